Background: an optimization exercise with open tools, aiming at small area and a short achievable clock period. Do not read the settings as production practice. At most, simulation tests tie the RTL to the original design; equivalence was not proved. The runs stand in the order in which they began. Some may have run side by side, so a run need not build on the results above it, and the first need not be the original design. Some runs may be left out. An edit can pass the tests and still lose a function that they never use. For runs 3 to 5, 21 and 23 to 25, only the layout was checked, not whether the RTL still works. Power figures rest on the tool's default switching activity, not on a simulated workload.

==> flow/design.v <==
package spiPkg;
    localparam int addrWidth = 7;
    localparam int dataWidth = 8;
    localparam int memDepth = 128;
    localparam int debounceCycles = 3;
    localparam int debounceWidth = $clog2(debounceCycles);
    localparam int bitCountWidth = $clog2(dataWidth + 1);
    localparam int rawPinCount = 3;
    localparam logic [rawPinCount-1:0] rawPinsIdle = 3'b010;
    localparam int stateWidth = 3;
    localparam logic [stateWidth-1:0] stateIdle = 3'd0;
    localparam logic [stateWidth-1:0] stateAddressLoad = 3'd1;
    localparam logic [stateWidth-1:0] stateBranch = 3'd2;
    localparam logic [stateWidth-1:0] stateDataLoad = 3'd3;
    localparam logic [stateWidth-1:0] stateRead = 3'd4;
    localparam logic [stateWidth-1:0] stateWrite = 3'd5;
    typedef struct packed {
        logic sclkRise;
        logic sclkFall;
        logic csN;
        logic mosi;
    } spiPins;
    typedef struct packed {
        logic addrLatch;
        logic shiftLoad;
        logic memWrite;
        logic misoEnable;
    } ctrlStrobes;
endpackage
`timescale 1ns/100ps
import spiPkg::*;
module inputConditioner
(
    input  logic   clk,
    input  logic   reset,
    input  logic   sclk,
    input  logic   csN,
    input  logic   mosi,
    output spiPkg::spiPins pins
);
    logic [rawPinCount-1:0]   rawPins;
    logic [rawPinCount-1:0]   syncStage1;
    logic [rawPinCount-1:0]   syncStage2;
    logic [rawPinCount-1:0]   stablePins;
    logic [debounceWidth-1:0] stableCount [rawPinCount];
    logic                     sclkPrev;
    assign rawPins = {mosi, csN, sclk};
    always_ff @(posedge clk) begin
        if (reset) begin
            syncStage1 <= rawPinsIdle;
            syncStage2 <= rawPinsIdle;
        end else begin
            syncStage1 <= rawPins;
            syncStage2 <= syncStage1;
        end
    end
    always_ff @(posedge clk) begin
        if (reset) begin
            stablePins <= rawPinsIdle;
            for (int i = 0; i < rawPinCount; i++) begin
                stableCount[i] <= '0;
            end
        end else begin
            for (int i = 0; i < rawPinCount; i++) begin
                if (syncStage2[i] == stablePins[i]) begin
                    stableCount[i] <= '0;
                end else if (stableCount[i] == debounceWidth'(debounceCycles - 1)) begin
                    stablePins[i] <= syncStage2[i];
                    stableCount[i] <= '0;
                end else begin
                    stableCount[i] <= stableCount[i] + 1'b1;
                end
            end
        end
    end
    always_ff @(posedge clk) begin
        if (reset) begin
            sclkPrev <= 1'b0;
        end else begin
            sclkPrev <= stablePins[0];
        end
    end
    assign pins.sclkRise = stablePins[0] & ~sclkPrev;
    assign pins.sclkFall = ~stablePins[0] & sclkPrev;
    assign pins.csN = stablePins[1];
    assign pins.mosi = stablePins[2];
endmodule
`timescale 1ns/100ps
import spiPkg::*;
module shiftRegister
(
    input  logic                 clk,
    input  logic                 reset,
    input  spiPkg::spiPins               pins,
    input  spiPkg::ctrlStrobes           strobes,
    input  logic [dataWidth-1:0] parallelIn,
    output logic [dataWidth-1:0] parallelOut,
    output logic                 miso
);
    logic [dataWidth-1:0] shiftReg;
    always_ff @(posedge clk) begin
        if (reset) begin
            shiftReg <= '0;
        end else if (strobes.shiftLoad) begin
            shiftReg <= parallelIn;
        end else if (pins.sclkRise) begin
            shiftReg <= {shiftReg[dataWidth-2:0], pins.mosi};
        end
    end
    always_ff @(posedge clk) begin
        if (reset) begin
            miso <= 1'b0;
        end else if (pins.sclkFall) begin
            miso <= shiftReg[dataWidth-1];
        end
    end
    assign parallelOut = shiftReg;
endmodule
`timescale 1ns/100ps
import spiPkg::*;
module spiController
(
    input  logic       clk,
    input  logic       reset,
    input  spiPkg::spiPins     pins,
    input  logic       rwBit,
    output spiPkg::ctrlStrobes strobes
);
    logic [stateWidth-1:0]    state;
    logic [bitCountWidth-1:0] bitCount;
    always_ff @(posedge clk) begin
        if (reset || pins.csN) begin
            state <= stateIdle;
            bitCount <= '0;
            strobes <= '0;
        end else begin
            strobes.addrLatch <= 1'b0;
            strobes.shiftLoad <= 1'b0;
            strobes.memWrite <= 1'b0;
            case (state)
                stateIdle: begin
                    state <= stateAddressLoad;
                    bitCount <= '0;
                end
                stateAddressLoad: begin
                    if (pins.sclkRise) begin
                        if (bitCount == bitCountWidth'(addrWidth)) begin
                            bitCount <= '0;
                            state <= stateBranch;
                            strobes.addrLatch <= 1'b1;
                        end else begin
                            bitCount <= bitCount + 1'b1;
                        end
                    end
                end
                stateBranch: begin
                    if (rwBit) begin
                        state <= stateDataLoad;
                        strobes.shiftLoad <= 1'b1;
                    end else begin
                        state <= stateWrite;
                    end
                end
                stateDataLoad: begin
                    state <= stateRead;
                end
                stateRead: begin
                    if (pins.sclkFall) begin
                        if (bitCount == bitCountWidth'(dataWidth)) begin
                            strobes.misoEnable <= 1'b0;
                            bitCount <= '0;
                            state <= stateIdle;
                        end else begin
                            strobes.misoEnable <= 1'b1;
                            bitCount <= bitCount + 1'b1;
                        end
                    end
                end
                stateWrite: begin
                    if (pins.sclkRise) begin
                        if (bitCount == bitCountWidth'(dataWidth - 1)) begin
                            strobes.memWrite <= 1'b1;
                            bitCount <= '0;
                            state <= stateIdle;
                        end else begin
                            bitCount <= bitCount + 1'b1;
                        end
                    end
                end
                default: begin
                    state <= stateIdle;
                    bitCount <= '0;
                    strobes.misoEnable <= 1'b0;
                end
            endcase
        end
    end
endmodule
`timescale 1ns/100ps
import spiPkg::*;
module dataMemory
(
    input  logic                 clk,
    input  spiPkg::ctrlStrobes           strobes,
    input  logic [dataWidth-1:0] busIn,
    output logic [dataWidth-1:0] readData
);
    logic [dataWidth-1:0] mem [memDepth];
    logic [addrWidth-1:0] addrReg;
    logic [addrWidth-1:0] busAddr;
    logic [addrWidth-1:0] readAddr;
    assign busAddr = busIn[dataWidth-1 -: addrWidth];
    assign readAddr = strobes.addrLatch ? busAddr : addrReg;
    always_ff @(posedge clk) begin
        if (strobes.addrLatch) begin
            addrReg <= busAddr;
        end
        if (strobes.memWrite) begin
            mem[addrReg] <= busIn;
        end
        readData <= mem[readAddr];
    end
endmodule
`timescale 1ns/100ps
import spiPkg::*;
module spiMemory
(
    input  logic clk,
    input  logic reset,
    input  logic sclk,
    input  logic csN,
    input  logic mosi,
    output logic miso,
    output logic misoEnable
);
    spiPkg::spiPins               pins;
    spiPkg::ctrlStrobes           strobes;
    logic [dataWidth-1:0] parallelOut;
    logic [dataWidth-1:0] readData;
    logic                 rwBit;
    inputConditioner i_inputConditioner (
        .clk   (clk),
        .reset (reset),
        .sclk  (sclk),
        .csN   (csN),
        .mosi  (mosi),
        .pins  (pins)
    );
    assign rwBit = parallelOut[0];
    spiController i_spiController (
        .clk     (clk),
        .reset   (reset),
        .pins    (pins),
        .rwBit   (rwBit),
        .strobes (strobes)
    );
    shiftRegister i_shiftRegister (
        .clk         (clk),
        .reset       (reset),
        .pins        (pins),
        .strobes     (strobes),
        .parallelIn  (readData),
        .parallelOut (parallelOut),
        .miso        (miso)
    );
    dataMemory i_dataMemory (
        .clk      (clk),
        .strobes  (strobes),
        .busIn    (parallelOut),
        .readData (readData)
    );
    assign misoEnable = strobes.misoEnable;
endmodule
==> flow/run.sh <==
#!/bin/bash
# synth_recipe.tcl (not shown) runs the flow's synth.tcl, then flattens the netlist and writes it again
# the make line also repeats each setting of config.mk as NAME=value (left out here)
make -C /OpenROAD-flow-scripts/flow DESIGN_CONFIG=/design/flow/config.mk WORK_HOME=/design/flow/orfs CLKGATE_MAP_FILE= SYNTH_SCRIPT=/design/flow/synth_recipe.tcl finish
==> flow/config.mk <==
export PLATFORM = sky130hd
export DESIGN_NAME = spiMemory
export DESIGN_NICKNAME = spiMemory
export VERILOG_FILES = /design/flow/design.v
export SDC_FILE = /design/flow/constraint.sdc
export NUM_CORES = 4
export LEC_CHECK = 0
export CAP_MARGIN = 20
export CORE_MARGIN = 2
export CORE_UTILIZATION = 50
export SLEW_MARGIN = 20
==> flow/constraint.sdc <==
create_clock -name core_clock -period 4.0 [get_ports {clk}]
set_input_delay 0.8000 -clock core_clock [delete_from_list [all_inputs] [get_ports {clk}]]
set_output_delay 0.8000 -clock core_clock [all_outputs]
set_load 0.01 [all_outputs]
==> reports/results.tsv, run 1 <==
stage	metric	value	unit
sta	Max Fclk	0.273	GHz
global_route	global-route wire length before repair	159000	um
logic_synthesis	mapped cell area	42700	sq um
final_layout	post-layout net count	3105	
min_path	worst hold path class	flop to flop	
sta	final setup TNS	0	ns
final_layout	Final Non-Filler Cells	4330	
clocking	Clock Latency Late Sink	0.69	ns
global_route	number of global-route vias before repair	24800	
clocking	maximum clock path buffer count	3	
logic_synthesis	Area contributors post-synth	edfxtp_1 72%, nand2_1 5.4%, mux2i_1 5.3%	
sta	setup ws final	0.337	ns
detailed_routing	Final ANT Viol Nets	0	
sta	final hold vios	0	
global_route	GRT Total Usage	0.246	
detailed_routing	first drt pass iteration count	5	
critical_path	Critical Path Source Type	flop	
global_route	largest net degree at the start of global routing	156	
clocking	CTS tree	built	
place	DP Worst Slack	0.385	ns
sta	Setup-failing EPs final	0	
sta	RSZ-0062 raised after global routing	no	
run_status	status	no timing/DRC/antenna violations	
place	DP Wirelength	66500	um
detailed_routing	vias per cell	5.89	
logic_synthesis	YS warnings	5	
floorplanning	# rows	107	
logic_synthesis	area share of the largest cell type after synthesis	0.720	
detailed_routing	drt total wl	108000	um
place	dpl cells	4127	
detailed_routing	total number of vias	25500	
global_route	global route overflow	0	
clocking	clock tree sinks	1075	
final_layout	# fillers	6760	
clocking	Clock Root Buffer	clkbuf_16	
logic_synthesis	Yosys reg bits	1075	
logic_synthesis	number of synthesized flops with an enable pin	1024	
critical_path	CP required	4.59	ns
detailed_routing	routed len/inst	24.9	um
logic_synthesis	area leader, netlist	edfxtp_1	
final_layout	multi-input logic area	10200	sq um
logic_synthesis	Syn Nets	3046	
logic_synthesis	Distinct cells, synth	47	
power_and_ir_drop	VDD IR-drop max	0.365	mV
floorplanning	initial core utilization	0.503	
clocking	Clock transition at path regs	0.06	ns
logic_synthesis	Avg Cell Area, Syn	14.1	sq um
sta	Least-Margin Pin Slew	1.18	ns
sta	Tcrit/Tclk final	0.916	
place	placer congestion estimate	0.883	
floorplanning	core area	84900	sq um
floorplanning	Die Wd	296	um
clocking	CTS Hold Bufs	0	
critical_path	Setup CP Type	flop to flop	
logic_synthesis	async set-reset flop share out of synthesis	0	
clocking	CTS Buf Count	110	
power_and_ir_drop	Power Density	475	nW/um^2
clocking	postcts setup bufs	0	
clocking	H-tree depth	3	
final_layout	commonest non-fill, non-tap cells in the layout	1,024 x edfxtp_1, 610 x nand2_1, 331 x nand3_1	
final_layout	share of layout cells above drive strength 1	0.0998	
sta	clk_skew	0.0293	ns
job	MaxCap Viol Count	0	
power_and_ir_drop	Lkg Pwr	16.1	nW
sta	max-slew violation count	0	
logic_synthesis	Gate Count Post-Synth	3036	
final_layout	ant diodes	0	
floorplanning	die area	87700	sq um
critical_path	CP max FO	38	
clocking	post_cts resized	0	
critical_path	Arr. time, crit path	4.25	ns
detailed_routing	DRC Markers	0	
detailed_routing	Initial DRC Count	2672	
final_layout	Synth-to-Final Area Change	12.2	%
power_and_ir_drop	Pwr Total	22.8	mW
sta	headroom to the max-slew limit	0.214	
floorplanning	I/O Pins	7	
place	Port Buf Inserts	6	
sta	Tmin final	3.66	ns
global_route	initial antenna violation count	0	
final_layout	Register Area	31800	sq um
final_layout	most common cell after layout, fill and taps aside	edfxtp_1	
critical_path	critical path capture point type	flop	
logic_synthesis	dominant synthesized flop cell	edfxtp_1	
floorplanning	die extent in y	296	um
logic_synthesis	register area share after synthesis	0.744	
sequential cells by signal, summed over array words and instances, names as in the netlist:
signal / flops
i_dataMemory.mem: 1024
i_dataMemory.readData: 8
i_shiftRegister.shiftReg: 8
i_dataMemory.addrReg: 7
i_inputConditioner.stableCount: 6
i_spiController.bitCount: 4
i_spiController.strobes: 4
i_inputConditioner.stablePins: 3
i_inputConditioner.syncStage1: 3
i_inputConditioner.syncStage2: 3
i_spiController.state: 3
i_inputConditioner.sclkPrev: 1
i_shiftRegister.miso: 1
cells by family (layout without fill, tap and decap cells):
kind of cell               count (synthesis)  after routing  synth area share
muxes                                    258            258            0.0705
adders and majority gates                  5              5           0.00147
AOI/OAI and AO/OA                        269            269            0.0402
and+or+nand+nor                         1237           1237             0.124
xor gates and xnor gates                   3              3          0.000616
DFF                                     1075           1075             0.744
buffers and inverters                    189            339            0.0188
worst paths after layout:
kind / from / to / slack, ns / cells past startpoint
setup / recovery: i_spiController.strobes[3]$_SDFF_PP0_ / i_dataMemory.readData[1]$_DFF_P_ / 0.34 / 11
hold / removal: i_inputConditioner.syncStage1[1]$_SDFF_PP1_ / i_inputConditioner.syncStage2[1]$_SDFF_PP1_ / 0.41 / 1
setup reg to reg: i_spiController.strobes[3]$_SDFF_PP0_ / i_dataMemory.readData[1]$_DFF_P_ / 0.34 / 11
hold reg to reg: i_inputConditioner.syncStage1[1]$_SDFF_PP1_ / i_inputConditioner.syncStage2[1]$_SDFF_PP1_ / 0.41 / 1
Yosys cell counts (all sizes together), types with 22 or more instances:
cell type,number
nor4,22
mux4,33
o221ai,28
buf,72
nor2,192
a21oi,134
dfxtp,51
edfxtp,1024
mux2i,225
nand3,331
nor3,25
clkbuf,99
nand2,610
per-stage QoR:
stage                     hold slack (ns)  utilization  cell area [sq um]
after floorplan                     0.389            -              42700
after global placement              0.398        0.524              44500
after detailed placement            0.404        0.524              44500
after CTS                           0.413        0.564              47900
after global routing                0.427        0.564              47900
final                               0.413        0.564              47900
critical path, cell delays in order, from the launching register on:
cell,delay (ns)
dfxtp_1,0.39
buf_4,0.37
mux2i_4,0.11
inv_1,0.09
buf_4,0.57
nor2_1,0.23
nand3_1,0.32
a21oi_1,0.08
nor4_1,0.64
buf_4,0.26
nand3_1,0.20
nor3_1,0.29
per-layer routing:
| metal | GRT usage | share of wire | wire length (um) |
|---|---|---|---|
| met1 | 0.349 | 0.42 | 45300 |
| met2 | 0.385 | 0.47 | 50400 |
| met3 | 0.0470 | 0.082 | 8880 |
| met4 | 0.0847 | 0.030 | 3220 |
| met5 | 0 | 0 | 0 |
layout make-up:
class | instances | share of cell area
Clock buffer | 144 | 0.0623
Clock inverter | 59 | 0.00847
Inverter | 18 | 0.00162
Multi-Input combinational cell | 1772 | 0.212
Sequential cell | 1075 | 0.664
Tap cell | 1144 | 0.0299
Timing Repair Buffer | 118 | 0.0214
report_power, final:
part | total, mW | internal, mW | switching [mW]
Clock | 9.67 | 5.48 | 4.19
Combinational | 0.917 | 0.305 | 0.612
Sequential | 12.2 | 12.1 | 0.0209
Total | 22.8 | 17.9 | 4.82
==> run 2, diff against run 1 <==
--- a/flow/design.v
+++ b/flow/design.v
@@ -4,9 +4,12 @@
     localparam int memDepth = 128;
     localparam int debounceCycles = 3;
     localparam int debounceWidth = $clog2(debounceCycles);
-    localparam int bitCountWidth = $clog2(dataWidth + 1);
     localparam int rawPinCount = 3;
     localparam logic [rawPinCount-1:0] rawPinsIdle = 3'b010;
+    localparam int readTapStep = 8;
+    localparam int readTaps = memDepth / readTapStep;
+    localparam int writePortStep = 32;
+    localparam int writePorts = memDepth / writePortStep;
     localparam int stateWidth = 3;
     localparam logic [stateWidth-1:0] stateIdle = 3'd0;
     localparam logic [stateWidth-1:0] stateAddressLoad = 3'd1;
@@ -14,6 +17,7 @@
     localparam logic [stateWidth-1:0] stateDataLoad = 3'd3;
     localparam logic [stateWidth-1:0] stateRead = 3'd4;
     localparam logic [stateWidth-1:0] stateWrite = 3'd5;
+    localparam logic [stateWidth-1:0] stateWriteCommit = 3'd6;
     typedef struct packed {
         logic sclkRise;
         logic sclkFall;
@@ -21,10 +25,11 @@
         logic mosi;
     } spiPins;
     typedef struct packed {
-        logic addrLatch;
-        logic shiftLoad;
-        logic memWrite;
-        logic misoEnable;
+        logic addrLoad;     
+        logic lastAddrBit;  
+        logic addrLatch;    
+        logic shiftLoad;    
+        logic memWrite;     
     } ctrlStrobes;
 endpackage
 `timescale 1ns/100ps
@@ -124,102 +129,142 @@
     input  logic       reset,
     input  spiPkg::spiPins     pins,
     input  logic       rwBit,
-    output spiPkg::ctrlStrobes strobes
-);
-    logic [stateWidth-1:0]    state;
-    logic [bitCountWidth-1:0] bitCount;
+    output spiPkg::ctrlStrobes strobes,
+    output logic       misoEnable
+);
+    logic [stateWidth-1:0] state;
+    logic [2:0]            bitCount;
     always_ff @(posedge clk) begin
         if (reset || pins.csN) begin
             state <= stateIdle;
             bitCount <= '0;
-            strobes <= '0;
-        end else begin
-            strobes.addrLatch <= 1'b0;
-            strobes.shiftLoad <= 1'b0;
-            strobes.memWrite <= 1'b0;
+            misoEnable <= 1'b0;
+        end else begin
             case (state)
-                stateIdle: begin
+                stateIdle, stateWriteCommit: begin
                     state <= stateAddressLoad;
                     bitCount <= '0;
                 end
                 stateAddressLoad: begin
                     if (pins.sclkRise) begin
-                        if (bitCount == bitCountWidth'(addrWidth)) begin
-                            bitCount <= '0;
+                        bitCount <= bitCount + 1'b1;
+                        if (bitCount == 3'd7) begin
                             state <= stateBranch;
-                            strobes.addrLatch <= 1'b1;
+                        end
+                    end
+                end
+                stateBranch: begin
+                    state <= rwBit ? stateDataLoad : stateWrite;
+                end
+                stateDataLoad: begin
+                    state <= stateRead;
+                end
+                stateRead: begin
+                    if (pins.sclkFall) begin
+                        if (!misoEnable) begin
+                            misoEnable <= 1'b1;
                         end else begin
                             bitCount <= bitCount + 1'b1;
+                            if (bitCount == 3'd7) begin
+                                misoEnable <= 1'b0;
+                                state <= stateIdle;
+                            end
                         end
                     end
                 end
-                stateBranch: begin
-                    if (rwBit) begin
-                        state <= stateDataLoad;
-                        strobes.shiftLoad <= 1'b1;
-                    end else begin
-                        state <= stateWrite;
-                    end
-                end
-                stateDataLoad: begin
-                    state <= stateRead;
-                end
-                stateRead: begin
-                    if (pins.sclkFall) begin
-                        if (bitCount == bitCountWidth'(dataWidth)) begin
-                            strobes.misoEnable <= 1'b0;
-                            bitCount <= '0;
-                            state <= stateIdle;
-                        end else begin
-                            strobes.misoEnable <= 1'b1;
-                            bitCount <= bitCount + 1'b1;
-                        end
-                    end
-                end
                 stateWrite: begin
                     if (pins.sclkRise) begin
-                        if (bitCount == bitCountWidth'(dataWidth - 1)) begin
-                            strobes.memWrite <= 1'b1;
-                            bitCount <= '0;
-                            state <= stateIdle;
-                        end else begin
-                            bitCount <= bitCount + 1'b1;
+                        bitCount <= bitCount + 1'b1;
+                        if (bitCount == 3'd7) begin
+                            state <= stateWriteCommit;
                         end
                     end
                 end
                 default: begin
                     state <= stateIdle;
                     bitCount <= '0;
-                    strobes.misoEnable <= 1'b0;
+                    misoEnable <= 1'b0;
                 end
             endcase
         end
     end
+    assign strobes.addrLoad = (state == stateAddressLoad);
+    assign strobes.lastAddrBit = (bitCount == 3'd7);
+    assign strobes.addrLatch = (state == stateBranch);
+    assign strobes.shiftLoad = (state == stateDataLoad);
+    assign strobes.memWrite = (state == stateWriteCommit);
 endmodule
 `timescale 1ns/100ps
 import spiPkg::*;
 module dataMemory
 (
     input  logic                 clk,
-    input  spiPkg::ctrlStrobes           strobes,
+    input  spiPkg::spiPins       pins,
+    input  spiPkg::ctrlStrobes   strobes,
     input  logic [dataWidth-1:0] busIn,
     output logic [dataWidth-1:0] readData
 );
-    logic [dataWidth-1:0] mem [memDepth];
+    localparam int posWidth = $clog2(memDepth);
+    localparam int tapWidth = $clog2(readTaps);
+    localparam int portWidth = $clog2(writePorts);
+    logic [memDepth-1:0][dataWidth-1:0] ring;
+    logic [memDepth-1:0][dataWidth-1:0] ringNext;
+    logic [posWidth-1:0]  rotation;
+    logic [posWidth-1:0]  nextRotation;
     logic [addrWidth-1:0] addrReg;
-    logic [addrWidth-1:0] busAddr;
-    logic [addrWidth-1:0] readAddr;
-    assign busAddr = busIn[dataWidth-1 -: addrWidth];
-    assign readAddr = strobes.addrLatch ? busAddr : addrReg;
-    always_ff @(posedge clk) begin
+    logic [dataWidth-1:0] heldData;
+    logic                 writePending;
+    logic [addrWidth-1:0] nextCandidate;
+    logic [posWidth-1:0]  nextCandidatePos;
+    logic                 tapHit;
+    logic [tapWidth-1:0]  tapIndex;
+    logic [dataWidth-1:0] tapData;
+    logic [posWidth-1:0]  writeRowNextPos;
+    logic                 writeNow;
+    logic [portWidth-1:0] writePort;
+    assign nextRotation = rotation + 1'b1;
+    always_comb begin
+        if (pins.sclkRise && !(strobes.addrLoad && strobes.lastAddrBit)) begin
+            nextCandidate = {busIn[addrWidth-2:0], pins.mosi};
+        end else if (strobes.addrLatch) begin
+            nextCandidate = busIn[dataWidth-1 -: addrWidth];
+        end else begin
+            nextCandidate = busIn[addrWidth-1:0];
+        end
+    end
+    assign nextCandidatePos = nextCandidate + nextRotation;
+    assign writeRowNextPos = addrReg + nextRotation;
+    assign writeNow = writePending && (writeRowNextPos[posWidth-portWidth-1:0] == '0);
+    assign writePort = writeRowNextPos[posWidth-1 -: portWidth];
+    always_comb begin
+        ringNext = {ring[memDepth-2:0], ring[memDepth-1]};
+        for (int j = 0; j < writePorts; j++) begin
+            if (writeNow && writePort == portWidth'(j)) begin
+                ringNext[j * writePortStep] = heldData;
+            end
+        end
+    end
+    assign tapData = ring[{tapIndex, {(posWidth-tapWidth){1'b0}}}];
+    always_ff @(posedge clk) begin
+        rotation <= nextRotation;
+        tapHit <= (nextCandidatePos[posWidth-tapWidth-1:0] == '0);
+        tapIndex <= nextCandidatePos[posWidth-1 -: tapWidth];
+        ring <= ringNext;
         if (strobes.addrLatch) begin
-            addrReg <= busAddr;
+            addrReg <= busIn[dataWidth-1 -: addrWidth];
         end
         if (strobes.memWrite) begin
-            mem[addrReg] <= busIn;
-        end
-        readData <= mem[readAddr];
-    end
+            writePending <= 1'b1;
+        end else if (writeNow) begin
+            writePending <= 1'b0;
+        end
+        if (strobes.memWrite) begin
+            heldData <= busIn;
+        end else if (tapHit && !writePending) begin
+            heldData <= tapData;
+        end
+    end
+    assign readData = tapHit ? tapData : heldData;
 endmodule
 `timescale 1ns/100ps
 import spiPkg::*;
@@ -233,8 +278,8 @@
     output logic miso,
     output logic misoEnable
 );
-    spiPkg::spiPins               pins;
-    spiPkg::ctrlStrobes           strobes;
+    spiPkg::spiPins       pins;
+    spiPkg::ctrlStrobes   strobes;
     logic [dataWidth-1:0] parallelOut;
     logic [dataWidth-1:0] readData;
     logic                 rwBit;
@@ -248,11 +293,12 @@
     );
     assign rwBit = parallelOut[0];
     spiController i_spiController (
-        .clk     (clk),
-        .reset   (reset),
-        .pins    (pins),
-        .rwBit   (rwBit),
-        .strobes (strobes)
+        .clk        (clk),
+        .reset      (reset),
+        .pins       (pins),
+        .rwBit      (rwBit),
+        .strobes    (strobes),
+        .misoEnable (misoEnable)
     );
     shiftRegister i_shiftRegister (
         .clk         (clk),
@@ -265,9 +311,9 @@
     );
     dataMemory i_dataMemory (
         .clk      (clk),
+        .pins     (pins),
         .strobes  (strobes),
         .busIn    (parallelOut),
         .readData (readData)
     );
-    assign misoEnable = strobes.misoEnable;
-endmodule
+endmodule
==> run 2 against run 1 <==
Against the previous run:
- worst setup slack improved by 0.46 ns
- synthesized area decreased by 42%
- flip-flop and latch count rose by 9
- via count down 62%
- clock skew shrank 0.0081 ns
- non-clock buffer count decreased by 104
- clock-buffer cell count is 9 lower
- synthesized cell count is 53% lower
- wire length decreased by 69%
- fmax grew 14%
- design area down 40%
- global-route usage shrank 11 points
==> reports/results.tsv, run 2 <==
stage	metric	value	unit	change
run_status	status	no timing/DRC/antenna violations		
job	MaxCap Viol Count	0		unchanged
detailed_routing	routed len/inst	14.7	um	-41%
sta	Max Fclk	0.312	GHz	+14%
sta	Setup-failing EPs final	0		unchanged
critical_path	Critical Path Source Type	flop		
final_layout	Synth-to-Final Area Change	16.4	%	
sta	Tcrit/Tclk final	0.802		-0.114
critical_path	critical-path cell list	ha_1 > nand3_2 > xnor2_1 > ha_1 > a21o_1 > a31oi_1 > xnor2_1 > nor3b_4 > mux2_2		
floorplanning	Die Wd	227	um	-23%
clocking	post_cts resized	0		unchanged
global_route	largest net degree at the start of global routing	24		-85%
global_route	global-route wire length before repair	51800	um	-67%
final_layout	Largest register FFs	1024		unchanged
floorplanning	I/O Pins	7		unchanged
logic_synthesis	number of synthesized flops with an enable pin	15		-99%
clocking	CTS tree	built		
global_route	GRT Total Usage	0.134		-0.113
clocking	CTS Hold Bufs	0		unchanged
logic_synthesis	mapped cell area	24900	sq um	-42%
clocking	clock tree sinks	1084		+0.84%
min_path	worst hold path class	flop to flop		
detailed_routing	vias per cell	4.31		-27%
place	Port Buf Inserts	6		unchanged
final_layout	most common cell after layout, fill and taps aside	dfxtp_1		
floorplanning	core area	49100	sq um	-42%
critical_path	R2R Path End	i_dataMemory.ring[6]$_DFF_P_		
critical_path	number of cells on the critical path	9		-2
detailed_routing	total number of vias	9649		-62%
clocking	postcts setup bufs	0		unchanged
critical_path	Crit path largest cell delay	0.57	ns	-0.07 ns
critical_path	Crit path buffers/inverters	0		-4
logic_synthesis	dominant synthesized flop cell	dfxtp_1		
sta	final setup TNS	0	ns	unchanged
logic_synthesis	Area contributors post-synth	dfxtp_1 86%, mux4_2 3.6%, edfxtp_1 1.8%		
critical_path	end point of the critical path	i_dataMemory.ring[6]$_DFF_P_		
clocking	Clock Root Buffer	clkbuf_16		
critical_path	CP required	4.49	ns	-0.10 ns
final_layout	commonest non-fill, non-tap cells in the layout	1,067 x dfxtp_1, 100 x clkbuf_16, 40 x mux4_2, 40 x mux2_2, 37 x nand2_1		
clocking	H-tree depth	3		unchanged
logic_synthesis	synth cell count leaders	1,069 x dfxtp_1, 40 x mux2_2, 40 x mux4_2, 37 x nand2_1, 28 x a21oi_1		
clocking	Clock Latency Late Sink	0.62	ns	-0.07 ns
logic_synthesis	Gate Count Post-Synth	1413		-53%
logic_synthesis	largest family of logic cells by synthesized area	multiplexers		
critical_path	CP top delay family	simple AND/OR/NAND/NOR gates		
global_route	global route overflow	0		unchanged
logic_synthesis	most frequent cell after synthesis	dfxtp_1		
critical_path	R2R setup slack	0.79	ns	+0.46 ns
place	DP Wirelength	19200	um	-71%
logic_synthesis	post-synthesis mux area share	0.0592		-0.0113
detailed_routing	DRC Markers	0		unchanged
final_layout	largest reg by FF count	i_dataMemory.ring		
global_route	number of global-route vias before repair	9753		-61%
detailed_routing	Final ANT Viol Nets	0		unchanged
logic_synthesis	XOR/XNOR Fraction of Synth Area	0.00826		+0.00764
final_layout	# fillers	3718		-45%
clocking	Clock transition at path regs	0.06	ns	about the same
floorplanning	die extent in y	227	um	-23%
logic_synthesis	Distinct cells, synth	46		-2.1%
sta	headroom to the max-slew limit	0.323		+0.109
final_layout	share of layout cells above drive strength 1	0.167		+0.0671
critical_path	critical path capture point type	flop		
logic_synthesis	async set-reset flop share out of synthesis	0		unchanged
clocking	maximum clock path buffer count	3		unchanged
floorplanning	die area	51500	sq um	-41%
critical_path	reg-to-reg startpoint	i_dataMemory.rotation[0]$_DFF_P_		
clocking	CTS Buf Count	95		-14%
logic_synthesis	simple-gate share of the synthesized area	0.0208		-0.103
logic_synthesis	register area share after synthesis	0.879		+0.135
logic_synthesis	Avg Cell Area, Syn	17.6	sq um	+25%
detailed_routing	first drt pass iteration count	4		-1
floorplanning	initial core utilization	0.507		+0.00386
critical_path	CP max-delay cell	nor3b_4		
logic_synthesis	area leader, netlist	dfxtp_1		
critical_path	Setup crit start	i_dataMemory.rotation[0]$_DFF_P_		
final_layout	final core occ	0.590		+0.0259
logic_synthesis	Syn Nets	1440		-53%
global_route	initial antenna violation count	1		+1
detailed_routing	drt total wl	32900	um	-69%
place	placer congestion estimate	0.801		-9.3%
sta	Least-Margin Pin Slew	1.01	ns	-0.162 ns
sta	Tmin final	3.21	ns	-0.457 ns
sta	RSZ-0062 raised after global routing	no		
sta	clk_skew	0.0211	ns	-0.00812 ns
logic_synthesis	Yosys reg bits	1084		+0.84%
logic_synthesis	adder-cell share of the synthesized area	0.0117		+0.0102
critical_path	Worst Reg2Reg Path Length in Cells	9		-2
critical_path	Setup CP Type	flop to flop		
final_layout	largest registers	i_dataMemory.ring x1024, i_dataMemory.heldData x8, i_shiftRegister.shiftReg x8		
floorplanning	# rows	81		-24%
logic_synthesis	YS warnings	5		unchanged
detailed_routing	Initial DRC Count	496		-81%
logic_synthesis	area share of the largest cell type after synthesis	0.861		+0.141
final_layout	post-layout net count	1528		-51%
logic_synthesis	complex-gate fraction of the synthesized area	0.0148		-0.0254
critical_path	CP max FO	8		-79%
sta	final hold vios	0		unchanged
sta	max-slew violation count	0		unchanged
critical_path	Arr. time, crit path	3.70	ns	-0.55 ns
==> run 2: cell count changes in the layout (fill, tap and decap cells not counted), moves of 105 or more <==
cell	previous run	this run
dfxtp_1	43	1067
edfxtp_1	1024	15
nand2_1	610	37
nand3_1	331	5
mux2i_1	222	12
nor2_1	192	20
a21oi_1	133	28
==> run 2: how the worst min path moves through the flow <==
stage	end	depth (start not counted)	startpoint
after global placement	i_dataMemory.ring[425]$_DFF_P_	0	i_dataMemory.ring[417]$_DFF_P_
final	i_dataMemory.ring[171]$_DFF_P_	0	i_dataMemory.ring[163]$_DFF_P_
after CTS	i_dataMemory.ring[312]$_DFF_P_	0	i_dataMemory.ring[304]$_DFF_P_
after floorplan	i_dataMemory.ring[1000]$_DFF_P_	0	i_dataMemory.ring[992]$_DFF_P_
after detailed placement	i_dataMemory.ring[199]$_DFF_P_	0	i_dataMemory.ring[191]$_DFF_P_
after global routing	i_dataMemory.ring[312]$_DFF_P_	0	i_dataMemory.ring[304]$_DFF_P_
==> run 2: final cells by class <==
type	instances	area, sq um	area share
timing repair buffer	14	120	0.00415
antenna	1	2.50	0.0000865
clock inverter	37	427	0.0147
sequential	1084	21900	0.755
inverter	14	52.6	0.00182
tap	664	831	0.0287
clock buffer	135	2790	0.0966
multi-input combinational	292	2860	0.0987
==> run 2: logic make-up (layout without fill, tap and decap cells) <==
family | after synthesis | after routing
buffers and inverters | 37 | 200
flip-flops | 1084 | 1084
XOR/XNOR | 21 | 21
multiplexers | 92 | 92
AND/OR/NAND/NOR | 99 | 99
adder cells (fa/ha/maj) | 22 | 22
AO/OA/AOI/OAI | 58 | 58
other | 0 | 1
==> run 2: routing by layer <==
| metal | wire length (um) | track usage | up-vias |
|---|---|---|---|
| li1 | - | - | 4798 |
| met4 | 924 | 0.0586 | 0 |
| met1 | 17200 | 0.191 | 4649 |
| met2 | 13700 | 0.192 | 131 |
| met3 | 1170 | 0.0356 | 71 |
| met5 | 0 | 0 | - |
==> run 2: worst register-to-register path: cells and delay by family (launching register included) <==
kind	cells	cell delay [ns]
and+or+nand+nor	2	0.70
adders and majority gates	2	0.58
xor gates and xnor gates	2	0.55
AOI/OAI and AO/OA	2	0.48
muxes	1	0.41
DFF	1	0.37
==> run 2: per-stage QoR <==
| step | worst slack, ns | area [sq um] | hold slack [ns] | std cells |
|---|---|---|---|---|
| 2_1_floorplan | 1.20 | 24900 | 0.310 | 1413 |
| 3_3_place_gp | 0.898 | 25700 | 0.310 | 2068 |
| 3_5_place_dp | 0.775 | 25700 | 0.312 | 2068 |
| 4_1_cts | 0.744 | 28900 | 0.309 | 2240 |
| 5_1_grt | 0.504 | 28900 | 0.310 | 2240 |
| 6_report | 0.793 | 28900 | 0.309 | 2241 |
Power of run 2 is not shown: the default activity estimate is doubtful for this run.
==> run 3, diff against run 2 <==
--- a/flow/design.v
+++ b/flow/design.v
@@ -215,11 +215,9 @@
     logic [dataWidth-1:0] heldData;
     logic                 writePending;
     logic [addrWidth-1:0] nextCandidate;
-    logic [posWidth-1:0]  nextCandidatePos;
     logic                 tapHit;
     logic [tapWidth-1:0]  tapIndex;
     logic [dataWidth-1:0] tapData;
-    logic [posWidth-1:0]  writeRowNextPos;
     logic                 writeNow;
     logic [portWidth-1:0] writePort;
     assign nextRotation = rotation + 1'b1;
@@ -232,10 +230,9 @@
             nextCandidate = busIn[addrWidth-1:0];
         end
     end
-    assign nextCandidatePos = nextCandidate + nextRotation;
-    assign writeRowNextPos = addrReg + nextRotation;
-    assign writeNow = writePending && (writeRowNextPos[posWidth-portWidth-1:0] == '0);
-    assign writePort = writeRowNextPos[posWidth-1 -: portWidth];
+    assign writeNow = writePending &&
+        (rotation[posWidth-portWidth-1:0] == ~addrReg[posWidth-portWidth-1:0]);
+    assign writePort = rotation[posWidth-1 -: portWidth] + addrReg[posWidth-1 -: portWidth] + 1'b1;
     always_comb begin
         ringNext = {ring[memDepth-2:0], ring[memDepth-1]};
         for (int j = 0; j < writePorts; j++) begin
@@ -247,8 +244,8 @@
     assign tapData = ring[{tapIndex, {(posWidth-tapWidth){1'b0}}}];
     always_ff @(posedge clk) begin
         rotation <= nextRotation;
-        tapHit <= (nextCandidatePos[posWidth-tapWidth-1:0] == '0);
-        tapIndex <= nextCandidatePos[posWidth-1 -: tapWidth];
+        tapHit <= (nextCandidate[posWidth-tapWidth-1:0] == ~rotation[posWidth-tapWidth-1:0]);
+        tapIndex <= nextCandidate[posWidth-1 -: tapWidth] + rotation[posWidth-1 -: tapWidth] + 1'b1;
         ring <= ringNext;
         if (strobes.addrLatch) begin
             addrReg <= busIn[dataWidth-1 -: addrWidth];
==> run 3 against run 2 <==
Against the previous run:
- fmax grew 26%
- hold slack gained 0.0031 ns
- sequential share of layout area grew 0.19 points
- cell count grew 0.40%
- worst setup slack gained 0.66 ns
- via count grew 0.57%
- design area shrank 0.25%
- wire length shrank 0.46%
- critical path type unchanged
- critical endpoint is now i_dataMemory.ring[775]$_DFF_P_
==> reports/results.tsv, run 3 <==
stage	metric	value	unit	change
run_status	status	no timing/DRC/antenna violations		
clocking	H-tree depth	3		unchanged
sta	Max Fclk	0.392	GHz	+26%
logic_synthesis	complex-gate fraction of the synthesized area	0.0153		+0.000523
global_route	met3 Use GR	0.0384		+0.00276
place	dpl cells	2074		+0.29%
clocking	clock tree sinks	1084		unchanged
logic_synthesis	YS warnings	5		unchanged
logic_synthesis	adder-cell share of the synthesized area	0.00589		-0.00579
sta	clk_skew	0.0157	ns	-0.00545 ns
detailed_routing	DRC Markers	0		unchanged
logic_synthesis	largest family of logic cells by synthesized area	multiplexers		
logic_synthesis	Distinct cells, synth	40		-13%
floorplanning	# rows	81		unchanged
sta	max-slew violation count	0		unchanged
logic_synthesis	Area contributors post-synth	dfxtp_1 87%, mux4_2 2.9%, edfxtp_1 1.8%		
final_layout	share of layout cells above drive strength 1	0.162		-0.00484
global_route	GRT Total Usage	0.136		+0.00222
logic_synthesis	dominant synthesized flop cell	dfxtp_1		
floorplanning	core area	48800	sq um	-0.41%
logic_synthesis	simple-gate share of the synthesized area	0.0218		+0.000976
clocking	CTS tree	built		
critical_path	critical path capture point type	flop		
detailed_routing	first drt pass iteration count	5		+1
final_layout	largest registers	i_dataMemory.ring x1024, i_dataMemory.heldData x8, i_shiftRegister.shiftReg x8		
logic_synthesis	Syn Nets	1435		-0.35%
critical_path	critical-path cell list	inv_1 > ha_1 > xor2_1 > xnor2_1 > nand2_1 > nor3_2 > mux2_2		
floorplanning	initial core utilization	0.505		-0.00189
clocking	Clock Latency Late Sink	0.63	ns	about the same
critical_path	Crit path largest cell delay	0.79	ns	+0.22 ns
global_route	met2 Use GR	0.202		+0.0107
sta	RSZ-0062 raised after global routing	no		
critical_path	CP top delay family	simple AND/OR/NAND/NOR gates		
floorplanning	I/O Pins	7		unchanged
logic_synthesis	synth cell count leaders	1,069 x dfxtp_1, 45 x nand2_1, 35 x mux2_2, 32 x mux4_2, 28 x o21ai_0		
logic_synthesis	post-synthesis mux area share	0.0574		-0.00181
detailed_routing	total number of vias	9704		+0.57%
global_route	met1 usage	0.186		-0.00518
final_layout	most common cell after layout, fill and taps aside	dfxtp_1		
sta	Tmin final	2.55	ns	-0.658 ns
critical_path	CP max-delay cell	nor3_2		
clocking	post_cts resized	0		unchanged
clocking	Clock Root Buffer	clkbuf_16		
sta	Tcrit/Tclk final	0.637		-0.164
floorplanning	die extent in y	226	um	-0.39%
final_layout	Register Area	21900	sq um	unchanged
place	Port Buf Inserts	6		unchanged
final_layout	Synth-to-Final Area Change	17.1	%	
clocking	CTS Hold Bufs	0		unchanged
logic_synthesis	async set-reset flop share out of synthesis	0		unchanged
sta	worst hold slack	0.312	ns	+0.00306 ns
logic_synthesis	XOR/XNOR Fraction of Synth Area	0.00746		-0.000797
detailed_routing	drt total wl	32800	um	-0.46%
final_layout	post-layout net count	1523		-0.33%
global_route	global-route wire length before repair	52700	um	+1.6%
final_layout	Final Non-Filler Cells	2250		+0.40%
sta	Setup-failing EPs final	0		unchanged
critical_path	Arr. time, crit path	3.06	ns	-0.64 ns
logic_synthesis	register area share after synthesis	0.886		+0.00696
global_route	initial antenna violation count	0		-1
global_route	global routing's busiest layer	met2		
logic_synthesis	most frequent cell after synthesis	dfxtp_1		
job	MaxCap Viol Count	0		unchanged
global_route	largest net degree at the start of global routing	24		unchanged
logic_synthesis	Gate Count Post-Synth	1419		+0.42%
final_layout	# fillers	3709		-0.24%
critical_path	Critical Path Source Type	flop		
critical_path	Setup CP Type	flop to flop		
logic_synthesis	area leader, netlist	dfxtp_1		
sta	Least-Margin Pin Slew	1.03	ns	+0.0132 ns
detailed_routing	vias per cell	4.31		+0.17%
min_path	worst hold path class	flop to flop		
final_layout	commonest non-fill, non-tap cells in the layout	1,067 x dfxtp_1, 100 x clkbuf_16, 45 x nand2_1		
sta	headroom to the max-slew limit	0.311		-0.0116
clocking	maximum clock path buffer count	3		unchanged
sta	final setup TNS	0	ns	unchanged
floorplanning	die area	51100	sq um	-0.77%
global_route	number of global-route vias before repair	9845		+0.94%
logic_synthesis	area share of the largest cell type after synthesis	0.868		+0.00682
place	DP Wirelength	18500	um	-3.6%
final_layout	multi-input logic area	2670	sq um	-6.6%
logic_synthesis	number of synthesized flops with an enable pin	15		unchanged
critical_path	Crit path buffers/inverters	1		+1
floorplanning	Die Wd	226	um	-0.39%
final_layout	largest reg by FF count	i_dataMemory.ring		
logic_synthesis	mapped cell area	24700	sq um	-0.79%
detailed_routing	Initial DRC Count	421		-15%
final_layout	ant diodes	0		-1
logic_synthesis	Avg Cell Area, Syn	17.4	sq um	-1.2%
place	placer congestion estimate	0.796		-0.70%
final_layout	Largest register FFs	1024		unchanged
global_route	global route overflow	0		unchanged
critical_path	CP required	4.51	ns	+0.02 ns
clocking	Clock transition at path regs	0.07	ns	about the same
clocking	postcts setup bufs	0		unchanged
logic_synthesis	Yosys reg bits	1084		unchanged
detailed_routing	Final ANT Viol Nets	0		unchanged
clocking	CTS Buf Count	95		unchanged
sta	final hold vios	0		unchanged
critical_path	CP max FO	8		unchanged
detailed_routing	routed len/inst	14.6	um	-0.86%
==> run 3: logic make-up (layout without fill, tap and decap cells) <==
| group | Yosys count | after routing |
|---|---|---|
| adder cells (fa/ha/maj) | 11 | 11 |
| multiplexers | 93 | 93 |
| AND/OR/NAND/NOR | 111 | 111 |
| flip-flops | 1084 | 1084 |
| XOR/XNOR | 21 | 21 |
| AO/OA/AOI/OAI | 63 | 63 |
| buffers and inverters | 36 | 203 |
==> run 3: final timing paths <==
kind / startpoint / depth (start not counted) / slack (ns) / end
worst min-delay path: i_dataMemory.ring[652]$_DFF_P_ / 0 / 0.31 / i_dataMemory.ring[660]$_DFF_P_
worst max-delay path: i_dataMemory.rotation[5]$_DFF_P_ / 7 / 1.45 / i_dataMemory.ring[775]$_DFF_P_
worst max register to register: i_dataMemory.rotation[5]$_DFF_P_ / 7 / 1.45 / i_dataMemory.ring[775]$_DFF_P_
worst min register to register: i_dataMemory.ring[652]$_DFF_P_ / 0 / 0.31 / i_dataMemory.ring[660]$_DFF_P_
==> run 3: worst reg2reg max path: stages, from the launching register on <==
cell and delay, ns:
dfxtp_1 0.41, inv_1 0.07, ha_1 0.18, xor2_1 0.15, xnor2_1 0.26, nand2_1 0.15
nor3_2 0.79, mux2_2 0.43
==> run 3: layer usage <==
metal	part of all wire	wire, um
met2	0.43	14000
met4	0.029	942
met5	0	0
met1	0.50	16500
met3	0.040	1310
==> run 3: metrics by stage <==
stage | area [sq um] | util | setup WS [ns]
2_1_floorplan | 24700 | - | 1.66
3_3_place_gp | 25500 | 0.523 | 1.41
3_5_place_dp | 25500 | 0.523 | 1.39
4_1_cts | 28900 | 0.591 | 1.38
5_1_grt | 28900 | 0.591 | 1.24
6_report | 28900 | 0.591 | 1.45
==> run 3: final cells by class <==
type / instances / area share
Clock buffer: 146 / 0.103
Clock inverter: 30 / 0.0130
Inverter: 12 / 0.00156
Multi-Input combinational cell: 299 / 0.0925
Sequential cell: 1084 / 0.757
Tap cell: 664 / 0.0288
Timing Repair Buffer: 15 / 0.00442
Power of run 3 is not shown: the default activity estimate is doubtful for this run.
==> run 4, diff against run 3 <==
--- a/flow/design.v
+++ b/flow/design.v
@@ -219,6 +219,7 @@
     logic [tapWidth-1:0]  tapIndex;
     logic [dataWidth-1:0] tapData;
     logic                 writeNow;
+    logic [writePorts-1:0] writeSelect;
     logic [portWidth-1:0] writePort;
     assign nextRotation = rotation + 1'b1;
     always_comb begin
@@ -236,8 +237,8 @@
     always_comb begin
         ringNext = {ring[memDepth-2:0], ring[memDepth-1]};
         for (int j = 0; j < writePorts; j++) begin
-            if (writeNow && writePort == portWidth'(j)) begin
-                ringNext[j * writePortStep] = heldData;
+            if (writeSelect[j]) begin
+                ringNext[j * writePortStep + 1] = heldData;
             end
         end
     end
@@ -250,9 +251,12 @@
         if (strobes.addrLatch) begin
             addrReg <= busIn[dataWidth-1 -: addrWidth];
         end
+        for (int j = 0; j < writePorts; j++) begin
+            writeSelect[j] <= writeNow && writePort == portWidth'(j);
+        end
         if (strobes.memWrite) begin
             writePending <= 1'b1;
-        end else if (writeNow) begin
+        end else if (|writeSelect) begin
             writePending <= 1'b0;
         end
         if (strobes.memWrite) begin
--- a/flow/config.mk
+++ b/flow/config.mk
@@ -7,5 +7,9 @@
 export LEC_CHECK = 0
 export CAP_MARGIN = 20
 export CORE_MARGIN = 2
-export CORE_UTILIZATION = 50
+export CORE_UTILIZATION = 70
+export CTS_BUF_LIST = sky130_fd_sc_hd__clkbuf_4 sky130_fd_sc_hd__clkbuf_8 sky130_fd_sc_hd__clkbuf_16
+export CTS_CLUSTER_DIAMETER = 40
+export CTS_CLUSTER_SIZE = 16
+export SETUP_SLACK_MARGIN = 2.0
 export SLEW_MARGIN = 20
==> run 4 against run 3 <==
Against the previous run:
- utilization increased by 22 points
- synthesized area is 0.56% higher
- still clean on timing, DRC and antenna
- clock skew rose by 0.0032 ns
- critical path type unchanged
- synthesized cell count is 0.42% higher
- hold slack lost 0.00098 ns
- critical path depth grew 3
- cell count is 11% lower
==> reports/results.tsv, run 4 <==
stage	metric	value	unit	change
logic_synthesis	area share of the largest cell type after synthesis	0.866		-0.00163
final_layout	largest registers	i_dataMemory.ring x1024, i_dataMemory.heldData x8, i_shiftRegister.shiftReg x8		
final_layout	largest reg by FF count	i_dataMemory.ring		
detailed_routing	total number of vias	9992		+3.0%
critical_path	Crit path largest cell delay	0.34	ns	-0.45 ns
global_route	largest net degree at the start of global routing	18		-25%
global_route	global route overflow	0		unchanged
final_layout	share of layout cells above drive strength 1	0.170		+0.00774
sta	clk_skew	0.0189	ns	+0.00320 ns
global_route	met2 Use GR	0.348		+0.146
floorplanning	I/O Pins	7		unchanged
critical_path	CP max-delay cell	dfxtp_2		
critical_path	Critical Path Source Type	flop		
final_layout	most common cell after layout, fill and taps aside	dfxtp_1		
global_route	GRT Total Usage	0.222		+0.0859
critical_path	critical path capture point type	flop		
sta	worst hold slack	0.311	ns	-0.000983 ns
global_route	met3 Use GR	0.0517		+0.0133
sta	RSZ-0062 raised after global routing	yes		
logic_synthesis	async set-reset flop share out of synthesis	0		unchanged
logic_synthesis	Avg Cell Area, Syn	17.4	sq um	+0.14%
floorplanning	die area	36900	sq um	-28%
logic_synthesis	XOR/XNOR Fraction of Synth Area	0.00777		+0.000311
critical_path	reg-to-reg startpoint	i_spiController.bitCount[1]$_SDFFE_PP0P_		
place	Port Buf Inserts	6		unchanged
logic_synthesis	most frequent cell after synthesis	dfxtp_1		
sta	Tcrit/Tclk final	0.530		-0.107
floorplanning	# rows	68		-16%
logic_synthesis	adder-cell share of the synthesized area	0.00585		-0.0000330
floorplanning	Die Wd	192	um	-15%
detailed_routing	drt total wl	39300	um	+20%
min_path	Hold EP	i_dataMemory.ring[702]$_DFF_P_		
global_route	initial antenna violation count	3		+3
logic_synthesis	Distinct cells, synth	47		+18%
run_status	status	no timing/DRC/antenna violations		
logic_synthesis	synth cell count leaders	1,073 x dfxtp_1, 43 x mux2_2, 39 x nand2_1, 30 x mux4_2, 20 x mux2i_1		
final_layout	Synth-to-Final Area Change	14.0	%	
place	DP Wirelength	19400	um	+4.9%
detailed_routing	first drt pass iteration count	4		-1
logic_synthesis	register area share after synthesis	0.884		-0.00173
detailed_routing	routed len/inst	19.6	um	+35%
clocking	Clock Latency Late Sink	0.61	ns	-0.02 ns
logic_synthesis	simple-gate share of the synthesized area	0.0215		-0.000223
sta	setup ws final	1.88	ns	+0.429 ns
clocking	CTS Buf Count	82		-14%
critical_path	R2R setup slack	1.88	ns	+0.43 ns
detailed_routing	Initial DRC Count	546		+30%
logic_synthesis	complex-gate fraction of the synthesized area	0.0156		+0.000267
min_path	worst hold path class	flop to flop		
logic_synthesis	dominant synthesized flop cell	dfxtp_1		
sta	final setup TNS	0	ns	unchanged
global_route	global-route wire length before repair	60100	um	+14%
logic_synthesis	Gate Count Post-Synth	1425		+0.42%
floorplanning	core area	34700	sq um	-29%
clocking	Clock Root Buffer	clkbuf_16		
critical_path	Worst Reg2Reg Path Length in Cells	10		+3
final_layout	commonest non-fill, non-tap cells in the layout	1,062 x dfxtp_1, 87 x clkbuf_16, 43 x mux2_2		
place	dpl cells	1863		-10%
clocking	Clock transition at path regs	0.07	ns	about the same
clocking	clock tree sinks	1088		+0.37%
critical_path	critical-path cell list	ha_4 > ha_4 > a21oi_4 > nand2_2 > o21ai_2 > ha_1 > a21o_1 > a21oi_2 > xnor2_1 > xnor2_1		
min_path	Hold Crit Depth	0		unchanged
sta	final hold vios	0		unchanged
final_layout	post-layout net count	1535		+0.79%
logic_synthesis	number of synthesized flops with an enable pin	15		unchanged
clocking	CTS tree	built		
clocking	maximum clock path buffer count	3		unchanged
logic_synthesis	area leader, netlist	dfxtp_1		
logic_synthesis	mapped cell area	24800	sq um	+0.56%
job	MaxCap Viol Count	0		unchanged
sta	Least-Margin Pin Slew	1.09	ns	+0.0635 ns
sta	max-slew violation count	0		unchanged
critical_path	R2R Path End	i_dataMemory.tapIndex[3]$_DFF_P_		
detailed_routing	vias per cell	4.98		+16%
global_route	global routing's busiest layer	met2		
sta	headroom to the max-slew limit	0.272		-0.0396
place	placer congestion estimate	0.786		-1.3%
detailed_routing	DRC Markers	0		unchanged
min_path	min-delay src	i_dataMemory.ring[694]$_DFF_P_		
sta	Max Fclk	0.472	GHz	+20%
logic_synthesis	Yosys reg bits	1088		+0.37%
sta	Setup-failing EPs final	0		unchanged
floorplanning	initial core utilization	0.714		+0.210
logic_synthesis	YS warnings	5		unchanged
critical_path	CP required	4.51	ns	about the same
floorplanning	die extent in y	192	um	-15%
global_route	number of global-route vias before repair	10500		+7.0%
logic_synthesis	post-synthesis mux area share	0.0570		-0.000422
clocking	H-tree depth	3		unchanged
critical_path	Arr. time, crit path	2.64	ns	-0.42 ns
sta	Tmin final	2.12	ns	-0.429 ns
critical_path	CP max FO	6		-2
final_layout	Final Non-Filler Cells	2005		-11%
detailed_routing	Final ANT Viol Nets	0		unchanged
logic_synthesis	largest family of logic cells by synthesized area	multiplexers		
global_route	met1 usage	0.301		+0.115
place	DP Worst Slack	1.63	ns	+0.244 ns
final_layout	Largest register FFs	1024		unchanged
logic_synthesis	Area contributors post-synth	dfxtp_1 87%, mux4_2 2.7%, mux2_2 2.0%		
logic_synthesis	Syn Nets	1441		+0.42%
critical_path	Setup CP Type	flop to flop		
## run 4: cell types whose count changed after synthesis, sizes merged, moves of 2 or more
cell,change
nand2,-6
buf,+5
xnor2,+5
dfxtp,+4
xor2,-4
nand3,-3
a21oi,-2
and2,+2
and3,+2
inv,-2
mux2i,+2
nor4,+2
or2,-2
## run 4: worst max path at each step
stage,startpoint,endpoint,slack [ns]
2_1_floorplan,i_spiController.state[2]$_SDFFE_PP0P_,i_dataMemory.tapIndex[3]$_DFF_P_,2.01
3_5_place_dp,i_inputConditioner.stablePins[0]$_SDFFE_PP0P_,i_dataMemory.tapIndex[3]$_DFF_P_,1.63
3_3_place_gp,i_dataMemory.tapIndex[0]$_DFF_P_,i_dataMemory.heldData[5]$_DFFE_PP_,1.68
4_1_cts,i_spiController.misoEnable$_SDFFE_PP0P_,misoEnable,1.94
6_report,i_spiController.bitCount[1]$_SDFFE_PP0P_,i_dataMemory.tapIndex[3]$_DFF_P_,1.88
5_1_grt,i_spiController.bitCount[1]$_SDFFE_PP0P_,i_dataMemory.tapIndex[3]$_DFF_P_,1.78
## run 4: cell type report
class,count,area [sq um]
fillers,1649,6440
flip-flops and latches,1088,22000
clock inverters,19,258
inverters,10,37.5
diodes,1,2.50
clock buffers,95,2230
multi-input cells,298,2790
well taps,455,569
repair buffers,39,425
## run 4: metrics by stage
step | cell area (sq um) | util
6_report | 28300 | 0.814
5_1_grt | 28300 | 0.814
4_1_cts | 28100 | 0.809
3_5_place_dp | 25400 | 0.730
3_3_place_gp | 25400 | 0.730
2_1_floorplan | 24800 | -
## run 4: routing by layer
metal,vias to the layer above,share of wire
met5,-,0
met4,0,0.027
met3,78,0.049
met2,214,0.47
met1,4888,0.46
li1,4812,-
## run 4: critical path, delay by kind of cell, from the launching register on
kind,cells,cell delay (ns)
xor gates and xnor gates,2,0.31
and+or+nand+nor,1,0.09
DFF,1,0.34
AOI/OAI and AO/OA,4,0.71
adders and majority gates,3,0.58
## run 4: kinds of logic (layout without fill, tap and decap cells)
kind of cell             after synthesis  in the layout
AO/OA/AOI/OAI                         61             61
other                                  0              1
flip-flops                          1088           1088
XOR/XNOR                              22             22
multiplexers                          95             95
adder cells (fa/ha/maj)               11             11
AND/OR/NAND/NOR                      109            109
buffers and inverters                 39            163
## run 4: timing repair
item                                    CTS  global route
endpoints found under the setup margin   21            16
hold buffers                              0             0
pin swaps                                 6            10
endpoints found under the hold margin     0             0
resized for setup                        29            20
cloned                                    1             2
setup buffers                            16             8
Power of run 4 is not shown: the default activity estimate is doubtful for this run.
==> run 5, diff against run 4 <==
--- a/flow/design.v
+++ b/flow/design.v
@@ -214,7 +214,8 @@
     logic [addrWidth-1:0] addrReg;
     logic [dataWidth-1:0] heldData;
     logic                 writePending;
-    logic [addrWidth-1:0] nextCandidate;
+    logic                 newCandidate;
+    logic [posWidth-1:0]  candidatePos;
     logic                 tapHit;
     logic [tapWidth-1:0]  tapIndex;
     logic [dataWidth-1:0] tapData;
@@ -222,15 +223,9 @@
     logic [writePorts-1:0] writeSelect;
     logic [portWidth-1:0] writePort;
     assign nextRotation = rotation + 1'b1;
-    always_comb begin
-        if (pins.sclkRise && !(strobes.addrLoad && strobes.lastAddrBit)) begin
-            nextCandidate = {busIn[addrWidth-2:0], pins.mosi};
-        end else if (strobes.addrLatch) begin
-            nextCandidate = busIn[dataWidth-1 -: addrWidth];
-        end else begin
-            nextCandidate = busIn[addrWidth-1:0];
-        end
-    end
+    assign newCandidate = pins.sclkRise && !(strobes.addrLoad && strobes.lastAddrBit);
+    assign tapHit = (candidatePos[posWidth-tapWidth-1:0] == '0);
+    assign tapIndex = candidatePos[posWidth-1 -: tapWidth];
     assign writeNow = writePending &&
         (rotation[posWidth-portWidth-1:0] == ~addrReg[posWidth-portWidth-1:0]);
     assign writePort = rotation[posWidth-1 -: portWidth] + addrReg[posWidth-1 -: portWidth] + 1'b1;
@@ -245,8 +240,11 @@
     assign tapData = ring[{tapIndex, {(posWidth-tapWidth){1'b0}}}];
     always_ff @(posedge clk) begin
         rotation <= nextRotation;
-        tapHit <= (nextCandidate[posWidth-tapWidth-1:0] == ~rotation[posWidth-tapWidth-1:0]);
-        tapIndex <= nextCandidate[posWidth-1 -: tapWidth] + rotation[posWidth-1 -: tapWidth] + 1'b1;
+        if (newCandidate) begin
+            candidatePos <= {busIn[addrWidth-2:0], pins.mosi} + nextRotation;
+        end else begin
+            candidatePos <= candidatePos + 1'b1;
+        end
         ring <= ringNext;
         if (strobes.addrLatch) begin
             addrReg <= busIn[dataWidth-1 -: addrWidth];
==> flow/config.mk (replaced) <==
export PLATFORM = sky130hd
export DESIGN_NAME = spiMemory
export DESIGN_NICKNAME = spiMemory
export VERILOG_FILES = /design/flow/design.v
export SDC_FILE = /design/flow/constraint.sdc
export NUM_CORES = 4
export LEC_CHECK = 0
export CAP_MARGIN = 20
export CORE_MARGIN = 2
export CORE_UTILIZATION = 75
export CTS_BUF_LIST = sky130_fd_sc_hd__clkbuf_8
export CTS_CLUSTER_DIAMETER = 45
export CTS_CLUSTER_SIZE = 18
export SETUP_SLACK_MARGIN = 2.2
export SLEW_MARGIN = 20
==> run 5 against run 4 <==
Against the previous run:
- still clean
- first-iteration DRC count increased by 5.1%
- utilization increased by 1.7 points
- clock-buffer cell count is 19 lower
- via count shrank 0.37%
- critical path depth down 2
- design area is 3.8% lower
- wire length is 8.0% lower
- non-clock buffer count fell by 2
- largest cell class unchanged
==> reports/results.tsv, run 5 <==
stage	metric	value	unit	change
power_and_ir_drop	Psw	3.59	mW	
floorplanning	initial core utilization	0.765		+0.0503
global_route	GRT Total Usage	0.213		-0.00923
detailed_routing	vias per cell	5.00		+0.33%
logic_synthesis	register area share after synthesis	0.879		-0.00570
logic_synthesis	XOR/XNOR Fraction of Synth Area	0.00896		+0.00119
detailed_routing	total number of vias	9955		-0.37%
clocking	maximum clock path buffer count	3		unchanged
clocking	Clock Root Buffer	clkbuf_8		
sta	Setup-failing EPs final	0		unchanged
global_route	global route overflow	0		unchanged
logic_synthesis	Syn Nets	1480		+2.7%
critical_path	CP max-delay cell	dfxtp_4		
logic_synthesis	Gate Count Post-Synth	1458		+2.3%
sta	Max Fclk	0.492	GHz	+4.3%
power_and_ir_drop	Power Density	615	nW/um^2	
logic_synthesis	post-synthesis mux area share	0.0528		-0.00412
sta	max-slew violation count	0		unchanged
clocking	H-tree depth	3		unchanged
final_layout	Largest register FFs	1024		unchanged
sta	Tcrit/Tclk final	0.508		-0.0220
critical_path	Crit path largest cell delay	0.38	ns	+0.04 ns
detailed_routing	DRC Markers	0		unchanged
critical_path	CP required	4.53	ns	+0.02 ns
power_and_ir_drop	Lkg Pwr	10.7	nW	
place	Port Buf Inserts	6		unchanged
final_layout	most common cell after layout, fill and taps aside	dfxtp_1		
place	DP Worst Slack	1.49	ns	-0.148 ns
job	MaxCap Viol Count	0		unchanged
sta	Least-Margin Pin Slew	0.941	ns	-0.150 ns
final_layout	ant diodes	0		-1
critical_path	critical-path cell list	ha_4 > nand3_2 > xnor2_2 > ha_1 > or3_4 > a21oi_2 > a21oi_1 > and3_1		
sta	Tmin final	2.03	ns	-0.0879 ns
critical_path	Setup CP Type	flop to flop		
final_layout	largest reg by FF count	i_dataMemory.ring		
place	dpl cells	1879		+0.86%
power_and_ir_drop	Switching Share	0.214		
detailed_routing	Final ANT Viol Nets	0		unchanged
logic_synthesis	Avg Cell Area, Syn	17.2	sq um	-1.4%
logic_synthesis	synth cell count leaders	1,075 x dfxtp_1, 40 x mux2_2, 39 x nand2_1, 31 x nor2_1, 25 x mux4_2		
sta	clk_skew	0.0229	ns	+0.00400 ns
detailed_routing	Initial DRC Count	574		+5.1%
logic_synthesis	number of synthesized flops with an enable pin	15		unchanged
sta	final hold vios	0		unchanged
power_and_ir_drop	VDD IR-drop max	0.540	mV	
logic_synthesis	mapped cell area	25000	sq um	+0.83%
clocking	CTS tree	built		
logic_synthesis	Distinct cells, synth	49		+4.3%
logic_synthesis	adder-cell share of the synthesized area	0.00881		+0.00295
global_route	largest net degree at the start of global routing	25		+7
power_and_ir_drop	Pint	13.1	mW	
clocking	Clock transition at path regs	0.13	ns	+0.06 ns
place	DP Wirelength	20500	um	+5.8%
final_layout	share of layout cells above drive strength 1	0.152		-0.0181
global_route	number of global-route vias before repair	10200		-3.3%
detailed_routing	routed len/inst	18.2	um	-7.3%
place	placer congestion estimate	0.747		-4.9%
logic_synthesis	largest family of logic cells by synthesized area	multiplexers		
power_and_ir_drop	sequential share of power	0.662		
final_layout	commonest non-fill, non-tap cells in the layout	1,060 x dfxtp_1, 76 x clkbuf_8, 39 x nand2_1		
detailed_routing	drt total wl	36200	um	-8.0%
critical_path	Arr. time, crit path	2.57	ns	-0.07 ns
floorplanning	I/O Pins	7		unchanged
detailed_routing	first drt pass iteration count	6		+2
final_layout	Synth-to-Final Area Change	8.77	%	
sta	setup ws final	1.97	ns	+0.0879 ns
run_status	status	no timing/DRC/antenna violations		
floorplanning	core area	32700	sq um	-5.8%
floorplanning	die extent in y	187	um	-2.9%
floorplanning	# rows	66		-2.9%
logic_synthesis	YS warnings	5		unchanged
logic_synthesis	most frequent cell after synthesis	dfxtp_1		
critical_path	critical path capture point type	flop		
clocking	Clock Latency Late Sink	0.64	ns	+0.03 ns
critical_path	CP top delay family	simple AND/OR/NAND/NOR gates		
floorplanning	Die Wd	187	um	-2.9%
clocking	clock tree sinks	1090		+0.18%
logic_synthesis	simple-gate share of the synthesized area	0.0234		+0.00187
sta	headroom to the max-slew limit	0.373		+0.101
critical_path	CP max FO	3		-3
min_path	worst hold path class	flop to flop		
sta	RSZ-0062 raised after global routing	yes		
floorplanning	die area	34800	sq um	-5.8%
logic_synthesis	area share of the largest cell type after synthesis	0.861		-0.00555
logic_synthesis	complex-gate fraction of the synthesized area	0.0185		+0.00292
logic_synthesis	async set-reset flop share out of synthesis	0		unchanged
clocking	CTS Buf Count	71		-13%
final_layout	Final Non-Filler Cells	1991		-0.70%
logic_synthesis	Area contributors post-synth	dfxtp_1 86%, mux4_2 2.3%, edfxtp_1 1.8%		
critical_path	Crit path buffers/inverters	0		unchanged
final_layout	largest registers	i_dataMemory.ring x1024, i_dataMemory.heldData x8, i_shiftRegister.shiftReg x8		
critical_path	Critical Path Source Type	flop		
power_and_ir_drop	Clk network pwr share	0.286		
logic_synthesis	dominant synthesized flop cell	dfxtp_1		
sta	final setup TNS	0	ns	unchanged
global_route	global-route wire length before repair	55800	um	-7.1%
logic_synthesis	Yosys reg bits	1090		+0.18%
final_layout	# fillers	1503		-8.9%
power_and_ir_drop	power share of the combinational group	0.052		
final_layout	post-layout net count	1557		+1.4%
logic_synthesis	area leader, netlist	dfxtp_1		
clocking	CTS Hold Bufs	0		unchanged
global_route	initial antenna violation count	0		-3
## run 5: cell types whose count changed after synthesis, sizes merged, moves of 3 or more
| cell | change |
|---|---|
| nor2 | +13 |
| mux2i | -8 |
| a31oi | +7 |
| clkbuf | +6 |
| ha | +6 |
| a21oi | +5 |
| inv | +3 |
| mux2 | -3 |
| nand3 | +3 |
| or2 | +3 |
## run 5: layout make-up
cell class | count | area (sq um) | area share
clock buffer | 76 | 1050 | 0.0385
clock inverter | 11 | 66.3 | 0.00244
inverter | 13 | 48.8 | 0.00179
multi-input combinational | 322 | 3030 | 0.111
sequential | 1090 | 22000 | 0.809
tap | 442 | 553 | 0.0203
timing repair buffer | 37 | 439 | 0.0161
## run 5: per-layer routing
metal / share of wire / track usage / wire length [um] / vias to the layer above
li1: - / - / - / 4847
met1: 0.46 / 0.297 / 16800 / 4788
met2: 0.46 / 0.333 / 16600 / 226
met3: 0.045 / 0.0412 / 1640 / 94
met4: 0.032 / 0.0870 / 1160 / 0
met5: 0 / 0 / 0 / -
## run 5: power by group through the flow
stage	combinational, mW	sequential, mW	clock (mW)
4_1_cts	0.846	11.1	4.85
3_5_place_dp	0.430	11.4	0
3_3_place_gp	0.425	11.4	0
2_1_floorplan	0.516	11.2	0
6_report	0.868	11.1	4.78
5_1_grt	0.910	11.1	5.26
## run 5: worst paths after layout
check	startpoint	to	slack [ns]	cells after the start
setup / recovery	i_dataMemory.rotation[0]$_DFF_P_	i_dataMemory.candidatePos[5]$_DFF_P_	1.97	8
setup reg to reg	i_dataMemory.rotation[0]$_DFF_P_	i_dataMemory.candidatePos[5]$_DFF_P_	1.97	8
hold / removal	i_dataMemory.ring[429]$_DFF_P_	i_dataMemory.ring[437]$_DFF_P_	0.31	0
hold reg to reg	i_dataMemory.ring[429]$_DFF_P_	i_dataMemory.ring[437]$_DFF_P_	0.31	0
## run 5: kinds of logic (layout without fill, tap and decap cells)
| family | after synthesis | after routing |
|---|---|---|
| fa+ha+maj | 17 | 17 |
| flops | 1090 | 1090 |
| buf+inv | 46 | 137 |
| compound gates | 73 | 73 |
| mux | 84 | 84 |
| simple gates | 124 | 124 |
| xor+xnor | 24 | 24 |
## run 5: timing repair
action,CTS,global route
pin swaps,14,6
gates cloned,2,0
endpoints found under the setup margin,39,22
setup buffers,20,3
resized for setup,56,17
## run 5: worst register-to-register path: stages, from the launching register on
cell     delay, ns
dfxtp_4       0.38
ha_4          0.17
nand3_2       0.10
xnor2_2       0.22
ha_1          0.30
or3_4         0.38
a21oi_2       0.15
a21oi_1       0.06
and3_1        0.18
## run 5: stage by stage
step                area, sq um  hold WS (ns)  power, mW  utilization
finish                    27200         0.310       16.7        0.832
CTS                       27100         0.317       16.8        0.828
global route              27200         0.321       17.3        0.832
global placement          25500         0.309       11.8        0.781
detailed placement        25500         0.312       11.8        0.781
floorplan                 25100         0.310       11.7            -
==> run 6, diff against run 5 <==
--- a/flow/design.v
+++ b/flow/design.v
@@ -224,7 +224,7 @@
     logic [portWidth-1:0] writePort;
     assign nextRotation = rotation + 1'b1;
     assign newCandidate = pins.sclkRise && !(strobes.addrLoad && strobes.lastAddrBit);
-    assign tapHit = (candidatePos[posWidth-tapWidth-1:0] == '0);
+    assign tapHit = (candidatePos[posWidth-tapWidth-1:0] == (posWidth-tapWidth)'(readTapStep - 2));
     assign tapIndex = candidatePos[posWidth-1 -: tapWidth];
     assign writeNow = writePending &&
         (rotation[posWidth-portWidth-1:0] == ~addrReg[posWidth-portWidth-1:0]);
@@ -237,11 +237,11 @@
             end
         end
     end
-    assign tapData = ring[{tapIndex, {(posWidth-tapWidth){1'b0}}}];
+    assign tapData = ring[{tapIndex, (posWidth-tapWidth)'(readTapStep - 1)}];
     always_ff @(posedge clk) begin
         rotation <= nextRotation;
         if (newCandidate) begin
-            candidatePos <= {busIn[addrWidth-2:0], pins.mosi} + nextRotation;
+            candidatePos <= {busIn[addrWidth-2:0], pins.mosi} + rotation;
         end else begin
             candidatePos <= candidatePos + 1'b1;
         end
--- a/flow/config.mk
+++ b/flow/config.mk
@@ -9,7 +9,7 @@
 export CORE_MARGIN = 2
 export CORE_UTILIZATION = 75
 export CTS_BUF_LIST = sky130_fd_sc_hd__clkbuf_8
-export CTS_CLUSTER_DIAMETER = 45
-export CTS_CLUSTER_SIZE = 18
-export SETUP_SLACK_MARGIN = 2.2
+export CTS_CLUSTER_DIAMETER = 40
+export CTS_CLUSTER_SIZE = 20
+export SETUP_SLACK_MARGIN = 2.3
 export SLEW_MARGIN = 20
==> run 6 against run 5 <==
Against the previous run:
- critical path depth is 2 lower
- via count is 2.0% higher
- combinational power is 15% lower
- wire length is 11% higher
- critical endpoint is now i_dataMemory.heldData[2]$_DFFE_PP_
- clock power is 18% higher
- global-route usage is 2.1 points higher
- clock-buffer cell count is 2 higher
- non-clock buffer count is 2 higher
- flip-flop and latch count stayed put
- power is 5.0% higher
- sequential share of layout area is 1.3 points lower
==> reports/results.tsv, run 6 <==
stage	metric	value	unit	change
critical_path	Crit path buffers/inverters	2		+2
logic_synthesis	Gate Count Post-Synth	1449		-0.62%
detailed_routing	Final ANT Viol Nets	0		unchanged
critical_path	Critical Path Source Type	flop		
critical_path	Crit path largest cell delay	0.51	ns	+0.13 ns
clocking	Clock transition at path regs	0.11	ns	-0.02 ns
detailed_routing	vias per cell	4.99		-0.12%
critical_path	Setup crit start	i_dataMemory.candidatePos[5]$_DFF_P_		
global_route	largest net degree at the start of global routing	34		+36%
logic_synthesis	number of synthesized flops with an enable pin	15		unchanged
floorplanning	initial core utilization	0.755		-0.00989
min_path	worst hold path class	flop to flop		
critical_path	CP max FO	8		+5
job	MaxCap Viol Count	0		unchanged
critical_path	CP top delay family	multiplexers		
power_and_ir_drop	Power Density	635	nW/um^2	+3.3%
clocking	maximum clock path buffer count	3		unchanged
floorplanning	Die Wd	187	um	+0.22%
sta	final hold vios	0		unchanged
final_layout	final core occ	0.831		-0.00113
final_layout	# fillers	1506		+0.20%
detailed_routing	DRC Markers	0		unchanged
logic_synthesis	register area share after synthesis	0.875		-0.00398
logic_synthesis	async set-reset flop share out of synthesis	0		unchanged
logic_synthesis	area leader, netlist	dfxtp_1		
sta	Tcrit/Tclk final	0.486		-0.0220
clocking	clock tree sinks	1090		unchanged
final_layout	ant diodes	0		unchanged
final_layout	share of layout cells above drive strength 1	0.170		+0.0180
final_layout	Register Area	22000	sq um	about the same
critical_path	CP max-delay cell	dfxtp_4		
critical_path	critical path capture point type	flop		
sta	max-slew violation count	0		unchanged
global_route	number of global-route vias before repair	10500		+3.0%
place	placer congestion estimate	0.789		+5.6%
global_route	GRT Total Usage	0.234		+0.0215
logic_synthesis	Syn Nets	1470		-0.68%
clocking	CTS tree	built		
floorplanning	die area	35000	sq um	+0.45%
logic_synthesis	Distinct cells, synth	48		-2.0%
global_route	initial antenna violation count	2		+2
min_path	min-delay src	i_dataMemory.ring[814]$_DFF_P_		
logic_synthesis	Yosys reg bits	1090		unchanged
logic_synthesis	dominant synthesized flop cell	dfxtp_1		
logic_synthesis	Avg Cell Area, Syn	17.3	sq um	+1.1%
logic_synthesis	mapped cell area	25100	sq um	+0.46%
final_layout	most common cell after layout, fill and taps aside	dfxtp_1		
critical_path	CP required	4.44	ns	-0.09 ns
sta	Least-Margin Pin Slew	0.802	ns	-0.138 ns
logic_synthesis	most frequent cell after synthesis	dfxtp_1		
run_status	status	no timing/DRC/antenna violations		
logic_synthesis	area share of the largest cell type after synthesis	0.857		-0.00390
power_and_ir_drop	Lkg Pwr	11.1	nW	+3.1%
sta	final setup TNS	0	ns	unchanged
sta	Tmin final	1.94	ns	-0.0879 ns
detailed_routing	first drt pass iteration count	5		-1
detailed_routing	Initial DRC Count	604		+5.2%
sta	headroom to the max-slew limit	0.464		+0.0915
power_and_ir_drop	VDD IR-drop max	0.519	mV	-3.8%
sta	Max Fclk	0.514	GHz	+4.5%
critical_path	critical-path cell list	buf_12 > buf_16 > mux4_2 > mux2i_1 > mux2_4 > o21ai_2		
floorplanning	core area	33300	sq um	+1.8%
logic_synthesis	YS warnings	5		unchanged
final_layout	Synth-to-Final Area Change	10.0	%	
final_layout	multi-input logic area	3040	sq um	+0.33%
global_route	global route overflow	0		unchanged
final_layout	largest registers	i_dataMemory.ring x1024, i_dataMemory.heldData x8, i_shiftRegister.shiftReg x8		
global_route	global-route wire length before repair	60900	um	+9.0%
place	Port Buf Inserts	6		unchanged
detailed_routing	routed len/inst	19.7	um	+8.4%
logic_synthesis	synth cell count leaders	1,075 x dfxtp_1, 40 x mux2_2, 36 x nand2_1, 25 x mux4_1, 22 x mux2i_1		
detailed_routing	drt total wl	40000	um	+11%
floorplanning	I/O Pins	7		unchanged
clocking	Clock Latency Late Sink	0.69	ns	+0.05 ns
floorplanning	# rows	67		+1.5%
critical_path	Arr. time, crit path	2.38	ns	-0.19 ns
final_layout	commonest non-fill, non-tap cells in the layout	1,058 x dfxtp_1, 78 x clkbuf_8, 36 x nand2_1		
clocking	CTS Buf Count	76		+7.0%
sta	RSZ-0062 raised after global routing	yes		
critical_path	reg-to-reg startpoint	i_dataMemory.candidatePos[5]$_DFF_P_		
place	DP Wirelength	21300	um	+3.7%
sta	clk_skew	0.0309	ns	+0.00807 ns
logic_synthesis	Area contributors post-synth	dfxtp_1 86%, mux4_1 2.6%, edfxtp_1 1.8%		
final_layout	Largest register FFs	1024		unchanged
detailed_routing	total number of vias	10200		+2.0%
sta	Setup-failing EPs final	0		unchanged
final_layout	largest reg by FF count	i_dataMemory.ring		
critical_path	Setup CP Type	flop to flop		
clocking	H-tree depth	3		unchanged
final_layout	post-layout net count	1557		unchanged
floorplanning	die extent in y	187	um	+0.22%
clocking	Clock Root Buffer	clkbuf_8		
-- run 6: changes by cell type after synthesis, sizes merged, moves of 3 or more --
cell	previous run	this run
a21oi	22	9
nor2	31	19
mux2i	12	22
a211oi	1	8
clkbuf	20	13
nor3	10	16
buf	13	18
inv	13	10
nand2	39	36
-- run 6: what timing repair did --
item	CTS	global route
gates cloned	3	0
resized for setup	71	24
pin swaps	7	4
endpoints found under the setup margin	36	26
setup buffers	23	4
hold buffers	0	0
-- run 6: worst paths after layout --
| kind | end | slack (ns) | cells after the start |
|---|---|---|---|
| setup / recovery | i_dataMemory.heldData[2]$_DFFE_PP_ | 2.06 | 6 |
| hold / removal | i_dataMemory.ring[822]$_DFF_P_ | 0.31 | 0 |
| setup reg to reg | i_dataMemory.heldData[2]$_DFFE_PP_ | 2.06 | 6 |
| hold reg to reg | i_dataMemory.ring[822]$_DFF_P_ | 0.31 | 0 |
-- run 6: area by class of cell --
| class | instances | area share |
|---|---|---|
| Clock buffer | 78 | 0.0388 |
| Clock inverter | 49 | 0.0172 |
| Inverter | 10 | 0.00136 |
| Multi-Input combinational cell | 319 | 0.110 |
| Sequential cell | 1090 | 0.796 |
| Tap cell | 448 | 0.0203 |
| Timing Repair Buffer | 39 | 0.0162 |
-- run 6: worst register-to-register path, stage by stage (launching register included) --
cell	delay, ns
dfxtp_4	0.51
buf_12	0.15
buf_16	0.13
mux4_2	0.51
mux2i_1	0.18
mux2_4	0.20
o21ai_2	0.05
-- run 6: kinds of logic after synthesis --
group / count (synthesis) / synth area share
AOI/OAI and AO/OA: 71 / 0.0188
xor gates and xnor gates: 22 / 0.00767
adders and majority gates: 16 / 0.00827
buffers and inverters: 41 / 0.00887
DFF: 1090 / 0.875
muxes: 94 / 0.0591
and+or+nand+nor: 115 / 0.0226
-- run 6: routing by layer --
metal | routed length, um | part of all wire | track usage
met1 | 18500 | 0.46 | 0.335
met2 | 18300 | 0.46 | 0.351
met3 | 2180 | 0.054 | 0.0565
met4 | 1100 | 0.027 | 0.0919
met5 | 0 | 0 | 0
-- run 6: metrics by stage --
step | total power [mW] | std cells | hold WS, ns | worst slack (ns) | instance area (sq um)
final | 17.5 | 2033 | 0.315 | 2.06 | 27600
after global routing | 18.1 | 2033 | 0.321 | 2.01 | 27600
after CTS | 17.6 | 2029 | 0.315 | 2.02 | 27500
after detailed placement | 11.8 | 1876 | 0.312 | 1.44 | 25600
after global placement | 11.8 | 1876 | 0.310 | 1.61 | 25600
after floorplan | 11.7 | 1449 | 0.310 | 2.29 | 25100
-- run 6: power breakdown --
part | total, mW | internal (mW) | switching [mW]
combinational | 0.735 | 0.441 | 0.293
sequential | 11.2 | 10.9 | 0.223
clock | 5.66 | 2.18 | 3.48
total | 17.5 | 13.6 | 4.00
==> run 7, diff against run 6 <==
--- a/flow/config.mk
+++ b/flow/config.mk
@@ -9,7 +9,7 @@
 export CORE_MARGIN = 2
 export CORE_UTILIZATION = 75
 export CTS_BUF_LIST = sky130_fd_sc_hd__clkbuf_8
-export CTS_CLUSTER_DIAMETER = 40
-export CTS_CLUSTER_SIZE = 20
-export SETUP_SLACK_MARGIN = 2.3
+export CTS_CLUSTER_DIAMETER = 45
+export CTS_CLUSTER_SIZE = 18
+export SETUP_SLACK_MARGIN = 2.2
 export SLEW_MARGIN = 20
==> run 7 against run 6 <==
Against the previous run:
- via count down 1.7%
- utilization shrank 1.7 points
- fmax up 1.9%
- power shrank 5.1%
- design area fell by 2.1%
- worst setup slack improved by 0.037 ns
- critical path type is now flop to output pin
- highest routed layer unchanged
==> reports/results.tsv, run 7 <==
stage	metric	value	unit	change
critical_path	CP top delay family	flip-flops		
logic_synthesis	register area share after synthesis	0.875		unchanged
global_route	largest net degree at the start of global routing	34		unchanged
final_layout	# fillers	1622		+7.7%
floorplanning	Die Wd	187	um	unchanged
detailed_routing	drt total wl	35800	um	-10%
detailed_routing	routed len/inst	18.1	um	-8.2%
sta	headroom to the max-slew limit	0.502		+0.0376
detailed_routing	DRC Markers	0		unchanged
sta	clk_skew	0.0309	ns	-0.00000460 ns
logic_synthesis	dominant synthesized flop cell	dfxtp_1		
clocking	Clock transition at path regs	0.12	ns	about the same
final_layout	commonest non-fill, non-tap cells in the layout	1,066 x dfxtp_1, 75 x clkbuf_8, 36 x nand2_1		
global_route	global-route wire length before repair	55100	um	-9.4%
power_and_ir_drop	Pint	13.1	mW	-3.0%
clocking	Clock Latency Late Sink	0.65	ns	-0.04 ns
global_route	global route overflow	0		unchanged
critical_path	CP max-delay cell	dfxtp_4		
min_path	worst hold path class	flop to flop		
final_layout	largest reg by FF count	i_dataMemory.ring		
job	MaxCap Viol Count	0		unchanged
logic_synthesis	Area contributors post-synth	dfxtp_1 86%, mux4_1 2.6%, edfxtp_1 1.8%		
sta	Tcrit/Tclk final	0.477		-0.00918
clocking	CTS tree	built		
final_layout	share of layout cells above drive strength 1	0.136		-0.0336
floorplanning	# rows	67		unchanged
sta	Tmin final	1.91	ns	-0.0367 ns
logic_synthesis	number of synthesized flops with an enable pin	15		unchanged
floorplanning	I/O Pins	7		unchanged
power_and_ir_drop	Lkg Pwr	10.8	nW	-2.5%
logic_synthesis	area leader, netlist	dfxtp_1		
critical_path	Crit path largest cell delay	0.36	ns	-0.15 ns
sta	Setup-failing EPs final	0		unchanged
global_route	initial antenna violation count	0		-2
power_and_ir_drop	VDD IR-drop max	0.418	mV	-19%
detailed_routing	Final ANT Viol Nets	0		unchanged
power_and_ir_drop	Power Density	615	nW/um^2	-3.1%
logic_synthesis	area share of the largest cell type after synthesis	0.857		unchanged
logic_synthesis	Yosys reg bits	1090		unchanged
place	dpl cells	1878		+0.11%
logic_synthesis	async set-reset flop share out of synthesis	0		unchanged
logic_synthesis	most frequent cell after synthesis	dfxtp_1		
power_and_ir_drop	Clk network pwr share	0.290		-0.032
run_status	status	no timing/DRC/antenna violations		
sta	final setup TNS	0	ns	unchanged
critical_path	CP max FO	2		-6
critical_path	Setup CP Type	flop to output pin		
clocking	H-tree depth	3		unchanged
final_layout	ant diodes	0		unchanged
power_and_ir_drop	power share of the combinational group	0.044		+0.002
logic_synthesis	Gate Count Post-Synth	1449		unchanged
final_layout	post-layout net count	1543		-0.90%
logic_synthesis	YS warnings	5		unchanged
power_and_ir_drop	Switching Share	0.211		-0.0171
final_layout	Largest register FFs	1024		unchanged
final_layout	most common cell after layout, fill and taps aside	dfxtp_1		
sta	final hold vios	0		unchanged
power_and_ir_drop	sequential share of power	0.666		+0.030
final_layout	Synth-to-Final Area Change	7.73	%	
final_layout	Final Non-Filler Cells	1983		-2.5%
clocking	CTS Buf Count	72		-5.3%
critical_path	CP required	3.20	ns	-1.24 ns
detailed_routing	total number of vias	9980		-1.7%
logic_synthesis	Distinct cells, synth	48		unchanged
sta	Max Fclk	0.524	GHz	+1.9%
critical_path	Arr. time, crit path	1.11	ns	-1.27 ns
sta	RSZ-0062 raised after global routing	yes		
floorplanning	die area	35000	sq um	unchanged
logic_synthesis	Avg Cell Area, Syn	17.3	sq um	unchanged
logic_synthesis	Syn Nets	1470		unchanged
critical_path	critical-path cell list	buf_6		
detailed_routing	vias per cell	5.03		+0.77%
floorplanning	core area	33300	sq um	unchanged
floorplanning	die extent in y	187	um	unchanged
critical_path	Critical Path Source Type	flop		
final_layout	largest registers	i_dataMemory.ring x1024, i_dataMemory.heldData x8, i_shiftRegister.shiftReg x8		
detailed_routing	Initial DRC Count	511		-15%
clocking	clock tree sinks	1090		unchanged
sta	Least-Margin Pin Slew	0.746	ns	-0.0563 ns
global_route	GRT Total Usage	0.209		-0.0251
clocking	maximum clock path buffer count	3		unchanged
detailed_routing	first drt pass iteration count	5		unchanged
critical_path	Crit path buffers/inverters	1		-1
logic_synthesis	synth cell count leaders	1,075 x dfxtp_1, 40 x mux2_2, 36 x nand2_1, 25 x mux4_1, 22 x mux2i_1		
power_and_ir_drop	Psw	3.51	mW	-12%
global_route	number of global-route vias before repair	10100		-3.5%
floorplanning	initial core utilization	0.755		unchanged
sta	max-slew violation count	0		unchanged
place	DP Wirelength	21200	um	-0.62%
clocking	Clock Root Buffer	clkbuf_8		
place	placer congestion estimate	0.817		+3.6%
logic_synthesis	mapped cell area	25100	sq um	unchanged
critical_path	critical path capture point type	output pin		
place	Port Buf Inserts	6		unchanged
-- run 7: power by group through the flow --
stage,combinational (mW),clock [mW],sequential (mW)
finish,0.740,4.82,11.1
global route,0.779,5.30,11.1
CTS,0.587,4.93,11.1
detailed placement,0.382,0,11.4
global placement,0.372,0,11.4
floorplan,0.477,0,11.2
-- run 7: path summary, 6_finish.rpt --
kind                                                              start  slack (ns)  cells after the start                                  to
worst max-delay path            i_spiController.misoEnable$_SDFFE_PP0P_        2.09                      1                          misoEnable
worst max register to register     i_dataMemory.candidatePos[5]$_DFF_P_        2.10                      6  i_dataMemory.heldData[3]$_DFFE_PP_
worst min register to register           i_dataMemory.ring[658]$_DFF_P_        0.30                      0      i_dataMemory.ring[666]$_DFF_P_
worst min-delay path                     i_dataMemory.ring[658]$_DFF_P_        0.30                      0      i_dataMemory.ring[666]$_DFF_P_
-- run 7: logic make-up after synthesis --
logic type | synth area share
flip-flops | 0.875
AND/OR/NAND/NOR | 0.0226
multiplexers | 0.0591
AO/OA/AOI/OAI | 0.0188
buffers and inverters | 0.00887
XOR/XNOR | 0.00767
adder cells (fa/ha/maj) | 0.00827
-- run 7: repair_timing --
action	CTS	global route
gates resized for setup	49	32
endpoints found under the setup margin	33	34
pin swaps	2	2
hold buffers	0	0
gates cloned	2	1
setup buffers	9	6
endpoints found under the hold margin	0	0
-- run 7: cell type report --
type,count,area (sq um),area share
clock inverters,12,113,0.00416
well taps,448,561,0.0207
multi-input cells,319,2970,0.110
flip-flops and latches,1090,22000,0.813
repair buffers,29,358,0.0132
inverters,10,37.5,0.00139
clock buffers,75,1030,0.0381
-- run 7: per-stage QoR --
stage	util	total power, mW	setup WS, ns	instance area [sq um]	hold slack (ns)
4_1_cts	0.809	16.6	2.06	26900	0.303
2_1_floorplan	-	11.7	2.21	25100	0.310
5_1_grt	0.813	17.2	2.05	27100	0.305
6_report	0.813	16.7	2.09	27100	0.300
3_3_place_gp	0.769	11.8	1.57	25600	0.310
3_5_place_dp	0.769	11.8	1.35	25600	0.312
-- run 7: metal layers --
| layer | vias to the layer above | GRT usage | share of wire |
|---|---|---|---|
| met1 | 4845 | 0.304 | 0.48 |
| met4 | 0 | 0.0772 | 0.024 |
| met2 | 228 | 0.314 | 0.44 |
| met5 | - | 0 | 0 |
| li1 | 4853 | - | - |
| met3 | 54 | 0.0469 | 0.048 |
==> run 8, diff against run 7 <==
--- a/flow/config.mk
+++ b/flow/config.mk
@@ -8,8 +8,8 @@
 export CAP_MARGIN = 20
 export CORE_MARGIN = 2
 export CORE_UTILIZATION = 75
-export CTS_BUF_LIST = sky130_fd_sc_hd__clkbuf_8
-export CTS_CLUSTER_DIAMETER = 45
-export CTS_CLUSTER_SIZE = 18
+export CTS_BUF_LIST = sky130_fd_sc_hd__clkbuf_16
+export CTS_CLUSTER_DIAMETER = 40
+export CTS_CLUSTER_SIZE = 40
 export SETUP_SLACK_MARGIN = 2.2
 export SLEW_MARGIN = 20
==> run 8 against run 7 <==
Against the previous run:
- the run now fails in clock tree synthesis
- synthesized area unchanged
- synthesized cell count did not move
==> reports/results.tsv, run 8 <==
stage	metric	value	unit	change
clocking	CTS Hold Bufs	0		unchanged
logic_synthesis	YS warnings	5		unchanged
place	DP Worst Slack	1.35	ns	unchanged
run_status	status	did not finish		
logic_synthesis	Area contributors post-synth	dfxtp_1 86%, mux4_1 2.6%, edfxtp_1 1.8%		
clocking	postcts setup bufs	17		+8
logic_synthesis	Gate Count Post-Synth	1449		unchanged
logic_synthesis	post-synthesis mux area share	0.0591		unchanged
logic_synthesis	synth cell count leaders	1,075 x dfxtp_1, 40 x mux2_2, 36 x nand2_1, 25 x mux4_1, 22 x mux2i_1		
logic_synthesis	async set-reset flop share out of synthesis	0		unchanged
place	placer congestion estimate	0.817		unchanged
logic_synthesis	largest family of logic cells by synthesized area	multiplexers		
clocking	CTS Buf Count	72		unchanged
logic_synthesis	dominant synthesized flop cell	dfxtp_1		
logic_synthesis	XOR/XNOR Fraction of Synth Area	0.00767		unchanged
logic_synthesis	most frequent cell after synthesis	dfxtp_1		
clocking	post_cts resized	76		+55%
logic_synthesis	Avg Cell Area, Syn	17.3	sq um	unchanged
clocking	maximum clock path buffer count	3		unchanged
logic_synthesis	area share of the largest cell type after synthesis	0.857		unchanged
logic_synthesis	simple-gate share of the synthesized area	0.0226		unchanged
floorplanning	Die Wd	187	um	unchanged
logic_synthesis	Yosys reg bits	1090		unchanged
run_status	Stopped at	clock tree synthesis		
logic_synthesis	register area share after synthesis	0.875		unchanged
clocking	Clock Root Buffer	clkbuf_16		
floorplanning	initial core utilization	0.755		unchanged
place	Port Buf Inserts	6		unchanged
floorplanning	I/O Pins	7		unchanged
logic_synthesis	number of synthesized flops with an enable pin	15		unchanged
logic_synthesis	area leader, netlist	dfxtp_1		
logic_synthesis	Syn Nets	1470		unchanged
clocking	H-tree depth	3		unchanged
floorplanning	# rows	67		unchanged
logic_synthesis	complex-gate fraction of the synthesized area	0.0188		unchanged
logic_synthesis	mapped cell area	25100	sq um	unchanged
logic_synthesis	Distinct cells, synth	48		unchanged
run_status	Log Error	[ERROR DPL-0033] detailed placement checks failed during check placement.		
floorplanning	die extent in y	187	um	unchanged
clocking	clock tree sinks	1090		unchanged
place	DP Wirelength	21200	um	unchanged
logic_synthesis	adder-cell share of the synthesized area	0.00827		unchanged
==> run 8: worst min-delay path by stage <==
stage	endpoint	start	slack, ns	cells past startpoint
floorplan	i_dataMemory.ring[1000]$_DFF_P_	i_dataMemory.ring[992]$_DFF_P_	0.31	0
global placement	i_dataMemory.ring[444]$_DFF_P_	i_dataMemory.ring[436]$_DFF_P_	0.31	0
detailed placement	i_dataMemory.ring[1016]$_DFF_P_	i_dataMemory.ring[1008]$_DFF_P_	0.31	0
==> run 8: power by group through the flow <==
stage | combinational [mW] | sequential (mW) | clock (mW)
after detailed placement | 0.382 | 11.4 | 0
after global placement | 0.372 | 11.4 | 0
after floorplan | 0.477 | 11.2 | 0
==> run 8: kinds of logic after synthesis <==
family          after synthesis
compound gates               71
xor+xnor                     22
fa+ha+maj                    16
buf+inv                      41
flops                      1090
mux                          94
simple gates                115
==> run 8: stage by stage <==
stage | utilization | hold slack (ns) | cell area (sq um) | total power [mW] | cells
global placement | 0.769 | 0.310 | 25600 | 11.8 | 1878
detailed placement | 0.769 | 0.312 | 25600 | 11.8 | 1878
floorplan | - | 0.310 | 25100 | 11.7 | 1449
==> run 9, diff against run 8 <==
--- a/flow/config.mk
+++ b/flow/config.mk
@@ -8,8 +8,8 @@
 export CAP_MARGIN = 20
 export CORE_MARGIN = 2
 export CORE_UTILIZATION = 75
-export CTS_BUF_LIST = sky130_fd_sc_hd__clkbuf_16
-export CTS_CLUSTER_DIAMETER = 40
-export CTS_CLUSTER_SIZE = 40
+export CTS_BUF_LIST = sky130_fd_sc_hd__clkbuf_8
+export CTS_CLUSTER_DIAMETER = 35
+export CTS_CLUSTER_SIZE = 22
 export SETUP_SLACK_MARGIN = 2.2
 export SLEW_MARGIN = 20
==> run 9 against run 8 <==
Against the previous run:
- synthesized cell count is the same
- now clean on timing, DRC and antenna
- synthesized area is the same
==> reports/results.tsv, run 9 <==
stage	metric	value	unit	change
detailed_routing	drt total wl	42700	um	
logic_synthesis	Gate Count Post-Synth	1449		unchanged
place	Port Buf Inserts	6		unchanged
sta	max-slew violation count	0		
floorplanning	Die Wd	187	um	unchanged
critical_path	Worst Reg2Reg Path Length in Cells	6		
detailed_routing	total number of vias	10500		
final_layout	largest reg by FF count	i_dataMemory.ring		
logic_synthesis	Syn Nets	1470		unchanged
critical_path	Arr. time, crit path	2.39	ns	
clocking	CTS Buf Count	94		+31%
logic_synthesis	number of synthesized flops with an enable pin	15		unchanged
global_route	global-route wire length before repair	61800	um	
clocking	maximum clock path buffer count	3		unchanged
clocking	Clock transition at path regs	0.11	ns	
sta	clk_skew	0.0539	ns	
run_status	status	no timing/DRC/antenna violations		
critical_path	Critical Path Source Type	flop		
floorplanning	# rows	67		unchanged
place	DP Worst Slack	1.35	ns	unchanged
sta	final hold vios	0		
global_route	global route overflow	0		
sta	Least-Margin Pin Slew	0.857	ns	
logic_synthesis	async set-reset flop share out of synthesis	0		unchanged
final_layout	commonest non-fill, non-tap cells in the layout	1,064 x dfxtp_1, 98 x clkbuf_8, 36 x nand2_1		
critical_path	CP max FO	6		
critical_path	critical path capture point type	flop		
floorplanning	die area	35000	sq um	
sta	Tcrit/Tclk final	0.493		
min_path	min-delay src	i_dataMemory.ring[460]$_DFF_P_		
final_layout	share of layout cells above drive strength 1	0.193		
critical_path	R2R Path End	i_dataMemory.heldData[7]$_DFFE_PP_		
logic_synthesis	area share of the largest cell type after synthesis	0.857		unchanged
power_and_ir_drop	sequential share of power	0.574		
sta	RSZ-0062 raised after global routing	yes		
final_layout	largest registers	i_dataMemory.ring x1024, i_dataMemory.heldData x8, i_shiftRegister.shiftReg x8		
clocking	Clock Root Buffer	clkbuf_8		
sta	Tmin final	1.97	ns	
min_path	Hold Crit Depth	0		
logic_synthesis	most frequent cell after synthesis	dfxtp_1		
power_and_ir_drop	Pwr Total	19.4	mW	
critical_path	Setup CP Type	flop to flop		
floorplanning	die extent in y	187	um	unchanged
critical_path	reg-to-reg startpoint	i_dataMemory.candidatePos[5]$_DFF_P_		
global_route	GRT Total Usage	0.235		
detailed_routing	Initial DRC Count	635		
logic_synthesis	YS warnings	5		unchanged
logic_synthesis	dominant synthesized flop cell	dfxtp_1		
power_and_ir_drop	Psw	4.73	mW	
logic_synthesis	synth cell count leaders	1,075 x dfxtp_1, 40 x mux2_2, 36 x nand2_1, 25 x mux4_1, 22 x mux2i_1		
detailed_routing	first drt pass iteration count	4		
logic_synthesis	mapped cell area	25100	sq um	unchanged
place	DP Wirelength	21200	um	unchanged
detailed_routing	Final ANT Viol Nets	0		
final_layout	post-layout net count	1572		
final_layout	post-route cell area	28400	sq um	
place	placer congestion estimate	0.817		unchanged
clocking	H-tree depth	3		unchanged
logic_synthesis	area leader, netlist	dfxtp_1		
logic_synthesis	Distinct cells, synth	48		unchanged
logic_synthesis	Yosys reg bits	1090		unchanged
global_route	number of global-route vias before repair	10900		
place	dpl cell area	25600	sq um	unchanged
final_layout	most common cell after layout, fill and taps aside	dfxtp_1		
clocking	CTS tree	built		
sta	headroom to the max-slew limit	0.428		
final_layout	Largest register FFs	1024		
critical_path	CP required	4.42	ns	
floorplanning	I/O Pins	7		unchanged
power_and_ir_drop	Power Density	682	nW/um^2	
power_and_ir_drop	Clk network pwr share	0.386		
power_and_ir_drop	Lkg Pwr	11.4	nW	
final_layout	Synth-to-Final Area Change	13.0	%	
floorplanning	core area	33300	sq um	
power_and_ir_drop	Pint	14.6	mW	
floorplanning	initial core utilization	0.755		unchanged
logic_synthesis	register area share after synthesis	0.875		unchanged
critical_path	R2R setup slack	2.03	ns	
detailed_routing	DRC Markers	0		
logic_synthesis	Avg Cell Area, Syn	17.3	sq um	unchanged
sta	final setup TNS	0	ns	
detailed_routing	vias per cell	5.07		
power_and_ir_drop	power share of the combinational group	0.041		
clocking	Clock Latency Late Sink	0.72	ns	
final_layout	ant diodes	0		
critical_path	Crit path largest cell delay	0.49	ns	
critical_path	CP max-delay cell	mux4_2		
sta	setup ws final	2.03	ns	
min_path	worst hold path class	flop to flop		
global_route	initial antenna violation count	0		
critical_path	critical-path cell list	buf_12 > buf_16 > mux4_2 > mux2i_1 > mux2_4 > o21ai_1		
final_layout	# fillers	1334		
logic_synthesis	Area contributors post-synth	dfxtp_1 86%, mux4_1 2.6%, edfxtp_1 1.8%		
power_and_ir_drop	VDD IR-drop max	0.548	mV	
power_and_ir_drop	Switching Share	0.244		
job	MaxCap Viol Count	0		
global_route	largest net degree at the start of global routing	34		
min_path	Hold EP	i_dataMemory.ring[468]$_DFF_P_		
sta	Max Fclk	0.507	GHz	
detailed_routing	routed len/inst	20.6	um	
clocking	clock tree sinks	1090		unchanged
sta	Setup-failing EPs final	0		
-- run 9: cell counts after synthesis --
Identical to the previous run, type by type.
-- run 9: timing repair --
action	4_1_cts	5_1_grt
cloned	2	1
setup buffers	17	5
hold buffers	0	0
endpoints found under the setup margin	34	33
resized for setup	64	41
pin swaps	3	2
-- run 9: logic make-up (layout without fill, tap and decap cells) --
| family | after synthesis | count (layout) | share of synthesized area |
|---|---|---|---|
| adders and majority gates | 16 | 16 | 0.00827 |
| DFF | 1090 | 1090 | 0.875 |
| AOI/OAI and AO/OA | 71 | 71 | 0.0188 |
| xor gates and xnor gates | 22 | 22 | 0.00767 |
| and+or+nand+nor | 115 | 116 | 0.0226 |
| muxes | 94 | 94 | 0.0591 |
| buffers and inverters | 41 | 221 | 0.00887 |
-- run 9: routing by layer --
layer / wire, um / global-route usage / vias up
li1: - / - / 4997
met1: 18800 / 0.320 / 5146
met2: 20600 / 0.372 / 300
met3: 1990 / 0.0497 / 98
met4: 1350 / 0.0986 / 0
met5: 0 / 0 / -
-- run 9: how the worst max path moves through the flow --
stage / cells after the start / slack (ns) / start / to
after floorplan: 6 / 2.21 / i_dataMemory.rotation[0]$_DFF_P_ / i_dataMemory.candidatePos[6]$_DFF_P_
after global placement: 5 / 1.57 / i_dataMemory.candidatePos[5]$_DFF_P_ / i_dataMemory.heldData[2]$_DFFE_PP_
after detailed placement: 5 / 1.35 / i_dataMemory.candidatePos[5]$_DFF_P_ / i_dataMemory.heldData[2]$_DFFE_PP_
after CTS: 1 / 2.01 / i_spiController.misoEnable$_SDFFE_PP0P_ / misoEnable
after global routing: 1 / 1.99 / i_spiController.misoEnable$_SDFFE_PP0P_ / misoEnable
final: 6 / 2.03 / i_dataMemory.candidatePos[5]$_DFF_P_ / i_dataMemory.heldData[7]$_DFFE_PP_
-- run 9: power groups by stage --
stage	clock network, mW	registers, mW	logic, mW
floorplan	0	11.2	0.477
global placement	0	11.4	0.372
detailed placement	0	11.4	0.382
CTS	7.55	11.1	0.620
global route	7.96	11.1	0.827
finish	7.47	11.1	0.789
-- run 9: critical path, delay by kind of cell (launching register included) --
| kind | cells | cell delay (ns) |
|---|---|---|
| buf+inv | 2 | 0.31 |
| compound gates | 1 | 0.05 |
| mux | 3 | 0.92 |
| flops | 1 | 0.44 |
-- run 9: final cells by class --
type                            count  area, sq um  share of cell area
Tap cell                          448          561              0.0197
Timing Repair Buffer               36          424              0.0149
Inverter                           10         37.5             0.00132
Clock buffer                       98         1350              0.0475
Clock inverter                     77         1050              0.0370
Sequential cell                  1090        22000               0.775
Multi-Input combinational cell    319         2970               0.105
-- run 9: per-stage QoR --
| stage | instances | util | hold WS, ns |
|---|---|---|---|
| 2_1_floorplan | 1449 | - | 0.310 |
| 3_3_place_gp | 1878 | 0.769 | 0.310 |
| 3_5_place_dp | 1878 | 0.769 | 0.312 |
| 4_1_cts | 2072 | 0.848 | 0.307 |
| 5_1_grt | 2078 | 0.853 | 0.307 |
| 6_report | 2078 | 0.853 | 0.301 |
==> run 10, diff against run 9 <==
--- a/flow/config.mk
+++ b/flow/config.mk
@@ -7,9 +7,9 @@
 export LEC_CHECK = 0
 export CAP_MARGIN = 20
 export CORE_MARGIN = 2
-export CORE_UTILIZATION = 75
+export CORE_UTILIZATION = 85
 export CTS_BUF_LIST = sky130_fd_sc_hd__clkbuf_8
-export CTS_CLUSTER_DIAMETER = 35
-export CTS_CLUSTER_SIZE = 22
+export CTS_CLUSTER_DIAMETER = 45
+export CTS_CLUSTER_SIZE = 18
 export SETUP_SLACK_MARGIN = 2.2
 export SLEW_MARGIN = 20
==> run 10 against run 9 <==
Against the previous run:
- the flow now stops in detailed placement
- synthesized area stayed put
- synthesized cell count stayed put
==> reports/results.tsv, run 10 <==
stage	metric	value	unit	change
logic_synthesis	number of synthesized flops with an enable pin	15		unchanged
logic_synthesis	Yosys reg bits	1090		unchanged
place	Port Buf Inserts	6		unchanged
logic_synthesis	register area share after synthesis	0.875		unchanged
place	placer congestion estimate	0.759		-7.1%
logic_synthesis	area leader, netlist	dfxtp_1		
logic_synthesis	Syn Nets	1470		unchanged
floorplanning	I/O Pins	7		unchanged
floorplanning	# rows	62		-7.5%
logic_synthesis	YS warnings	5		unchanged
logic_synthesis	mapped cell area	25100	sq um	unchanged
logic_synthesis	Avg Cell Area, Syn	17.3	sq um	unchanged
run_status	Stopped at	detailed placement		
floorplanning	Die Wd	176	um	-5.9%
logic_synthesis	dominant synthesized flop cell	dfxtp_1		
logic_synthesis	Gate Count Post-Synth	1449		unchanged
logic_synthesis	area share of the largest cell type after synthesis	0.857		unchanged
run_status	Log Error	Error: detail_place.tcl, 38 bad optional access		
logic_synthesis	synth cell count leaders	1,075 x dfxtp_1, 40 x mux2_2, 36 x nand2_1, 25 x mux4_1, 22 x mux2i_1		
floorplanning	initial core utilization	0.868		+0.113
logic_synthesis	Area contributors post-synth	dfxtp_1 86%, mux4_1 2.6%, edfxtp_1 1.8%		
logic_synthesis	Distinct cells, synth	48		unchanged
run_status	status	did not finish		
logic_synthesis	async set-reset flop share out of synthesis	0		unchanged
floorplanning	die extent in y	176	um	-5.9%
logic_synthesis	most frequent cell after synthesis	dfxtp_1		
==> run 10: cell counts after synthesis <==
Identical to the previous run, type by type.
==> run 10: power by group through the flow <==
| stage | clock network, mW | registers (mW) | logic (mW) |
|---|---|---|---|
| 3_3_place_gp | 0 | 11.4 | 0.349 |
| 2_1_floorplan | 0 | 11.2 | 0.477 |
==> run 10: worst max path at each step <==
stage | startpoint | cells past startpoint | end
2_1_floorplan | i_dataMemory.rotation[0]$_DFF_P_ | 6 | i_dataMemory.candidatePos[6]$_DFF_P_
3_3_place_gp | i_dataMemory.candidatePos[5]$_DFF_P_ | 4 | i_dataMemory.heldData[2]$_DFFE_PP_
==> run 10: metrics by stage <==
stage	total power, mW	hold WS (ns)	std cells	setup slack [ns]
floorplan	11.7	0.310	1449	2.21
global placement	11.7	0.310	1813	1.67
==> run 10: kinds of logic after synthesis <==
| logic type | share of synthesized area |
|---|---|
| adders and majority gates | 0.00827 |
| muxes | 0.0591 |
| xor gates and xnor gates | 0.00767 |
| AOI/OAI and AO/OA | 0.0188 |
| buffers and inverters | 0.00887 |
| and+or+nand+nor | 0.0226 |
| DFF | 0.875 |
==> run 11, diff against run 10 <==
--- a/flow/config.mk
+++ b/flow/config.mk
@@ -7,9 +7,9 @@
 export LEC_CHECK = 0
 export CAP_MARGIN = 20
 export CORE_MARGIN = 2
-export CORE_UTILIZATION = 85
+export CORE_UTILIZATION = 75
 export CTS_BUF_LIST = sky130_fd_sc_hd__clkbuf_8
-export CTS_CLUSTER_DIAMETER = 45
-export CTS_CLUSTER_SIZE = 18
+export CTS_CLUSTER_DIAMETER = 55
+export CTS_CLUSTER_SIZE = 19
 export SETUP_SLACK_MARGIN = 2.2
 export SLEW_MARGIN = 20
==> run 11 against run 10 <==
Against the previous run:
- now clean on timing, DRC and antenna
- synthesized cell count is the same
- synthesized area is the same
==> reports/results.tsv, run 11 <==
stage	metric	value	unit	change
run_status	status	no timing/DRC/antenna violations		
detailed_routing	total number of vias	9976		
sta	max-slew violation count	0		
critical_path	CP max-delay cell	dfxtp_4		
logic_synthesis	Yosys reg bits	1090		unchanged
power_and_ir_drop	sequential share of power	0.675		
clocking	Clock Root Buffer	clkbuf_8		
sta	clk_skew	0.0218	ns	
logic_synthesis	YS warnings	5		unchanged
min_path	min-delay src	i_dataMemory.ring[308]$_DFF_P_		
place	Port Buf Inserts	6		unchanged
clocking	maximum clock path buffer count	3		
sta	Least-Margin Pin Slew	0.792	ns	
power_and_ir_drop	Pwr Total	16.4	mW	
min_path	Hold EP	i_dataMemory.ring[316]$_DFF_P_		
final_layout	Final Non-Filler Cells	1982		
clocking	H-tree depth	3		
global_route	global route overflow	0		
power_and_ir_drop	Power Density	610	nW/um^2	
min_path	Hold Crit Depth	0		
floorplanning	initial core utilization	0.755		-0.113
logic_synthesis	synth cell count leaders	1,075 x dfxtp_1, 40 x mux2_2, 36 x nand2_1, 25 x mux4_1, 22 x mux2i_1		
floorplanning	die area	35000	sq um	
detailed_routing	Initial DRC Count	640		
sta	Tmin final	1.93	ns	
sta	setup ws final	2.07	ns	
detailed_routing	routed len/inst	18.0	um	
logic_synthesis	most frequent cell after synthesis	dfxtp_1		
global_route	initial antenna violation count	0		
logic_synthesis	Gate Count Post-Synth	1449		unchanged
sta	Setup-failing EPs final	0		
power_and_ir_drop	power share of the combinational group	0.038		
power_and_ir_drop	Lkg Pwr	10.8	nW	
power_and_ir_drop	Pint	13.0	mW	
logic_synthesis	async set-reset flop share out of synthesis	0		unchanged
sta	final hold vios	0		
final_layout	most common cell after layout, fill and taps aside	dfxtp_1		
detailed_routing	drt total wl	35700	um	
global_route	largest net degree at the start of global routing	34		
sta	headroom to the max-slew limit	0.472		
sta	Max Fclk	0.517	GHz	
final_layout	post-layout net count	1540		
min_path	worst hold path class	flop to flop		
place	DP Wirelength	21200	um	
final_layout	Largest register FFs	1024		
logic_synthesis	area share of the largest cell type after synthesis	0.857		unchanged
logic_synthesis	Syn Nets	1470		unchanged
clocking	Clock transition at path regs	0.11	ns	
floorplanning	I/O Pins	7		unchanged
clocking	clock tree sinks	1090		
logic_synthesis	dominant synthesized flop cell	dfxtp_1		
sta	Tcrit/Tclk final	0.483		
global_route	global-route wire length before repair	54900	um	
critical_path	reg-to-reg startpoint	i_dataMemory.rotation[0]$_DFF_P_		
global_route	GRT Total Usage	0.208		
final_layout	Synth-to-Final Area Change	7.32	%	
detailed_routing	Final ANT Viol Nets	0		
critical_path	Setup CP Type	flop to flop		
critical_path	Crit path largest cell delay	0.38	ns	
critical_path	R2R setup slack	2.07	ns	
clocking	CTS Buf Count	68		
critical_path	CP required	4.51	ns	
critical_path	Worst Reg2Reg Path Length in Cells	6		
place	dpl cells	1878		
clocking	CTS tree	built		
sta	RSZ-0062 raised after global routing	yes		
logic_synthesis	Area contributors post-synth	dfxtp_1 86%, mux4_1 2.6%, edfxtp_1 1.8%		
final_layout	ant diodes	0		
clocking	Clock Latency Late Sink	0.64	ns	
critical_path	R2R Path End	i_dataMemory.candidatePos[6]$_DFF_P_		
critical_path	critical path capture point type	flop		
global_route	number of global-route vias before repair	10100		
critical_path	Critical Path Source Type	flop		
detailed_routing	DRC Markers	0		
final_layout	largest registers	i_dataMemory.ring x1024, i_dataMemory.heldData x8, i_shiftRegister.shiftReg x8		
floorplanning	# rows	67		+8.1%
final_layout	commonest non-fill, non-tap cells in the layout	1,065 x dfxtp_1, 73 x clkbuf_8, 36 x nand2_1		
final_layout	final core occ	0.810		
final_layout	largest reg by FF count	i_dataMemory.ring		
logic_synthesis	Distinct cells, synth	48		unchanged
logic_synthesis	number of synthesized flops with an enable pin	15		unchanged
power_and_ir_drop	Switching Share	0.209		
logic_synthesis	mapped cell area	25100	sq um	unchanged
critical_path	CP max FO	6		
floorplanning	Die Wd	187	um	+6.3%
detailed_routing	first drt pass iteration count	5		
sta	final setup TNS	0	ns	
clocking	CTS Hold Bufs	0		
detailed_routing	vias per cell	5.03		
logic_synthesis	register area share after synthesis	0.875		unchanged
floorplanning	core area	33300	sq um	
power_and_ir_drop	Clk network pwr share	0.287		
floorplanning	die extent in y	187	um	+6.3%
place	DP Worst Slack	1.35	ns	
critical_path	critical-path cell list	ha_2 > fa_2 > a211oi_2 > o21ai_1 > and4_1 > a211oi_1		
logic_synthesis	Avg Cell Area, Syn	17.3	sq um	unchanged
final_layout	share of layout cells above drive strength 1	0.124		
critical_path	Arr. time, crit path	2.45	ns	
power_and_ir_drop	Psw	3.43	mW	
power_and_ir_drop	VDD IR-drop max	0.445	mV	
place	placer congestion estimate	0.817		+7.6%
job	MaxCap Viol Count	0		
logic_synthesis	area leader, netlist	dfxtp_1		
run 11: repair_timing:
item | 4_1_cts | 5_1_grt
cloned | 2 | 0
setup buffers | 11 | 6
endpoints found under the setup margin | 33 | 29
pin swaps | 3 | 1
resized for setup | 53 | 16
run 11: layout make-up:
type                       instances  area (sq um)
tap                              448           561
sequential                      1090         22000
clock inverter                    12          95.1
inverter                          10          37.5
clock buffer                      73          1000
fill                            1654          6320
timing repair buffer              30           309
multi-input combinational        319          2960
run 11: routing by layer:
metal | wire length (um) | GRT usage
met1 | 17100 | 0.303
met2 | 15800 | 0.313
met3 | 1700 | 0.0430
met4 | 1110 | 0.0806
met5 | 0 | 0
run 11: kinds of logic (layout without fill, tap and decap cells):
logic type,Yosys count,after routing,synth area share
adders and majority gates,16,16,0.00827
buffers and inverters,41,125,0.00887
DFF,1090,1090,0.875
AOI/OAI and AO/OA,71,71,0.0188
and+or+nand+nor,115,116,0.0226
xor gates and xnor gates,22,22,0.00767
muxes,94,94,0.0591
run 11: how the worst max path moves through the flow:
stage                                         startpoint                              endpoint  slack [ns]  cells after the start
finish                  i_dataMemory.rotation[0]$_DFF_P_  i_dataMemory.candidatePos[6]$_DFF_P_        2.07                      6
global route            i_dataMemory.rotation[0]$_DFF_P_  i_dataMemory.candidatePos[6]$_DFF_P_        1.98                      6
CTS                    i_shiftRegister.miso$_SDFFE_PP0P_                                  miso        2.06                      1
detailed placement  i_dataMemory.candidatePos[5]$_DFF_P_    i_dataMemory.heldData[2]$_DFFE_PP_        1.35                      5
global placement    i_dataMemory.candidatePos[5]$_DFF_P_    i_dataMemory.heldData[2]$_DFFE_PP_        1.57                      5
floorplan               i_dataMemory.rotation[0]$_DFF_P_  i_dataMemory.candidatePos[6]$_DFF_P_        2.21                      6
run 11: per-stage QoR:
stage          hold WS [ns]  cell area [sq um]
2_1_floorplan         0.310              25100
3_3_place_gp          0.310              25600
3_5_place_dp          0.312              25600
4_1_cts               0.319              26900
5_1_grt               0.323              27000
6_report              0.320              27000
run 11: worst max-delay path, delay by kind of cell (launching register included):
| kind | cells | cell delay (ns) |
|---|---|---|
| AOI/OAI and AO/OA | 3 | 0.66 |
| adders and majority gates | 2 | 0.57 |
| DFF | 1 | 0.38 |
| and+or+nand+nor | 1 | 0.21 |
run 11: power groups by stage:
| stage | logic, mW | registers (mW) | clock network (mW) |
|---|---|---|---|
| 2_1_floorplan | 0.477 | 11.2 | 0 |
| 3_3_place_gp | 0.372 | 11.4 | 0 |
| 3_5_place_dp | 0.382 | 11.4 | 0 |
| 4_1_cts | 0.585 | 11.1 | 4.82 |
| 5_1_grt | 0.645 | 11.1 | 5.18 |
| 6_report | 0.618 | 11.1 | 4.72 |
==> run 12, diff against run 11 <==
==> flow/config.mk (replaced) <==
export PLATFORM = sky130hd
export DESIGN_NAME = spiMemory
export DESIGN_NICKNAME = spiMemory
export VERILOG_FILES = /design/flow/design.v
export SDC_FILE = /design/flow/constraint.sdc
export NUM_CORES = 4
export LEC_CHECK = 0
export ABC_AREA = 1
export CAP_MARGIN = 20
export CORE_MARGIN = 2
export CORE_UTILIZATION = 70
export CTS_BUF_LIST = sky130_fd_sc_hd__clkbuf_16
export CTS_CLUSTER_DIAMETER = 50
export CTS_CLUSTER_SIZE = 30
export SETUP_SLACK_MARGIN = 2.3
export SLEW_MARGIN = 20
==> run 12 against run 11 <==
Against the previous run:
- clock-buffer cell count fell by 21
- non-clock buffer count fell by 12
- register-to-register slack improved by 0.29 ns
- combinational power rose by 130%
- cell count rose by 19%
- wire length rose by 6.5%
- hold slack got worse by 0.0090 ns
- worst setup slack improved by 0.060 ns
- largest cell class unchanged
- highest routed layer unchanged
- power rose by 14%
==> reports/results.tsv, run 12 <==
stage	metric	value	unit	change
floorplanning	core area	35700	sq um	+7.1%
logic_synthesis	Syn Nets	1841		+25%
run_status	status	no timing/DRC/antenna violations		
sta	setup ws final	2.13	ns	+0.0601 ns
logic_synthesis	Distinct cells, synth	39		-19%
clocking	maximum clock path buffer count	3		unchanged
detailed_routing	first drt pass iteration count	8		+3
final_layout	largest reg by FF count	i_dataMemory.ring		
final_layout	largest registers	i_dataMemory.ring x1024, i_dataMemory.heldData x8, i_shiftRegister.shiftReg x8		
floorplanning	die extent in y	194	um	+4.0%
min_path	Hold Crit Depth	0		unchanged
sta	max-slew violation count	0		unchanged
critical_path	Crit path largest cell delay	0.36	ns	-0.02 ns
detailed_routing	routed len/inst	16.2	um	-10%
final_layout	most common cell after layout, fill and taps aside	dfxtp_1		
floorplanning	I/O Pins	7		unchanged
place	DP Worst Slack	1.75	ns	+0.396 ns
power_and_ir_drop	VDD IR-drop max	0.591	mV	+33%
clocking	H-tree depth	2		-1
global_route	number of global-route vias before repair	11400		+13%
critical_path	critical path capture point type	output pin		
final_layout	share of layout cells above drive strength 1	0.0799		-0.0440
sta	Tcrit/Tclk final	0.468		-0.0150
logic_synthesis	mapped cell area	25400	sq um	+1.1%
logic_synthesis	Yosys reg bits	1090		unchanged
sta	RSZ-0062 raised after global routing	yes		
global_route	GRT Total Usage	0.205		-0.00297
power_and_ir_drop	Switching Share	0.242		+0.0335
power_and_ir_drop	Pint	14.3	mW	+9.6%
sta	Tmin final	1.87	ns	-0.0601 ns
critical_path	critical-path cell list	buf_6		
clocking	Clock Latency Late Sink	0.63	ns	about the same
power_and_ir_drop	Lkg Pwr	11.5	nW	+6.5%
critical_path	CP top delay family	flip-flops		
critical_path	CP max-delay cell	dfxtp_2		
detailed_routing	drt total wl	38000	um	+6.5%
logic_synthesis	area share of the largest cell type after synthesis	0.848		-0.00895
job	MaxCap Viol Count	0		unchanged
power_and_ir_drop	Psw	4.56	mW	+33%
critical_path	Arr. time, crit path	1.07	ns	-1.38 ns
sta	Least-Margin Pin Slew	0.813	ns	+0.0216 ns
clocking	CTS Buf Count	51		-25%
final_layout	commonest non-fill, non-tap cells in the layout	1,065 x dfxtp_1, 262 x nand2_1, 113 x inv_1		
logic_synthesis	dominant synthesized flop cell	dfxtp_1		
clocking	Clock Root Buffer	clkbuf_16		
sta	final hold vios	0		unchanged
place	placer congestion estimate	0.850		+4.1%
critical_path	Setup CP Type	flop to output pin		
floorplanning	die area	37800	sq um	+8.1%
sta	Setup-failing EPs final	0		unchanged
detailed_routing	Final ANT Viol Nets	0		unchanged
sta	Max Fclk	0.534	GHz	+3.2%
place	dpl cell area	25900	sq um	+1.0%
critical_path	CP required	3.20	ns	-1.31 ns
critical_path	Crit path buffers/inverters	1		+1
detailed_routing	total number of vias	11400		+14%
power_and_ir_drop	power share of the combinational group	0.076		+0.038
final_layout	post-layout net count	1875		+22%
sta	headroom to the max-slew limit	0.457		-0.0144
global_route	largest net degree at the start of global routing	65		+91%
min_path	worst hold path class	flop to flop		
clocking	CTS tree	built		
detailed_routing	vias per cell	4.85		-3.6%
detailed_routing	Initial DRC Count	657		+2.7%
power_and_ir_drop	Power Density	675	nW/um^2	+11%
logic_synthesis	synth cell count leaders	1,075 x dfxtp_1, 266 x nand2_1, 110 x inv_1, 96 x nand3_1		
logic_synthesis	Avg Cell Area, Syn	13.9	sq um	-20%
logic_synthesis	number of synthesized flops with an enable pin	15		unchanged
global_route	initial antenna violation count	0		unchanged
floorplanning	initial core utilization	0.712		-0.0428
critical_path	Worst Reg2Reg Path Length in Cells	13		+7
final_layout	Largest register FFs	1024		unchanged
critical_path	Critical Path Source Type	flop		
place	DP Wirelength	21400	um	+1.2%
global_route	global-route wire length before repair	59800	um	+8.8%
clocking	Clock transition at path regs	0.10	ns	about the same
logic_synthesis	register area share after synthesis	0.866		-0.00914
logic_synthesis	async set-reset flop share out of synthesis	0		unchanged
sta	final setup TNS	0	ns	unchanged
logic_synthesis	Gate Count Post-Synth	1820		+26%
detailed_routing	DRC Markers	0		unchanged
final_layout	post-route cell area	27900	sq um	+3.4%
clocking	clock tree sinks	1090		unchanged
final_layout	Synth-to-Final Area Change	9.80	%	
logic_synthesis	YS warnings	5		unchanged
place	Port Buf Inserts	6		unchanged
logic_synthesis	most frequent cell after synthesis	dfxtp_1		
floorplanning	Die Wd	194	um	+4.0%
power_and_ir_drop	sequential share of power	0.588		-0.087
floorplanning	# rows	69		+3.0%
sta	worst hold slack	0.311	ns	-0.00904 ns
clocking	CTS Hold Bufs	0		unchanged
logic_synthesis	Area contributors post-synth	dfxtp_1 85%, nand2_1 3.9%, nand3_1 1.9%		
logic_synthesis	area leader, netlist	dfxtp_1		
power_and_ir_drop	Clk network pwr share	0.336		+0.049
final_layout	ant diodes	0		unchanged
sta	clk_skew	0.0343	ns	+0.0125 ns
global_route	global route overflow	0		unchanged
critical_path	number of cells on the critical path	1		-5
critical_path	CP max FO	2		-4
run 12: changes by cell type after synthesis, moves of 9 or more:
cell	before	now
mux4_1	25	0
nor2_1	19	50
mux2i_1	22	0
mux2_2	40	0
a21oi_1	8	34
nor3_1	16	6
xnor2_1	15	3
o21ai_0	17	50
nand2_1	36	266
nand3_1	7	96
inv_1	10	110
nor2b_1	10	0
inv_2	0	9
run 12: metal layers:
metal | wire (um) | global-route usage | vias up
met5 | 0 | 0 | -
met4 | 1050 | 0.0786 | 0
met3 | 1740 | 0.0311 | 75
met2 | 17100 | 0.323 | 227
met1 | 18200 | 0.291 | 5394
li1 | - | - | 5714
run 12: power by group through the flow:
| stage | sequential (mW) | clock (mW) | combinational (mW) |
|---|---|---|---|
| detailed placement | 11.3 | 0 | 1.29 |
| floorplan | 11.3 | 0 | 0.900 |
| global route | 11.1 | 6.84 | 1.55 |
| CTS | 11.1 | 6.46 | 1.33 |
| finish | 11.1 | 6.33 | 1.42 |
| global placement | 11.3 | 0 | 1.25 |
run 12: layout make-up:
type	instances	area [sq um]
timing repair buffer	18	210
fill	2087	7780
multi-input combinational	574	2810
sequential	1090	22000
clock buffer	52	1300
clock inverter	38	519
inverter	119	462
tap	461	577
run 12: cell families (layout without fill, tap and decap cells):
logic type      count (synthesis)  in the layout  synth area share
compound gates                106            106            0.0228
xor+xnor                       13             13           0.00449
fa+ha+maj                      16             16           0.00818
buf+inv                       156            227            0.0257
flops                        1090           1090             0.866
simple gates                  439            439            0.0733
run 12: final timing paths:
check / startpoint / end / slack (ns)
max: i_shiftRegister.miso$_SDFFE_PP0P_ / miso / 2.13
min: i_dataMemory.ring[170]$_DFF_P_ / i_dataMemory.ring[178]$_DFF_P_ / 0.31
max reg2reg: i_dataMemory.rotation[0]$_DFF_P_ / i_dataMemory.candidatePos[6]$_DFF_P_ / 2.36
min reg2reg: i_dataMemory.ring[170]$_DFF_P_ / i_dataMemory.ring[178]$_DFF_P_ / 0.31
run 12: repair_timing:
item / CTS / global route
setup buffers: 4 / 1
gates resized for setup: 32 / 19
endpoints found under the setup margin: 33 / 28
cloned: 0 / 1
pin swaps: 2 / 1
run 12: stage by stage:
| step | utilization | power (mW) | instances |
|---|---|---|---|
| after floorplan | - | 12.2 | 1820 |
| after global placement | 0.725 | 12.5 | 2256 |
| after detailed placement | 0.725 | 12.6 | 2256 |
| after CTS | 0.779 | 18.8 | 2350 |
| after global routing | 0.782 | 19.5 | 2352 |
| final | 0.782 | 18.8 | 2352 |
==> run 13, diff against run 12 <==
--- a/flow/design.v
+++ b/flow/design.v
@@ -43,39 +43,33 @@
     input  logic   mosi,
     output spiPkg::spiPins pins
 );
-    logic [rawPinCount-1:0]   rawPins;
-    logic [rawPinCount-1:0]   syncStage1;
-    logic [rawPinCount-1:0]   syncStage2;
-    logic [rawPinCount-1:0]   stablePins;
-    logic [debounceWidth-1:0] stableCount [rawPinCount];
-    logic                     sclkPrev;
+    logic [rawPinCount-1:0] rawPins;
+    logic [rawPinCount-1:0] syncStage1;
+    logic [rawPinCount-1:0] syncStage2;
+    logic [rawPinCount-1:0] history1;
+    logic [rawPinCount-1:0] history2;
+    logic [rawPinCount-1:0] stablePins;
+    logic                   sclkPrev;
     assign rawPins = {mosi, csN, sclk};
     always_ff @(posedge clk) begin
         if (reset) begin
             syncStage1 <= rawPinsIdle;
             syncStage2 <= rawPinsIdle;
+            history1 <= rawPinsIdle;
+            history2 <= rawPinsIdle;
         end else begin
             syncStage1 <= rawPins;
             syncStage2 <= syncStage1;
+            history1 <= syncStage2;
+            history2 <= history1;
         end
     end
     always_ff @(posedge clk) begin
         if (reset) begin
             stablePins <= rawPinsIdle;
-            for (int i = 0; i < rawPinCount; i++) begin
-                stableCount[i] <= '0;
-            end
         end else begin
-            for (int i = 0; i < rawPinCount; i++) begin
-                if (syncStage2[i] == stablePins[i]) begin
-                    stableCount[i] <= '0;
-                end else if (stableCount[i] == debounceWidth'(debounceCycles - 1)) begin
-                    stablePins[i] <= syncStage2[i];
-                    stableCount[i] <= '0;
-                end else begin
-                    stableCount[i] <= stableCount[i] + 1'b1;
-                end
-            end
+            stablePins <= (syncStage2 & history1 & history2) |
+                          (stablePins & (syncStage2 | history1 | history2));
         end
     end
     always_ff @(posedge clk) begin
==> flow/config.mk (replaced) <==
export PLATFORM = sky130hd
export DESIGN_NAME = spiMemory
export DESIGN_NICKNAME = spiMemory
export VERILOG_FILES = /design/flow/design.v
export SDC_FILE = /design/flow/constraint.sdc
export NUM_CORES = 4
export LEC_CHECK = 0
export ABC_AREA = 1
export CAP_MARGIN = 20
export CORE_MARGIN = 2
export CORE_UTILIZATION = 75
export CTS_BUF_LIST = sky130_fd_sc_hd__clkbuf_8
export CTS_CLUSTER_DIAMETER = 45
export CTS_CLUSTER_SIZE = 18
export SETUP_SLACK_MARGIN = 2.2
export SLEW_MARGIN = 20
==> run 13 against run 12 <==
Against the previous run:
- critical path type unchanged
- largest cell class unchanged
- synthesized area shrank 0.41%
- power down 9.2%
- fmax down 2.5%
- largest power group unchanged
- utilization up 2.6 points
- via count rose by 0.87%
- critical endpoint is now misoEnable
- flip-flop and latch count did not move
- synthesized cell count down 1.1%
==> reports/results.tsv, run 13 <==
stage	metric	value	unit	change
sta	clk_skew	0.0280	ns	-0.00625 ns
logic_synthesis	Area contributors post-synth	dfxtp_1 85%, nand2_1 3.9%, nand3_1 2.1%		
critical_path	reg-to-reg startpoint	i_spiController.state[2]$_SDFFE_PP0P_		
clocking	Clock Root Buffer	clkbuf_8		
critical_path	Setup CP Type	flop to output pin		
detailed_routing	Initial DRC Count	709		+7.9%
logic_synthesis	area share of the largest cell type after synthesis	0.851		+0.00352
logic_synthesis	most frequent cell after synthesis	dfxtp_1		
logic_synthesis	Distinct cells, synth	36		-7.7%
job	MaxCap Viol Count	0		unchanged
final_layout	commonest non-fill, non-tap cells in the layout	1,070 x dfxtp_1, 256 x nand2_1, 110 x inv_1		
final_layout	share of layout cells above drive strength 1	0.0686		-0.0113
place	Port Buf Inserts	6		unchanged
global_route	initial antenna violation count	1		+1
final_layout	ant diodes	0		unchanged
logic_synthesis	number of synthesized flops with an enable pin	15		unchanged
final_layout	post-layout net count	1872		-0.16%
detailed_routing	Final ANT Viol Nets	0		unchanged
sta	Least-Margin Pin Slew	0.846	ns	+0.0328 ns
logic_synthesis	area leader, netlist	dfxtp_1		
critical_path	Critical Path Source Type	flop		
critical_path	CP required	3.20	ns	about the same
detailed_routing	routed len/inst	16.5	um	+2.0%
logic_synthesis	Yosys reg bits	1090		unchanged
floorplanning	die extent in y	188	um	-3.5%
sta	Max Fclk	0.520	GHz	-2.5%
sta	RSZ-0062 raised after global routing	yes		
critical_path	CP max-delay cell	dfxtp_2		
detailed_routing	vias per cell	4.97		+2.5%
final_layout	# fillers	1835		-12%
sta	Tcrit/Tclk final	0.480		+0.0119
critical_path	Setup crit start	i_spiController.misoEnable$_SDFFE_PP0P_		
place	dpl cells	2224		-1.4%
global_route	global-route wire length before repair	60500	um	+1.2%
final_layout	most common cell after layout, fill and taps aside	dfxtp_1		
power_and_ir_drop	Lkg Pwr	11.1	nW	-3.5%
logic_synthesis	async set-reset flop share out of synthesis	0		unchanged
sta	headroom to the max-slew limit	0.435		-0.0219
run_status	status	no timing/DRC/antenna violations		
logic_synthesis	mapped cell area	25300	sq um	-0.41%
clocking	H-tree depth	3		+1
global_route	GRT Total Usage	0.224		+0.0186
critical_path	Crit path buffers/inverters	1		unchanged
detailed_routing	total number of vias	11500		+0.87%
logic_synthesis	register area share after synthesis	0.869		+0.00360
power_and_ir_drop	Power Density	634	nW/um^2	-6.1%
sta	max-slew violation count	0		unchanged
logic_synthesis	dominant synthesized flop cell	dfxtp_1		
logic_synthesis	synth cell count leaders	1,075 x dfxtp_1, 260 x nand2_1, 106 x inv_1, 104 x nand3_1, 47 x o21ai_0		
sta	Tmin final	1.92	ns	+0.0476 ns
detailed_routing	DRC Markers	0		unchanged
global_route	number of global-route vias before repair	11700		+2.7%
final_layout	largest registers	i_dataMemory.ring x1024, i_dataMemory.heldData x8, i_shiftRegister.shiftReg x8		
critical_path	critical path capture point type	output pin		
clocking	Clock Latency Late Sink	0.64	ns	about the same
detailed_routing	drt total wl	38200	um	+0.38%
global_route	global route overflow	0		unchanged
floorplanning	initial core utilization	0.758		+0.0457
logic_synthesis	Syn Nets	1818		-1.2%
critical_path	Arr. time, crit path	1.12	ns	+0.05 ns
place	placer congestion estimate	0.828		-2.6%
clocking	clock tree sinks	1090		unchanged
floorplanning	# rows	67		-2.9%
clocking	Clock transition at path regs	0.10	ns	about the same
critical_path	critical-path cell list	buf_6		
detailed_routing	first drt pass iteration count	5		-3
logic_synthesis	YS warnings	4		-1
critical_path	CP top delay family	flip-flops		
floorplanning	I/O Pins	7		unchanged
floorplanning	die area	35200	sq um	-6.9%
final_layout	Synth-to-Final Area Change	6.56	%	
sta	final hold vios	0		unchanged
critical_path	CP max FO	2		unchanged
global_route	largest net degree at the start of global routing	65		unchanged
min_path	min-delay src	i_dataMemory.ring[333]$_DFF_P_		
logic_synthesis	Gate Count Post-Synth	1800		-1.1%
min_path	worst hold path class	flop to flop		
final_layout	Largest register FFs	1024		unchanged
logic_synthesis	Avg Cell Area, Syn	14.0	sq um	+0.69%
floorplanning	core area	33400	sq um	-6.4%
clocking	maximum clock path buffer count	3		unchanged
place	DP Wirelength	22900	um	+6.7%
sta	final setup TNS	0	ns	unchanged
final_layout	Final Non-Filler Cells	2314		-1.6%
critical_path	Crit path largest cell delay	0.37	ns	about the same
final_layout	largest reg by FF count	i_dataMemory.ring		
sta	Setup-failing EPs final	0		unchanged
clocking	CTS tree	built		
floorplanning	Die Wd	188	um	-3.5%
clocking	CTS Buf Count	71		+39%
power_and_ir_drop	VDD IR-drop max	0.464	mV	-21%
run 13: cell count changes in the layout (fill, tap and decap cells not counted), sizes merged, moves of 5 or more:
cell    previous run  this run
clkbuf            53        74
nand2            268       261
inv              140       121
bufinv             5         0
nand3             96       104
clkinv            11         2
nor2              57        44
run 13: report_power, final:
| part | total, mW | internal (mW) | switching, mW |
|---|---|---|---|
| Sequential | 11.1 | 11.0 | 0.0863 |
| Clock | 4.71 | 1.70 | 3.01 |
| Combinational | 1.31 | 0.349 | 0.965 |
| Total | 17.1 | 13.0 | 4.06 |
run 13: cell type report:
class / instances / area [sq um] / area share
timing repair buffer: 17 / 171 / 0.00636
tap: 448 / 561 / 0.0208
multi-input combinational: 557 / 2680 / 0.0995
inverter: 117 / 449 / 0.0167
sequential: 1090 / 22000 / 0.816
clock buffer: 74 / 1020 / 0.0378
clock inverter: 11 / 77.6 / 0.00288
run 13: timing repair:
action / in CTS / in global routing
gates resized for setup: 21 / 16
hold buffers: 0 / 0
pin swaps: 0 / 1
setup buffers: 1 / 4
setup endpoints to repair: 27 / 26
run 13: kinds of logic after synthesis:
family,synth area share
adder cells (fa/ha/maj),0.00673
XOR/XNOR,0.00381
buffers and inverters,0.0265
flip-flops,0.869
AO/OA/AOI/OAI,0.0226
AND/OR/NAND/NOR,0.0712
run 13: metal layers:
layer  vias to the layer above  routed length (um)  global-route usage
met5                         -                   0                   0
met3                       113                1660              0.0404
met2                       282               17200               0.348
met1                      5443               17700               0.309
met4                         0                1610               0.107
li1                       5671                   -                   -
run 13: final timing paths:
check / end / slack (ns) / cells past startpoint
setup / recovery: misoEnable / 2.08 / 1
hold / removal: i_dataMemory.ring[341]$_DFF_P_ / 0.31 / 0
setup reg to reg: i_spiController.state[1]$_SDFFE_PP0P_ / 2.29 / 5
hold reg to reg: i_dataMemory.ring[341]$_DFF_P_ / 0.31 / 0
run 13: stage by stage:
step	hold WS, ns	area, sq um	power (mW)	worst slack (ns)	utilization
finish	0.315	26900	17.1	2.08	0.807
detailed placement	0.312	25700	12.6	1.67	0.771
CTS	0.317	26800	17.1	2.05	0.805
global route	0.314	26900	17.7	2.02	0.807
floorplan	0.310	25300	12.2	2.30	-
global placement	0.310	25700	12.5	1.81	0.771
==> run 14, diff against run 13 <==
==> flow/flow/run.sh (new file) <==
#!/bin/bash
# The standard layout, with a clock tree whose root and trunk use the strongest
# clock buffer; leaf clusters as in config.mk. Make's output goes to flow_make.log.
set -euo pipefail
export CTS_ARGS="-sink_clustering_enable -repair_clock_nets -sink_clustering_size 18 -sink_clustering_max_diameter 45 -buf_list sky130_fd_sc_hd__clkbuf_8 -root_buf sky130_fd_sc_hd__clkbuf_16 -tree_buf sky130_fd_sc_hd__clkbuf_16"
bash standard.sh finish > flow_make.log 2>&1
==> flow/standard.sh (new file) <==
#!/bin/bash
# synth_recipe.tcl (not shown) runs the flow's synth.tcl, then flattens the netlist and writes it again
# the make line also repeats each setting of config.mk as NAME=value (left out here)
make -C /OpenROAD-flow-scripts/flow DESIGN_CONFIG=/design/flow/config.mk WORK_HOME=/design/flow/orfs CLKGATE_MAP_FILE= SYNTH_SCRIPT=/design/flow/synth_recipe.tcl "${@:-finish}"
removed: flow/run.sh
==> run 14 against run 13 <==
Against the previous run:
- still clean on timing, DRC and antenna
- via count shrank 0.40%
- clock-buffer cell count is the same
- die area is the same
- combinational power grew 4%
- clock skew shrank 0.0028 ns
- fmax grew 2.8%
- synthesized area is the same
- worst setup slack gained 0.053 ns
- hold slack gained 0.00061 ns
- power grew 1.7%
- synthesized cell count is the same
- sequential share of layout area shrank 0.28 points
==> reports/results.tsv, run 14 <==
stage	metric	value	unit	change
clocking	maximum clock path buffer count	3		unchanged
sta	Max Fclk	0.535	GHz	+2.8%
detailed_routing	routed len/inst	16.7	um	+1.0%
critical_path	Arr. time, crit path	2.20	ns	+1.08 ns
detailed_routing	total number of vias	11500		-0.40%
final_layout	final core occ	0.810		+0.00274
final_layout	largest reg by FF count	i_dataMemory.ring		
final_layout	Synth-to-Final Area Change	6.92	%	
final_layout	multi-input logic area	2670	sq um	-0.56%
clocking	CTS Hold Bufs	0		unchanged
logic_synthesis	YS warnings	4		unchanged
place	dpl cell area	25700	sq um	unchanged
critical_path	Critical Path Source Type	flop		
power_and_ir_drop	power share of the combinational group	0.078		about the same
sta	final setup TNS	0	ns	unchanged
global_route	global route overflow	0		unchanged
critical_path	CP required	4.33	ns	+1.13 ns
floorplanning	initial core utilization	0.758		unchanged
detailed_routing	first drt pass iteration count	6		+1
power_and_ir_drop	Lkg Pwr	11.1	nW	+0.44%
critical_path	reg-to-reg startpoint	i_dataMemory.candidatePos[6]$_DFF_P_		
logic_synthesis	Gate Count Post-Synth	1800		unchanged
logic_synthesis	Area contributors post-synth	dfxtp_1 85%, nand2_1 3.9%, nand3_1 2.1%		
critical_path	end point of the critical path	i_dataMemory.heldData[1]$_DFFE_PP_		
sta	RSZ-0062 raised after global routing	yes		
global_route	initial antenna violation count	1		unchanged
clocking	H-tree depth	3		unchanged
floorplanning	# rows	67		unchanged
logic_synthesis	synth cell count leaders	1,075 x dfxtp_1, 260 x nand2_1, 106 x inv_1, 104 x nand3_1, 47 x o21ai_0		
min_path	min-delay src	i_dataMemory.ring[450]$_DFF_P_		
critical_path	critical path capture point type	flop		
run_status	status	no timing/DRC/antenna violations		
logic_synthesis	Syn Nets	1818		unchanged
final_layout	Register Area	22000	sq um	about the same
final_layout	Largest register FFs	1024		unchanged
logic_synthesis	most frequent cell after synthesis	dfxtp_1		
logic_synthesis	dominant synthesized flop cell	dfxtp_1		
global_route	GRT Total Usage	0.224		about the same
detailed_routing	Initial DRC Count	860		+21%
logic_synthesis	mapped cell area	25300	sq um	unchanged
job	MaxCap Viol Count	0		unchanged
floorplanning	die extent in y	188	um	unchanged
power_and_ir_drop	Pint	13.3	mW	+1.7%
critical_path	Worst Reg2Reg Path Length in Cells	3		-2
power_and_ir_drop	Switching Share	0.238		about the same
final_layout	most common cell after layout, fill and taps aside	dfxtp_1		
place	placer congestion estimate	0.828		unchanged
critical_path	CP max FO	10		+8
logic_synthesis	register area share after synthesis	0.869		unchanged
final_layout	commonest non-fill, non-tap cells in the layout	1,071 x dfxtp_1, 257 x nand2_1, 110 x inv_1		
critical_path	R2R setup slack	2.13	ns	-0.16 ns
clocking	Clock Latency Late Sink	0.59	ns	-0.05 ns
detailed_routing	drt total wl	38600	um	+0.96%
sta	Least-Margin Pin Slew	0.828	ns	-0.0185 ns
logic_synthesis	area share of the largest cell type after synthesis	0.851		unchanged
logic_synthesis	async set-reset flop share out of synthesis	0		unchanged
critical_path	Setup CP Type	flop to flop		
logic_synthesis	Distinct cells, synth	36		unchanged
sta	headroom to the max-slew limit	0.447		+0.0123
final_layout	# fillers	1802		-1.8%
detailed_routing	vias per cell	4.96		-0.36%
logic_synthesis	area leader, netlist	dfxtp_1		
power_and_ir_drop	Power Density	643	nW/um^2	+1.4%
sta	Setup-failing EPs final	0		unchanged
global_route	global-route wire length before repair	60400	um	-0.19%
power_and_ir_drop	sequential share of power	0.637		-0.010
final_layout	largest registers	i_dataMemory.ring x1024, i_dataMemory.heldData x8, i_shiftRegister.shiftReg x8		
sta	final hold vios	0		unchanged
clocking	Clock transition at path regs	0.11	ns	about the same
min_path	worst hold path class	flop to flop		
detailed_routing	Final ANT Viol Nets	0		unchanged
detailed_routing	DRC Markers	0		unchanged
critical_path	R2R Path End	i_dataMemory.heldData[1]$_DFFE_PP_		
clocking	CTS Buf Count	71		unchanged
logic_synthesis	Avg Cell Area, Syn	14.0	sq um	unchanged
sta	max-slew violation count	0		unchanged
power_and_ir_drop	Pwr Total	17.4	mW	+1.7%
critical_path	Setup crit start	i_dataMemory.candidatePos[6]$_DFF_P_		
floorplanning	I/O Pins	7		unchanged
place	DP Wirelength	22900	um	unchanged
floorplanning	Die Wd	188	um	unchanged
final_layout	ant diodes	0		unchanged
logic_synthesis	Yosys reg bits	1090		unchanged
power_and_ir_drop	VDD IR-drop max	0.465	mV	+0.17%
power_and_ir_drop	Clk network pwr share	0.285		+0.009
global_route	number of global-route vias before repair	11600		-0.67%
floorplanning	die area	35200	sq um	unchanged
global_route	largest net degree at the start of global routing	65		unchanged
final_layout	post-route cell area	27000	sq um	+0.34%
clocking	Clock Root Buffer	clkbuf_16		
floorplanning	core area	33400	sq um	unchanged
sta	setup ws final	2.13	ns	+0.0531 ns
place	Port Buf Inserts	6		unchanged
sta	Tcrit/Tclk final	0.467		-0.0133
power_and_ir_drop	Psw	4.13	mW	+1.7%
logic_synthesis	number of synthesized flops with an enable pin	15		unchanged
final_layout	post-layout net count	1871		-0.053%
sta	Tmin final	1.87	ns	-0.0531 ns
clocking	CTS tree	built		
final_layout	share of layout cells above drive strength 1	0.0665		-0.00211
sta	clk_skew	0.0252	ns	-0.00279 ns
place	DP Worst Slack	1.67	ns	unchanged
clocking	clock tree sinks	1090		unchanged
[run 14: worst min path at each step]
stage,endpoint,cells after the start
2_1_floorplan,i_dataMemory.ring[1000]$_DFF_P_,0
3_3_place_gp,i_dataMemory.ring[935]$_DFF_P_,0
3_5_place_dp,i_dataMemory.ring[100]$_DFF_P_,0
4_1_cts,i_dataMemory.ring[471]$_DFF_P_,0
5_1_grt,i_dataMemory.ring[341]$_DFF_P_,0
6_report,i_dataMemory.ring[458]$_DFF_P_,0
[run 14: per-stage QoR]
stage / instances / hold slack [ns]
3_5_place_dp: 2224 / 0.312
2_1_floorplan: 1800 / 0.310
3_3_place_gp: 2224 / 0.310
6_report: 2313 / 0.315
5_1_grt: 2313 / 0.314
4_1_cts: 2310 / 0.317
[run 14: metal layers]
metal / routed length (um) / share of wire / global-route usage / vias to the layer above
li1: - / - / - / 5672
met1: 18200 / 0.47 / 0.306 / 5412
met2: 17300 / 0.45 / 0.349 / 277
met3: 1640 / 0.043 / 0.0434 / 102
met4: 1460 / 0.038 / 0.106 / 0
met5: 0 / 0 / 0 / -
[run 14: worst max-delay path: stages, from the launching register on]
cell,delay (ns)
dfxtp_1,0.85
inv_2,0.35
nand3_1,0.29
a31oi_1,0.13
[run 14: logic make-up after synthesis]
family | Yosys count | share of synthesized area
xor gates and xnor gates | 11 | 0.00381
AOI/OAI and AO/OA | 105 | 0.0226
and+or+nand+nor | 428 | 0.0712
adders and majority gates | 13 | 0.00673
DFF | 1090 | 0.869
buffers and inverters | 153 | 0.0265
[run 14: power groups by stage]
stage                     registers, mW  clock network, mW  logic (mW)
after CTS                          11.1               5.05        1.28
final                              11.1               4.96        1.36
after global placement             11.3                  0        1.22
after global routing               11.1               5.41        1.45
after detailed placement           11.3                  0        1.26
after floorplan                    11.3                  0       0.938
[run 14: cell type report]
type,instances,area share
flip-flops and latches,1090,0.813
multi-input cells,557,0.0986
clock buffers,74,0.0414
well taps,448,0.0207
inverters,117,0.0166
repair buffers,16,0.00657
clock inverters,11,0.00287
[run 14: repair_timing]
action | in CTS | in global routing
gates resized for setup | 18 | 15
setup buffers | 1 | 2
gates cloned | 0 | 1
setup endpoints to repair | 27 | 28
==> run 15, diff against run 14 <==
--- a/flow/config.mk
+++ b/flow/config.mk
@@ -12,5 +12,5 @@
 export CTS_BUF_LIST = sky130_fd_sc_hd__clkbuf_8
 export CTS_CLUSTER_DIAMETER = 45
 export CTS_CLUSTER_SIZE = 18
-export SETUP_SLACK_MARGIN = 2.2
+export SETUP_SLACK_MARGIN = 2.4
 export SLEW_MARGIN = 20
==> run 15 against run 14 <==
Against the previous run:
- via count up 3.5%
- first-iteration DRC count is 15% lower
- power increased by 5.9%
- die area stayed put
- non-clock buffer count rose by 30
- hold slack improved by 0.0077 ns
- register-to-register slack better by 0.21 ns
- critical path depth down 2
- global-route usage is 0.89 points higher
- still clean
- sequential share of layout area fell by 2.8 points
==> reports/results.tsv, run 15 <==
stage	metric	value	unit	change
run_status	status	no timing/DRC/antenna violations		
logic_synthesis	Avg Cell Area, Syn	14.0	sq um	unchanged
critical_path	critical path capture point type	output pin		
logic_synthesis	register area share after synthesis	0.869		unchanged
logic_synthesis	adder-cell share of the synthesized area	0.00673		unchanged
logic_synthesis	largest family of logic cells by synthesized area	simple AND/OR/NAND/NOR gates		
logic_synthesis	number of synthesized flops with an enable pin	15		unchanged
detailed_routing	first drt pass iteration count	5		-1
sta	Setup-failing EPs final	0		unchanged
clocking	clock tree sinks	1090		unchanged
floorplanning	core area	33400	sq um	unchanged
final_layout	share of layout cells above drive strength 1	0.127		+0.0608
sta	Tmin final	1.85	ns	-0.0192 ns
floorplanning	I/O Pins	7		unchanged
final_layout	most common cell after layout, fill and taps aside	dfxtp_1		
clocking	Clock Root Buffer	clkbuf_16		
sta	worst hold slack	0.323	ns	+0.00771 ns
detailed_routing	DRC Markers	0		unchanged
clocking	maximum clock path buffer count	3		unchanged
logic_synthesis	area leader, netlist	dfxtp_1		
sta	Tcrit/Tclk final	0.462		-0.00480
logic_synthesis	most frequent cell after synthesis	dfxtp_1		
sta	max-slew violation count	0		unchanged
sta	Max Fclk	0.541	GHz	+1.0%
logic_synthesis	Gate Count Post-Synth	1800		unchanged
global_route	number of global-route vias before repair	11800		+1.8%
detailed_routing	total number of vias	11900		+3.5%
logic_synthesis	synth cell count leaders	1,075 x dfxtp_1, 260 x nand2_1, 106 x inv_1, 104 x nand3_1, 47 x o21ai_0		
final_layout	commonest non-fill, non-tap cells in the layout	1,064 x dfxtp_1, 234 x nand2_1, 113 x inv_1		
logic_synthesis	Area contributors post-synth	dfxtp_1 85%, nand2_1 3.9%, nand3_1 2.1%		
detailed_routing	drt total wl	43600	um	+13%
floorplanning	die extent in y	188	um	unchanged
clocking	CTS Buf Count	71		unchanged
place	Port Buf Inserts	6		unchanged
power_and_ir_drop	VDD IR-drop max	0.505	mV	+8.7%
global_route	global route overflow	0		unchanged
power_and_ir_drop	Lkg Pwr	11.5	nW	+3.8%
final_layout	largest registers	i_dataMemory.ring x1024, i_dataMemory.heldData x8, i_shiftRegister.shiftReg x8		
place	DP Wirelength	23100	um	+1.1%
global_route	initial antenna violation count	0		-1
power_and_ir_drop	Power Density	658	nW/um^2	+2.3%
detailed_routing	vias per cell	5.05		+1.9%
logic_synthesis	XOR/XNOR Fraction of Synth Area	0.00381		unchanged
sta	final setup TNS	0	ns	unchanged
final_layout	# fillers	1615		-10%
floorplanning	die area	35200	sq um	unchanged
critical_path	critical-path cell list	buf_6		
critical_path	reg-to-reg startpoint	i_dataMemory.rotation[0]$_DFF_P_		
final_layout	post-layout net count	1903		+1.7%
final_layout	largest reg by FF count	i_dataMemory.ring		
critical_path	Setup CP Type	flop to output pin		
logic_synthesis	Distinct cells, synth	36		unchanged
critical_path	Arr. time, crit path	1.05	ns	-1.15 ns
place	dpl cell area	25700	sq um	about the same
critical_path	Crit path largest cell delay	0.37	ns	-0.48 ns
final_layout	post-route cell area	28000	sq um	+3.6%
final_layout	Largest register FFs	1024		unchanged
logic_synthesis	complex-gate fraction of the synthesized area	0.0226		unchanged
floorplanning	Die Wd	188	um	unchanged
critical_path	CP max-delay cell	dfxtp_2		
sta	clk_skew	0.0230	ns	-0.00224 ns
sta	final hold vios	0		unchanged
logic_synthesis	YS warnings	4		unchanged
detailed_routing	routed len/inst	18.6	um	+11%
critical_path	Setup crit start	i_shiftRegister.miso$_SDFFE_PP0P_		
logic_synthesis	mapped cell area	25300	sq um	unchanged
detailed_routing	Final ANT Viol Nets	0		unchanged
critical_path	CP top delay family	flip-flops		
sta	headroom to the max-slew limit	0.398		-0.0491
clocking	CTS Hold Bufs	0		unchanged
sta	Least-Margin Pin Slew	0.901	ns	+0.0736 ns
detailed_routing	Initial DRC Count	734		-15%
final_layout	ant diodes	0		unchanged
logic_synthesis	area share of the largest cell type after synthesis	0.851		unchanged
clocking	Clock Latency Late Sink	0.59	ns	about the same
logic_synthesis	Syn Nets	1818		unchanged
floorplanning	initial core utilization	0.758		unchanged
final_layout	Synth-to-Final Area Change	10.7	%	
logic_synthesis	async set-reset flop share out of synthesis	0		unchanged
critical_path	CP required	3.20	ns	-1.13 ns
logic_synthesis	post-synthesis mux area share	0		unchanged
logic_synthesis	dominant synthesized flop cell	dfxtp_1		
sta	RSZ-0062 raised after global routing	yes		
global_route	GRT Total Usage	0.233		+0.00891
critical_path	Crit path buffers/inverters	1		unchanged
global_route	global-route wire length before repair	62100	um	+2.8%
critical_path	Critical Path Source Type	flop		
clocking	H-tree depth	3		unchanged
floorplanning	# rows	67		unchanged
clocking	Clock transition at path regs	0.10	ns	about the same
logic_synthesis	simple-gate share of the synthesized area	0.0712		unchanged
min_path	worst hold path class	flop to flop		
job	MaxCap Viol Count	0		unchanged
clocking	CTS tree	built		
logic_synthesis	Yosys reg bits	1090		unchanged
place	placer congestion estimate	0.815		-1.6%
min_path	min-delay src	i_dataMemory.ring[284]$_DFF_P_		
global_route	largest net degree at the start of global routing	35		-46%
critical_path	CP max FO	2		-8
## run 15: cell count changes in the layout (fill, tap and decap cells not counted), sizes merged
cell,change
clkbuf,+8
clkinv,-1
dlygate4sd2,+1
dlymetal6s2s,-1
inv,+7
clkinvlp,-2
buf,+24
## run 15: final timing paths
path / to / slack (ns) / depth (start not counted)
min reg2reg: i_dataMemory.ring[292]$_DFF_P_ / 0.32 / 0
max: miso / 2.15 / 1
min: i_dataMemory.ring[292]$_DFF_P_ / 0.32 / 0
max reg2reg: i_dataMemory.candidatePos[6]$_DFF_P_ / 2.34 / 12
## run 15: final cells by class
type | instances | area (sq um) | area share
clock buffers | 76 | 1150 | 0.0410
flip-flops and latches | 1090 | 22000 | 0.786
repair inverters | 2 | 20.0 | 0.000715
inverters | 117 | 459 | 0.0164
clock inverters | 13 | 77.6 | 0.00277
multi-input cells | 557 | 3080 | 0.110
well taps | 448 | 561 | 0.0200
repair buffers | 46 | 659 | 0.0236
## run 15: through the flow
stage | total power, mW | setup WS [ns] | cells | util
final | 18.4 | 2.15 | 2349 | 0.839
after global routing | 19.0 | 2.11 | 2349 | 0.839
after CTS | 17.6 | 2.12 | 2324 | 0.814
after detailed placement | 12.6 | 1.75 | 2223 | 0.771
after global placement | 12.5 | 1.85 | 2223 | 0.771
after floorplan | 12.2 | 2.41 | 1800 | -
## run 15: kinds of logic after synthesis
| kind of cell | Yosys count |
|---|---|
| buffers and inverters | 153 |
| XOR/XNOR | 11 |
| AND/OR/NAND/NOR | 428 |
| AO/OA/AOI/OAI | 105 |
| flip-flops | 1090 |
| adder cells (fa/ha/maj) | 13 |
## run 15: power by group
part	switching, mW	leakage, nW	internal, mW	total [mW]
sequential	0.112	8.86	11.0	11.1
combinational	1.40	2.03	0.860	2.26
clock	3.11	0.645	1.95	5.06
total	4.61	11.5	13.8	18.4
## run 15: timing repair
action	in CTS	in global routing
gates cloned	2	11
setup endpoints to repair	29	32
resized for setup	41	107
setup buffers	10	14
pin swaps	3	43
## run 15: per-layer routing
| metal | GRT usage | vias to the layer above | share of wire |
|---|---|---|---|
| li1 | - | 5738 | - |
| met1 | 0.315 | 5710 | 0.45 |
| met2 | 0.375 | 317 | 0.48 |
| met3 | 0.0453 | 94 | 0.046 |
| met4 | 0.0918 | 0 | 0.031 |
| met5 | 0 | - | 0 |
==> run 16, diff against run 15 <==
--- a/flow/config.mk
+++ b/flow/config.mk
@@ -12,5 +12,5 @@
 export CTS_BUF_LIST = sky130_fd_sc_hd__clkbuf_8
 export CTS_CLUSTER_DIAMETER = 45
 export CTS_CLUSTER_SIZE = 18
-export SETUP_SLACK_MARGIN = 2.4
+export SETUP_SLACK_MARGIN = 2.0
 export SLEW_MARGIN = 20
==> run 16 against run 15 <==
Against the previous run:
- still clean
- cell count shrank 1.7%
- hold slack lost 0.0080 ns
- wire length shrank 13%
- power shrank 6.1%
- synthesized area is the same
- fmax shrank 5.3%
- synthesized cell count is the same
- utilization shrank 3.2 points
- clock power shrank 2%
- register-to-register slack lost 0.21 ns
- clock-buffer cell count shrank 2
==> reports/results.tsv, run 16 <==
stage	metric	value	unit	change
run_status	status	no timing/DRC/antenna violations		
floorplanning	# rows	67		unchanged
critical_path	number of cells on the critical path	1		unchanged
floorplanning	Die Wd	188	um	unchanged
critical_path	R2R Path End	i_dataMemory.heldData[1]$_DFFE_PP_		
detailed_routing	drt total wl	37900	um	-13%
global_route	number of global-route vias before repair	11600		-1.8%
sta	Max Fclk	0.512	GHz	-5.3%
critical_path	CP required	3.20	ns	about the same
critical_path	R2R setup slack	2.13	ns	-0.21 ns
logic_synthesis	Area contributors post-synth	dfxtp_1 85%, nand2_1 3.9%, nand3_1 2.1%		
critical_path	Critical Path Source Type	flop		
min_path	worst hold path class	flop to flop		
critical_path	Crit path largest cell delay	0.36	ns	about the same
final_layout	most common cell after layout, fill and taps aside	dfxtp_1		
clocking	CTS Buf Count	71		unchanged
floorplanning	I/O Pins	7		unchanged
final_layout	Largest register FFs	1024		unchanged
clocking	Clock Root Buffer	clkbuf_16		
detailed_routing	Final ANT Viol Nets	0		unchanged
logic_synthesis	area leader, netlist	dfxtp_1		
clocking	Clock transition at path regs	0.11	ns	about the same
floorplanning	die extent in y	188	um	unchanged
global_route	largest net degree at the start of global routing	65		+86%
critical_path	Arr. time, crit path	1.15	ns	+0.10 ns
sta	max-slew violation count	0		unchanged
sta	Tcrit/Tclk final	0.488		+0.0261
critical_path	reg-to-reg startpoint	i_dataMemory.candidatePos[6]$_DFF_P_		
logic_synthesis	Distinct cells, synth	36		unchanged
logic_synthesis	YS warnings	4		unchanged
detailed_routing	DRC Markers	0		unchanged
job	MaxCap Viol Count	0		unchanged
final_layout	post-route cell area	26900	sq um	-3.8%
place	placer congestion estimate	0.828		+1.6%
floorplanning	die area	35200	sq um	unchanged
final_layout	# fillers	1818		+13%
critical_path	Crit path buffers/inverters	1		unchanged
clocking	clock tree sinks	1090		unchanged
final_layout	Final Non-Filler Cells	2309		-1.7%
logic_synthesis	Yosys reg bits	1090		unchanged
clocking	CTS tree	built		
logic_synthesis	Syn Nets	1818		unchanged
floorplanning	initial core utilization	0.758		unchanged
sta	headroom to the max-slew limit	0.432		+0.0339
critical_path	CP max FO	2		unchanged
critical_path	Setup CP Type	flop to output pin		
logic_synthesis	area share of the largest cell type after synthesis	0.851		unchanged
critical_path	end point of the critical path	miso		
power_and_ir_drop	Power Density	642	nW/um^2	-2.4%
critical_path	critical path capture point type	output pin		
logic_synthesis	synth cell count leaders	1,075 x dfxtp_1, 260 x nand2_1, 106 x inv_1, 104 x nand3_1, 47 x o21ai_0		
global_route	global-route wire length before repair	60300	um	-2.9%
logic_synthesis	mapped cell area	25300	sq um	unchanged
logic_synthesis	number of synthesized flops with an enable pin	15		unchanged
power_and_ir_drop	Lkg Pwr	11.1	nW	-4.1%
sta	clk_skew	0.0223	ns	-0.000656 ns
sta	Tmin final	1.95	ns	+0.104 ns
final_layout	largest reg by FF count	i_dataMemory.ring		
detailed_routing	total number of vias	11400		-3.7%
clocking	postcts setup bufs	0		-10
critical_path	critical-path cell list	clkdlybuf4s15_2		
sta	Least-Margin Pin Slew	0.852	ns	-0.0497 ns
final_layout	ant diodes	0		unchanged
logic_synthesis	async set-reset flop share out of synthesis	0		unchanged
global_route	global route overflow	0		unchanged
logic_synthesis	Gate Count Post-Synth	1800		unchanged
critical_path	CP max-delay cell	dfxtp_2		
detailed_routing	first drt pass iteration count	5		unchanged
global_route	GRT Total Usage	0.223		-0.00937
final_layout	post-layout net count	1867		-1.9%
logic_synthesis	most frequent cell after synthesis	dfxtp_1		
clocking	maximum clock path buffer count	3		unchanged
sta	final setup TNS	0	ns	unchanged
floorplanning	core area	33400	sq um	unchanged
detailed_routing	vias per cell	4.95		-2.0%
final_layout	final core occ	0.807		-0.0321
detailed_routing	Initial DRC Count	814		+11%
critical_path	CP top delay family	flip-flops		
final_layout	commonest non-fill, non-tap cells in the layout	1,071 x dfxtp_1, 259 x nand2_1, 110 x inv_1		
logic_synthesis	dominant synthesized flop cell	dfxtp_1		
clocking	Clock Latency Late Sink	0.58	ns	about the same
place	Port Buf Inserts	6		unchanged
final_layout	share of layout cells above drive strength 1	0.0623		-0.0650
place	DP Wirelength	22900	um	-1.1%
detailed_routing	routed len/inst	16.4	um	-12%
sta	final hold vios	0		unchanged
sta	RSZ-0062 raised after global routing	no		
clocking	H-tree depth	3		unchanged
final_layout	largest registers	i_dataMemory.ring x1024, i_dataMemory.heldData x8, i_shiftRegister.shiftReg x8		
final_layout	Synth-to-Final Area Change	6.50	%	
power_and_ir_drop	VDD IR-drop max	0.465	mV	-8.0%
place	dpl cells	2224		+0.045%
logic_synthesis	Avg Cell Area, Syn	14.0	sq um	unchanged
logic_synthesis	register area share after synthesis	0.869		unchanged
global_route	initial antenna violation count	1		+1
sta	Setup-failing EPs final	0		unchanged
critical_path	Setup crit start	i_shiftRegister.miso$_SDFFE_PP0P_		
critical_path	Worst Reg2Reg Path Length in Cells	3		-9
place	dpl cell area	25700	sq um	about the same
min_path	min-delay src	i_dataMemory.ring[450]$_DFF_P_		
[run 16: cell count changes in the layout (fill, tap and decap cells not counted), sizes merged]
cell / before / now
inv: 128 / 121
clkinv: 1 / 2
buf: 35 / 7
clkbuf: 83 / 74
clkinvlp: 3 / 5
clkdlybuf4s50: 3 / 4
dlygate4sd2: 1 / 0
clkdlybuf4s15: 0 / 1
[run 16: layout make-up]
cell class	count	area, sq um	area share
clock buffers	74	1120	0.0416
flip-flops and latches	1090	22000	0.816
repair buffers	12	105	0.00390
clock inverters	11	77.6	0.00288
multi-input cells	557	2640	0.0981
inverters	117	442	0.0164
well taps	448	561	0.0208
[run 16: report_power, final]
group | leakage, nW | internal, mW | switching, mW
sequential | 8.86 | 11.0 | 0.0793
clock | 0.611 | 1.91 | 3.04
combinational | 1.60 | 0.325 | 0.957
total | 11.1 | 13.2 | 4.08
[run 16: metal layers]
metal / track usage / up-vias / part of all wire
met2: 0.349 / 291 / 0.45
met4: 0.106 / 0 / 0.040
li1: - / 5656 / -
met1: 0.306 / 5366 / 0.46
met3: 0.0434 / 106 / 0.047
met5: 0 / - / 0
[run 16: how the worst min path moves through the flow]
stage               cells past startpoint                              end
floorplan                               0  i_dataMemory.ring[1000]$_DFF_P_
global placement                        0   i_dataMemory.ring[935]$_DFF_P_
detailed placement                      0   i_dataMemory.ring[100]$_DFF_P_
CTS                                     0   i_dataMemory.ring[471]$_DFF_P_
global route                            0   i_dataMemory.ring[341]$_DFF_P_
finish                                  0   i_dataMemory.ring[458]$_DFF_P_
[run 16: timing repair]
action / CTS / global route
endpoints found under the setup margin: 9 / 10
resized for setup: 10 / 5
gates cloned: 0 / 0
hold buffers: 0 / 0
endpoints found under the hold margin: 0 / 0
[run 16: cell families after synthesis]
family | Yosys count | synth area share
fa+ha+maj | 13 | 0.00673
simple gates | 428 | 0.0712
compound gates | 105 | 0.0226
xor+xnor | 11 | 0.00381
flops | 1090 | 0.869
buf+inv | 153 | 0.0265
[run 16: through the flow]
step / setup slack (ns) / power (mW) / hold slack [ns]
global placement: 1.81 / 12.5 / 0.310
CTS: 1.99 / 17.4 / 0.317
floorplan: 2.30 / 12.2 / 0.310
detailed placement: 1.67 / 12.6 / 0.312
global route: 2.01 / 17.9 / 0.314
finish: 2.05 / 17.3 / 0.315
==> run 17, diff against run 16 <==
--- a/flow/config.mk
+++ b/flow/config.mk
@@ -12,5 +12,5 @@
 export CTS_BUF_LIST = sky130_fd_sc_hd__clkbuf_8
 export CTS_CLUSTER_DIAMETER = 45
 export CTS_CLUSTER_SIZE = 18
-export SETUP_SLACK_MARGIN = 2.0
+export SETUP_SLACK_MARGIN = 2.1
 export SLEW_MARGIN = 20
==> run 17 against run 16 <==
Against the previous run:
- still clean on timing, DRC and antenna
- hold slack improved by 0.00056 ns
- first-iteration DRC count increased by 3.9%
- synthesized cell count unchanged
- synthesized area unchanged
- combinational power about the same
- critical path type unchanged
- critical endpoint unchanged
==> reports/results.tsv, run 17 <==
stage	metric	value	unit	change
run_status	status	no timing/DRC/antenna violations		
critical_path	Worst Reg2Reg Path Length in Cells	3		unchanged
floorplanning	Die Wd	188	um	unchanged
floorplanning	initial core utilization	0.758		unchanged
sta	Least-Margin Pin Slew	0.829	ns	-0.0229 ns
final_layout	final core occ	0.808		+0.00135
critical_path	Critical Path Source Type	flop		
logic_synthesis	Area contributors post-synth	dfxtp_1 85%, nand2_1 3.9%, nand3_1 2.1%		
power_and_ir_drop	Pint	13.2	mW	about the same
critical_path	critical path capture point type	output pin		
detailed_routing	Final ANT Viol Nets	0		unchanged
logic_synthesis	Avg Cell Area, Syn	14.0	sq um	unchanged
logic_synthesis	async set-reset flop share out of synthesis	0		unchanged
power_and_ir_drop	Switching Share	0.236		about the same
logic_synthesis	dominant synthesized flop cell	dfxtp_1		
power_and_ir_drop	Lkg Pwr	11.1	nW	+0.16%
place	placer congestion estimate	0.828		unchanged
critical_path	R2R Path End	i_dataMemory.heldData[1]$_DFFE_PP_		
power_and_ir_drop	Clk network pwr share	0.286		about the same
power_and_ir_drop	Power Density	642	nW/um^2	about the same
logic_synthesis	register area share after synthesis	0.869		unchanged
global_route	GRT Total Usage	0.224		+0.000457
final_layout	most common cell after layout, fill and taps aside	dfxtp_1		
global_route	initial antenna violation count	1		unchanged
clocking	clock tree sinks	1090		unchanged
critical_path	critical-path cell list	buf_2		
job	MaxCap Viol Count	0		unchanged
place	DP Wirelength	22900	um	unchanged
logic_synthesis	area leader, netlist	dfxtp_1		
sta	final setup TNS	0	ns	unchanged
global_route	global route overflow	0		unchanged
detailed_routing	routed len/inst	16.5	um	+0.41%
sta	max-slew violation count	0		unchanged
clocking	H-tree depth	3		unchanged
global_route	number of global-route vias before repair	11600		+0.060%
sta	RSZ-0062 raised after global routing	yes		
final_layout	post-layout net count	1869		+0.11%
detailed_routing	DRC Markers	0		unchanged
final_layout	share of layout cells above drive strength 1	0.0644		+0.00208
clocking	CTS Hold Bufs	0		unchanged
critical_path	Arr. time, crit path	1.06	ns	-0.09 ns
min_path	worst hold path class	flop to flop		
sta	final hold vios	0		unchanged
floorplanning	die extent in y	188	um	unchanged
logic_synthesis	Syn Nets	1818		unchanged
final_layout	# fillers	1806		-0.66%
clocking	Clock Root Buffer	clkbuf_16		
critical_path	reg-to-reg startpoint	i_dataMemory.candidatePos[6]$_DFF_P_		
critical_path	CP max-delay cell	dfxtp_2		
power_and_ir_drop	Psw	4.08	mW	+0.11%
floorplanning	die area	35200	sq um	unchanged
logic_synthesis	YS warnings	4		unchanged
place	Port Buf Inserts	6		unchanged
final_layout	ant diodes	0		unchanged
critical_path	CP top delay family	flip-flops		
logic_synthesis	area share of the largest cell type after synthesis	0.851		unchanged
final_layout	Largest register FFs	1024		unchanged
power_and_ir_drop	Pwr Total	17.3	mW	+0.10%
min_path	Hold EP	i_dataMemory.ring[415]$_DFF_P_		
detailed_routing	drt total wl	38100	um	+0.50%
min_path	min-delay src	i_dataMemory.ring[407]$_DFF_P_		
sta	Setup-failing EPs final	0		unchanged
detailed_routing	vias per cell	4.94		-0.14%
sta	clk_skew	0.0227	ns	+0.000339 ns
logic_synthesis	mapped cell area	25300	sq um	unchanged
floorplanning	# rows	67		unchanged
clocking	Clock transition at path regs	0.10	ns	about the same
logic_synthesis	Gate Count Post-Synth	1800		unchanged
global_route	largest net degree at the start of global routing	65		unchanged
logic_synthesis	number of synthesized flops with an enable pin	15		unchanged
critical_path	CP max FO	2		unchanged
clocking	maximum clock path buffer count	3		unchanged
final_layout	largest registers	i_dataMemory.ring x1024, i_dataMemory.heldData x8, i_shiftRegister.shiftReg x8		
final_layout	Synth-to-Final Area Change	6.68	%	
sta	worst hold slack	0.316	ns	+0.000561 ns
logic_synthesis	most frequent cell after synthesis	dfxtp_1		
global_route	global-route wire length before repair	60400	um	+0.18%
clocking	Clock Latency Late Sink	0.58	ns	about the same
power_and_ir_drop	power share of the combinational group	0.075		about the same
floorplanning	I/O Pins	7		unchanged
critical_path	Crit path largest cell delay	0.36	ns	about the same
final_layout	commonest non-fill, non-tap cells in the layout	1,071 x dfxtp_1, 259 x nand2_1, 110 x inv_1		
critical_path	R2R setup slack	2.15	ns	+0.02 ns
critical_path	Crit path buffers/inverters	1		unchanged
detailed_routing	first drt pass iteration count	5		unchanged
logic_synthesis	Yosys reg bits	1090		unchanged
min_path	Hold Crit Depth	0		unchanged
floorplanning	core area	33400	sq um	unchanged
final_layout	largest reg by FF count	i_dataMemory.ring		
logic_synthesis	synth cell count leaders	1,075 x dfxtp_1, 260 x nand2_1, 106 x inv_1, 104 x nand3_1, 47 x o21ai_0		
critical_path	Setup CP Type	flop to output pin		
logic_synthesis	Distinct cells, synth	36		unchanged
power_and_ir_drop	sequential share of power	0.639		about the same
sta	Max Fclk	0.536	GHz	+4.8%
place	DP Worst Slack	1.67	ns	unchanged
clocking	CTS tree	built		
power_and_ir_drop	VDD IR-drop max	0.465	mV	about the same
sta	Tmin final	1.86	ns	-0.0890 ns
clocking	CTS Buf Count	71		unchanged
detailed_routing	Initial DRC Count	846		+3.9%
detailed_routing	total number of vias	11400		-0.053%
sta	Tcrit/Tclk final	0.466		-0.0222
sta	setup ws final	2.14	ns	+0.0890 ns
sta	headroom to the max-slew limit	0.447		+0.0145
critical_path	CP required	3.20	ns	about the same
## run 17: cell counts after synthesis
No cell type changed its count.
## run 17: through the flow
step | area, sq um | std cells
2_1_floorplan | 25300 | 1800
3_5_place_dp | 25700 | 2224
6_report | 27000 | 2311
3_3_place_gp | 25700 | 2224
4_1_cts | 26900 | 2310
5_1_grt | 27000 | 2311
## run 17: cells by family after synthesis
| kind of cell | share of synthesized area |
|---|---|
| AND/OR/NAND/NOR | 0.0712 |
| adder cells (fa/ha/maj) | 0.00673 |
| AO/OA/AOI/OAI | 0.0226 |
| buffers and inverters | 0.0265 |
| flip-flops | 0.869 |
| XOR/XNOR | 0.00381 |
## run 17: metal layers
layer	wire, um	share of wire	up-vias	track usage
met1	17900	0.47	5372	0.306
met2	17200	0.45	267	0.350
met4	1460	0.038	0	0.106
met5	0	0	-	0
li1	-	-	5665	-
met3	1580	0.041	109	0.0434
## run 17: area by class of cell
cell class | instances | area, sq um | area share
Inverter | 117 | 447 | 0.0166
Tap cell | 448 | 561 | 0.0208
Sequential cell | 1090 | 22000 | 0.815
Multi-Input combinational cell | 557 | 2650 | 0.0984
Clock inverter | 11 | 77.6 | 0.00288
Clock buffer | 74 | 1120 | 0.0415
Timing Repair Buffer | 14 | 131 | 0.00487
## run 17: worst max-delay path by stage
stage	endpoint	cells after the start	slack (ns)	start
after floorplan	i_dataMemory.heldData[0]$_DFFE_PP_	4	2.30	i_dataMemory.candidatePos[0]$_DFF_P_
after global placement	i_shiftRegister.shiftReg[7]$_SDFFE_PP0P_	4	1.81	reset
after detailed placement	i_spiController.state[1]$_SDFFE_PP0P_	4	1.67	reset
after CTS	misoEnable	1	2.01	i_spiController.misoEnable$_SDFFE_PP0P_
after global routing	i_dataMemory.candidatePos[6]$_DFF_P_	12	2.08	i_dataMemory.rotation[0]$_DFF_P_
final	miso	1	2.14	i_shiftRegister.miso$_SDFFE_PP0P_
## run 17: repair_timing
item / 4_1_cts / 5_1_grt
resized for setup: 13 / 15
endpoints found under the setup margin: 23 / 20
setup buffers: 1 / 1
endpoints found under the hold margin: 0 / 0
## run 17: power by group through the flow
stage / clock (mW) / combinational [mW] / sequential, mW
2_1_floorplan: 0 / 0.938 / 11.3
5_1_grt: 5.41 / 1.40 / 11.1
4_1_cts: 5.05 / 1.27 / 11.1
3_5_place_dp: 0 / 1.26 / 11.3
3_3_place_gp: 0 / 1.22 / 11.3
6_report: 4.95 / 1.29 / 11.1
==> run 18, diff against run 17 <==
--- a/flow/design.v
+++ b/flow/design.v
@@ -6,10 +6,6 @@
     localparam int debounceWidth = $clog2(debounceCycles);
     localparam int rawPinCount = 3;
     localparam logic [rawPinCount-1:0] rawPinsIdle = 3'b010;
-    localparam int readTapStep = 8;
-    localparam int readTaps = memDepth / readTapStep;
-    localparam int writePortStep = 32;
-    localparam int writePorts = memDepth / writePortStep;
     localparam int stateWidth = 3;
     localparam logic [stateWidth-1:0] stateIdle = 3'd0;
     localparam logic [stateWidth-1:0] stateAddressLoad = 3'd1;
@@ -198,66 +194,17 @@
     input  logic [dataWidth-1:0] busIn,
     output logic [dataWidth-1:0] readData
 );
-    localparam int posWidth = $clog2(memDepth);
-    localparam int tapWidth = $clog2(readTaps);
-    localparam int portWidth = $clog2(writePorts);
-    logic [memDepth-1:0][dataWidth-1:0] ring;
-    logic [memDepth-1:0][dataWidth-1:0] ringNext;
-    logic [posWidth-1:0]  rotation;
-    logic [posWidth-1:0]  nextRotation;
+    logic [dataWidth-1:0] mem [memDepth];
     logic [addrWidth-1:0] addrReg;
-    logic [dataWidth-1:0] heldData;
-    logic                 writePending;
-    logic                 newCandidate;
-    logic [posWidth-1:0]  candidatePos;
-    logic                 tapHit;
-    logic [tapWidth-1:0]  tapIndex;
-    logic [dataWidth-1:0] tapData;
-    logic                 writeNow;
-    logic [writePorts-1:0] writeSelect;
-    logic [portWidth-1:0] writePort;
-    assign nextRotation = rotation + 1'b1;
-    assign newCandidate = pins.sclkRise && !(strobes.addrLoad && strobes.lastAddrBit);
-    assign tapHit = (candidatePos[posWidth-tapWidth-1:0] == (posWidth-tapWidth)'(readTapStep - 2));
-    assign tapIndex = candidatePos[posWidth-1 -: tapWidth];
-    assign writeNow = writePending &&
-        (rotation[posWidth-portWidth-1:0] == ~addrReg[posWidth-portWidth-1:0]);
-    assign writePort = rotation[posWidth-1 -: portWidth] + addrReg[posWidth-1 -: portWidth] + 1'b1;
-    always_comb begin
-        ringNext = {ring[memDepth-2:0], ring[memDepth-1]};
-        for (int j = 0; j < writePorts; j++) begin
-            if (writeSelect[j]) begin
-                ringNext[j * writePortStep + 1] = heldData;
-            end
-        end
-    end
-    assign tapData = ring[{tapIndex, (posWidth-tapWidth)'(readTapStep - 1)}];
-    always_ff @(posedge clk) begin
-        rotation <= nextRotation;
-        if (newCandidate) begin
-            candidatePos <= {busIn[addrWidth-2:0], pins.mosi} + rotation;
-        end else begin
-            candidatePos <= candidatePos + 1'b1;
-        end
-        ring <= ringNext;
+    always_ff @(posedge clk) begin
         if (strobes.addrLatch) begin
             addrReg <= busIn[dataWidth-1 -: addrWidth];
         end
-        for (int j = 0; j < writePorts; j++) begin
-            writeSelect[j] <= writeNow && writePort == portWidth'(j);
-        end
         if (strobes.memWrite) begin
-            writePending <= 1'b1;
-        end else if (|writeSelect) begin
-            writePending <= 1'b0;
-        end
-        if (strobes.memWrite) begin
-            heldData <= busIn;
-        end else if (tapHit && !writePending) begin
-            heldData <= tapData;
-        end
-    end
-    assign readData = tapHit ? tapData : heldData;
+            mem[addrReg] <= busIn;
+        end
+    end
+    assign readData = mem[addrReg];
 endmodule
 `timescale 1ns/100ps
 import spiPkg::*;
==> flow/run.sh (new file) <==
#!/bin/bash
# synth_recipe.tcl (not shown) runs the flow's synth.tcl, then flattens the netlist and writes it again
# the make line also repeats each setting of config.mk as NAME=value (left out here)
make -C /OpenROAD-flow-scripts/flow DESIGN_CONFIG=/design/flow/config.mk WORK_HOME=/design/flow/orfs CLKGATE_MAP_FILE= SYNTH_SCRIPT=/design/flow/synth_recipe.tcl finish
==> flow/config.mk (replaced) <==
export PLATFORM = sky130hd
export DESIGN_NAME = spiMemory
export DESIGN_NICKNAME = spiMemory
export VERILOG_FILES = /design/flow/design.v
export SDC_FILE = /design/flow/constraint.sdc
export NUM_CORES = 4
export LEC_CHECK = 0
export CAP_MARGIN = 20
export CORE_MARGIN = 2
export CORE_UTILIZATION = 70
export CTS_BUF_LIST = sky130_fd_sc_hd__clkbuf_8
export CTS_CLUSTER_DIAMETER = 45
export CTS_CLUSTER_SIZE = 18
export SETUP_SLACK_MARGIN = 1.5
export SLEW_MARGIN = 20
removed: flow/flow/run.sh
removed: flow/standard.sh
==> run 18 against run 17 <==
Against the previous run:
- still clean on timing, DRC and antenna
- design area rose by 75%
- worst setup slack got worse by 0.88 ns
- non-clock buffer count rose by 136
- fmax fell by 32%
- global-route usage rose by 10 points
- clock skew rose by 0.022 ns
- utilization fell by 2.4 points
- cell count rose by 40%
==> reports/results.tsv, run 18 <==
stage	metric	value	unit	change
run_status	status	no timing/DRC/antenna violations		
logic_synthesis	synth cell count leaders	1,031 x edfxtp_1, 216 x mux2i_1, 183 x nor2_1, 122 x mux4_2, 64 x o22ai_1		
logic_synthesis	most frequent cell after synthesis	edfxtp_1		
logic_synthesis	Distinct cells, synth	58		+61%
final_layout	largest registers	i_dataMemory.mem x1024, i_shiftRegister.shiftReg x8, i_dataMemory.addrReg x7		
sta	Setup-failing EPs final	0		unchanged
global_route	largest net degree at the start of global routing	94		+45%
place	Port Buf Inserts	6		unchanged
final_layout	post-route cell area	47100	sq um	+75%
logic_synthesis	Syn Nets	2245		+23%
clocking	clock tree sinks	1070		-1.8%
floorplanning	# rows	90		+34%
sta	Tmin final	2.75	ns	+0.883 ns
job	MaxCap Viol Count	0		unchanged
sta	final hold vios	0		unchanged
logic_synthesis	Area contributors post-synth	edfxtp_1 73%, mux4_2 6.5%, mux2i_1 5.1%		
clocking	CTS Buf Count	97		+37%
detailed_routing	Final ANT Viol Nets	0		unchanged
critical_path	Critical Path Source Type	flop		
critical_path	CP top delay family	multiplexers		
clocking	Clock Root Buffer	clkbuf_8		
critical_path	Setup CP Type	flop to flop		
logic_synthesis	Avg Cell Area, Syn	18.9	sq um	+35%
logic_synthesis	mapped cell area	42300	sq um	+67%
critical_path	critical-path cell list	buf_4 > buf_8 > mux4_1 > mux2i_1 > a2111oi_2 > nand4_1 > o32ai_2		
clocking	Clock transition at path regs	0.11	ns	about the same
critical_path	CP required	4.57	ns	+1.37 ns
final_layout	Register Area	31800	sq um	+45%
final_layout	post-layout net count	2374		+27%
min_path	worst hold path class	flop to flop		
logic_synthesis	YS warnings	4		unchanged
clocking	CTS Hold Bufs	0		unchanged
critical_path	Crit path buffers/inverters	2		+1
detailed_routing	DRC Markers	0		unchanged
global_route	initial antenna violation count	2		+1
logic_synthesis	Gate Count Post-Synth	2238		+24%
logic_synthesis	area share of the largest cell type after synthesis	0.732		-0.119
sta	RSZ-0062 raised after global routing	yes		
critical_path	CP max FO	10		+8
global_route	global-route wire length before repair	145000	um	+140%
logic_synthesis	dominant synthesized flop cell	edfxtp_1		
detailed_routing	first drt pass iteration count	6		+1
floorplanning	core area	60000	sq um	+80%
final_layout	# fillers	3121		+73%
sta	Max Fclk	0.364	GHz	-32%
detailed_routing	drt total wl	99700	um	+160%
sta	max-slew violation count	0		unchanged
final_layout	Largest register FFs	1024		unchanged
place	placer congestion estimate	0.936		+13%
detailed_routing	routed wl met2	48200	um	+180%
floorplanning	die extent in y	250	um	+33%
sta	final setup TNS	0	ns	unchanged
sta	worst hold slack	0.438	ns	+0.122 ns
clocking	H-tree depth	3		unchanged
clocking	Clock Latency Late Sink	0.73	ns	+0.15 ns
logic_synthesis	area leader, netlist	edfxtp_1		
floorplanning	die area	62400	sq um	+77%
global_route	GRT Total Usage	0.324		+0.100
detailed_routing	Met3 Wirelength	9620	um	+510%
logic_synthesis	Yosys reg bits	1070		-1.8%
detailed_routing	Metal-1 WL	38700	um	+120%
critical_path	CP max-delay cell	mux2i_1		
floorplanning	Die Wd	250	um	+33%
floorplanning	I/O Pins	7		unchanged
detailed_routing	routed len/inst	30.9	um	+87%
sta	Least-Margin Pin Slew	1.17	ns	+0.344 ns
final_layout	multi-input logic area	10500	sq um	+300%
detailed_routing	vias per cell	6.91		+40%
logic_synthesis	async set-reset flop share out of synthesis	0		unchanged
critical_path	Crit path largest cell delay	0.65	ns	+0.29 ns
logic_synthesis	number of synthesized flops with an enable pin	1031		+1,016
place	DP Wirelength	60300	um	+160%
sta	clk_skew	0.0443	ns	+0.0217 ns
final_layout	Synth-to-Final Area Change	11.3	%	
detailed_routing	top routing layer used	met4		
clocking	CTS tree	built		
detailed_routing	total number of vias	22300		+96%
critical_path	Arr. time, crit path	3.31	ns	+2.25 ns
sta	headroom to the max-slew limit	0.216		-0.230
detailed_routing	Initial DRC Count	2791		+230%
clocking	maximum clock path buffer count	3		unchanged
global_route	global route overflow	0		unchanged
final_layout	final core occ	0.784		-0.0242
logic_synthesis	register area share after synthesis	0.751		-0.118
critical_path	critical path capture point type	flop		
sta	Tcrit/Tclk final	0.687		+0.221
final_layout	most common cell after layout, fill and taps aside	edfxtp_1		
final_layout	largest reg by FF count	i_dataMemory.mem		
final_layout	commonest non-fill, non-tap cells in the layout	1,031 x edfxtp_1, 208 x mux2i_1, 123 x mux4_2		
floorplanning	initial core utilization	0.704		-0.0533
final_layout	share of layout cells above drive strength 1	0.257		+0.192
place	dpl cell area	43300	sq um	+68%
global_route	number of global-route vias before repair	21700		+88%
## run 18: cell count changes after synthesis, sizes merged, moves of 139 or more
cell,delta
mux2i,+216
nand2,-199
dfxtp,-1036
mux4,+159
edfxtp,+1016
nor2,+139
## run 18: kinds of logic (layout without fill, tap and decap cells)
logic type      after synthesis  after routing  share of synthesized area
fa+ha+maj                     2              2                   0.000592
simple gates                402            402                     0.0436
buf+inv                     123            334                     0.0209
other cells                   0              1                          0
mux                         389            389                      0.143
flops                      1070           1070                      0.751
compound gates              252            252                     0.0412
## run 18: per-layer routing
metal | GRT usage | up-vias
met5 | 0 | -
met4 | 0.111 | 0
met3 | 0.0593 | 180
met2 | 0.506 | 1233
met1 | 0.473 | 11500
li1 | - | 9415
## run 18: final timing paths
path,startpoint,to,slack [ns],cells past startpoint
setup / recovery,flop,i_shiftRegister.shiftReg[1]$_SDFFE_PP0P_,1.25,7
hold / removal,i_inputConditioner.syncStage1[1]$_SDFF_PP1_,i_inputConditioner.syncStage2[1]$_SDFF_PP1_,0.44,1
setup reg to reg,flop,i_shiftRegister.shiftReg[1]$_SDFFE_PP0P_,1.25,7
hold reg to reg,i_inputConditioner.syncStage1[1]$_SDFF_PP1_,i_inputConditioner.syncStage2[1]$_SDFF_PP1_,0.44,1
## run 18: final cells by class
class                      count  area share
inverter                       3    0.000266
timing repair buffer         150      0.0357
multi-input combinational   1045       0.223
tap                          782      0.0208
clock inverter                82      0.0156
antenna                        1   0.0000532
sequential                  1070       0.675
clock buffer                  99      0.0290
## run 18: repair_timing
action	CTS	global route
gates resized for setup	126	105
pin swaps	6	21
setup buffers	8	39
gates cloned	8	2
endpoints found under the setup margin	727	430
## run 18: metrics by stage
stage               setup slack (ns)  std cells
global placement               0.924       2990
global route                    1.31       3232
finish                          1.25       3232
floorplan                       1.52       2238
CTS                             1.37       3188
detailed placement             0.867       2991
Power of run 18 is not shown: the default activity estimate is doubtful for this run.
==> run 19, diff against run 18 <==
==> flow/design.v: back to that of run 13 <==
==> flow/flow/run.sh (new file) <==
#!/bin/bash
# The standard layout, with a clock tree whose root and trunk use the strongest
# clock buffer; leaf clusters as in config.mk. Make's output goes to flow_make.log.
set -euo pipefail
export CTS_ARGS="-sink_clustering_enable -repair_clock_nets -sink_clustering_size 18 -sink_clustering_max_diameter 45 -buf_list sky130_fd_sc_hd__clkbuf_8 -root_buf sky130_fd_sc_hd__clkbuf_16 -tree_buf sky130_fd_sc_hd__clkbuf_16"
bash standard.sh finish > flow_make.log 2>&1
==> flow/standard.sh (new file) <==
#!/bin/bash
# synth_recipe.tcl (not shown) runs the flow's synth.tcl, then flattens the netlist and writes it again
# the make line also repeats each setting of config.mk as NAME=value (left out here)
make -C /OpenROAD-flow-scripts/flow DESIGN_CONFIG=/design/flow/config.mk WORK_HOME=/design/flow/orfs CLKGATE_MAP_FILE= SYNTH_SCRIPT=/design/flow/synth_recipe.tcl "${@:-finish}"
--- a/flow/config.mk
+++ b/flow/config.mk
@@ -5,11 +5,13 @@
 export SDC_FILE = /design/flow/constraint.sdc
 export NUM_CORES = 4
 export LEC_CHECK = 0
+export ABC_AREA = 0
+export ABC_CLOCK_PERIOD_IN_PS = 1800
 export CAP_MARGIN = 20
 export CORE_MARGIN = 2
-export CORE_UTILIZATION = 70
+export CORE_UTILIZATION = 75
 export CTS_BUF_LIST = sky130_fd_sc_hd__clkbuf_8
 export CTS_CLUSTER_DIAMETER = 45
 export CTS_CLUSTER_SIZE = 18
-export SETUP_SLACK_MARGIN = 1.5
+export SETUP_SLACK_MARGIN = 2.1
 export SLEW_MARGIN = 20
removed: flow/run.sh
==> run 19 against run 18 <==
Against the previous run:
- non-clock buffer count decreased by 117
- clock-buffer cell count fell by 24
- global-route usage down 8.9 points
- worst setup slack better by 0.78 ns
- hold slack worse by 0.12 ns
- via count fell by 55%
- flip-flop and latch count up 20
- cell count decreased by 39%
- utilization increased by 3.4 points
- die area down 44%
- critical path type unchanged
==> reports/results.tsv, run 19 <==
stage	metric	value	unit	change
logic_synthesis	register area share after synthesis	0.873		+0.123
global_route	initial antenna violation count	2		unchanged
logic_synthesis	Avg Cell Area, Syn	17.4	sq um	-7.7%
clocking	Clock transition at path regs	0.11	ns	about the same
logic_synthesis	synth cell count leaders	1,075 x dfxtp_1, 40 x nand2_1, 35 x mux2_2, 29 x mux4_1		
floorplanning	# rows	67		-26%
logic_synthesis	adder-cell share of the synthesized area	0.00676		+0.00617
global_route	number of global-route vias before repair	10600		-51%
final_layout	most common cell after layout, fill and taps aside	dfxtp_1		
sta	clk_skew	0.0296	ns	-0.0148 ns
detailed_routing	Initial DRC Count	556		-80%
critical_path	Setup CP Type	flop to flop		
detailed_routing	drt total wl	39900	um	-60%
power_and_ir_drop	Lkg Pwr	10.8	nW	
logic_synthesis	number of synthesized flops with an enable pin	15		-99%
clocking	CTS tree	built		
critical_path	Arr. time, crit path	2.31	ns	-1.00 ns
final_layout	share of layout cells above drive strength 1	0.144		-0.113
critical_path	CP max FO	6		-4
sta	Setup-failing EPs final	0		unchanged
final_layout	ant diodes	0		-1
sta	final hold vios	0		unchanged
detailed_routing	vias per cell	5.10		-26%
logic_synthesis	largest family of logic cells by synthesized area	multiplexers		
global_route	GRT Total Usage	0.235		-0.0889
logic_synthesis	area leader, netlist	dfxtp_1		
clocking	CTS Hold Bufs	0		unchanged
clocking	Clock Latency Late Sink	0.59	ns	-0.14 ns
logic_synthesis	most frequent cell after synthesis	dfxtp_1		
min_path	min-delay src	i_dataMemory.ring[415]$_DFF_P_		
logic_synthesis	Syn Nets	1461		-35%
place	DP Wirelength	20800	um	-66%
logic_synthesis	area share of the largest cell type after synthesis	0.855		+0.123
sta	Least-Margin Pin Slew	0.830	ns	-0.343 ns
logic_synthesis	post-synthesis mux area share	0.0596		-0.0833
final_layout	Final Non-Filler Cells	1986		-39%
logic_synthesis	YS warnings	4		unchanged
sta	Tcrit/Tclk final	0.493		-0.194
floorplanning	initial core utilization	0.756		+0.0516
clocking	clock tree sinks	1090		+1.9%
sta	Max Fclk	0.507	GHz	+39%
logic_synthesis	complex-gate fraction of the synthesized area	0.0202		-0.0210
floorplanning	I/O Pins	7		unchanged
floorplanning	die extent in y	187	um	-25%
sta	headroom to the max-slew limit	0.446		+0.230
critical_path	CP top delay family	multiplexers		
clocking	H-tree depth	3		unchanged
place	placer congestion estimate	0.802		-14%
critical_path	critical-path cell list	buf_4 > buf_12 > mux4_2 > mux2i_2 > mux2_4 > o21ai_1		
global_route	global route overflow	0		unchanged
sta	Tmin final	1.97	ns	-0.775 ns
logic_synthesis	Gate Count Post-Synth	1443		-36%
critical_path	Crit path buffers/inverters	2		unchanged
final_layout	Synth-to-Final Area Change	8.28	%	
final_layout	largest reg by FF count	i_dataMemory.ring		
detailed_routing	routed len/inst	20.1	um	-35%
min_path	worst hold path class	flop to flop		
critical_path	reg-to-reg startpoint	i_dataMemory.candidatePos[5]$_DFF_P_		
logic_synthesis	Distinct cells, synth	50		-14%
logic_synthesis	Yosys reg bits	1090		+1.9%
sta	final setup TNS	0	ns	unchanged
clocking	maximum clock path buffer count	3		unchanged
critical_path	critical path capture point type	flop		
sta	RSZ-0062 raised after global routing	yes		
global_route	largest net degree at the start of global routing	34		-64%
detailed_routing	total number of vias	10100		-55%
logic_synthesis	async set-reset flop share out of synthesis	0		unchanged
logic_synthesis	Area contributors post-synth	dfxtp_1 86%, mux4_1 3.0%, edfxtp_1 1.8%		
logic_synthesis	simple-gate share of the synthesized area	0.0251		-0.0186
final_layout	commonest non-fill, non-tap cells in the layout	1,066 x dfxtp_1, 66 x clkbuf_8, 39 x nand2_1		
job	MaxCap Viol Count	0		unchanged
sta	max-slew violation count	0		unchanged
floorplanning	die area	35000	sq um	-44%
final_layout	largest registers	i_dataMemory.ring x1024, i_dataMemory.heldData x8, i_shiftRegister.shiftReg x8		
final_layout	Largest register FFs	1024		unchanged
critical_path	CP max-delay cell	mux4_2		
logic_synthesis	XOR/XNOR Fraction of Synth Area	0.00661		+0.00661
floorplanning	Die Wd	187	um	-25%
power_and_ir_drop	Power Density	625	nW/um^2	
logic_synthesis	mapped cell area	25200	sq um	-40%
place	dpl cells	1871		-37%
power_and_ir_drop	VDD IR-drop max	0.503	mV	
floorplanning	core area	33300	sq um	-45%
critical_path	Setup crit start	i_dataMemory.candidatePos[5]$_DFF_P_		
final_layout	post-layout net count	1539		-35%
critical_path	CP required	4.33	ns	-0.24 ns
detailed_routing	Final ANT Viol Nets	0		unchanged
logic_synthesis	dominant synthesized flop cell	dfxtp_1		
critical_path	Crit path largest cell delay	0.53	ns	-0.12 ns
global_route	global-route wire length before repair	61200	um	-58%
detailed_routing	DRC Markers	0		unchanged
run_status	status	no timing/DRC/antenna violations		
place	Port Buf Inserts	6		unchanged
detailed_routing	first drt pass iteration count	5		-1
critical_path	Critical Path Source Type	flop		
clocking	CTS Buf Count	72		-26%
clocking	Clock Root Buffer	clkbuf_16		
==> run 19: changes by cell type after synthesis, sizes merged, moves of 22 or more <==
cell / previous run / this run
dfxtp: 39 / 1075
clkbuf: 55 / 16
nor2: 183 / 12
buf: 64 / 13
o22ai: 74 / 2
mux4: 159 / 32
nor3: 52 / 15
a21oi: 61 / 17
mux2i: 216 / 20
mux2: 14 / 40
edfxtp: 1031 / 15
nand2: 62 / 40
a22oi: 38 / 0
==> run 19: layout make-up <==
type                    instances  area (sq um)
flip-flops and latches       1090         22000
fillers                      1576          6040
multi-input cells             319          3020
clock buffers                  75          1130
well taps                     448           561
repair buffers                 33           382
clock inverters                16           141
inverters                       5          18.8
==> run 19: metrics by stage <==
stage / util / setup WS [ns] / instance area (sq um) / power, mW / hold slack (ns)
after floorplan: - / 2.12 / 25200 / 11.7 / 0.310
after detailed placement: 0.770 / 1.50 / 25600 / 11.8 / 0.312
after global routing: 0.818 / 1.99 / 27200 / 17.5 / 0.321
after CTS: 0.815 / 1.99 / 27100 / 17.1 / 0.318
final: 0.818 / 2.03 / 27200 / 17.0 / 0.317
after global placement: 0.770 / 1.61 / 25600 / 11.7 / 0.310
==> run 19: metal layers <==
| layer | vias to the layer above | track usage | part of all wire |
|---|---|---|---|
| met4 | 4 | 0.0836 | 0.030 |
| met1 | 4984 | 0.310 | 0.44 |
| li1 | 4837 | - | - |
| met2 | 211 | 0.390 | 0.49 |
| met5 | - | 0 | 0.00060 |
| met3 | 93 | 0.0495 | 0.041 |
==> run 19: final timing paths <==
kind	end	slack (ns)	depth (start not counted)
worst max-delay path	i_dataMemory.heldData[7]$_DFFE_PP_	2.03	6
worst min-delay path	i_dataMemory.ring[423]$_DFF_P_	0.32	0
worst max register to register	i_dataMemory.heldData[7]$_DFFE_PP_	2.03	6
worst min register to register	i_dataMemory.ring[423]$_DFF_P_	0.32	0
==> run 19: power breakdown <==
group,total (mW),internal (mW),switching (mW)
Combinational,0.729,0.414,0.315
Sequential,11.1,10.9,0.173
Clock,5.18,2.03,3.15
Total,17.0,13.4,3.64
==> run 19: logic make-up after synthesis <==
kind of cell / count (synthesis)
muxes: 92
buffers and inverters: 34
and+or+nand+nor: 125
DFF: 1090
xor gates and xnor gates: 19
adders and majority gates: 13
AOI/OAI and AO/OA: 70
==> run 19: timing repair <==
action                     4_1_cts  5_1_grt
hold endpoints to repair         0        0
setup buffers                   14        8
setup endpoints to repair       35       26
cloned                           2        0
pin swaps                        0        0
gates resized for setup         60       21
==> run 20, diff against run 19 <==
--- a/flow/config.mk
+++ b/flow/config.mk
@@ -5,7 +5,7 @@
 export SDC_FILE = /design/flow/constraint.sdc
 export NUM_CORES = 4
 export LEC_CHECK = 0
-export ABC_AREA = 0
+export ABC_AREA = 1
 export ABC_CLOCK_PERIOD_IN_PS = 1800
 export CAP_MARGIN = 20
 export CORE_MARGIN = 2
==> run 20 against run 19 <==
Against the previous run:
- critical endpoint is now miso
- critical path type is now flop to output pin
- largest power group unchanged
- via count rose by 13%
- critical path depth fell by 5
- design area fell by 1.0%
- first-iteration DRC count rose by 52%
- clock power fell by 4.4%
- combinational power rose by 77%
- largest cell class unchanged
==> reports/results.tsv, run 20 <==
stage	metric	value	unit	change
min_path	worst hold path class	flop to flop		
critical_path	CP max-delay cell	dfxtp_2		
logic_synthesis	area leader, netlist	dfxtp_1		
critical_path	CP max FO	2		-4
critical_path	reg-to-reg startpoint	i_dataMemory.candidatePos[6]$_DFF_P_		
power_and_ir_drop	sequential share of power	0.639		-0.014
place	placer congestion estimate	0.828		+3.3%
clocking	H-tree depth	3		unchanged
logic_synthesis	Syn Nets	1818		+24%
floorplanning	die extent in y	188	um	+0.24%
floorplanning	# rows	67		unchanged
detailed_routing	routed wl met2	17200	um	-12%
logic_synthesis	mapped cell area	25300	sq um	+0.48%
final_layout	largest reg by FF count	i_dataMemory.ring		
sta	final hold vios	0		unchanged
final_layout	post-layout net count	1869		+21%
critical_path	R2R setup slack	2.15	ns	+0.12 ns
final_layout	multi-input logic area	2650	sq um	-12%
final_layout	most common cell after layout, fill and taps aside	dfxtp_1		
sta	clk_skew	0.0227	ns	-0.00686 ns
detailed_routing	top routing layer used	met4		
logic_synthesis	Distinct cells, synth	36		-28%
clocking	Clock transition at path regs	0.10	ns	about the same
critical_path	critical-path cell list	buf_2		
global_route	global-route wire length before repair	60400	um	-1.3%
critical_path	number of cells on the critical path	1		-5
logic_synthesis	register area share after synthesis	0.869		-0.00419
critical_path	critical path capture point type	output pin		
floorplanning	I/O Pins	7		unchanged
critical_path	Critical Path Source Type	flop		
sta	final setup TNS	0	ns	unchanged
clocking	Clock Latency Late Sink	0.58	ns	about the same
critical_path	R2R Path End	i_dataMemory.heldData[1]$_DFFE_PP_		
detailed_routing	Met3 Wirelength	1580	um	-4.0%
critical_path	CP required	3.20	ns	-1.13 ns
logic_synthesis	Avg Cell Area, Syn	14.0	sq um	-19%
clocking	Clock Root Buffer	clkbuf_16		
critical_path	Crit path largest cell delay	0.36	ns	-0.17 ns
final_layout	Synth-to-Final Area Change	6.68	%	
sta	Tmin final	1.86	ns	-0.108 ns
sta	Tcrit/Tclk final	0.466		-0.0270
job	MaxCap Viol Count	0		unchanged
logic_synthesis	Area contributors post-synth	dfxtp_1 85%, nand2_1 3.9%, nand3_1 2.1%		
global_route	largest net degree at the start of global routing	65		+91%
logic_synthesis	Yosys reg bits	1090		unchanged
detailed_routing	routed len/inst	16.5	um	-18%
detailed_routing	drt total wl	38100	um	-4.6%
power_and_ir_drop	Psw	4.08	mW	+12%
place	DP Wirelength	22900	um	+9.9%
floorplanning	initial core utilization	0.758		+0.00174
final_layout	ant diodes	0		unchanged
detailed_routing	first drt pass iteration count	5		unchanged
final_layout	commonest non-fill, non-tap cells in the layout	1,071 x dfxtp_1, 259 x nand2_1, 110 x inv_1		
detailed_routing	vias per cell	4.94		-3.2%
clocking	CTS Hold Bufs	0		unchanged
floorplanning	Die Wd	188	um	+0.24%
logic_synthesis	YS warnings	4		unchanged
critical_path	Arr. time, crit path	1.06	ns	-1.25 ns
detailed_routing	DRC Markers	0		unchanged
critical_path	Setup CP Type	flop to output pin		
run_status	status	no timing/DRC/antenna violations		
critical_path	CP top delay family	flip-flops		
final_layout	# fillers	1806		+15%
logic_synthesis	async set-reset flop share out of synthesis	0		unchanged
clocking	CTS tree	built		
critical_path	end point of the critical path	miso		
critical_path	Crit path buffers/inverters	1		-1
detailed_routing	Metal-1 WL	17900	um	+2.1%
global_route	number of global-route vias before repair	11600		+9.4%
logic_synthesis	dominant synthesized flop cell	dfxtp_1		
floorplanning	core area	33400	sq um	+0.25%
sta	Max Fclk	0.536	GHz	+5.8%
final_layout	Register Area	22000	sq um	about the same
clocking	clock tree sinks	1090		unchanged
power_and_ir_drop	Pint	13.2	mW	-1.1%
global_route	GRT Total Usage	0.224		-0.0111
clocking	CTS Buf Count	71		-1.4%
final_layout	post-route cell area	27000	sq um	-1.0%
detailed_routing	Initial DRC Count	846		+52%
global_route	initial antenna violation count	1		-1
power_and_ir_drop	Lkg Pwr	11.1	nW	+3.0%
critical_path	Worst Reg2Reg Path Length in Cells	3		-3
power_and_ir_drop	power share of the combinational group	0.075		+0.032
logic_synthesis	number of synthesized flops with an enable pin	15		unchanged
power_and_ir_drop	Switching Share	0.236		+0.0218
sta	headroom to the max-slew limit	0.447		+0.000743
final_layout	share of layout cells above drive strength 1	0.0644		-0.0793
clocking	maximum clock path buffer count	3		unchanged
power_and_ir_drop	VDD IR-drop max	0.465	mV	-7.5%
critical_path	Setup crit start	i_shiftRegister.miso$_SDFFE_PP0P_		
final_layout	Largest register FFs	1024		unchanged
power_and_ir_drop	Clk network pwr share	0.286		-0.019
logic_synthesis	most frequent cell after synthesis	dfxtp_1		
logic_synthesis	Gate Count Post-Synth	1800		+25%
logic_synthesis	synth cell count leaders	1,075 x dfxtp_1, 260 x nand2_1, 106 x inv_1, 104 x nand3_1, 47 x o21ai_0		
final_layout	largest registers	i_dataMemory.ring x1024, i_dataMemory.heldData x8, i_shiftRegister.shiftReg x8		
floorplanning	die area	35200	sq um	+0.47%
sta	Least-Margin Pin Slew	0.829	ns	-0.00111 ns
power_and_ir_drop	Power Density	642	nW/um^2	+2.7%
global_route	global route overflow	0		unchanged
detailed_routing	Final ANT Viol Nets	0		unchanged
sta	max-slew violation count	0		unchanged
detailed_routing	total number of vias	11400		+13%
place	dpl cell area	25700	sq um	+0.38%
sta	RSZ-0062 raised after global routing	yes		
logic_synthesis	area share of the largest cell type after synthesis	0.851		-0.00411
place	Port Buf Inserts	6		unchanged
sta	Setup-failing EPs final	0		unchanged
[run 20: cell types whose count changed after synthesis, sizes merged, moves of 32 or more]
cell   before  now
inv         5  117
mux2       40    0
mux4       32    0
nand2      40  261
nand3       9  104
nor2       12   44
[run 20: cell type report]
type | count | area share
clock buffers | 74 | 0.0415
clock inverters | 11 | 0.00288
inverters | 117 | 0.0166
multi-input cells | 557 | 0.0984
flip-flops and latches | 1090 | 0.815
well taps | 448 | 0.0208
repair buffers | 14 | 0.00487
[run 20: layer usage]
metal,GRT usage,vias to the layer above
li1,-,5665
met2,0.350,267
met5,0,-
met3,0.0434,109
met4,0.106,0
met1,0.306,5372
[run 20: metrics by stage]
stage	setup slack [ns]	util	hold slack [ns]	power, mW	instances
3_3_place_gp	1.81	0.771	0.310	12.5	2224
2_1_floorplan	2.30	-	0.310	12.2	1800
4_1_cts	2.01	0.807	0.317	17.4	2310
3_5_place_dp	1.67	0.771	0.312	12.6	2224
6_report	2.14	0.808	0.316	17.3	2311
5_1_grt	2.08	0.808	0.314	17.9	2311
[run 20: how the worst min path moves through the flow]
| stage | to | cells past startpoint | start |
|---|---|---|---|
| finish | i_dataMemory.ring[415]$_DFF_P_ | 0 | i_dataMemory.ring[407]$_DFF_P_ |
| global route | i_dataMemory.ring[341]$_DFF_P_ | 0 | i_dataMemory.ring[333]$_DFF_P_ |
| CTS | i_dataMemory.ring[471]$_DFF_P_ | 0 | i_dataMemory.ring[463]$_DFF_P_ |
| detailed placement | i_dataMemory.ring[100]$_DFF_P_ | 0 | i_dataMemory.ring[92]$_DFF_P_ |
| global placement | i_dataMemory.ring[935]$_DFF_P_ | 0 | i_dataMemory.ring[927]$_DFF_P_ |
| floorplan | i_dataMemory.ring[1000]$_DFF_P_ | 0 | i_dataMemory.ring[992]$_DFF_P_ |
[run 20: power by group through the flow]
stage | combinational (mW) | clock, mW | sequential, mW
floorplan | 0.938 | 0 | 11.3
global placement | 1.22 | 0 | 11.3
detailed placement | 1.26 | 0 | 11.3
CTS | 1.27 | 5.05 | 11.1
global route | 1.40 | 5.41 | 11.1
finish | 1.29 | 4.95 | 11.1
[run 20: kinds of logic after synthesis]
group / share of synthesized area
flops: 0.869
simple gates: 0.0712
buf+inv: 0.0265
compound gates: 0.0226
fa+ha+maj: 0.00673
xor+xnor: 0.00381
[run 20: repair_timing]
action | in CTS | in global routing
setup endpoints to repair | 23 | 20
gates resized for setup | 13 | 15
setup buffers | 1 | 1
==> run 21, diff against run 20 <==
--- a/flow/design.v
+++ b/flow/design.v
@@ -231,7 +231,12 @@
             end
         end
     end
-    assign tapData = ring[{tapIndex, (posWidth-tapWidth)'(readTapStep - 1)}];
+    always_comb begin
+        tapData = '0;
+        for (int k = 0; k < readTaps; k++) begin
+            tapData |= ring[k * readTapStep + readTapStep - 1] & {dataWidth{tapIndex == tapWidth'(k)}};
+        end
+    end
     always_ff @(posedge clk) begin
         rotation <= nextRotation;
         if (newCandidate) begin
--- a/flow/config.mk
+++ b/flow/config.mk
@@ -6,7 +6,6 @@
 export NUM_CORES = 4
 export LEC_CHECK = 0
 export ABC_AREA = 1
-export ABC_CLOCK_PERIOD_IN_PS = 1800
 export CAP_MARGIN = 20
 export CORE_MARGIN = 2
 export CORE_UTILIZATION = 75
==> run 21 against run 20 <==
Against the previous run:
- design area grew 0.25%
- utilization rose by 1.8 points
- combinational power down 16%
- wire length up 11%
- sequential share of layout area decreased by 0.14 points
- critical path depth did not move
- largest cell class unchanged
==> reports/results.tsv, run 21 <==
stage	metric	value	unit	change
final_layout	largest reg by FF count	i_dataMemory.ring		
power_and_ir_drop	Power Density	637	nW/um^2	-0.80%
critical_path	Setup CP Type	flop to output pin		
logic_synthesis	Syn Nets	1739		-4.3%
critical_path	Critical Path Source Type	flop		
critical_path	Crit path largest cell delay	0.34	ns	-0.02 ns
clocking	CTS Buf Count	71		unchanged
critical_path	Arr. time, crit path	1.06	ns	about the same
floorplanning	# rows	66		-1.5%
critical_path	critical-path cell list	buf_4		
logic_synthesis	Yosys reg bits	1090		unchanged
place	DP Wirelength	25300	um	+11%
logic_synthesis	Avg Cell Area, Syn	14.5	sq um	+3.3%
detailed_routing	DRC Markers	0		unchanged
global_route	met3 Use GR	0.0455		+0.00209
global_route	met2 Use GR	0.395		+0.0449
floorplanning	initial core utilization	0.764		+0.00611
final_layout	largest registers	i_dataMemory.ring x1024, i_dataMemory.heldData x8, i_shiftRegister.shiftReg x8		
sta	setup ws final	2.14	ns	+0.00801 ns
sta	clk_skew	0.0235	ns	+0.000779 ns
sta	final hold vios	0		unchanged
clocking	CTS Hold Bufs	0		unchanged
sta	Tcrit/Tclk final	0.464		-0.00200
place	placer congestion estimate	0.881		+6.4%
clocking	CTS tree	built		
sta	final setup TNS	0	ns	unchanged
critical_path	Crit path buffers/inverters	1		unchanged
logic_synthesis	Area contributors post-synth	dfxtp_1 86%, nand2_1 3.0%, nand3_1 2.1%		
global_route	number of global-route vias before repair	11700		+0.85%
sta	max-slew violation count	0		unchanged
clocking	Clock Latency Late Sink	0.58	ns	about the same
place	Port Buf Inserts	6		unchanged
final_layout	post-layout net count	1820		-2.6%
floorplanning	core area	32700	sq um	-2.0%
final_layout	Synth-to-Final Area Change	8.24	%	
min_path	worst hold path class	flop to flop		
logic_synthesis	YS warnings	4		unchanged
logic_synthesis	mapped cell area	25000	sq um	-1.2%
job	MaxCap Viol Count	0		unchanged
floorplanning	die extent in y	186	um	-0.59%
clocking	maximum clock path buffer count	3		unchanged
sta	Setup-failing EPs final	0		unchanged
detailed_routing	Initial DRC Count	734		-13%
sta	RSZ-0062 raised after global routing	no		
critical_path	critical path capture point type	output pin		
critical_path	CP max-delay cell	dfxtp_2		
place	dpl cell area	25500	sq um	-0.91%
logic_synthesis	Distinct cells, synth	33		-8.3%
logic_synthesis	async set-reset flop share out of synthesis	0		unchanged
sta	headroom to the max-slew limit	0.431		-0.0163
final_layout	final core occ	0.827		+0.0184
final_layout	commonest non-fill, non-tap cells in the layout	1,066 x dfxtp_1, 197 x nand2_1, 107 x nand3_1		
clocking	Clock Root Buffer	clkbuf_16		
logic_synthesis	register area share after synthesis	0.880		+0.0105
global_route	global route overflow	0		unchanged
logic_synthesis	number of synthesized flops with an enable pin	15		unchanged
critical_path	CP max FO	2		unchanged
sta	Least-Margin Pin Slew	0.853	ns	+0.0244 ns
sta	Tmin final	1.86	ns	-0.00801 ns
critical_path	R2R setup slack	2.14	ns	about the same
floorplanning	die area	34800	sq um	-1.2%
final_layout	share of layout cells above drive strength 1	0.0848		+0.0203
detailed_routing	routed len/inst	18.6	um	+13%
critical_path	CP required	3.20	ns	about the same
power_and_ir_drop	Lkg Pwr	11.2	nW	+0.98%
logic_synthesis	dominant synthesized flop cell	dfxtp_1		
clocking	H-tree depth	3		unchanged
floorplanning	I/O Pins	7		unchanged
final_layout	post-route cell area	27000	sq um	+0.25%
detailed_routing	Final ANT Viol Nets	0		unchanged
global_route	met1 usage	0.328		+0.0219
logic_synthesis	area share of the largest cell type after synthesis	0.862		+0.0103
detailed_routing	total number of vias	11500		+0.60%
detailed_routing	vias per cell	5.08		+2.9%
sta	Max Fclk	0.539	GHz	+0.43%
clocking	Clock transition at path regs	0.11	ns	about the same
global_route	global-route wire length before repair	64300	um	+6.6%
global_route	GRT Total Usage	0.246		+0.0226
logic_synthesis	most frequent cell after synthesis	dfxtp_1		
critical_path	CP top delay family	flip-flops		
sta	worst hold slack	0.314	ns	-0.00176 ns
global_route	largest net degree at the start of global routing	33		-49%
run_status	status	no timing/DRC/antenna violations		
power_and_ir_drop	VDD IR-drop max	0.454	mV	-2.4%
global_route	initial antenna violation count	3		+2
final_layout	most common cell after layout, fill and taps aside	dfxtp_1		
detailed_routing	drt total wl	42100	um	+11%
floorplanning	Die Wd	186	um	-0.59%
logic_synthesis	area leader, netlist	dfxtp_1		
logic_synthesis	Gate Count Post-Synth	1721		-4.4%
final_layout	Largest register FFs	1024		unchanged
logic_synthesis	synth cell count leaders	1,075 x dfxtp_1, 199 x nand2_1, 107 x nand3_1, 84 x nor2_1, 59 x o21ai_0		
clocking	clock tree sinks	1090		unchanged
place	DP Worst Slack	1.68	ns	+0.0195 ns
global_route	global routing's busiest layer	met2		
detailed_routing	first drt pass iteration count	7		+2
==> run 21: cell types whose count changed in the layout (fill, tap and decap cells not counted), sizes merged, moves of 3 or more <==
cell   delta
buf      +13
nand3     +3
o21ai     +9
inv      -55
xor2      -3
nor2     +53
a31oi     -8
xnor2     +4
nand2    -61
==> run 21: power breakdown <==
group | internal (mW) | switching (mW) | total (mW) | leakage [nW]
sequential | 11.0 | 0.118 | 11.1 | 8.87
combinational | 0.322 | 0.760 | 1.08 | 1.68
clock | 1.99 | 3.06 | 5.06 | 0.646
==> run 21: metrics by stage <==
step	total power, mW	std cells
2_1_floorplan	11.7	1721
3_3_place_gp	11.9	2148
3_5_place_dp	12.0	2148
4_1_cts	17.2	2252
5_1_grt	17.7	2259
6_report	17.2	2260
==> run 21: logic make-up (layout without fill, tap and decap cells) <==
group / Yosys count / in the layout / share of synthesized area
AO/OA/AOI/OAI: 107 / 107 / 0.0240
XOR/XNOR: 12 / 12 / 0.00421
adder cells (fa/ha/maj): 13 / 13 / 0.00681
buffers and inverters: 82 / 174 / 0.0141
flip-flops: 1090 / 1090 / 0.880
multiplexers: 1 / 1 / 0.000401
other: 0 / 1 / 0
AND/OR/NAND/NOR: 416 / 420 / 0.0708
==> run 21: layer usage <==
metal / routed length [um] / vias to the layer above
met5: 13 / -
met4: 1960 / 2
met3: 1970 / 117
met2: 19600 / 359
met1: 18600 / 5444
li1: - / 5560
==> run 21: timing repair <==
| action | CTS | global route |
|---|---|---|
| gates cloned | 4 | 0 |
| endpoints found under the hold margin | 0 | 0 |
| setup buffers | 12 | 7 |
| gates resized for setup | 30 | 11 |
| pin swaps | 7 | 2 |
| endpoints found under the setup margin | 26 | 18 |
==> run 21: cell type report <==
cell class / count / area, sq um
Sequential cell: 1090 / 22000
Fill cell: 1670 / 5670
Multi-Input combinational cell: 553 / 2750
Clock buffer: 75 / 1130
Tap cell: 442 / 553
Timing Repair Buffer: 27 / 273
Inverter: 59 / 231
Clock inverter: 13 / 98.8
Antenna cell: 1 / 2.50
==> run 21: path summary, 6_finish.rpt <==
check                                                     startpoint                            endpoint  cells after the start
worst max-delay path               i_shiftRegister.miso$_SDFFE_PP0P_                                miso                      1
worst min-delay path                  i_dataMemory.ring[566]$_DFF_P_      i_dataMemory.ring[574]$_DFF_P_                      0
worst max register to register  i_dataMemory.candidatePos[4]$_DFF_P_  i_dataMemory.heldData[5]$_DFFE_PP_                      8
worst min register to register        i_dataMemory.ring[566]$_DFF_P_      i_dataMemory.ring[574]$_DFF_P_                      0
==> run 22, diff against run 21 <==
--- a/flow/design.v
+++ b/flow/design.v
@@ -231,12 +231,7 @@
             end
         end
     end
-    always_comb begin
-        tapData = '0;
-        for (int k = 0; k < readTaps; k++) begin
-            tapData |= ring[k * readTapStep + readTapStep - 1] & {dataWidth{tapIndex == tapWidth'(k)}};
-        end
-    end
+    assign tapData = ring[{tapIndex, (posWidth-tapWidth)'(readTapStep - 1)}];
     always_ff @(posedge clk) begin
         rotation <= nextRotation;
         if (newCandidate) begin
==> flow/flow/run.sh (replaced) <==
#!/bin/bash
# The standard layout, with a clock tree whose root and trunk use the strongest
# clock buffer; leaf clusters as in config.mk. Make's output goes to flow_make.log.
set -euo pipefail
export CTS_ARGS="-sink_clustering_enable -repair_clock_nets -sink_clustering_size 20 -sink_clustering_max_diameter 50 -buf_list sky130_fd_sc_hd__clkbuf_8 -root_buf sky130_fd_sc_hd__clkbuf_16 -tree_buf sky130_fd_sc_hd__clkbuf_16"
bash standard.sh finish > flow_make.log 2>&1
--- a/flow/config.mk
+++ b/flow/config.mk
@@ -10,7 +10,7 @@
 export CORE_MARGIN = 2
 export CORE_UTILIZATION = 75
 export CTS_BUF_LIST = sky130_fd_sc_hd__clkbuf_8
-export CTS_CLUSTER_DIAMETER = 45
-export CTS_CLUSTER_SIZE = 18
+export CTS_CLUSTER_DIAMETER = 50
+export CTS_CLUSTER_SIZE = 20
 export SETUP_SLACK_MARGIN = 2.1
 export SLEW_MARGIN = 20
==> run 22 against run 21 <==
Against the previous run:
- still clean on timing, DRC and antenna
- hold slack better by 0.012 ns
- power is 2.3% lower
- clock-buffer cell count is 14 lower
- cell count is 1.7% higher
- largest power group unchanged
==> reports/results.tsv, run 22 <==
stage	metric	value	unit	change
critical_path	Crit path buffers/inverters	1		unchanged
sta	worst hold slack	0.326	ns	+0.0119 ns
final_layout	post-layout net count	1861		+2.3%
detailed_routing	drt total wl	37300	um	-11%
critical_path	CP required	3.20	ns	about the same
final_layout	final core occ	0.801		-0.0254
final_layout	most common cell after layout, fill and taps aside	dfxtp_1		
logic_synthesis	XOR/XNOR Fraction of Synth Area	0.00381		-0.000397
detailed_routing	DRC Markers	0		unchanged
logic_synthesis	YS warnings	4		unchanged
logic_synthesis	Avg Cell Area, Syn	14.0	sq um	-3.2%
logic_synthesis	Gate Count Post-Synth	1800		+4.6%
clocking	CTS tree	built		
detailed_routing	first drt pass iteration count	5		-2
logic_synthesis	largest family of logic cells by synthesized area	simple AND/OR/NAND/NOR gates		
logic_synthesis	Area contributors post-synth	dfxtp_1 85%, nand2_1 3.9%, nand3_1 2.1%		
sta	final setup TNS	0	ns	unchanged
global_route	initial antenna violation count	1		-2
clocking	Clock Root Buffer	clkbuf_16		
critical_path	critical path capture point type	output pin		
clocking	H-tree depth	2		-1
detailed_routing	routed len/inst	16.2	um	-13%
detailed_routing	vias per cell	4.91		-3.3%
place	DP Worst Slack	1.67	ns	-0.0195 ns
power_and_ir_drop	VDD IR-drop max	0.507	mV	+12%
logic_synthesis	complex-gate fraction of the synthesized area	0.0226		-0.00143
job	MaxCap Viol Count	0		unchanged
power_and_ir_drop	Lkg Pwr	11.0	nW	-1.9%
floorplanning	Die Wd	188	um	+0.59%
logic_synthesis	mapped cell area	25300	sq um	+1.2%
detailed_routing	total number of vias	11300		-1.7%
logic_synthesis	adder-cell share of the synthesized area	0.00673		-0.0000816
critical_path	CP top delay family	flip-flops		
floorplanning	I/O Pins	7		unchanged
min_path	worst hold path class	flop to flop		
final_layout	largest registers	i_dataMemory.ring x1024, i_dataMemory.heldData x8, i_shiftRegister.shiftReg x8		
detailed_routing	Final ANT Viol Nets	0		unchanged
logic_synthesis	Distinct cells, synth	36		+9.1%
final_layout	share of layout cells above drive strength 1	0.0584		-0.0264
global_route	number of global-route vias before repair	11300		-3.6%
critical_path	Setup CP Type	flop to output pin		
final_layout	largest reg by FF count	i_dataMemory.ring		
logic_synthesis	most frequent cell after synthesis	dfxtp_1		
sta	clk_skew	0.0180	ns	-0.00546 ns
final_layout	# fillers	1844		+10%
clocking	clock tree sinks	1090		unchanged
final_layout	Largest register FFs	1024		unchanged
power_and_ir_drop	Power Density	629	nW/um^2	-1.2%
logic_synthesis	area share of the largest cell type after synthesis	0.851		-0.0103
logic_synthesis	Syn Nets	1818		+4.5%
logic_synthesis	async set-reset flop share out of synthesis	0		unchanged
sta	headroom to the max-slew limit	0.440		+0.00988
global_route	global route overflow	0		unchanged
floorplanning	die extent in y	188	um	+0.59%
sta	Max Fclk	0.535	GHz	-0.72%
critical_path	Arr. time, crit path	1.07	ns	about the same
floorplanning	initial core utilization	0.758		-0.00611
final_layout	commonest non-fill, non-tap cells in the layout	1,071 x dfxtp_1, 258 x nand2_1, 110 x inv_1		
place	Port Buf Inserts	6		unchanged
critical_path	CP max-delay cell	dfxtp_2		
logic_synthesis	synth cell count leaders	1,075 x dfxtp_1, 260 x nand2_1, 106 x inv_1, 104 x nand3_1, 47 x o21ai_0		
clocking	CTS Buf Count	61		-14%
place	DP Wirelength	22900	um	-9.5%
final_layout	Synth-to-Final Area Change	5.76	%	
sta	Tcrit/Tclk final	0.467		+0.00335
floorplanning	# rows	67		+1.5%
global_route	largest net degree at the start of global routing	65		+97%
global_route	global-route wire length before repair	59100	um	-8.2%
logic_synthesis	simple-gate share of the synthesized area	0.0712		+0.000389
final_layout	ant diodes	0		-1
logic_synthesis	dominant synthesized flop cell	dfxtp_1		
sta	Setup-failing EPs final	0		unchanged
floorplanning	core area	33400	sq um	+2.0%
logic_synthesis	number of synthesized flops with an enable pin	15		unchanged
critical_path	CP max FO	2		unchanged
sta	final hold vios	0		unchanged
logic_synthesis	register area share after synthesis	0.869		-0.0105
floorplanning	die area	35200	sq um	+1.2%
clocking	Clock transition at path regs	0.11	ns	about the same
logic_synthesis	post-synthesis mux area share	0		-0.000401
logic_synthesis	area leader, netlist	dfxtp_1		
sta	RSZ-0062 raised after global routing	yes		
place	placer congestion estimate	0.828		-6.0%
critical_path	Crit path largest cell delay	0.35	ns	about the same
global_route	GRT Total Usage	0.218		-0.0284
clocking	maximum clock path buffer count	3		unchanged
critical_path	critical-path cell list	buf_2		
clocking	Clock Latency Late Sink	0.59	ns	about the same
sta	Least-Margin Pin Slew	0.838	ns	-0.0148 ns
run_status	status	no timing/DRC/antenna violations		
logic_synthesis	Yosys reg bits	1090		unchanged
critical_path	Critical Path Source Type	flop		
sta	max-slew violation count	0		unchanged
sta	Tmin final	1.87	ns	+0.0134 ns
detailed_routing	Initial DRC Count	808		+10%
sta	setup ws final	2.13	ns	-0.0134 ns
run 22: logic make-up (layout without fill, tap and decap cells):
logic type,Yosys count,in the layout
xor gates and xnor gates,11,11
buffers and inverters,153,203
and+or+nand+nor,428,428
adders and majority gates,13,13
AOI/OAI and AO/OA,105,105
DFF,1090,1090
run 22: area by class of cell:
class,count,area [sq um],share of cell area
multi-input cells,557,2660,0.0994
flip-flops and latches,1090,22000,0.822
clock inverters,9,52.6,0.00197
repair buffers,16,144,0.00538
clock buffers,61,896,0.0335
well taps,448,561,0.0210
inverters,117,447,0.0167
run 22: path summary, 6_finish.rpt:
kind | start | end | slack [ns] | depth (start not counted)
worst max-delay path | i_spiController.misoEnable$_SDFFE_PP0P_ | misoEnable | 2.13 | 1
worst min-delay path | i_dataMemory.ring[849]$_DFF_P_ | i_dataMemory.ring[857]$_DFF_P_ | 0.33 | 0
worst max register to register | i_dataMemory.candidatePos[6]$_DFF_P_ | i_dataMemory.heldData[1]$_DFFE_PP_ | 2.17 | 3
worst min register to register | i_dataMemory.ring[849]$_DFF_P_ | i_dataMemory.ring[857]$_DFF_P_ | 0.33 | 0
run 22: power breakdown:
group | switching [mW] | total (mW) | internal, mW | leakage [nW]
sequential | 0.0820 | 11.1 | 11.0 | 8.86
combinational | 0.957 | 1.29 | 0.337 | 1.62
clock | 2.93 | 4.46 | 1.53 | 0.499
run 22: layer usage:
metal	share of wire	wire, um	global-route usage	up-vias
met5	0	0	0	-
met4	0.039	1450	0.102	0
met3	0.040	1500	0.0343	100
met2	0.44	16400	0.337	238
met1	0.48	17900	0.308	5310
li1	-	-	-	5643
run 22: timing repair:
item                                   4_1_cts  5_1_grt
setup endpoints to repair                   23       19
pin swaps                                    0        0
setup buffers                                1        3
gates resized for setup                     14       13
endpoints found under the hold margin        0        0
hold buffers                                 0        0
run 22: worst reg2reg max path, cell delays in order, from the launching register on:
cell and delay [ns]:
dfxtp_1 0.82, inv_2 0.35, nand3_1 0.28, a31oi_1 0.12
run 22: metrics by stage:
| step | area [sq um] | std cells | power [mW] |
|---|---|---|---|
| after detailed placement | 25700 | 2224 | 12.6 |
| after floorplan | 25300 | 1800 | 12.2 |
| final | 26700 | 2298 | 16.8 |
| after CTS | 26700 | 2295 | 16.9 |
| after global routing | 26700 | 2298 | 17.4 |
| after global placement | 25700 | 2224 | 12.5 |
==> run 23, diff against run 22 <==
--- a/flow/design.v
+++ b/flow/design.v
@@ -231,7 +231,12 @@
             end
         end
     end
-    assign tapData = ring[{tapIndex, (posWidth-tapWidth)'(readTapStep - 1)}];
+    always_comb begin
+        tapData = '0;
+        for (int k = 0; k < readTaps; k++) begin
+            tapData |= ring[k * readTapStep + readTapStep - 1] & {dataWidth{tapIndex == tapWidth'(k)}};
+        end
+    end
     always_ff @(posedge clk) begin
         rotation <= nextRotation;
         if (newCandidate) begin
==> run 23 against run 22 <==
Against the previous run:
- hold slack about the same
- cell count fell by 2.6%
- via count is 0.29% lower
- synthesized cell count is 4.4% lower
- synthesized area fell by 1.2%
- fmax grew 0.46%
- worst setup slack gained 0.0085 ns
- clock-buffer cell count is 4 higher
- first-iteration DRC count grew 1.6%
- global-route usage grew 1.6 points
==> reports/results.tsv, run 23 <==
stage	metric	value	unit	change
logic_synthesis	complex-gate fraction of the synthesized area	0.0240		+0.00143
logic_synthesis	Avg Cell Area, Syn	14.5	sq um	+3.3%
logic_synthesis	YS warnings	4		unchanged
global_route	global route overflow	0		unchanged
critical_path	CP required	3.20	ns	about the same
logic_synthesis	async set-reset flop share out of synthesis	0		unchanged
logic_synthesis	Gate Count Post-Synth	1721		-4.4%
global_route	number of global-route vias before repair	11300		+0.57%
logic_synthesis	mapped cell area	25000	sq um	-1.2%
logic_synthesis	most frequent cell after synthesis	dfxtp_1		
detailed_routing	Initial DRC Count	821		+1.6%
logic_synthesis	XOR/XNOR Fraction of Synth Area	0.00421		+0.000397
final_layout	Largest register FFs	1024		unchanged
final_layout	share of layout cells above drive strength 1	0.0774		+0.0190
power_and_ir_drop	Psw	3.79	mW	-4.5%
sta	Tcrit/Tclk final	0.465		-0.00213
clocking	CTS tree	built		
sta	headroom to the max-slew limit	0.452		+0.0111
floorplanning	Die Wd	186	um	-0.59%
logic_synthesis	synth cell count leaders	1,075 x dfxtp_1, 199 x nand2_1, 107 x nand3_1, 84 x nor2_1, 59 x o21ai_0		
logic_synthesis	register area share after synthesis	0.880		+0.0105
critical_path	CP top delay family	flip-flops		
job	MaxCap Viol Count	0		unchanged
floorplanning	I/O Pins	7		unchanged
detailed_routing	total number of vias	11300		-0.29%
final_layout	most common cell after layout, fill and taps aside	dfxtp_1		
global_route	initial antenna violation count	2		+1
critical_path	CP max-delay cell	dfxtp_2		
place	DP Wirelength	25300	um	+11%
power_and_ir_drop	Lkg Pwr	11.0	nW	+0.57%
clocking	H-tree depth	2		unchanged
sta	clk_skew	0.0267	ns	+0.00868 ns
clocking	CTS Buf Count	61		unchanged
clocking	Clock Latency Late Sink	0.59	ns	about the same
logic_synthesis	area share of the largest cell type after synthesis	0.862		+0.0103
sta	Max Fclk	0.537	GHz	+0.46%
sta	final setup TNS	0	ns	unchanged
global_route	global-route wire length before repair	61800	um	+4.6%
run_status	status	no timing/DRC/antenna violations		
sta	max-slew violation count	0		unchanged
sta	RSZ-0062 raised after global routing	yes		
logic_synthesis	number of synthesized flops with an enable pin	15		unchanged
power_and_ir_drop	Power Density	623	nW/um^2	-0.94%
detailed_routing	routed len/inst	18.0	um	+11%
sta	final hold vios	0		unchanged
detailed_routing	vias per cell	5.03		+2.3%
clocking	clock tree sinks	1090		unchanged
logic_synthesis	Syn Nets	1739		-4.3%
sta	Tmin final	1.86	ns	-0.00853 ns
logic_synthesis	area leader, netlist	dfxtp_1		
logic_synthesis	dominant synthesized flop cell	dfxtp_1		
final_layout	Synth-to-Final Area Change	7.22	%	
critical_path	Crit path buffers/inverters	1		unchanged
global_route	largest net degree at the start of global routing	33		-49%
final_layout	largest reg by FF count	i_dataMemory.ring		
detailed_routing	DRC Markers	0		unchanged
logic_synthesis	largest family of logic cells by synthesized area	simple AND/OR/NAND/NOR gates		
power_and_ir_drop	Clk network pwr share	0.277		+0.012
critical_path	CP max FO	2		unchanged
final_layout	largest registers	i_dataMemory.ring x1024, i_dataMemory.heldData x8, i_shiftRegister.shiftReg x8		
logic_synthesis	Area contributors post-synth	dfxtp_1 86%, nand2_1 3.0%, nand3_1 2.1%		
logic_synthesis	adder-cell share of the synthesized area	0.00681		+0.0000816
sta	Least-Margin Pin Slew	0.822	ns	-0.0167 ns
sta	Setup-failing EPs final	0		unchanged
floorplanning	core area	32700	sq um	-2.0%
critical_path	Critical Path Source Type	flop		
final_layout	commonest non-fill, non-tap cells in the layout	1,066 x dfxtp_1, 196 x nand2_1, 107 x nand3_1		
critical_path	critical-path cell list	buf_6		
min_path	worst hold path class	flop to flop		
detailed_routing	drt total wl	40300	um	+8.0%
global_route	GRT Total Usage	0.234		+0.0164
place	Port Buf Inserts	6		unchanged
clocking	Clock transition at path regs	0.12	ns	about the same
floorplanning	# rows	66		-1.5%
critical_path	Setup CP Type	flop to output pin		
logic_synthesis	post-synthesis mux area share	0.000401		+0.000401
logic_synthesis	simple-gate share of the synthesized area	0.0708		-0.000389
clocking	CTS Hold Bufs	0		unchanged
critical_path	Arr. time, crit path	1.06	ns	about the same
floorplanning	die area	34800	sq um	-1.2%
critical_path	Crit path largest cell delay	0.36	ns	about the same
power_and_ir_drop	sequential share of power	0.664		+0.006
floorplanning	die extent in y	186	um	-0.59%
power_and_ir_drop	Pint	12.9	mW	+0.38%
floorplanning	initial core utilization	0.764		+0.00611
power_and_ir_drop	VDD IR-drop max	0.472	mV	-6.9%
final_layout	post-layout net count	1804		-3.1%
final_layout	post-route cell area	26800	sq um	+0.17%
critical_path	critical path capture point type	output pin		
logic_synthesis	Yosys reg bits	1090		unchanged
logic_synthesis	Distinct cells, synth	33		-8.3%
clocking	Clock Root Buffer	clkbuf_16		
power_and_ir_drop	Pwr Total	16.7	mW	-0.77%
place	dpl cell area	25500	sq um	-0.91%
power_and_ir_drop	Switching Share	0.227		-0.00890
place	placer congestion estimate	0.881		+6.4%
clocking	maximum clock path buffer count	3		unchanged
power_and_ir_drop	power share of the combinational group	0.059		-0.018
detailed_routing	first drt pass iteration count	5		unchanged
detailed_routing	Final ANT Viol Nets	0		unchanged
==> run 23: cell count changes after synthesis, sizes merged, moves of 4 or more <==
cell,delta
nand2,-61
nor2,+49
buf,-14
a31oi,-8
xnor2,+4
o21ai,+9
inv,-59
==> run 23: worst register-to-register path: cells and delay by family (launching register included) <==
kind	cells	cell delay (ns)
AO/OA/AOI/OAI	1	0.11
flip-flops	1	0.49
buffers and inverters	1	0.26
AND/OR/NAND/NOR	6	0.75
==> run 23: power groups by stage <==
stage / clock [mW] / sequential [mW] / combinational [mW]
after global placement: 0 / 11.3 / 0.669
after floorplan: 0 / 11.3 / 0.493
after CTS: 4.68 / 11.1 / 0.932
after detailed placement: 0 / 11.3 / 0.691
after global routing: 5.06 / 11.1 / 1.01
final: 4.62 / 11.1 / 0.979
==> run 23: layout make-up <==
cell class	count	area, sq um
tap	442	553
antenna	1	2.50
clock inverter	8	75.1
fill	1739	5920
multi-input combinational	553	2760
clock buffer	65	951
timing repair buffer	21	213
inverter	59	230
sequential	1090	22000
==> run 23: kinds of logic after synthesis <==
| group | after synthesis |
|---|---|
| compound gates | 107 |
| xor+xnor | 12 |
| fa+ha+maj | 13 |
| buf+inv | 82 |
| flops | 1090 |
| mux | 1 |
| simple gates | 416 |
==> run 23: worst paths after layout <==
path / from / endpoint / slack, ns / depth (start not counted)
hold / removal: i_dataMemory.ring[109]$_DFF_P_ / i_dataMemory.ring[117]$_DFF_P_ / 0.33 / 0
hold reg to reg: i_dataMemory.ring[109]$_DFF_P_ / i_dataMemory.ring[117]$_DFF_P_ / 0.33 / 0
setup reg to reg: i_dataMemory.candidatePos[3]$_DFF_P_ / i_dataMemory.heldData[5]$_DFFE_PP_ / 2.15 / 8
setup / recovery: i_shiftRegister.miso$_SDFFE_PP0P_ / miso / 2.14 / 1
==> run 23: repair_timing <==
action                     in CTS  in global routing
resized for setup              27                 20
cloned                          3                  1
setup endpoints to repair      26                 20
hold endpoints to repair        0                  0
pin swaps                       5                  2
setup buffers                  12                  1
==> run 23: metal layers <==
layer | GRT usage | vias to the layer above | part of all wire
met5 | 0 | - | 0
met4 | 0.106 | 0 | 0.047
met3 | 0.0412 | 117 | 0.047
met2 | 0.375 | 319 | 0.45
met1 | 0.319 | 5291 | 0.46
li1 | - | 5531 | -
==> run 23: stage by stage <==
| step | cells | utilization | setup WS [ns] | hold WS [ns] |
|---|---|---|---|---|
| floorplan | 1721 | - | 2.22 | 0.310 |
| global placement | 2148 | 0.779 | 1.80 | 0.310 |
| detailed placement | 2148 | 0.779 | 1.68 | 0.312 |
| CTS | 2236 | 0.817 | 2.07 | 0.326 |
| global route | 2238 | 0.819 | 2.07 | 0.334 |
| finish | 2239 | 0.819 | 2.14 | 0.326 |
==> run 24, diff against run 23 <==
--- a/flow/design.v
+++ b/flow/design.v
@@ -6,10 +6,6 @@
     localparam int debounceWidth = $clog2(debounceCycles);
     localparam int rawPinCount = 3;
     localparam logic [rawPinCount-1:0] rawPinsIdle = 3'b010;
-    localparam int readTapStep = 8;
-    localparam int readTaps = memDepth / readTapStep;
-    localparam int writePortStep = 32;
-    localparam int writePorts = memDepth / writePortStep;
     localparam int stateWidth = 3;
     localparam logic [stateWidth-1:0] stateIdle = 3'd0;
     localparam logic [stateWidth-1:0] stateAddressLoad = 3'd1;
@@ -198,71 +194,42 @@
     input  logic [dataWidth-1:0] busIn,
     output logic [dataWidth-1:0] readData
 );
-    localparam int posWidth = $clog2(memDepth);
-    localparam int tapWidth = $clog2(readTaps);
-    localparam int portWidth = $clog2(writePorts);
-    logic [memDepth-1:0][dataWidth-1:0] ring;
-    logic [memDepth-1:0][dataWidth-1:0] ringNext;
-    logic [posWidth-1:0]  rotation;
-    logic [posWidth-1:0]  nextRotation;
-    logic [addrWidth-1:0] addrReg;
-    logic [dataWidth-1:0] heldData;
-    logic                 writePending;
-    logic                 newCandidate;
-    logic [posWidth-1:0]  candidatePos;
-    logic                 tapHit;
-    logic [tapWidth-1:0]  tapIndex;
-    logic [dataWidth-1:0] tapData;
-    logic                 writeNow;
-    logic [writePorts-1:0] writeSelect;
-    logic [portWidth-1:0] writePort;
-    assign nextRotation = rotation + 1'b1;
-    assign newCandidate = pins.sclkRise && !(strobes.addrLoad && strobes.lastAddrBit);
-    assign tapHit = (candidatePos[posWidth-tapWidth-1:0] == (posWidth-tapWidth)'(readTapStep - 2));
-    assign tapIndex = candidatePos[posWidth-1 -: tapWidth];
-    assign writeNow = writePending &&
-        (rotation[posWidth-portWidth-1:0] == ~addrReg[posWidth-portWidth-1:0]);
-    assign writePort = rotation[posWidth-1 -: portWidth] + addrReg[posWidth-1 -: portWidth] + 1'b1;
-    always_comb begin
-        ringNext = {ring[memDepth-2:0], ring[memDepth-1]};
-        for (int j = 0; j < writePorts; j++) begin
-            if (writeSelect[j]) begin
-                ringNext[j * writePortStep + 1] = heldData;
+    logic [dataWidth-1:0] mem [memDepth];
+    logic [addrWidth-1:0] busAddr;
+    logic [3:0]           selLow;
+    logic [3:0]           selMid;
+    logic [7:0]           selHigh;
+    logic [memDepth-1:0]  rowSelect;
+    assign busAddr = busIn[dataWidth-1 -: addrWidth];
+    always_ff @(posedge clk) begin
+        if (strobes.addrLatch) begin
+            for (int i = 0; i < 4; i++) begin
+                selLow[i] <= (busAddr[1:0] == 2'(i));
+                selMid[i] <= (busAddr[3:2] == 2'(i));
+            end
+            for (int i = 0; i < 8; i++) begin
+                selHigh[i] <= (busAddr[6:4] == 3'(i));
             end
         end
     end
     always_comb begin
-        tapData = '0;
-        for (int k = 0; k < readTaps; k++) begin
-            tapData |= ring[k * readTapStep + readTapStep - 1] & {dataWidth{tapIndex == tapWidth'(k)}};
+        for (int r = 0; r < memDepth; r++) begin
+            rowSelect[r] = selHigh[r / 16] & selMid[(r / 4) % 4] & selLow[r % 4];
         end
     end
     always_ff @(posedge clk) begin
-        rotation <= nextRotation;
-        if (newCandidate) begin
-            candidatePos <= {busIn[addrWidth-2:0], pins.mosi} + rotation;
-        end else begin
-            candidatePos <= candidatePos + 1'b1;
-        end
-        ring <= ringNext;
-        if (strobes.addrLatch) begin
-            addrReg <= busIn[dataWidth-1 -: addrWidth];
-        end
-        for (int j = 0; j < writePorts; j++) begin
-            writeSelect[j] <= writeNow && writePort == portWidth'(j);
-        end
-        if (strobes.memWrite) begin
-            writePending <= 1'b1;
-        end else if (|writeSelect) begin
-            writePending <= 1'b0;
+        for (int r = 0; r < memDepth; r++) begin
+            if (strobes.memWrite && rowSelect[r]) begin
+                mem[r] <= busIn;
+            end
         end
-        if (strobes.memWrite) begin
-            heldData <= busIn;
-        end else if (tapHit && !writePending) begin
-            heldData <= tapData;
+    end
+    always_comb begin
+        readData = '0;
+        for (int r = 0; r < memDepth; r++) begin
+            readData |= mem[r] & {dataWidth{rowSelect[r]}};
         end
     end
-    assign readData = tapHit ? tapData : heldData;
 endmodule
 `timescale 1ns/100ps
 import spiPkg::*;
==> flow/run.sh (new file) <==
#!/bin/bash
# synth_recipe.tcl (not shown) runs the flow's synth.tcl, then flattens the netlist and writes it again
# the make line also repeats each setting of config.mk as NAME=value (left out here)
make -C /OpenROAD-flow-scripts/flow DESIGN_CONFIG=/design/flow/config.mk WORK_HOME=/design/flow/orfs CLKGATE_MAP_FILE= SYNTH_SCRIPT=/design/flow/synth_recipe.tcl finish
==> flow/config.mk (replaced) <==
export PLATFORM = sky130hd
export DESIGN_NAME = spiMemory
export DESIGN_NICKNAME = spiMemory
export VERILOG_FILES = /design/flow/design.v
export SDC_FILE = /design/flow/constraint.sdc
export NUM_CORES = 4
export LEC_CHECK = 0
export CAP_MARGIN = 20
export CORE_MARGIN = 2
export CORE_UTILIZATION = 70
export CTS_BUF_LIST = sky130_fd_sc_hd__clkbuf_8
export CTS_CLUSTER_DIAMETER = 45
export CTS_CLUSTER_SIZE = 18
export SETUP_SLACK_MARGIN = 2.0
export SLEW_MARGIN = 20
removed: flow/flow/run.sh
removed: flow/standard.sh
==> run 24 against run 23 <==
Against the previous run:
- the flow now stops in global routing
- synthesized cell count increased by 37%
- synthesized area increased by 62%
==> reports/results.tsv, run 24 <==
stage	metric	value	unit	change
logic_synthesis	YS warnings	5		+1
clocking	H-tree depth	3		+1
place	placer congestion estimate	1.18		+33%
logic_synthesis	Distinct cells, synth	52		+58%
global_route	largest net degree at the start of global routing	83		
place	dpl cell area	42400	sq um	+67%
floorplanning	initial core utilization	0.705		-0.0587
run_status	Stopped at	global routing		
floorplanning	I/O Pins	7		unchanged
clocking	CTS Hold Bufs	0		unchanged
logic_synthesis	async set-reset flop share out of synthesis	0		unchanged
logic_synthesis	Avg Cell Area, Syn	17.2	sq um	+19%
logic_synthesis	most frequent cell after synthesis	edfxtp_1		
logic_synthesis	area leader, netlist	edfxtp_1		
logic_synthesis	Area contributors post-synth	edfxtp_1 77%, a22oi_1 4.3%, a22o_1 2.4%		
floorplanning	Die Wd	244	um	+31%
logic_synthesis	register area share after synthesis	0.788		-0.0917
floorplanning	# rows	88		+33%
floorplanning	die extent in y	244	um	+31%
logic_synthesis	Gate Count Post-Synth	2351		+37%
logic_synthesis	area share of the largest cell type after synthesis	0.772		-0.0895
run_status	status	did not finish		
logic_synthesis	mapped cell area	40400	sq um	+62%
logic_synthesis	synth cell count leaders	1,040 x edfxtp_1, 232 x a22oi_1, 136 x clkbuf_1, 133 x nor2b_1, 127 x and3_1		
place	Port Buf Inserts	6		unchanged
run_status	Log Error	[ERROR GRT-0232] Routing congestion too high. Check the congestion heatmap in the GUI.		
global_route	global route overflow	1		
clocking	maximum clock path buffer count	3		unchanged
clocking	clock tree sinks	1072		-1.7%
clocking	Clock Root Buffer	clkbuf_8		
logic_synthesis	dominant synthesized flop cell	edfxtp_1		
place	dpl cells	3129		+46%
logic_synthesis	Yosys reg bits	1072		-1.7%
global_route	GRT Total Usage	0.682		
logic_synthesis	Syn Nets	2358		+36%
place	DP Wirelength	121000	um	+380%
logic_synthesis	number of synthesized flops with an enable pin	1040		+1,025
clocking	CTS Buf Count	103		+69%
run 24: cell count changes after synthesis, sizes merged, moves of 112 or more:
cell / delta
a22o: +112
a22oi: +230
and3: +129
clkbuf: +130
dfxtp: -1043
edfxtp: +1025
nand2: -153
nor2b: +133
run 24: per-layer routing:
metal | track usage | overflow
met2 | 0.824 | 1
met3 | 0.546 | 0
met1 | 0.720 | 0
met5 | 0.310 | 0
met4 | 0.598 | 0
run 24: power groups by stage:
stage          registers [mW]  logic, mW  clock network (mW)
2_1_floorplan            12.4    0.00544                   0
4_1_cts                  12.1     0.0120                7.24
3_3_place_gp             12.4     0.0112                   0
3_5_place_dp             12.4     0.0118                   0
run 24: how the worst max path moves through the flow:
stage                                startpoint  slack, ns                                       end  cells past startpoint
3_5_place_dp   i_dataMemory.selMid[0]$_DFFE_PP_       0.18  i_shiftRegister.shiftReg[3]$_SDFFE_PP0P_                      7
2_1_floorplan  i_dataMemory.selLow[2]$_DFFE_PP_       1.80  i_shiftRegister.shiftReg[7]$_SDFFE_PP0P_                      9
3_3_place_gp   i_dataMemory.selMid[0]$_DFFE_PP_        0.1  i_shiftRegister.shiftReg[3]$_SDFFE_PP0P_                      7
4_1_cts        i_dataMemory.selMid[3]$_DFFE_PP_       1.14  i_shiftRegister.shiftReg[3]$_SDFFE_PP0P_                      7
run 24: cell families after synthesis:
group / count (synthesis) / share of synthesized area
DFF: 1072 / 0.788
AOI/OAI and AO/OA: 565 / 0.112
and+or+nand+nor: 497 / 0.0727
buffers and inverters: 210 / 0.0251
muxes: 5 / 0.00124
adders and majority gates: 2 / 0.000619
run 24: repair_timing:
action | CTS
endpoints found under the setup margin | 1032
setup buffers | 127
pin swaps | 85
gates resized for setup | 489
cloned | 11
run 24: stage by stage:
stage | hold slack (ns) | power [mW] | worst slack [ns]
4_1_cts | 0.418 | 19.4 | 1.14
3_5_place_dp | 0.395 | 12.4 | 0.181
3_3_place_gp | 0.395 | 12.4 | 0.0960
2_1_floorplan | 0.389 | 12.4 | 1.80
==> run 25, diff against run 24 <==
--- a/flow/config.mk
+++ b/flow/config.mk
@@ -7,7 +7,7 @@
 export LEC_CHECK = 0
 export CAP_MARGIN = 20
 export CORE_MARGIN = 2
-export CORE_UTILIZATION = 70
+export CORE_UTILIZATION = 50
 export CTS_BUF_LIST = sky130_fd_sc_hd__clkbuf_8
 export CTS_CLUSTER_DIAMETER = 45
 export CTS_CLUSTER_SIZE = 18
==> run 25 against run 24 <==
Against the previous run:
- the run now finishes clean
- synthesized area unchanged
- synthesized cell count unchanged
==> reports/results.tsv, run 25 <==
stage	metric	value	unit	change
final_layout	Largest register FFs	1024		
logic_synthesis	register area share after synthesis	0.788		unchanged
detailed_routing	Initial DRC Count	7257		
sta	clk_skew	0.0410	ns	
sta	Least-Margin Pin Slew	1.30	ns	
clocking	CTS Hold Bufs	0		unchanged
critical_path	Worst Reg2Reg Path Length in Cells	10		
final_layout	most common cell after layout, fill and taps aside	edfxtp_1		
critical_path	critical path capture point type	flop		
sta	final hold vios	0		
sta	headroom to the max-slew limit	0.132		
final_layout	post-layout net count	2861		
critical_path	Setup CP Type	flop to flop		
detailed_routing	first drt pass iteration count	7		
job	MaxCap Viol Count	0		
min_path	worst hold path class	flop to flop		
place	Port Buf Inserts	6		unchanged
floorplanning	# rows	104		+18%
detailed_routing	drt total wl	226000	um	
critical_path	CP required	4.71	ns	
final_layout	final core occ	0.650		
floorplanning	core area	80300	sq um	
global_route	global route overflow	0		
critical_path	CP max FO	16		
detailed_routing	Final ANT Viol Nets	0		
logic_synthesis	Yosys reg bits	1072		unchanged
global_route	global-route wire length before repair	282000	um	
critical_path	critical-path cell list	buf_4 > a22oi_1 > o22ai_1 > buf_4 > nor4_2 > buf_4 > nand4_1 > nor4_4 > buf_4 > a21oi_1		
logic_synthesis	YS warnings	5		unchanged
sta	RSZ-0062 raised after global routing	yes		
sta	Setup-failing EPs final	0		
critical_path	Crit path largest cell delay	0.46	ns	
place	DP Worst Slack	0.492	ns	+0.310 ns
final_layout	commonest non-fill, non-tap cells in the layout	1,040 x edfxtp_1, 342 x buf_4, 186 x a22oi_1		
sta	max-slew violation count	0		
final_layout	Register Area	31900	sq um	
critical_path	Arr. time, crit path	3.83	ns	
logic_synthesis	Gate Count Post-Synth	2351		unchanged
floorplanning	die area	83200	sq um	
critical_path	Critical Path Source Type	flop		
clocking	clock tree sinks	1072		unchanged
detailed_routing	vias per cell	7.83		
global_route	largest net degree at the start of global routing	75		
sta	Tmin final	3.11	ns	
global_route	GRT Total Usage	0.536		
final_layout	Synth-to-Final Area Change	29.1	%	
detailed_routing	DRC Markers	0		
critical_path	R2R setup slack	0.89	ns	
logic_synthesis	Distinct cells, synth	52		unchanged
clocking	maximum clock path buffer count	3		unchanged
logic_synthesis	mapped cell area	40400	sq um	unchanged
global_route	initial antenna violation count	29		
place	DP Wirelength	139000	um	+15%
run_status	status	no timing/DRC/antenna violations		
logic_synthesis	Area contributors post-synth	edfxtp_1 77%, a22oi_1 4.3%, a22o_1 2.4%		
detailed_routing	routed len/inst	55.9	um	
logic_synthesis	dominant synthesized flop cell	edfxtp_1		
logic_synthesis	Syn Nets	2358		unchanged
logic_synthesis	area leader, netlist	edfxtp_1		
critical_path	R2R Path End	i_shiftRegister.shiftReg[6]$_SDFFE_PP0P_		
clocking	H-tree depth	4		+1
sta	Max Fclk	0.321	GHz	
floorplanning	initial core utilization	0.504		-0.201
floorplanning	Die Wd	288	um	+18%
clocking	Clock Root Buffer	clkbuf_8		
floorplanning	die extent in y	288	um	+18%
clocking	Clock transition at path regs	0.10	ns	
final_layout	# fillers	5679		
logic_synthesis	area share of the largest cell type after synthesis	0.772		unchanged
clocking	Clock Latency Late Sink	0.85	ns	
place	placer congestion estimate	1.07		-9.1%
final_layout	multi-input logic area	9660	sq um	
logic_synthesis	async set-reset flop share out of synthesis	0		unchanged
sta	final setup TNS	0	ns	
critical_path	CP max-delay cell	edfxtp_1		
place	dpl cells	3530		+13%
detailed_routing	total number of vias	31700		
global_route	number of global-route vias before repair	27900		
logic_synthesis	number of synthesized flops with an enable pin	1040		unchanged
final_layout	Final Non-Filler Cells	4045		
clocking	CTS tree	built		
logic_synthesis	synth cell count leaders	1,040 x edfxtp_1, 232 x a22oi_1, 136 x clkbuf_1, 133 x nor2b_1, 127 x and3_1		
floorplanning	I/O Pins	7		unchanged
clocking	CTS Buf Count	135		+31%
sta	Tcrit/Tclk final	0.779		
logic_synthesis	most frequent cell after synthesis	edfxtp_1		
critical_path	CP most frequent cell	buf_4		
logic_synthesis	Avg Cell Area, Syn	17.2	sq um	unchanged
final_layout	share of layout cells above drive strength 1	0.393		
final_layout	largest registers	i_dataMemory.mem x1024, i_dataMemory.selHigh x8, i_shiftRegister.shiftReg x8		
critical_path	Setup crit start	i_dataMemory.selHigh[3]$_DFFE_PP_		
sta	setup ws final	0.885	ns	
critical_path	reg-to-reg startpoint	i_dataMemory.selHigh[3]$_DFFE_PP_		
final_layout	largest reg by FF count	i_dataMemory.mem		
critical_path	CP top delay family	simple AND/OR/NAND/NOR gates		
critical_path	number of cells on the critical path	10		
critical_path	Crit path buffers/inverters	4		
critical_path	end point of the critical path	i_shiftRegister.shiftReg[6]$_SDFFE_PP0P_		
-- run 25: cell families after synthesis --
logic type	count (synthesis)	synth area share
buf+inv	210	0.0251
compound gates	565	0.112
simple gates	497	0.0727
fa+ha+maj	2	0.000619
mux	5	0.00124
flops	1072	0.788
-- run 25: how the worst min path moves through the flow --
stage	start	endpoint	slack [ns]	depth (start not counted)
6_report	i_inputConditioner.syncStage1[1]$_SDFF_PP1_	i_inputConditioner.syncStage2[1]$_SDFF_PP1_	0.44	1
5_1_grt	i_inputConditioner.syncStage1[1]$_SDFF_PP1_	i_inputConditioner.syncStage2[1]$_SDFF_PP1_	0.45	1
3_3_place_gp	i_inputConditioner.history1[1]$_SDFF_PP1_	i_inputConditioner.history2[1]$_SDFF_PP1_	0.44	1
2_1_floorplan	i_inputConditioner.syncStage1[1]$_SDFF_PP1_	i_inputConditioner.syncStage2[1]$_SDFF_PP1_	0.39	1
4_1_cts	i_inputConditioner.syncStage1[1]$_SDFF_PP1_	i_inputConditioner.syncStage2[1]$_SDFF_PP1_	0.45	1
3_5_place_dp	i_inputConditioner.history1[1]$_SDFF_PP1_	i_inputConditioner.history2[1]$_SDFF_PP1_	0.44	1
-- run 25: timing repair --
action                     4_1_cts  5_1_grt
resized for setup              530      214
setup endpoints to repair     1037      621
pin swaps                       69       54
setup buffers                  134       86
cloned                          21        6
-- run 25: per-layer routing --
metal / vias to the layer above / part of all wire / track usage
met5: - / 0.0014 / 0.0256
met4: 16 / 0.11 / 0.436
met3: 1098 / 0.19 / 0.306
met2: 4036 / 0.38 / 0.704
met1: 15700 / 0.31 / 0.634
li1: 10800 / - / -
-- run 25: worst reg2reg max path, delay by kind of cell (launching register included) --
family          cells  cell delay [ns]
simple gates        3             1.00
flops               1             0.46
compound gates      3             0.70
buf+inv             4             0.85
-- run 25: through the flow --
stage	hold slack, ns	cell area [sq um]
2_1_floorplan	0.389	40800
3_3_place_gp	0.436	43600
3_5_place_dp	0.435	43800
4_1_cts	0.448	50400
5_1_grt	0.453	52200
6_report	0.439	52200
-- run 25: final cells by class --
| class | instances | area share |
|---|---|---|
| antenna | 20 | 0.000958 |
| clock buffer | 138 | 0.0364 |
| clock inverter | 110 | 0.0195 |
| inverter | 5 | 0.000431 |
| multi-input combinational | 1071 | 0.185 |
| sequential | 1072 | 0.611 |
| tap | 1060 | 0.0254 |
| timing repair buffer | 569 | 0.121 |
Power of run 25 is not shown: the default activity estimate is doubtful for this run.
==> run 26, diff against run 25 <==
--- a/flow/design.v
+++ b/flow/design.v
@@ -195,41 +195,16 @@
     output logic [dataWidth-1:0] readData
 );
     logic [dataWidth-1:0] mem [memDepth];
-    logic [addrWidth-1:0] busAddr;
-    logic [3:0]           selLow;
-    logic [3:0]           selMid;
-    logic [7:0]           selHigh;
-    logic [memDepth-1:0]  rowSelect;
-    assign busAddr = busIn[dataWidth-1 -: addrWidth];
+    logic [addrWidth-1:0] addrReg;
     always_ff @(posedge clk) begin
         if (strobes.addrLatch) begin
-            for (int i = 0; i < 4; i++) begin
-                selLow[i] <= (busAddr[1:0] == 2'(i));
-                selMid[i] <= (busAddr[3:2] == 2'(i));
-            end
-            for (int i = 0; i < 8; i++) begin
-                selHigh[i] <= (busAddr[6:4] == 3'(i));
-            end
-        end
-    end
-    always_comb begin
-        for (int r = 0; r < memDepth; r++) begin
-            rowSelect[r] = selHigh[r / 16] & selMid[(r / 4) % 4] & selLow[r % 4];
-        end
-    end
-    always_ff @(posedge clk) begin
-        for (int r = 0; r < memDepth; r++) begin
-            if (strobes.memWrite && rowSelect[r]) begin
-                mem[r] <= busIn;
-            end
-        end
-    end
-    always_comb begin
-        readData = '0;
-        for (int r = 0; r < memDepth; r++) begin
-            readData |= mem[r] & {dataWidth{rowSelect[r]}};
-        end
-    end
+            addrReg <= busIn[dataWidth-1 -: addrWidth];
+        end
+        if (strobes.memWrite) begin
+            mem[addrReg] <= busIn;
+        end
+    end
+    assign readData = mem[addrReg];
 endmodule
 `timescale 1ns/100ps
 import spiPkg::*;
--- a/flow/config.mk
+++ b/flow/config.mk
@@ -7,7 +7,7 @@
 export LEC_CHECK = 0
 export CAP_MARGIN = 20
 export CORE_MARGIN = 2
-export CORE_UTILIZATION = 50
+export CORE_UTILIZATION = 70
 export CTS_BUF_LIST = sky130_fd_sc_hd__clkbuf_8
 export CTS_CLUSTER_DIAMETER = 45
 export CTS_CLUSTER_SIZE = 18
==> run 26 against run 25 <==
Against the previous run:
- hold slack got worse by 0.030 ns
- worst setup slack improved by 0.67 ns
- first-iteration DRC count fell by 60%
==> reports/results.tsv, run 26 <==
stage	metric	value	unit	change
logic_synthesis	Gate Count Post-Synth	2238		-4.8%
final_layout	Register Area	31800	sq um	-0.36%
clocking	H-tree depth	3		-1
logic_synthesis	YS warnings	4		-1
sta	Setup-failing EPs final	0		unchanged
critical_path	Critical Path Source Type	flop		
floorplanning	core area	60000	sq um	-25%
logic_synthesis	area share of the largest cell type after synthesis	0.732		-0.0398
detailed_routing	Final ANT Viol Nets	0		unchanged
floorplanning	# rows	90		-13%
logic_synthesis	Area contributors post-synth	edfxtp_1 73%, mux4_2 6.5%, mux2i_1 5.1%		
critical_path	Setup CP Type	flop to flop		
global_route	number of global-route vias before repair	22400		-20%
critical_path	critical path capture point type	flop		
critical_path	Arr. time, crit path	3.10	ns	-0.73 ns
critical_path	CP max FO	12		-4
final_layout	# fillers	2832		-50%
critical_path	Crit path largest cell delay	0.38	ns	-0.08 ns
global_route	largest net degree at the start of global routing	97		+29%
logic_synthesis	Yosys reg bits	1070		-0.19%
final_layout	Largest register FFs	1024		unchanged
logic_synthesis	Syn Nets	2245		-4.8%
floorplanning	initial core utilization	0.704		+0.201
clocking	maximum clock path buffer count	3		unchanged
place	dpl cells	3023		-14%
critical_path	Crit path buffers/inverters	5		+1
sta	final hold vios	0		unchanged
clocking	CTS Hold Bufs	0		unchanged
place	DP Wirelength	62900	um	-55%
detailed_routing	drt total wl	105000	um	-53%
sta	Tmin final	2.44	ns	-0.672 ns
detailed_routing	vias per cell	6.90		-12%
detailed_routing	total number of vias	23100		-27%
sta	Least-Margin Pin Slew	1.23	ns	-0.0698 ns
sta	Max Fclk	0.409	GHz	+28%
floorplanning	I/O Pins	7		unchanged
final_layout	post-layout net count	2469		-14%
run_status	status	no timing/DRC/antenna violations		
logic_synthesis	dominant synthesized flop cell	edfxtp_1		
sta	RSZ-0062 raised after global routing	yes		
final_layout	Final Non-Filler Cells	3343		-17%
critical_path	critical-path cell list	buf_12 > buf_16 > buf_12 > buf_16 > mux2i_1 > o22ai_2 > buf_4 > nor3_2 > nor2_2 > nand4_1 > o32ai_2		
clocking	Clock Root Buffer	clkbuf_8		
critical_path	CP required	4.66	ns	-0.05 ns
final_layout	largest registers	i_dataMemory.mem x1024, i_shiftRegister.shiftReg x8, i_dataMemory.addrReg x7		
final_layout	most common cell after layout, fill and taps aside	edfxtp_1		
detailed_routing	Initial DRC Count	2890		-60%
min_path	worst hold path class	flop to flop		
final_layout	Synth-to-Final Area Change	16.2	%	
floorplanning	Die Wd	250	um	-13%
critical_path	CP top delay family	buffers and inverters		
sta	max-slew violation count	0		unchanged
floorplanning	die area	62400	sq um	-25%
final_layout	commonest non-fill, non-tap cells in the layout	1,031 x edfxtp_1, 203 x mux2i_1, 160 x buf_4		
floorplanning	die extent in y	250	um	-13%
clocking	Clock Latency Late Sink	0.77	ns	-0.08 ns
sta	Tcrit/Tclk final	0.611		-0.168
logic_synthesis	async set-reset flop share out of synthesis	0		unchanged
detailed_routing	first drt pass iteration count	8		+1
final_layout	largest reg by FF count	i_dataMemory.mem		
final_layout	share of layout cells above drive strength 1	0.325		-0.0676
logic_synthesis	Avg Cell Area, Syn	18.9	sq um	+9.8%
logic_synthesis	area leader, netlist	edfxtp_1		
logic_synthesis	Distinct cells, synth	58		+12%
sta	clk_skew	0.0392	ns	-0.00178 ns
global_route	initial antenna violation count	1		-97%
clocking	clock tree sinks	1070		-0.19%
detailed_routing	DRC Markers	0		unchanged
logic_synthesis	mapped cell area	42300	sq um	+4.5%
clocking	CTS tree	built		
logic_synthesis	most frequent cell after synthesis	edfxtp_1		
global_route	global-route wire length before repair	153000	um	-46%
job	MaxCap Viol Count	0		unchanged
place	Port Buf Inserts	6		unchanged
logic_synthesis	number of synthesized flops with an enable pin	1031		-0.87%
clocking	CTS Buf Count	114		-16%
place	placer congestion estimate	0.947		-11%
sta	final setup TNS	0	ns	unchanged
detailed_routing	routed len/inst	31.5	um	-44%
final_layout	multi-input logic area	11200	sq um	+16%
critical_path	CP max-delay cell	dfxtp_4		
global_route	global route overflow	0		unchanged
clocking	Clock transition at path regs	0.08	ns	-0.02 ns
sta	headroom to the max-slew limit	0.177		+0.0449
logic_synthesis	synth cell count leaders	1,031 x edfxtp_1, 216 x mux2i_1, 183 x nor2_1, 122 x mux4_2, 64 x o22ai_1		
global_route	GRT Total Usage	0.341		-0.196
logic_synthesis	register area share after synthesis	0.751		-0.0372
## run 26: cell types whose count changed in the layout (fill, tap and decap cells not counted), sizes merged, moves of 26 or more
cell    delta
nand4     -66
nor2     +158
mux4     +159
a22o     -112
a22oi    -194
buf      -338
mux2i    +211
nor2b    -114
clkbuf    -26
a21oi     +38
o22ai     +67
nor3      +37
a221oi   -106
and3     -130
## run 26: stage by stage
| stage | util | cell area, sq um | setup WS, ns | hold WS (ns) |
|---|---|---|---|---|
| 3_3_place_gp | 0.725 | 43500 | 0.814 | 0.396 |
| 2_1_floorplan | - | 42300 | 1.94 | 0.389 |
| 3_5_place_dp | 0.725 | 43500 | 0.806 | 0.396 |
| 5_1_grt | 0.819 | 49100 | 1.52 | 0.447 |
| 6_report | 0.819 | 49100 | 1.56 | 0.409 |
| 4_1_cts | 0.804 | 48300 | 1.61 | 0.413 |
## run 26: worst register-to-register path, delay by kind of cell, from the launching register on
family | cells | cell delay, ns
buffers and inverters | 5 | 0.79
AND/OR/NAND/NOR | 3 | 0.44
multiplexers | 1 | 0.15
AO/OA/AOI/OAI | 2 | 0.56
flip-flops | 1 | 0.38
## run 26: worst paths after layout
check / start / endpoint / slack, ns / cells past startpoint
worst min register to register: i_inputConditioner.syncStage1[1]$_SDFF_PP1_ / i_inputConditioner.syncStage2[1]$_SDFF_PP1_ / 0.41 / 1
worst min-delay path: i_inputConditioner.syncStage1[1]$_SDFF_PP1_ / i_inputConditioner.syncStage2[1]$_SDFF_PP1_ / 0.41 / 1
worst max register to register: flop / i_shiftRegister.shiftReg[4]$_SDFFE_PP0P_ / 1.56 / 11
worst max-delay path: flop / i_shiftRegister.shiftReg[4]$_SDFFE_PP0P_ / 1.56 / 11
## run 26: area by class of cell
cell class,instances,area share
clock buffers,115,0.0322
repair buffers,227,0.0503
multi-input cells,1046,0.228
flip-flops and latches,1070,0.647
clock inverters,99,0.0226
inverters,3,0.000255
diodes,1,0.0000509
well taps,782,0.0199
## run 26: routing by layer
metal | routed length, um | GRT usage
met1 | 39000 | 0.496
met2 | 50600 | 0.528
met3 | 11600 | 0.0678
met4 | 4270 | 0.123
met5 | 0 | 0
## run 26: cell families after synthesis
kind of cell,share of synthesized area
adders and majority gates,0.000592
and+or+nand+nor,0.0436
buffers and inverters,0.0209
DFF,0.751
muxes,0.143
AOI/OAI and AO/OA,0.0412
## run 26: repair_timing
item | in CTS | in global routing
setup endpoints to repair | 1034 | 674
pin swaps | 36 | 31
setup buffers | 48 | 47
hold endpoints to repair | 0 | 0
gates resized for setup | 343 | 79
gates cloned | 8 | 1
Power of run 26 is not shown: the default activity estimate is doubtful for this run.

afterwards: timing with drivers on the ports:
In the flow no input, the clock included, has a driving cell. The finished layouts below were timed again as built, in two steps.
Step 1 sets driving cells, clkbuf_16 on the clock port and buf_2 on the other inputs (assumed; they add their load-dependent delay and slew).
Step 2 times the ports against the registers' clock, not the clock port: input delays grow and output delays shrink by t, the midpoint of the rising clock arrivals with the driver on.
Slacks: no drivers / after step 1 / after step 2; pairs: no drivers / after step 1.
run | t, ns | setup WS [ns] | hold slack, ns | worst setup path after step 2 | slew at the worst register clock pin (ns)
run 1 | 0.732 | 0.337 / 0.337 / 0.337 | 0.413 / 0.413 / 0.413 | register to register | 0.07 / 0.07
run 2 | 0.663 | 0.793 / 0.793 / 0.793 | 0.309 / 0.309 / 0.309 | register to register | 0.07 / 0.07
run 3 | 0.680 | 1.451 / 1.451 / 1.451 | 0.312 / 0.312 / 0.312 | register to register | 0.07 / 0.07
run 4 | 0.656 | 1.880 / 1.880 / 1.640 | 0.311 / 0.311 / 0.311 | input to register | 0.07 / 0.07
run 5 | 0.684 | 1.968 / 1.968 / 1.853 | 0.310 / 0.310 / 0.310 | input to register | 0.13 / 0.13
run 6 | 0.716 | 2.056 / 2.017 / 1.681 | 0.315 / 0.315 / 0.315 | input to register | 0.12 / 0.12
run 7 | 0.685 | 2.092 / 2.038 / 1.742 | 0.300 / 0.300 / 0.300 | input to register | 0.12 / 0.12
run 9 | 0.740 | 2.028 / 1.997 / 1.682 | 0.301 / 0.301 / 0.301 | input to register | 0.12 / 0.12
run 11 | 0.674 | 2.066 / 2.057 / 1.679 | 0.320 / 0.320 / 0.320 | input to register | 0.11 / 0.11
run 12 | 0.665 | 2.126 / 2.071 / 1.712 | 0.311 / 0.311 / 0.311 | input to register | 0.11 / 0.11
run 13 | 0.681 | 2.079 / 2.029 / 2.102 | 0.315 / 0.315 / 0.315 | input to register | 0.11 / 0.11
run 14 | 0.622 | 2.132 / 2.097 / 2.084 | 0.315 / 0.315 / 0.315 | input to register | 0.11 / 0.11
run 15 | 0.630 | 2.151 / 2.097 / 1.955 | 0.323 / 0.323 / 0.323 | input to register | 0.11 / 0.11
run 16 | 0.621 | 2.047 / 1.996 / 1.671 | 0.315 / 0.315 / 0.315 | input to register | 0.11 / 0.11
run 17 | 0.620 | 2.136 / 2.085 / 1.628 | 0.316 / 0.316 / 0.316 | input to register | 0.11 / 0.11
run 18 | 0.776 | 1.252 / 1.252 / 0.922 | 0.438 / 0.438 / 0.438 | input to register | 0.11 / 0.11
run 19 | 0.628 | 2.028 / 2.028 / 1.600 | 0.317 / 0.317 / 0.317 | input to register | 0.11 / 0.11
run 20 | 0.620 | 2.136 / 2.085 / 1.628 | 0.316 / 0.316 / 0.316 | input to register | 0.11 / 0.11
run 21 | 0.617 | 2.144 / 2.092 / 1.620 | 0.314 / 0.314 / 0.314 | input to register | 0.11 / 0.11
run 22 | 0.629 | 2.130 / 2.078 / 1.693 | 0.326 / 0.326 / 0.326 | input to register | 0.11 / 0.11
run 23 | 0.625 | 2.139 / 2.087 / 1.618 | 0.326 / 0.326 / 0.326 | input to register | 0.12 / 0.12
run 25 | 0.899 | 0.885 / 0.885 / 0.885 | 0.439 / 0.439 / 0.439 | register to register | 0.11 / 0.11
run 26 | 0.815 | 1.557 / 1.557 / 1.101 | 0.409 / 0.409 / 0.409 | input to register | 0.11 / 0.11
After both steps every run listed still meets setup and hold. The setup slack of run 21, which loses most, moves by -0.052 ns with the drivers and by -0.524 ns with both steps.
